Source: an optimization exercise on an open RTL-to-GDS flow (aim: small area, a short achievable clock period and few clock cycles). Production flows keep margins and buffers that such runs may drop. Only simulation tests tie the RTL to the original design; equivalence was not proved. Order is by start time. A run may have started before the one above it ended, and the first run may already hold edits. Some runs may be left out. An edit can pass the tests and still lose a function that they never use.

**flow/design.v**
```verilog
`timescale 1ns / 1ps
`default_nettype none
package sarpd_pkg;
	localparam logic [2:0] OP_SET     = 3'd0;
	localparam logic [2:0] OP_OPEN    = 3'd1;
	localparam logic [2:0] OP_CLOSE   = 3'd2;
	localparam logic [2:0] OP_RAMP    = 3'd3;
	localparam logic [2:0] OP_DISABLE = 3'd4;
	localparam logic [2:0] OP_ENABLE  = 3'd5;
	localparam logic [2:0] REG_MIN_PULSE  = 3'd0;
	localparam logic [2:0] REG_PULSE_SPAN = 3'd1;
	localparam logic [2:0] REG_MAX_ANGLE  = 3'd2;
	localparam logic [2:0] REG_CLOSED     = 3'd3;
	localparam logic [2:0] REG_OPEN       = 3'd4;
	localparam logic [2:0] REG_PERIOD     = 3'd5;
	localparam logic [1:0] DOOR_CLOSED  = 2'd0;
	localparam logic [1:0] DOOR_OPEN    = 2'd1;
	localparam logic [1:0] DOOR_UNKNOWN = 2'd2;
	localparam int unsigned DOOR_TOL = 5;
	typedef struct packed {
		logic [2:0]  operation;
		logic [9:0]  angle;
		logic [15:0] ramp_ms;
	} cmd_t;
	typedef struct packed {
		logic [12:0] duty_cmp;
		logic [9:0]  angle_now;
		logic [1:0]  door_state;
		logic        enabled;
		logic        status;
		logic [10:0] hold_ms;
		logic        last;
	} res_t;
endpackage
`default_nettype wire
`timescale 1ns / 1ps
`default_nettype none
import sarpd_pkg::*;
module servo_angle_ramp_pwm_duty_top #(
	parameter int unsigned DUTY_FULL_SCALE = 8191,
	parameter int unsigned RAMP_STEPS      = 50
) (
	input  wire logic        clk,
	input  wire logic        arst_n,
	input  wire logic        cmd_valid,
	output logic             cmd_ready,
	input  sarpd_pkg::cmd_t  cmd,
	output logic             res_valid,
	input  wire logic        res_ready,
	output sarpd_pkg::res_t  res,
	input  wire logic        cfg_we,
	input  wire logic [2:0]  cfg_index,
	input  wire logic [15:0] cfg_data
);
	localparam int unsigned DFS_W  = $clog2(DUTY_FULL_SCALE + 1);
	localparam int unsigned N_W    = $clog2(RAMP_STEPS + 1);
	localparam int unsigned V_W    = 10 + N_W;
	localparam int unsigned PROD_W = 13 + DFS_W;
	localparam int unsigned RN_W   = V_W + 1;
	localparam int unsigned M1_W   = (PROD_W > 22) ? PROD_W : 22;
	localparam int unsigned M2_W   = (M1_W > RN_W) ? M1_W : RN_W;
	localparam int unsigned NUM_W  = (M2_W > 16) ? M2_W : 16;
	localparam int unsigned DEN_W  = 16;
	localparam int unsigned CNT_W  = $clog2(NUM_W + 1);
	localparam logic [2:0] ST_IDLE  = 3'd0;
	localparam logic [2:0] ST_HOLD  = 3'd1;
	localparam logic [2:0] ST_POINT = 3'd2;
	localparam logic [2:0] ST_MUL   = 3'd3;
	localparam logic [2:0] ST_PDIV  = 3'd4;
	localparam logic [2:0] ST_CHECK = 3'd5;
	localparam logic [2:0] ST_DDIV  = 3'd6;
	localparam logic [2:0] ST_EMIT  = 3'd7;
	logic [11:0] min_pulse_q;
	logic [11:0] span_q;
	logic [9:0]  max_angle_q;
	logic [9:0]  closed_q;
	logic [9:0]  open_q;
	logic [15:0] period_q;
	logic [2:0]        state_q;
	logic [9:0]        cur_q;
	logic [1:0]        door_q;
	logic              en_q;
	logic [12:0]       duty_q;
	logic [N_W-1:0]    step_q;
	logic              ramp_q;
	logic [9:0]        ang_q;
	logic [12:0]       pulse_q;
	logic [10:0]       hold_q;
	logic [V_W-1:0]    v_q;
	logic signed [10:0] diff_q;
	logic              st_q;
	logic              last_q;
	sarpd_pkg::res_t res_q;
	logic res_valid_q;
	logic res_load;
	logic [NUM_W-1:0] quo_q;
	logic [DEN_W-1:0] rem_q;
	logic [DEN_W-1:0] den_q;
	logic [CNT_W-1:0] div_cnt_q;
	logic             div_start;
	logic [NUM_W-1:0] div_num;
	logic [DEN_W-1:0] div_den;
	logic [DEN_W:0]   rem_shift;
	logic             rem_ge;
	logic             div_done;
	logic [9:0]        src_angle;
	logic [9:0]        src_clamped;
	logic [9:0]        pt_clamped;
	logic [9:0]        ramp_target;
	logic [15:0]       per_eff;
	logic [21:0]       mul_a;
	logic [PROD_W-1:0] mul_b;
	logic [V_W-1:0]    v_start;
	logic [V_W-1:0]    v_next;
	logic [V_W-1:0]    v_sel;
	logic [1:0]        door_next;
	logic              out_free;
	logic              step_end;
	assign cmd_ready = (state_q == ST_IDLE);
	assign res_valid = res_valid_q;
	assign res       = res_q;
	always_comb begin
		case (cmd.operation)
			OP_OPEN:  src_angle = open_q;
			OP_CLOSE: src_angle = closed_q;
			default:  src_angle = cmd.angle;
		endcase
	end
	assign src_clamped = (src_angle > max_angle_q) ? max_angle_q : src_angle;
	assign ramp_target = (cmd.angle > max_angle_q) ? max_angle_q : cmd.angle;
	assign pt_clamped  = (quo_q[9:0] > max_angle_q) ? max_angle_q : quo_q[9:0];
	assign per_eff     = (period_q == 16'd0) ? 16'd1 : period_q;
	assign mul_a   = {12'd0, ang_q} * {10'd0, span_q};
	assign mul_b   = PROD_W'(pulse_q) * PROD_W'(DUTY_FULL_SCALE);
	assign v_start = V_W'(cur_q) * V_W'(RAMP_STEPS);
	assign v_next  = v_q + V_W'($signed(diff_q));
	assign v_sel   = (state_q == ST_HOLD) ? v_start : v_next;
	assign out_free = !res_valid_q || res_ready;
	assign step_end = (step_q == N_W'(RAMP_STEPS));
	assign res_load = (state_q == ST_EMIT) && out_free;
	always_comb begin
		if ({1'b0, ang_q} <= {1'b0, closed_q} + 11'(DOOR_TOL)) begin
			door_next = DOOR_CLOSED;
		end else if ({1'b0, ang_q} + 11'(DOOR_TOL) >= {1'b0, open_q}) begin
			door_next = DOOR_OPEN;
		end else begin
			door_next = DOOR_UNKNOWN;
		end
	end
	always_comb begin
		div_start = 1'b0;
		div_num   = '0;
		div_den   = '0;
		case (state_q)
			ST_IDLE: begin
				if (cmd_valid && cmd.operation == OP_RAMP && ramp_target != cur_q) begin
					div_start = 1'b1;
					div_num   = NUM_W'(cmd.ramp_ms);
					div_den   = DEN_W'(RAMP_STEPS);
				end
			end
			ST_HOLD: begin
				if (div_done) begin
					div_start = 1'b1;
					div_num   = NUM_W'({v_sel, 1'b0}) + NUM_W'(RAMP_STEPS);
					div_den   = DEN_W'(2 * RAMP_STEPS);
				end
			end
			ST_MUL: begin
				if (max_angle_q != 10'd0) begin
					div_start = 1'b1;
					div_num   = NUM_W'(mul_a);
					div_den   = DEN_W'(max_angle_q);
				end
			end
			ST_CHECK: begin
				if ({3'd0, pulse_q} <= per_eff) begin
					div_start = 1'b1;
					div_num   = NUM_W'(mul_b);
					div_den   = per_eff;
				end
			end
			ST_EMIT: begin
				if (out_free && !last_q) begin
					div_start = 1'b1;
					div_num   = NUM_W'({v_sel, 1'b0}) + NUM_W'(RAMP_STEPS);
					div_den   = DEN_W'(2 * RAMP_STEPS);
				end
			end
			default: begin
				div_start = 1'b0;
			end
		endcase
	end
	assign rem_shift = {rem_q, quo_q[NUM_W-1]};
	assign rem_ge    = (rem_shift >= {1'b0, den_q});
	assign div_done  = (div_cnt_q == '0);
	always_ff @(posedge clk or negedge arst_n) begin
		if (!arst_n) begin
			div_cnt_q <= '0;
		end else if (div_start) begin
			div_cnt_q <= CNT_W'(NUM_W);
		end else if (!div_done) begin
			div_cnt_q <= div_cnt_q - 1'b1;
		end
	end
	always_ff @(posedge clk) begin
		if (div_start) begin
			quo_q <= div_num;
			rem_q <= '0;
			den_q <= div_den;
		end else if (!div_done) begin
			quo_q <= {quo_q[NUM_W-2:0], rem_ge};
			rem_q <= rem_ge ? DEN_W'(rem_shift - {1'b0, den_q}) : DEN_W'(rem_shift);
		end
	end
	always_ff @(posedge clk or negedge arst_n) begin
		if (!arst_n) begin
			min_pulse_q <= 12'd500;
			span_q      <= 12'd2000;
			max_angle_q <= 10'd180;
			closed_q    <= 10'd0;
			open_q      <= 10'd90;
			period_q    <= 16'd20000;
		end else if (cfg_we) begin
			case (cfg_index)
				REG_MIN_PULSE:  min_pulse_q <= cfg_data[11:0];
				REG_PULSE_SPAN: span_q      <= cfg_data[11:0];
				REG_MAX_ANGLE:  max_angle_q <= cfg_data[9:0];
				REG_CLOSED:     closed_q    <= cfg_data[9:0];
				REG_OPEN:       open_q      <= cfg_data[9:0];
				REG_PERIOD:     period_q    <= cfg_data;
				default:        ;
			endcase
		end
	end
	always_ff @(posedge clk or negedge arst_n) begin
		if (!arst_n) begin
			res_valid_q <= 1'b0;
		end else if (res_load) begin
			res_valid_q <= 1'b1;
		end else if (res_ready) begin
			res_valid_q <= 1'b0;
		end
	end
	always_ff @(posedge clk or negedge arst_n) begin
		if (!arst_n) begin
			state_q     <= ST_IDLE;
			cur_q       <= '0;
			door_q      <= DOOR_CLOSED;
			en_q        <= 1'b0;
			duty_q      <= '0;
			step_q      <= '0;
			ramp_q      <= 1'b0;
			ang_q       <= '0;
			pulse_q     <= '0;
			hold_q      <= '0;
			v_q         <= '0;
			diff_q      <= '0;
			st_q        <= 1'b0;
			last_q      <= 1'b1;
			res_q       <= '0;
		end else begin
			case (state_q)
				ST_IDLE: begin
					if (cmd_valid) begin
						st_q   <= 1'b0;
						last_q <= 1'b1;
						ramp_q <= 1'b0;
						case (cmd.operation)
							OP_SET, OP_OPEN, OP_CLOSE: begin
								ang_q   <= src_clamped;
								state_q <= ST_MUL;
							end
							OP_RAMP: begin
								ramp_q <= 1'b1;
								diff_q <= $signed({1'b0, ramp_target}) - $signed({1'b0, cur_q});
								if (ramp_target == cur_q) begin
									state_q <= ST_EMIT;
								end else begin
									state_q <= ST_HOLD;
								end
							end
							OP_DISABLE: begin
								en_q    <= 1'b0;
								duty_q  <= '0;
								state_q <= ST_EMIT;
							end
							OP_ENABLE: begin
								if (!en_q) begin
									en_q   <= 1'b1;
									duty_q <= '0;
								end
								state_q <= ST_EMIT;
							end
							default: begin
								state_q <= ST_EMIT;
							end
						endcase
					end
				end
				ST_HOLD: begin
					if (div_done) begin
						hold_q  <= quo_q[10:0];
						v_q     <= v_start;
						step_q  <= '0;
						state_q <= ST_POINT;
					end
				end
				ST_POINT: begin
					if (div_done) begin
						ang_q   <= pt_clamped;
						state_q <= ST_MUL;
					end
				end
				ST_MUL: begin
					if (max_angle_q == 10'd0) begin
						pulse_q <= {1'b0, min_pulse_q};
						state_q <= ST_CHECK;
					end else begin
						state_q <= ST_PDIV;
					end
				end
				ST_PDIV: begin
					if (div_done) begin
						pulse_q <= {1'b0, min_pulse_q} + {1'b0, quo_q[11:0]};
						state_q <= ST_CHECK;
					end
				end
				ST_CHECK: begin
					if ({3'd0, pulse_q} > per_eff) begin
						st_q    <= 1'b1;
						last_q  <= 1'b1;
						state_q <= ST_EMIT;
					end else begin
						state_q <= ST_DDIV;
					end
				end
				ST_DDIV: begin
					if (div_done) begin
						en_q    <= 1'b1;
						duty_q  <= quo_q[12:0];
						cur_q   <= ang_q;
						door_q  <= door_next;
						st_q    <= 1'b0;
						last_q  <= !ramp_q || step_end;
						state_q <= ST_EMIT;
					end
				end
				ST_EMIT: begin
					if (out_free) begin
						res_q.duty_cmp   <= en_q ? duty_q : 13'd0;
						res_q.angle_now  <= cur_q;
						res_q.door_state <= door_q;
						res_q.enabled    <= en_q;
						res_q.status     <= st_q;
						res_q.hold_ms    <= last_q ? 11'd0 : hold_q;
						res_q.last       <= last_q;
						if (last_q) begin
							state_q <= ST_IDLE;
						end else begin
							step_q  <= step_q + 1'b1;
							v_q     <= v_next;
							state_q <= ST_POINT;
						end
					end
				end
				default: begin
					state_q <= ST_IDLE;
				end
			endcase
		end
	end
endmodule
`default_nettype wire
```
**flow/run.sh**
```bash
#!/bin/bash
# synth_recipe.tcl (not shown) runs the flow's synth.tcl, then flattens the netlist and writes it again
# the make line also repeats each setting of config.mk as NAME=value (left out here)
make -C /OpenROAD-flow-scripts/flow DESIGN_CONFIG=/design/flow/config.mk WORK_HOME=/design/flow/orfs CLKGATE_MAP_FILE= SYNTH_SCRIPT=/design/flow/synth_recipe.tcl finish
```
**flow/config.mk**
```make
export PLATFORM = sky130hd
export DESIGN_NAME = servo_angle_ramp_pwm_duty_top
export DESIGN_NICKNAME = servo_angle_ramp_pwm_duty_top
export VERILOG_FILES = /design/flow/design.v
export SDC_FILE = /design/flow/constraint.sdc
export NUM_CORES = 4
export LEC_CHECK = 0
export CAP_MARGIN = 20
export CORE_MARGIN = 2
export CORE_UTILIZATION = 40
export SLEW_MARGIN = 20
```
**flow/constraint.sdc**
```tcl
create_clock -name core_clock -period 8.0 [get_ports {clk}]
set_input_delay 1.6000 -clock core_clock [delete_from_list [all_inputs] [get_ports {clk}]]
set_output_delay 1.6000 -clock core_clock [all_outputs]
set_load 0.01 [all_outputs]
```
==> results of run 1 <==
-- path summary, 6_finish.rpt --
check	from	endpoint	slack, ns	depth (start not counted)
setup reg to reg	ang_q[3]	quo_q[21]	1.34	21
hold reg to reg	res_q[2]	res_q[2]	0.46	2
hold / removal	res_q[2]	res_q[2]	0.46	2
min in group asynchronous	arst_n	step_q[5]	1.06	1
max in group asynchronous	arst_n	ang_q[5]	5.48	2
setup / recovery	ang_q[3]	quo_q[21]	1.34	21
-- state kept, by name, indices dropped and copies added (netlist names), 11 cells and up --
register     count
res_q           39
quo_q           26
den_q           16
period_q        16
rem_q           16
v_q             16
duty_q          13
pulse_q         13
min_pulse_q     12
span_q          12
diff_q          11
hold_q          11
-- cell families (layout without fill, tap and decap cells) --
logic type	count (synthesis)	in the layout	share of synthesized area
compound gates	557	557	0.151
xor+xnor	112	112	0.0400
fa+ha+maj	449	449	0.282
buf+inv	447	521	0.0687
flops	272	272	0.284
mux	82	82	0.0369
other cells	0	5	0
simple gates	722	722	0.137
-- stage by stage --
step | hold WS (ns) | std cells | area (µm²)
global route | 0.504 | 3497 | 27500
floorplan | 0.439 | 2641 | 24500
finish | 0.463 | 3502 | 27500
CTS | 0.469 | 3497 | 27500
global placement | 0.453 | 3435 | 26300
detailed placement | 0.456 | 3435 | 26300
-- layer usage --
metal / part of all wire / wire [µm]
met4: 0.033 / 2440
met2: 0.45 / 33700
met1: 0.45 / 33700
met5: 0 / 0
met3: 0.066 / 4920
-- layout make-up --
type                    instances  share of cell area
clock buffers                  46              0.0352
diodes                          5            0.000455
multi-input cells            1922               0.579
flip-flops and latches        272               0.253
repair buffers                116              0.0403
well taps                     782              0.0356
clock inverters                16             0.00909
inverters                     343              0.0468
-- worst max-delay path, delay by kind of cell, from the launching register on --
family | cells | cell delay [ns]
adder cells (fa/ha/maj) | 6 | 2.97
AO/OA/AOI/OAI | 8 | 2.06
flip-flops | 1 | 0.80
buffers and inverters | 5 | 0.24
AND/OR/NAND/NOR | 1 | 0.17
multiplexers | 1 | 0.14
-- placed cells by master (no fill, tap or decap), drive strengths merged, types with 42 or more instances in the layout --
cell type,instances
edfxtp,42
dfrtp,188
nand2,299
and2,81
xor2,50
inv,345
nand3,61
clkbuf,46
mux2,64
clkdlybuf4s50,92
a21oi,117
ha,275
o21ai,158
fa,174
nor2,134
xnor2,62
==> run_results.csv, run 1 <==
group,metric,value,unit
outcome,outcome,"no timing/DRC/antenna violations",
synthesis,synthArstFlopShare,0.787,
floorplanning,row_count,90,
clocking,clkTransAtPathRegs,0.06,ns
clocking,cts-root-buf,"clkbuf_16",
grt,met3_usage,0.0446,
timing,tightest_slew,1.12,ns
final_layout,n_fill_cell,5703,
detailed_routing,ant_nets,0,
timing,slew_viol_final,0,
place,gp_congestion,0.951,
timing,relSlewSlack,0.254,
floorplanning,core,0.0605,mm²
synthesis,netlist_instances,2641,
synthesis,synthTopCellsByArea,"dfrtp_1 (19%), fa_1 (14%), ha_1 (14%)",
timing,clock_skew,0.0262,ns
final_layout,finalNetCount,3191,
floorplanning,die_y,252,µm
final_layout,drive_gt1_frac,0.0744,
timing,rsz0062_at_grt,"false",
synthesis,synth_warnings,1,
clocking,clk_path_buf_depth,3,
synthesis,ys_ff_latch,272,
grt,antenna_found_initial,2,
timing,period_minus_slack,6.66,ns
place,dp_hpwl,58100,µm
worst_setup_path,worst-endpoint-required,8.30,ns
clocking,clk_latency,0.56,ns
worst_setup_path,cpPeakStageDelay,0.80,ns
worst_setup_path,cp_slowest_cell,"dfrtp_1",
final_layout,area_delta_synth_final,12.1,%
synthesis,synth_common_cells,"inv_1 (343), nand2_1 (299), ha_1 (275)",
floorplanning,start_util,0.406,
synthesis,synth_top_cell_area_share,0.192,
grt,grt_max_degree,82,
final_layout,fin_util,0.455,
synthesis,syn-cell-area,0.0245,mm²
floorplanning,die_width,252,µm
detailed_routing,drc,0,
clocking,htree_levels,2,
flow_run,cap_violations,0,
grt,track_usage,0.238,
final_layout,multi_input_area,0.0159,mm²
final_layout,ff_latch_area,0.00697,mm²
detailed_routing,first_iter_violations,1504,
grt,top_usage_layer,"met2",
clocking,cts_buffers,34,
timing,setup_viol,0,
worst_setup_path,arrival,6.96,ns
clocking,cts_setup_buffers,0,
place,io_buffers,93,
min_path,hold_class,"flip-flop to flip-flop",
timing,finalHoldViolations,0,
timing,fin_setup_tns,0,ns
grt,global_route.usage.met1,0.330,
worst_setup_path,end_kind,"flip-flop",
synthesis,synth.most_common_cell,"inv_1",
grt,grt.met2_usage,0.374,
clocking,cts_sinks,272,
timing,setup_slack,1.34,ns
worst_setup_path,critPathKind,"flip-flop to flip-flop",
synthesis,synthDistinctLibCells,86,
grt,grt_pass1_vias,19800,
worst_setup_path,crit_chain,"nand2_1 -> fa_1 -> inv_1 -> fa_1 -> inv_1 -> fa_1 -> inv_1 -> fa_1 -> inv_1 -> fa_1 -> inv_1 -> ha_1 -> a21o_1 -> a211oi_1 -> a31oi_1 -> o41ai_1 -> o21ai_1 -> a21oi_1 -> o21ai_0 -> mux2i_1 -> a211o_1",
synthesis,synthFlopType,"dfrtp_1",
clocking,cts_resized,0,
detailed_routing,drt-wirelength-per-cell,21.4,µm
synthesis,synth_edf_count,42,
worst_setup_path,critPathLaunchType,"flip-flop",
detailed_routing,dr_total_vias,19700,
grt,grt_pass1_wl,116000,µm
timing,max_freq,150,MHz
synthesis,yosys.area.top_type,"dfrtp_1",
timing,fin_crit_sh,0.832,
detailed_routing,wl,74800,µm
synthesis,syn_avg_cell_area,9.29,µm²
detailed_routing,drt-pass1-iter-count,6,
floorplanning,dieArea,0.0633,mm²
clocking,cts_tree,"built",
clocking,cts_hold_buf,0,
grt,gr-total-overflow,0,
place,place_ws,1.31,ns
worst_setup_path,cp_max_fo,19,
synthesis,yosysSeqAreaShare,0.284,
synthesis,synth_fp_nets,3143,
floorplanning,ios,94,
detailed_routing,viasPerCell,5.63,
Testbench counts, summed over its fixed seeds: cycles 1,430,034.
Power of run 1 is left out: the tool's default activity adds up to more than one toggle a clock period on the data nets, which glitch-free logic cannot reach.
==> run 2, diff against run 1 <==
==> flow/design.v (replaced) <==
`timescale 1ns / 1ps
`default_nettype none
package sarpd_pkg;
	localparam logic [2:0] OP_SET     = 3'd0;
	localparam logic [2:0] OP_OPEN    = 3'd1;
	localparam logic [2:0] OP_CLOSE   = 3'd2;
	localparam logic [2:0] OP_RAMP    = 3'd3;
	localparam logic [2:0] OP_DISABLE = 3'd4;
	localparam logic [2:0] OP_ENABLE  = 3'd5;
	localparam logic [2:0] REG_MIN_PULSE  = 3'd0;
	localparam logic [2:0] REG_PULSE_SPAN = 3'd1;
	localparam logic [2:0] REG_MAX_ANGLE  = 3'd2;
	localparam logic [2:0] REG_CLOSED     = 3'd3;
	localparam logic [2:0] REG_OPEN       = 3'd4;
	localparam logic [2:0] REG_PERIOD     = 3'd5;
	localparam logic [1:0] DOOR_CLOSED  = 2'd0;
	localparam logic [1:0] DOOR_OPEN    = 2'd1;
	localparam logic [1:0] DOOR_UNKNOWN = 2'd2;
	localparam int unsigned DOOR_TOL = 5;
	typedef struct packed {
		logic [2:0]  operation;
		logic [9:0]  angle;
		logic [15:0] ramp_ms;
	} cmd_t;
	typedef struct packed {
		logic [12:0] duty_cmp;
		logic [9:0]  angle_now;
		logic [1:0]  door_state;
		logic        enabled;
		logic        status;
		logic [10:0] hold_ms;
		logic        last;
	} res_t;
endpackage
`default_nettype wire
`timescale 1ns / 1ps
`default_nettype none
import sarpd_pkg::*;
module servo_angle_ramp_pwm_duty_top (
	input  wire logic        clk,
	input  wire logic        arst_n,
	input  wire logic        cmd_valid,
	output logic             cmd_ready,
	input  sarpd_pkg::cmd_t  cmd,
	output logic             res_valid,
	input  wire logic        res_ready,
	output sarpd_pkg::res_t  res,
	input  wire logic        cfg_we,
	input  wire logic [2:0]  cfg_index,
	input  wire logic [15:0] cfg_data
);
	localparam logic [1:0] K_MOVE = 2'd0;
	localparam logic [1:0] K_DIS  = 2'd1;
	localparam logic [1:0] K_EN   = 2'd2;
	localparam logic [1:0] K_NOP  = 2'd3;
	localparam logic [1:0] G_IDLE = 2'd0;
	localparam logic [1:0] G_WAIT = 2'd1;
	localparam logic [1:0] G_PREP = 2'd2;
	localparam logic [1:0] G_RUN  = 2'd3;
	logic [11:0] min_q;
	logic [11:0] span_q;
	logic [9:0]  max_q;
	logic [9:0]  closed_q;
	logic [9:0]  open_q;
	logic [15:0] per_q;
	logic [15:0] per_eff;
	assign per_eff = (per_q == 16'd0) ? 16'd1 : per_q;
	always_ff @(posedge clk or negedge arst_n) begin
		if (!arst_n) begin
			min_q    <= 12'd500;
			span_q   <= 12'd2000;
			max_q    <= 10'd180;
			closed_q <= 10'd0;
			open_q   <= 10'd90;
			per_q    <= 16'd20000;
		end else if (cfg_we) begin
			case (cfg_index)
				REG_MIN_PULSE:  min_q    <= cfg_data[11:0];
				REG_PULSE_SPAN: span_q   <= cfg_data[11:0];
				REG_MAX_ANGLE:  max_q    <= cfg_data[9:0];
				REG_CLOSED:     closed_q <= cfg_data[9:0];
				REG_OPEN:       open_q   <= cfg_data[9:0];
				REG_PERIOD:     per_q    <= cfg_data;
				default:        ;
			endcase
		end
	end
	logic [31:0] s_q;
	logic [9:0]  srem_q;
	logic [4:0]  s_cnt;
	logic        s_load;
	logic        s_ok;
	logic [31:0] s_nq;
	logic [9:0]  s_nr;
	always_comb begin
		logic [10:0] r2;
		s_nq = s_q;
		s_nr = srem_q;
		for (int k = 0; k < 2; k++) begin
			r2   = {s_nr, s_nq[31]};
			s_nq = {s_nq[30:0], 1'b0};
			if (r2 >= {1'b0, max_q}) begin
				r2      = r2 - {1'b0, max_q};
				s_nq[0] = 1'b1;
			end
			s_nr = r2[9:0];
		end
	end
	always_ff @(posedge clk or negedge arst_n) begin
		if (!arst_n) begin
			s_load <= 1'b1;
			s_ok   <= 1'b0;
			s_cnt  <= '0;
		end else if (cfg_we && (cfg_index == REG_PULSE_SPAN || cfg_index == REG_MAX_ANGLE)) begin
			s_load <= 1'b1;
			s_ok   <= 1'b0;
		end else if (s_load) begin
			s_load <= 1'b0;
			s_cnt  <= 5'd16;
		end else if (s_cnt != 5'd0) begin
			s_cnt <= s_cnt - 5'd1;
			if (s_cnt == 5'd1)
				s_ok <= 1'b1;
		end
	end
	always_ff @(posedge clk) begin
		if (s_load) begin
			s_q    <= {span_q, 10'd0, max_q};
			srem_q <= '0;
		end else if (s_cnt != 5'd0) begin
			s_q    <= s_nq;
			srem_q <= s_nr;
		end
	end
	logic [27:0] t_q;
	logic [15:0] trem_q;
	logic [3:0]  t_cnt;
	logic        t_load;
	logic        t_ok;
	logic [3:0]  lm1_q;
	logic [3:0]  msb;
	logic [15:0] t_rinit;
	logic [27:0] t_ninit;
	logic [27:0] t_nq;
	logic [15:0] t_nr;
	always_comb begin
		msb = 4'd0;
		for (int b = 0; b < 16; b++)
			if (per_eff[b])
				msb = 4'(b);
	end
	always_comb begin
		t_rinit = (msb == 4'd15) ? 16'd16382 : (16'd8191 >> (4'd14 - msb));
		for (int j = 0; j < 28; j++)
			t_ninit[j] = ((j < 16) ? per_eff[j % 16] : 1'b0) |
				((5'(j) >= 5'd14 + {1'b0, msb}) && (6'(j) <= 6'd26 + {2'b0, msb}));
	end
	always_comb begin
		logic [16:0] r2;
		t_nq = t_q;
		t_nr = trem_q;
		for (int k = 0; k < 2; k++) begin
			r2   = {t_nr, t_nq[27]};
			t_nq = {t_nq[26:0], 1'b0};
			if (r2 >= {1'b0, per_eff}) begin
				r2      = r2 - {1'b0, per_eff};
				t_nq[0] = 1'b1;
			end
			t_nr = r2[15:0];
		end
	end
	always_ff @(posedge clk or negedge arst_n) begin
		if (!arst_n) begin
			t_load <= 1'b1;
			t_ok   <= 1'b0;
			t_cnt  <= '0;
		end else if (cfg_we && cfg_index == REG_PERIOD) begin
			t_load <= 1'b1;
			t_ok   <= 1'b0;
		end else if (t_load) begin
			t_load <= 1'b0;
			t_cnt  <= 4'd14;
		end else if (t_cnt != 4'd0) begin
			t_cnt <= t_cnt - 4'd1;
			if (t_cnt == 4'd1)
				t_ok <= 1'b1;
		end
	end
	always_ff @(posedge clk) begin
		if (t_load) begin
			t_q    <= t_ninit;
			trem_q <= t_rinit;
			lm1_q  <= msb;
		end else if (t_cnt != 4'd0) begin
			t_q    <= t_nq;
			trem_q <= t_nr;
		end
	end
	logic        vI, vM, vA, vC;
	logic [1:0]  kI, kM, kA, kC;
	logic [9:0]  aI, aM, aA, aC;
	logic        lastI, lastM, lastA, lastC;
	logic        rpI, rpM;
	logic [11:0] q1M;
	logic [12:0] pulseA;
	logic        rejA, rejC;
	logic [1:0]  doorA, doorC;
	logic [10:0] holdA, holdC;
	logic [12:0] dutyC;
	logic [9:0]  a_pred;
	logic [1:0]  gen_q;
	logic [9:0]  tgt_q;
	logic [15:0] rms_q;
	logic [11:0] x_q;
	logic [9:0]  p_q;
	logic [5:0]  r_q;
	logic [5:0]  i_q;
	logic [5:0]  dq_q;
	logic [5:0]  dr_q;
	logic [4:0]  hrem_q;
	logic [5:0]  hhi_q;
	logic [10:0] hold_q;
	logic        adv;
	logic        sk_v;
	logic [31:0] prod1;
	logic [12:0] pulse_m;
	logic        rej_m;
	logic        kill;
	logic [1:0]  door_m;
	logic [39:0] prod2;
	logic [25:0] prod2_hi;
	logic [12:0] duty_a;
	assign adv = !sk_v
		&& !(vI && kI == K_MOVE && !s_ok)
		&& !(vA && kA == K_MOVE && !rejA && !t_ok);
	assign cmd_ready = (gen_q == G_IDLE) && adv;
	assign prod1   = {22'd0, aI} * s_q;
	assign pulse_m = {1'b0, min_q} + {1'b0, q1M};
	assign rej_m   = ({3'd0, pulse_m} > per_eff);
	assign kill    = vM && kM == K_MOVE && rpM && rej_m;
	always_comb begin
		if ({1'b0, aM} <= {1'b0, closed_q} + 11'd5)
			door_m = DOOR_CLOSED;
		else if ({1'b0, aM} + 11'd5 >= {1'b0, open_q})
			door_m = DOOR_OPEN;
		else
			door_m = DOOR_UNKNOWN;
	end
	assign prod2    = {27'd0, pulseA} * {13'd0, t_q[26:0]};
	assign prod2_hi = prod2[39:14];
	assign duty_a   = 13'(prod2_hi >> lm1_q);
	logic [4:0]  h1_r;
	logic [5:0]  h1_q;
	logic [4:0]  h2_r;
	logic [4:0]  h2_q;
	always_comb begin
		logic [5:0] r2;
		h1_r = {1'b0, rms_q[15:12]};
		for (int k = 0; k < 6; k++) begin
			r2 = {h1_r, rms_q[11 - k]};
			if (r2 >= 6'd25) begin
				r2 = r2 - 6'd25;
				h1_q[5 - k] = 1'b1;
			end else begin
				h1_q[5 - k] = 1'b0;
			end
			h1_r = r2[4:0];
		end
		h2_r = hrem_q;
		for (int k = 0; k < 5; k++) begin
			r2 = {h2_r, rms_q[5 - k]};
			if (r2 >= 6'd25) begin
				r2 = r2 - 6'd25;
				h2_q[4 - k] = 1'b1;
			end else begin
				h2_q[4 - k] = 1'b0;
			end
			h2_r = r2[4:0];
		end
	end
	always_ff @(posedge clk) begin
		hrem_q <= h1_r;
		hhi_q  <= h1_q;
		hold_q <= {hhi_q, h2_q};
	end
	logic [5:0] dv_q;
	logic [4:0] dv_r;
	always_comb begin
		logic [5:0] r2;
		dv_r = x_q[11:7];
		for (int k = 0; k < 6; k++) begin
			r2 = {dv_r, x_q[6 - k]};
			if (r2 >= 6'd25) begin
				r2 = r2 - 6'd25;
				dv_q[5 - k] = 1'b1;
			end else begin
				dv_q[5 - k] = 1'b0;
			end
			dv_r = r2[4:0];
		end
	end
	logic [6:0]  r_sum;
	logic        r_c;
	logic [9:0]  p_next;
	logic [5:0]  r_next;
	assign r_sum  = {1'b0, r_q} + {1'b0, dr_q};
	assign r_c    = (r_sum >= 7'd50);
	assign r_next = r_c ? 6'(r_sum - 7'd50) : r_sum[5:0];
	assign p_next = 10'(p_q + {{4{dq_q[5]}}, dq_q} + {9'd0, r_c});
	logic [9:0] src_angle;
	always_comb begin
		case (cmd.operation)
			OP_OPEN:  src_angle = open_q;
			OP_CLOSE: src_angle = closed_q;
			default:  src_angle = cmd.angle;
		endcase
	end
	logic setup_ok;
	assign setup_ok = (gen_q == G_WAIT) && !(vI && kI == K_MOVE) && !(vM && kM == K_MOVE);
	always_ff @(posedge clk or negedge arst_n) begin
		if (!arst_n) begin
			vI     <= 1'b0;
			vM     <= 1'b0;
			vA     <= 1'b0;
			vC     <= 1'b0;
			gen_q  <= G_IDLE;
			a_pred <= '0;
		end else begin
			if (gen_q == G_PREP)
				gen_q <= G_RUN;
			if (adv) begin
				vC <= vA;
				vA <= vM;
				vM <= vI && !(kill && rpI);
				if (vM && kM == K_MOVE && !rej_m)
					a_pred <= aM;
				vI <= 1'b0;
				case (gen_q)
					G_IDLE: begin
						if (cmd_valid) begin
							if (cmd.operation == OP_RAMP)
								gen_q <= G_WAIT;
							else
								vI <= 1'b1;
						end
					end
					G_WAIT: begin
						if (setup_ok) begin
							vI <= 1'b1;
							if (tgt_q == a_pred)
								gen_q <= G_IDLE;
							else
								gen_q <= G_PREP;
						end
					end
					G_RUN: begin
						if (kill) begin
							gen_q <= G_IDLE;
						end else begin
							vI <= 1'b1;
							if (i_q == 6'd50)
								gen_q <= G_IDLE;
						end
					end
					default: ;
				endcase
			end
		end
	end
	always_ff @(posedge clk) begin
		if (gen_q == G_PREP) begin
			dq_q <= dv_q - 6'd21;
			dr_q <= {dv_r, x_q[0]};
		end
		if (adv) begin
			kC     <= kA;
			aC     <= aA;
			doorC  <= doorA;
			rejC   <= rejA;
			lastC  <= lastA;
			holdC  <= holdA;
			dutyC  <= duty_a;
			kA     <= kM;
			aA     <= aM;
			doorA  <= door_m;
			pulseA <= pulse_m;
			rejA   <= (kM == K_MOVE) && rej_m;
			lastA  <= lastM || ((kM == K_MOVE) && rej_m);
			holdA  <= (kM == K_MOVE && rpM && !lastM && !rej_m) ? hold_q : 11'd0;
			kM     <= kI;
			aM     <= aI;
			q1M    <= prod1[31:20];
			lastM  <= lastI;
			rpM    <= rpI;
			case (gen_q)
				G_IDLE: begin
					if (cmd_valid) begin
						case (cmd.operation)
							OP_SET, OP_OPEN, OP_CLOSE: kI <= K_MOVE;
							OP_DISABLE:                kI <= K_DIS;
							OP_ENABLE:                 kI <= K_EN;
							default:                   kI <= K_NOP;
						endcase
						aI    <= (src_angle > max_q) ? max_q : src_angle;
						lastI <= 1'b1;
						rpI   <= 1'b0;
						tgt_q <= (cmd.angle > max_q) ? max_q : cmd.angle;
						rms_q <= cmd.ramp_ms;
					end
				end
				G_WAIT: begin
					kI    <= (tgt_q == a_pred) ? K_NOP : K_MOVE;
					aI    <= (a_pred > max_q) ? max_q : a_pred;
					lastI <= (tgt_q == a_pred);
					rpI   <= (tgt_q != a_pred);
					p_q   <= a_pred;
					r_q   <= 6'd25;
					i_q   <= 6'd1;
					x_q   <= 12'({2'b0, tgt_q} + 12'd1050 - {2'b0, a_pred});
				end
				G_RUN: begin
					kI    <= K_MOVE;
					aI    <= (p_next > max_q) ? max_q : p_next;
					lastI <= (i_q == 6'd50);
					rpI   <= 1'b1;
					p_q   <= p_next;
					r_q   <= r_next;
					i_q   <= i_q + 6'd1;
				end
				default: ;
			endcase
		end
	end
	sarpd_pkg::res_t res_q;
	logic            res_valid_q;
	sarpd_pkg::res_t res_new;
	sarpd_pkg::res_t sk_q;
	logic            commit;
	logic            res_free;
	always_comb begin
		res_new = res_q;
		res_new.status  = 1'b0;
		res_new.hold_ms = 11'd0;
		res_new.last    = 1'b1;
		case (kC)
			K_MOVE: begin
				if (rejC) begin
					res_new.status = 1'b1;
				end else begin
					res_new.duty_cmp   = dutyC;
					res_new.angle_now  = aC;
					res_new.door_state = doorC;
					res_new.enabled    = 1'b1;
					res_new.hold_ms    = holdC;
					res_new.last       = lastC;
				end
			end
			K_DIS: begin
				res_new.duty_cmp = 13'd0;
				res_new.enabled  = 1'b0;
			end
			K_EN: begin
				res_new.enabled = 1'b1;
			end
			default: ;
		endcase
	end
	assign commit   = adv && vC;
	assign res_free = (!res_valid_q || res_ready) && !(cmd_valid && cmd_ready && res_ready);
	always_ff @(posedge clk or negedge arst_n) begin
		if (!arst_n) begin
			res_q       <= '0;
			res_valid_q <= 1'b0;
			sk_v        <= 1'b0;
		end else begin
			if (res_free && (sk_v || commit)) begin
				res_q       <= sk_v ? sk_q : res_new;
				res_valid_q <= 1'b1;
				sk_v        <= 1'b0;
			end else begin
				if (res_ready)
					res_valid_q <= 1'b0;
				if (commit)
					sk_v <= 1'b1;
			end
		end
	end
	always_ff @(posedge clk) begin
		if (commit)
			sk_q <= res_new;
	end
	assign res_valid = res_valid_q;
	assign res       = res_q;
endmodule
`default_nettype wire
==> run 2 against run 1 <==
Effect of this change: global-route usage down 3.1 points; via count up 78%; synthesized area up 92%; sequential cell count up 210; clock-buffer cell count up 23; setup slack worse by 0.83 ns; register-to-register slack worse by 0.83 ns; critical path type unchanged; highest routed layer unchanged.
==> run_results.csv, run 2 <==
group,metric,value,unit
timing,max_freq,134,MHz
floorplanning,die_y,347,µm
grt,grt_pass1_wl,199000,µm
timing,clock_skew,0.0564,ns
synthesis,synthDistinctLibCells,102,
timing,tightest_slew,1.05,ns
timing,setup_viol,0,
synthesis,synth_warnings,1,
grt,grt_pass1_vias,35600,
floorplanning,dieArea,0.121,mm²
worst_setup_path,critPathLaunchType,"flip-flop",
clocking,clkTransAtPathRegs,0.06,ns
synthesis,synth_edf_count,300,
clocking,clk_latency,0.67,ns
detailed_routing,first_iter_violations,2636,
final_layout,multi_input_area,0.0308,mm²
synthesis,ys_ff_latch,482,
final_layout,final_cell_mix,"inv_1 (617), nand2_1 (590), fa_1 (480)",
floorplanning,core,0.117,mm²
final_layout,final_common_cell,"inv_1",
synthesis,yosys.area.top_type,"fa_1",
flow_run,cap_violations,0,
detailed_routing,drt-wirelength-per-cell,18.8,µm
grt,gr-total-overflow,0,
place,io_buffers,92,
final_layout,reg_top3,"res_q x39, sk_q x39, s_q x32",
final_layout,ff_latch_area,0.0134,mm²
timing,fin_crit_sh,0.935,
timing,slew_viol_final,0,
synthesis,yosysSeqAreaShare,0.284,
worst_setup_path,cp_max_fo,19,
worst_setup_path,reg2regPathDepth,25,
worst_setup_path,worst-endpoint-required,8.38,ns
outcome,outcome,"no timing/DRC/antenna violations",
clocking,htree_levels,2,
floorplanning,ios,94,
clocking,cts_sinks,482,
floorplanning,start_util,0.405,
worst_setup_path,critPathKind,"flip-flop to flip-flop",
synthesis,synthArstFlopShare,0.290,
final_layout,drive_gt1_frac,0.0853,
synthesis,synthFlopType,"edfxtp_1",
clocking,cts_hold_buf,0,
clocking,cts_tree,"built",
synthesis,syn_avg_cell_area,9.61,µm²
detailed_routing,drc,0,
synthesis,synth_top_cell_area_share,0.204,
final_layout,fin_util,0.448,
min_path,hold_depth,0,
detailed_routing,wl,123000,µm
synthesis,syn-cell-area,0.0472,mm²
place,place_ws,0.325,ns
place,gp_congestion,0.893,
clocking,cts_buffers,55,
timing,finalHoldViolations,0,
synthesis,synthTopCellsByArea,"fa_1 (20%), edfxtp_1 (19%), ha_1 (9.4%)",
detailed_routing,dr_total_vias,35100,
final_layout,finalNetCount,5857,
timing,relSlewSlack,0.297,
detailed_routing,ant_nets,0,
clocking,clk_path_buf_depth,3,
synthesis,synth_common_cells,"inv_1 (619), nand2_1 (591), fa_1 (480)",
min_path,hold_class,"flip-flop to flip-flop",
timing,rsz0062_at_grt,"false",
grt,antenna_found_initial,3,
detailed_routing,viasPerCell,5.37,
detailed_routing,drt-pass1-iter-count,8,
worst_setup_path,arrival,7.87,ns
grt,track_usage,0.207,
final_layout,n_fill_cell,11000,
grt,grt_max_degree,73,
synthesis,netlist_instances,4909,
timing,period_minus_slack,7.48,ns
timing,setup_slack,0.518,ns
clocking,cts-root-buf,"clkbuf_16",
synthesis,synth.most_common_cell,"inv_1",
floorplanning,die_width,347,µm
worst_setup_path,end_kind,"flip-flop",
synthesis,synth_fp_nets,5795,
final_layout,area_delta_synth_final,10.7,%
place,dp_hpwl,93400,µm
floorplanning,row_count,125,
timing,fin_setup_tns,0,ns
run 2: cell type report:
| class | instances | share of cell area |
|---|---|---|
| multi-input combinational | 3589 | 0.589 |
| sequential | 482 | 0.256 |
| inverter | 623 | 0.0448 |
| timing repair buffer | 220 | 0.0371 |
| tap | 1524 | 0.0365 |
| clock buffer | 69 | 0.0283 |
| clock inverter | 34 | 0.00786 |
| antenna | 1 | 0.0000479 |
run 2: layer usage:
layer	up-vias	wire length, µm	part of all wire	global-route usage
met3	176	6470	0.052	0.0242
met1	17500	54800	0.44	0.283
met4	0	2860	0.023	0.0489
met5	-	0	0	0
li1	16600	-	-	-
met2	834	59200	0.48	0.350
run 2: path summary, 6_finish.rpt:
kind                            startpoint         to  slack [ns]
worst max-delay path             pulseA[6]   dutyC[7]        0.52
worst min-delay path              hhi_q[2]  hold_q[7]        0.32
worst max register to register   pulseA[6]   dutyC[7]        0.52
worst min register to register    hhi_q[2]  hold_q[7]        0.32
max in group asynchronous           arst_n       sk_v        5.34
min in group asynchronous           arst_n  span_q[2]        0.94
run 2: timing repair:
| action | CTS | global route |
|---|---|---|
| hold endpoints to repair | 0 | 0 |
| gates resized for setup | 0 | 15 |
| setup endpoints to repair | 0 | 29 |
| setup buffers | 0 | 15 |
run 2: logic make-up (layout without fill, tap and decap cells):
group / count (synthesis) / in the layout / share of synthesized area
other cells: 0 / 1 / 0
mux: 184 / 184 / 0.0435
flops: 482 / 482 / 0.284
xor+xnor: 156 / 156 / 0.0291
buf+inv: 838 / 946 / 0.0671
fa+ha+maj: 833 / 833 / 0.297
compound gates: 894 / 894 / 0.121
simple gates: 1522 / 1522 / 0.158
run 2: per-stage QoR:
stage	instances	area (µm²)	hold slack [ns]
global placement	6421	50100	0.311
detailed placement	6423	50200	0.315
CTS	6526	52000	0.328
global route	6542	52200	0.334
finish	6542	52200	0.323
floorplan	4909	47200	0.310
run 2: critical path, cell delays in order, from the launching register on:
cell	delay (ns)
edfxtp_1	0.52
buf_4	0.28
and2_1	0.20
fa_1	0.53
inv_1	0.05
fa_1	0.51
fa_1	0.45
fa_1	0.53
fa_1	0.55
inv_1	0.05
ha_1	0.35
nand2_1	0.15
nor4_1	0.41
buf_4	0.21
a21oi_1	0.06
a2bb2oi_1	0.31
or2_2	0.20
o211ai_1	0.16
a31oi_1	0.31
o21ai_0	0.18
a21boi_0	0.26
nand2_1	0.08
o211ai_1	0.14
nor2_1	0.07
a21o_1	0.18
mux4_2	0.45
Testbench counts for the RTL of run 2, summed over its fixed seeds: cycles 19,265.
Power of run 2 is left out for the same reason.
==> run 3, diff against run 2 <==
--- a/flow/config.mk
+++ b/flow/config.mk
@@ -5,7 +5,9 @@
 export SDC_FILE = /design/flow/constraint.sdc
 export NUM_CORES = 4
 export LEC_CHECK = 0
+export ABC_CLOCK_PERIOD_IN_PS = 4000
 export CAP_MARGIN = 20
 export CORE_MARGIN = 2
 export CORE_UTILIZATION = 40
+export SETUP_SLACK_MARGIN = 3.5
 export SLEW_MARGIN = 20
==> run 3 against run 2 <==
Effect of this change: sequential share of layout area decreased by 2.6 points; critical path depth increased by 1; setup slack improved by 0.61 ns; utilization increased by 5.1 points; via count increased by 5.8%; die area unchanged; register-to-register slack improved by 0.61 ns; global-route usage increased by 0.80 points; cell area increased by 11%; largest cell class unchanged; highest routed layer is now met5.
==> run_results.csv, run 3 <==
group,metric,value,unit
grt,antenna_found_initial,4,
synthesis,synthArstFlopShare,0.290,
synthesis,synth_fp_nets,5795,
final_layout,reg_top3,"res_q x39, sk_q x39, s_q x32",
final_layout,final_common_cell,"inv_1",
worst_setup_path,arrival,7.21,ns
synthesis,synth_warnings,1,
synthesis,syn-cell-area,0.0472,mm²
detailed_routing,drt-wirelength-per-cell,19.2,µm
place,dp_hpwl,92400,µm
timing,clock_skew,0.0278,ns
synthesis,ys_ff_latch,482,
synthesis,synth.most_common_cell,"inv_1",
clocking,clkTransAtPathRegs,0.06,ns
final_layout,drive_gt1_frac,0.225,
floorplanning,row_count,125,
synthesis,synth_common_cells,"inv_1 (619), nand2_1 (591), fa_1 (480)",
worst_setup_path,cp-startpoint,"pulseA[3]",
clocking,clk_path_buf_depth,3,
timing,fin_crit_sh,0.858,
synthesis,syn_avg_cell_area,9.61,µm²
timing,period_minus_slack,6.87,ns
floorplanning,die_width,347,µm
clocking,cts_tree,"built",
worst_setup_path,critical_path.top_delay_family,"adder cells",
min_path,hold_class,"flip-flop to flip-flop",
outcome,outcome,"no timing/DRC/antenna violations",
grt,gr-total-overflow,0,
timing,relSlewSlack,0.310,
detailed_routing,viasPerCell,5.39,
place,io_buffers,92,
flow_run,cap_violations,0,
timing,rsz0062_at_grt,"true",
detailed_routing,drc,0,
detailed_routing,wl,133000,µm
synthesis,synthFlopType,"edfxtp_1",
worst_setup_path,r2r-start,"pulseA[3]",
timing,slew_viol_final,0,
clocking,cts_buffers,54,
clocking,htree_levels,2,
synthesis,netlist_instances,4909,
detailed_routing,drt-pass1-iter-count,5,
worst_setup_path,end_kind,"flip-flop",
clocking,clk_latency,0.63,ns
synthesis,synth_top_cell_area_share,0.204,
grt,grt_pass1_vias,37400,
final_layout,finalNetCount,6208,
clocking,cts_hold_buf,0,
worst_setup_path,critPathMostFrequentCell,"fa_1",
synthesis,synthTopCellsByArea,"fa_1 (20%), edfxtp_1 (19%), ha_1 (9.4%)",
synthesis,synth_edf_count,300,
worst_setup_path,worst-endpoint-required,8.34,ns
synthesis,yosys.area.top_type,"fa_1",
floorplanning,dieArea,0.121,mm²
timing,tightest_slew,1.03,ns
clocking,cts-root-buf,"clkbuf_16",
final_layout,area_delta_synth_final,23.3,%
worst_setup_path,cp_slowest_cell,"fa_1",
synthesis,synthDistinctLibCells,102,
floorplanning,die_y,347,µm
synthesis,yosysSeqAreaShare,0.284,
place,gp_congestion,0.892,
worst_setup_path,cp_max_fo,5,
floorplanning,start_util,0.405,
detailed_routing,dr_total_vias,37100,
final_layout,final_cell_mix,"inv_1 (582), nand2_1 (557), fa_1 (447)",
timing,finalHoldViolations,0,
clocking,cts_sinks,482,
grt,grt_max_degree,89,
floorplanning,core,0.117,mm²
worst_setup_path,cpPeakStageDelay,0.57,ns
grt,track_usage,0.215,
grt,grt_pass1_wl,207000,µm
floorplanning,ios,94,
min_path,hold_start,"hhi_q[3]",
detailed_routing,first_iter_violations,2262,
worst_setup_path,critPathKind,"flip-flop to flip-flop",
worst_setup_path,cp_num_buf_inv,5,
final_layout,n_fill_cell,10500,
timing,setup_viol,0,
worst_setup_path,critPathLaunchType,"flip-flop",
detailed_routing,ant_nets,0,
timing,fin_setup_tns,0,ns
timing,max_freq,146,MHz
run 3: kinds of logic (layout without fill, tap and decap cells):
family	Yosys count	count (layout)	synth area share
buf+inv	838	1296	0.0671
mux	184	184	0.0435
flops	482	482	0.284
fa+ha+maj	833	833	0.297
other cells	0	1	0
simple gates	1522	1523	0.158
xor+xnor	156	156	0.0291
compound gates	894	894	0.121
run 3: area by class of cell:
cell class	instances	area (µm²)	area share
timing repair buffer	571	5240	0.0901
antenna	1	2.50	0.0000430
clock inverter	25	249	0.00428
multi-input combinational	3590	33400	0.575
sequential	482	13400	0.231
inverter	623	2380	0.0409
tap	1524	1910	0.0328
clock buffer	77	1530	0.0263
run 3: timing repair:
item,CTS,global route
gates resized for setup,301,228
setup buffers,303,95
cloned,4,4
pin swaps,241,186
endpoints found under the setup margin,110,109
run 3: layer usage:
layer,vias to the layer above,track usage,wire [µm],share of wire
li1,17300,-,-,-
met1,18700,0.288,57800,0.44
met2,928,0.365,63900,0.48
met3,247,0.0243,6250,0.047
met4,2,0.0632,4560,0.034
met5,-,0,12,0.000091
run 3: worst paths after layout:
path / slack [ns] / depth (start not counted) / endpoint
max: 1.13 / 26 / dutyC[6]
min: 0.32 / 0 / hold_q[8]
max reg2reg: 1.13 / 26 / dutyC[6]
min reg2reg: 0.32 / 0 / hold_q[8]
max in group asynchronous: 5.56 / 2 / max_q[1]
min in group asynchronous: 1.11 / 1 / res_valid_q
run 3: metrics by stage:
| step | cells | util | hold WS, ns | setup WS, ns | area, µm² |
|---|---|---|---|---|---|
| after floorplan | 4909 | - | 0.310 | 0.697 | 48200 |
| final | 6893 | 0.499 | 0.322 | 1.13 | 58100 |
| after global routing | 6893 | 0.499 | 0.321 | 0.954 | 58100 |
| after global placement | 6384 | 0.433 | 0.311 | 0.313 | 50500 |
| after CTS | 6793 | 0.483 | 0.322 | 1.19 | 56200 |
| after detailed placement | 6384 | 0.433 | 0.313 | 0.182 | 50500 |
run 3: worst reg2reg max path: stages, from the launching register on:
cell,delay [ns]
edfxtp_1,0.51
buf_6,0.18
buf_4,0.11
nand2_2,0.05
fa_1,0.47
inv_1,0.05
fa_1,0.48
inv_1,0.05
fa_1,0.47
inv_1,0.05
fa_1,0.46
fa_1,0.57
ha_4,0.21
a21oi_1,0.13
nor2b_1,0.07
o21ai_2,0.17
a31oi_4,0.17
o41a_1,0.52
a2111oi_4,0.36
o21ai_2,0.15
a311o_1,0.37
nand3_1,0.09
o21ai_1,0.08
o21ai_2,0.09
nor2_1,0.06
a21o_1,0.20
mux4_2,0.46
Power of run 3 is left out for the same reason.
==> run 4, diff against run 3 <==
--- a/flow/design.v
+++ b/flow/design.v
@@ -53,10 +53,11 @@
 	localparam logic [1:0] K_DIS  = 2'd1;
 	localparam logic [1:0] K_EN   = 2'd2;
 	localparam logic [1:0] K_NOP  = 2'd3;
+	localparam logic [383:0] STEP25 = 384'h9a59238a183ffbdf3beb9e37db5d33cb1c2fbadb2baa9a279a59238a18185d65544d24503ce34c2ca2481c61440c2040;
+	localparam logic [895:0] STEP50 = 896'h9b325ca93223c68b121c28303ffefbf3dfaf3e3bf6ebd39f2e3c37eedbb35ead3a33e6cb931e2c382fdebb72ddab362bd6ab529d2a3427ce9b325ca93223c68b121c283018b05eb96ac56a94a84e992a446890a03e78e9c3668c982e58a9426488901e3868c16284880e182840608080;
 	localparam logic [1:0] G_IDLE = 2'd0;
 	localparam logic [1:0] G_WAIT = 2'd1;
-	localparam logic [1:0] G_PREP = 2'd2;
-	localparam logic [1:0] G_RUN  = 2'd3;
+	localparam logic [1:0] G_RUN  = 2'd2;
 	logic [11:0] min_q;
 	logic [11:0] span_q;
 	logic [9:0]  max_q;
@@ -134,6 +135,7 @@
 	end
 	logic [27:0] t_q;
 	logic [15:0] trem_q;
+	logic [17:0] p3_q;
 	logic [3:0]  t_cnt;
 	logic        t_load;
 	logic        t_ok;
@@ -141,7 +143,9 @@
 	logic [3:0]  msb;
 	logic [15:0] t_rinit;
 	logic [27:0] t_ninit;
-	logic [27:0] t_nq;
+	logic [17:0] t_r4;
+	logic [18:0] t_d1, t_d2, t_d3;
+	logic [1:0]  t_dig;
 	logic [15:0] t_nr;
 	always_comb begin
 		msb = 4'd0;
@@ -155,18 +159,23 @@
 			t_ninit[j] = ((j < 16) ? per_eff[j % 16] : 1'b0) |
 				((5'(j) >= 5'd14 + {1'b0, msb}) && (6'(j) <= 6'd26 + {2'b0, msb}));
 	end
+	assign t_r4 = {trem_q, t_q[27:26]};
+	assign t_d1 = {1'b0, t_r4} - {3'd0, per_eff};
+	assign t_d2 = {1'b0, t_r4} - {2'd0, per_eff, 1'b0};
+	assign t_d3 = {1'b0, t_r4} - {1'b0, p3_q};
 	always_comb begin
-		logic [16:0] r2;
-		t_nq = t_q;
-		t_nr = trem_q;
-		for (int k = 0; k < 2; k++) begin
-			r2   = {t_nr, t_nq[27]};
-			t_nq = {t_nq[26:0], 1'b0};
-			if (r2 >= {1'b0, per_eff}) begin
-				r2      = r2 - {1'b0, per_eff};
-				t_nq[0] = 1'b1;
-			end
-			t_nr = r2[15:0];
+		if (!t_d3[18]) begin
+			t_dig = 2'd3;
+			t_nr  = t_d3[15:0];
+		end else if (!t_d2[18]) begin
+			t_dig = 2'd2;
+			t_nr  = t_d2[15:0];
+		end else if (!t_d1[18]) begin
+			t_dig = 2'd1;
+			t_nr  = t_d1[15:0];
+		end else begin
+			t_dig = 2'd0;
+			t_nr  = t_r4[15:0];
 		end
 	end
 	always_ff @(posedge clk or negedge arst_n) begin
@@ -191,52 +200,56 @@
 			t_q    <= t_ninit;
 			trem_q <= t_rinit;
 			lm1_q  <= msb;
+			p3_q   <= {2'd0, per_eff} + {1'b0, per_eff, 1'b0};
 		end else if (t_cnt != 4'd0) begin
-			t_q    <= t_nq;
+			t_q    <= {t_q[25:0], t_dig};
 			trem_q <= t_nr;
 		end
 	end
-	logic        vI, vM, vA, vC;
-	logic [1:0]  kI, kM, kA, kC;
-	logic [9:0]  aI, aM, aA, aC;
-	logic        lastI, lastM, lastA, lastC;
-	logic        rpI, rpM;
-	logic [11:0] q1M;
-	logic [12:0] pulseA;
-	logic        rejA, rejC;
-	logic [1:0]  doorA, doorC;
-	logic [10:0] holdA, holdC;
-	logic [12:0] dutyC;
-	logic [9:0]  a_pred;
+	logic        vI, vM, vC;
+	logic [1:0]  kI, kM, kC;
+	logic [9:0]  aI, aM, aC;
+	logic        lastI, lastM, lastC;
+	logic        rpI, rpM, rpC;
+	logic [12:0] pulseM;
+	logic        rejC;
+	logic [1:0]  doorC;
+	logic [25:0] pr2C;       
+	logic [4:0]  aqM;        
+	logic [5:0]  arM;        
+	logic [9:0]  a_pred;     
+	logic [4:0]  sq_q;       
+	logic [5:0]  sr_q;       
 	logic [1:0]  gen_q;
 	logic [9:0]  tgt_q;
 	logic [15:0] rms_q;
-	logic [11:0] x_q;
+	logic        tv_q;       
+	logic [4:0]  tq_q;       
+	logic [5:0]  tr_q;       
 	logic [9:0]  p_q;
 	logic [5:0]  r_q;
 	logic [5:0]  i_q;
 	logic [5:0]  dq_q;
 	logic [5:0]  dr_q;
+	logic [5:0]  dc_q;       
 	logic [4:0]  hrem_q;
 	logic [5:0]  hhi_q;
+	logic [5:0]  hlo_q;
 	logic [10:0] hold_q;
 	logic        adv;
 	logic        sk_v;
-	logic [31:0] prod1;
-	logic [12:0] pulse_m;
+	logic [32:0] prod1;
 	logic        rej_m;
 	logic        kill;
 	logic [1:0]  door_m;
 	logic [39:0] prod2;
-	logic [25:0] prod2_hi;
-	logic [12:0] duty_a;
+	logic [12:0] duty_c;
 	assign adv = !sk_v
 		&& !(vI && kI == K_MOVE && !s_ok)
-		&& !(vA && kA == K_MOVE && !rejA && !t_ok);
+		&& !(vM && kM == K_MOVE && !t_ok);
 	assign cmd_ready = (gen_q == G_IDLE) && adv;
-	assign prod1   = {22'd0, aI} * s_q;
-	assign pulse_m = {1'b0, min_q} + {1'b0, q1M};
-	assign rej_m   = ({3'd0, pulse_m} > per_eff);
+	assign prod1   = {23'd0, aI} * {1'b0, s_q} + {1'b0, min_q, 20'd0};
+	assign rej_m   = ({3'd0, pulseM} > per_eff);
 	assign kill    = vM && kM == K_MOVE && rpM && rej_m;
 	always_comb begin
 		if ({1'b0, aM} <= {1'b0, closed_q} + 11'd5)
@@ -246,67 +259,71 @@
 		else
 			door_m = DOOR_UNKNOWN;
 	end
-	assign prod2    = {27'd0, pulseA} * {13'd0, t_q[26:0]};
-	assign prod2_hi = prod2[39:14];
-	assign duty_a   = 13'(prod2_hi >> lm1_q);
+	assign prod2  = {27'd0, pulseM} * {13'd0, t_q[26:0]};
+	assign duty_c = 13'(pr2C >> lm1_q);
 	logic [4:0]  h1_r;
 	logic [5:0]  h1_q;
 	logic [4:0]  h2_r;
 	logic [4:0]  h2_q;
 	always_comb begin
-		logic [5:0] r2;
+		logic [5:0] st;
 		h1_r = {1'b0, rms_q[15:12]};
 		for (int k = 0; k < 6; k++) begin
-			r2 = {h1_r, rms_q[11 - k]};
-			if (r2 >= 6'd25) begin
-				r2 = r2 - 6'd25;
-				h1_q[5 - k] = 1'b1;
-			end else begin
-				h1_q[5 - k] = 1'b0;
-			end
-			h1_r = r2[4:0];
+			st = STEP25[6 * {h1_r, rms_q[11 - k]} +: 6];
+			h1_q[5 - k] = st[5];
+			h1_r = st[4:0];
 		end
 		h2_r = hrem_q;
 		for (int k = 0; k < 5; k++) begin
-			r2 = {h2_r, rms_q[5 - k]};
-			if (r2 >= 6'd25) begin
-				r2 = r2 - 6'd25;
-				h2_q[4 - k] = 1'b1;
-			end else begin
-				h2_q[4 - k] = 1'b0;
-			end
-			h2_r = r2[4:0];
+			st = STEP25[6 * {h2_r, hlo_q[5 - k]} +: 6];
+			h2_q[4 - k] = st[5];
+			h2_r = st[4:0];
 		end
 	end
 	always_ff @(posedge clk) begin
-		hrem_q <= h1_r;
-		hhi_q  <= h1_q;
-		hold_q <= {hhi_q, h2_q};
-	end
-	logic [5:0] dv_q;
-	logic [4:0] dv_r;
-	always_comb begin
-		logic [5:0] r2;
-		dv_r = x_q[11:7];
-		for (int k = 0; k < 6; k++) begin
-			r2 = {dv_r, x_q[6 - k]};
-			if (r2 >= 6'd25) begin
-				r2 = r2 - 6'd25;
-				dv_q[5 - k] = 1'b1;
-			end else begin
-				dv_q[5 - k] = 1'b0;
-			end
-			dv_r = r2[4:0];
+		if (adv) begin
+			hrem_q <= h1_r;
+			hhi_q  <= h1_q;
+			hlo_q  <= rms_q[5:0];
+			hold_q <= {hhi_q, h2_q};
 		end
 	end
-	logic [6:0]  r_sum;
+	logic [15:0] tq_m, aq_m;
+	logic [4:0]  tq_c, aq_c;
+	logic [5:0]  tr_c, ar_c;
+	assign tq_m = {6'd0, tgt_q} * 16'd41;
+	assign tq_c = tq_m[15:11];
+	assign tr_c = 6'(tgt_q[5:0] - 6'(tq_c * 6'd50));
+	assign aq_m = {6'd0, aI} * 16'd41;
+	assign aq_c = aq_m[15:11];
+	assign ar_c = 6'(aI[5:0] - 6'(aq_c * 6'd50));
+	always_ff @(posedge clk) begin
+		tq_q <= tq_c;
+		tr_q <= tr_c;
+	end
+	logic       m_move;
+	logic [9:0] s_ang;
+	logic [4:0] s_q50;
+	logic [5:0] s_r50;
+	logic [6:0] d_r;
+	logic [5:0] d_q;
+	logic [5:0] d_rr;
+	assign m_move = vM && kM == K_MOVE;
+	assign s_ang  = m_move ? aM : a_pred;
+	assign s_q50  = m_move ? aqM : sq_q;
+	assign s_r50  = m_move ? arM : sr_q;
+	assign d_r    = {1'b0, tr_q} - {1'b0, s_r50};
+	assign d_q    = {1'b0, tq_q} - {1'b0, s_q50} - {5'd0, d_r[6]};
+	assign d_rr   = d_r[6] ? 6'(d_r + 7'd50) : d_r[5:0];
 	logic        r_c;
-	logic [9:0]  p_next;
 	logic [5:0]  r_next;
-	assign r_sum  = {1'b0, r_q} + {1'b0, dr_q};
-	assign r_c    = (r_sum >= 7'd50);
-	assign r_next = r_c ? 6'(r_sum - 7'd50) : r_sum[5:0];
-	assign p_next = 10'(p_q + {{4{dq_q[5]}}, dq_q} + {9'd0, r_c});
+	logic [9:0]  p_a, p_b, p_next, a_next;
+	assign r_c    = (r_q >= dc_q);
+	assign r_next = r_c ? (r_q - dc_q) : (r_q + dr_q);
+	assign p_a    = 10'(p_q + {{4{dq_q[5]}}, dq_q});
+	assign p_b    = 10'(p_q + {{4{dq_q[5]}}, dq_q} + 10'd1);
+	assign p_next = r_c ? p_b : p_a;
+	assign a_next = r_c ? ((p_b > max_q) ? max_q : p_b) : ((p_a > max_q) ? max_q : p_a);
 	logic [9:0] src_angle;
 	always_comb begin
 		case (cmd.operation)
@@ -316,24 +333,27 @@
 		endcase
 	end
 	logic setup_ok;
-	assign setup_ok = (gen_q == G_WAIT) && !(vI && kI == K_MOVE) && !(vM && kM == K_MOVE);
+	assign setup_ok = (gen_q == G_WAIT) && tv_q && !(vI && kI == K_MOVE) && !(m_move && rej_m);
 	always_ff @(posedge clk or negedge arst_n) begin
 		if (!arst_n) begin
 			vI     <= 1'b0;
 			vM     <= 1'b0;
-			vA     <= 1'b0;
 			vC     <= 1'b0;
 			gen_q  <= G_IDLE;
 			a_pred <= '0;
+			sq_q   <= '0;
+			sr_q   <= '0;
+			tv_q   <= 1'b0;
 		end else begin
-			if (gen_q == G_PREP)
-				gen_q <= G_RUN;
+			tv_q <= (gen_q == G_WAIT);
 			if (adv) begin
-				vC <= vA;
-				vA <= vM;
+				vC <= vM;
 				vM <= vI && !(kill && rpI);
-				if (vM && kM == K_MOVE && !rej_m)
+				if (m_move && !rej_m) begin
 					a_pred <= aM;
+					sq_q   <= aqM;
+					sr_q   <= arM;
+				end
 				vI <= 1'b0;
 				case (gen_q)
 					G_IDLE: begin
@@ -347,10 +367,10 @@
 					G_WAIT: begin
 						if (setup_ok) begin
 							vI <= 1'b1;
-							if (tgt_q == a_pred)
+							if (tgt_q == s_ang)
 								gen_q <= G_IDLE;
 							else
-								gen_q <= G_PREP;
+								gen_q <= G_RUN;
 						end
 					end
 					G_RUN: begin
@@ -362,34 +382,25 @@
 								gen_q <= G_IDLE;
 						end
 					end
-					default: ;
+					default: gen_q <= G_IDLE;
 				endcase
 			end
 		end
 	end
 	always_ff @(posedge clk) begin
-		if (gen_q == G_PREP) begin
-			dq_q <= dv_q - 6'd21;
-			dr_q <= {dv_r, x_q[0]};
-		end
 		if (adv) begin
-			kC     <= kA;
-			aC     <= aA;
-			doorC  <= doorA;
-			rejC   <= rejA;
-			lastC  <= lastA;
-			holdC  <= holdA;
-			dutyC  <= duty_a;
-			kA     <= kM;
-			aA     <= aM;
-			doorA  <= door_m;
-			pulseA <= pulse_m;
-			rejA   <= (kM == K_MOVE) && rej_m;
-			lastA  <= lastM || ((kM == K_MOVE) && rej_m);
-			holdA  <= (kM == K_MOVE && rpM && !lastM && !rej_m) ? hold_q : 11'd0;
+			kC     <= kM;
+			aC     <= aM;
+			doorC  <= door_m;
+			rejC   <= (kM == K_MOVE) && rej_m;
+			lastC  <= lastM || ((kM == K_MOVE) && rej_m);
+			rpC    <= rpM;
+			pr2C   <= prod2[39:14];
 			kM     <= kI;
 			aM     <= aI;
-			q1M    <= prod1[31:20];
+			pulseM <= prod1[32:20];
+			aqM    <= aq_c;
+			arM    <= ar_c;
 			lastM  <= lastI;
 			rpM    <= rpI;
 			case (gen_q)
@@ -409,18 +420,20 @@
 					end
 				end
 				G_WAIT: begin
-					kI    <= (tgt_q == a_pred) ? K_NOP : K_MOVE;
-					aI    <= (a_pred > max_q) ? max_q : a_pred;
-					lastI <= (tgt_q == a_pred);
-					rpI   <= (tgt_q != a_pred);
-					p_q   <= a_pred;
+					kI    <= (tgt_q == s_ang) ? K_NOP : K_MOVE;
+					aI    <= (s_ang > max_q) ? max_q : s_ang;
+					lastI <= (tgt_q == s_ang);
+					rpI   <= (tgt_q != s_ang);
+					p_q   <= s_ang;
 					r_q   <= 6'd25;
 					i_q   <= 6'd1;
-					x_q   <= 12'({2'b0, tgt_q} + 12'd1050 - {2'b0, a_pred});
+					dq_q  <= d_q;
+					dr_q  <= d_rr;
+					dc_q  <= 6'd50 - d_rr;
 				end
 				G_RUN: begin
 					kI    <= K_MOVE;
-					aI    <= (p_next > max_q) ? max_q : p_next;
+					aI    <= a_next;
 					lastI <= (i_q == 6'd50);
 					rpI   <= 1'b1;
 					p_q   <= p_next;
@@ -447,11 +460,11 @@
 				if (rejC) begin
 					res_new.status = 1'b1;
 				end else begin
-					res_new.duty_cmp   = dutyC;
+					res_new.duty_cmp   = duty_c;
 					res_new.angle_now  = aC;
 					res_new.door_state = doorC;
 					res_new.enabled    = 1'b1;
-					res_new.hold_ms    = holdC;
+					res_new.hold_ms    = (rpC && !lastC) ? hold_q : 11'd0;
 					res_new.last       = lastC;
 				end
 			end
--- a/flow/config.mk
+++ b/flow/config.mk
@@ -5,9 +5,7 @@
 export SDC_FILE = /design/flow/constraint.sdc
 export NUM_CORES = 4
 export LEC_CHECK = 0
-export ABC_CLOCK_PERIOD_IN_PS = 4000
 export CAP_MARGIN = 20
 export CORE_MARGIN = 2
 export CORE_UTILIZATION = 40
-export SETUP_SLACK_MARGIN = 3.5
 export SLEW_MARGIN = 20
==> run 4 against run 3 <==
Effect of this change: synthesized area grew 11%; first-iteration DRC count grew 24%; still clean on timing, DRC and antenna; cell area fell by 2.0%; via count up 4.8%; utilization decreased by 6.0 points; cell count is 6.3% higher; setup slack gained 0.085 ns.
==> run_results.csv, run 4 <==
group,metric,value,unit
floorplanning,row_count,132,
min_path,hold_class,"flip-flop to flip-flop",
floorplanning,core,0.130,mm²
synthesis,yosysSeqAreaShare,0.263,
final_layout,drive_gt1_frac,0.0597,
detailed_routing,ant_nets,0,
place,gp_congestion,0.903,
synthesis,synth.most_common_cell,"inv_1",
floorplanning,dieArea,0.134,mm²
worst_setup_path,cp_num_buf_inv,4,
synthesis,yosys.area.top_type,"fa_1",
grt,grt_pass1_wl,221000,µm
final_layout,finalNetCount,6605,
clocking,clk_path_buf_depth,3,
worst_setup_path,arrival,7.17,ns
timing,clock_skew,0.0291,ns
synthesis,synth_common_cells,"inv_1 (825), nand2_1 (766), fa_1 (513)",
detailed_routing,drt-pass1-iter-count,6,
detailed_routing,first_iter_violations,2796,
worst_setup_path,worst-endpoint-required,8.39,ns
timing,rsz0062_at_grt,"false",
worst_setup_path,reg2regPathDepth,21,
worst_setup_path,cpPeakStageDelay,0.87,ns
worst_setup_path,critPathKind,"flip-flop to flip-flop",
timing,finalHoldViolations,0,
worst_setup_path,cp_slowest_cell,"edfxtp_1",
final_layout,final_common_cell,"inv_1",
clocking,cts_setup_buffers,0,
worst_setup_path,end_kind,"flip-flop",
place,io_buffers,92,
synthesis,synth_warnings,1,
final_layout,reg_top3,"res_q x39, sk_q x39, s_q x32",
clocking,cts_sinks,493,
timing,fin_setup_tns,0,ns
synthesis,syn-cell-area,0.0523,mm²
detailed_routing,dr_total_vias,38900,
synthesis,synth_edf_count,312,
outcome,outcome,"no timing/DRC/antenna violations",
clocking,clkTransAtPathRegs,0.06,ns
worst_setup_path,cp_max_fo,19,
timing,relSlewSlack,0.258,
synthesis,synthFlopType,"edfxtp_1",
final_layout,final_cell_mix,"inv_1 (825), nand2_1 (765), fa_1 (513)",
worst_setup_path,critPathMostFrequentCell,"fa_1",
clocking,cts_buffers,58,
floorplanning,die_y,366,µm
clocking,clk_latency,0.65,ns
synthesis,synth_fp_nets,6626,
min_path,hold_depth,0,
worst_setup_path,critical_path.top_delay_family,"adder cells",
synthesis,synthArstFlopShare,0.304,
grt,gr-total-overflow,0,
timing,tightest_slew,1.11,ns
floorplanning,die_width,366,µm
worst_setup_path,critPathLaunchType,"flip-flop",
grt,grt_pass1_vias,39700,
clocking,cts_hold_buf,0,
detailed_routing,viasPerCell,5.31,
detailed_routing,wl,137000,µm
floorplanning,start_util,0.403,
clocking,cts_resized,0,
timing,fin_crit_sh,0.848,
final_layout,area_delta_synth_final,8.89,%
synthesis,netlist_instances,5550,
synthesis,syn_avg_cell_area,9.42,µm²
clocking,cts_tree,"built",
worst_setup_path,critical_path_depth,21,
timing,max_freq,147,MHz
timing,setup_viol,0,
synthesis,synth_top_cell_area_share,0.196,
place,dp_hpwl,105000,µm
grt,antenna_found_initial,5,
detailed_routing,drc,0,
synthesis,synthDistinctLibCells,105,
synthesis,synthTopCellsByArea,"fa_1 (20%), edfxtp_1 (18%), ha_1 (12%)",
floorplanning,ios,94,
worst_setup_path,crit_chain,"nand2_1 -> fa_1 -> fa_1 -> fa_1 -> inv_1 -> fa_1 -> inv_1 -> fa_1 -> inv_1 -> ha_1 -> nand4_1 -> inv_1 -> nand4_1 -> o211a_1 -> o21ai_0 -> a32o_1 -> nand3_1 -> a31o_2 -> a31o_2 -> o21ai_0 -> xnor2_1",
timing,period_minus_slack,6.78,ns
flow_run,cap_violations,0,
synthesis,ys_ff_latch,493,
timing,slew_viol_final,0,
clocking,htree_levels,2,
grt,grt_max_degree,89,
detailed_routing,drt-wirelength-per-cell,18.7,µm
grt,track_usage,0.209,
clocking,cts-root-buf,"clkbuf_16",
run 4: changes by cell type after synthesis, sizes merged, moves of 29 or more:
| cell | delta |
|---|---|
| and2 | -86 |
| fa | +33 |
| ha | +157 |
| inv | +209 |
| mux2 | -36 |
| nand2 | +176 |
| nor3 | -29 |
| o21a | +38 |
| xor2 | +35 |
run 4: cell families (layout without fill, tap and decap cells):
| family | Yosys count | count (layout) | share of synthesized area |
|---|---|---|---|
| other cells | 0 | 3 | 0 |
| compound gates | 986 | 986 | 0.125 |
| simple gates | 1610 | 1610 | 0.145 |
| mux | 166 | 166 | 0.0364 |
| buf+inv | 1067 | 1096 | 0.0773 |
| flops | 493 | 493 | 0.263 |
| xor+xnor | 205 | 205 | 0.0343 |
| fa+ha+maj | 1023 | 1023 | 0.318 |
run 4: path summary, 6_finish.rpt:
path | from | end | slack (ns)
setup reg to reg | pulseM[6] | pr2C[24] | 1.22
max in group asynchronous | arst_n | max_q[6] | 5.40
setup / recovery | pulseM[6] | pr2C[24] | 1.22
hold reg to reg | hhi_q[3] | hold_q[8] | 0.41
hold / removal | hhi_q[3] | hold_q[8] | 0.41
min in group asynchronous | arst_n | res_valid_q | 1.03
run 4: area by class of cell:
cell class              instances  area [µm²]
clock buffers                  77        1580
well taps                    1742        2180
flip-flops and latches        493       13800
repair buffers                154        1390
multi-input cells            3990       34600
inverters                     832        3120
diodes                          3        7.51
clock inverters                33         329
fillers                     12500       72700
run 4: metrics by stage:
stage                      util  std cells  area, µm²  hold slack [ns]  worst slack [ns]
final                     0.439       7324      57000            0.412              1.22
after global routing      0.439       7323      56900            0.426             0.814
after CTS                 0.439       7320      56900            0.419              1.16
after detailed placement  0.424       7210      55000            0.407              1.17
after global placement    0.424       7210      55000            0.402              1.21
after floorplan               -       5550      52300            0.400              1.78
run 4: metal layers:
layer  vias to the layer above  share of wire  track usage
li1                      18400              -            -
met1                     19400           0.45        0.285
met2                       914           0.47        0.352
met3                       208          0.045       0.0202
met4                         0          0.031       0.0633
met5                         -              0            0
Testbench counts for the RTL of run 4, summed over its fixed seeds: cycles 18,665.
Power of run 4 is left out for the same reason.
==> run 5, diff against run 4 <==
--- a/flow/design.v
+++ b/flow/design.v
@@ -53,8 +53,6 @@
 	localparam logic [1:0] K_DIS  = 2'd1;
 	localparam logic [1:0] K_EN   = 2'd2;
 	localparam logic [1:0] K_NOP  = 2'd3;
-	localparam logic [383:0] STEP25 = 384'h9a59238a183ffbdf3beb9e37db5d33cb1c2fbadb2baa9a279a59238a18185d65544d24503ce34c2ca2481c61440c2040;
-	localparam logic [895:0] STEP50 = 896'h9b325ca93223c68b121c28303ffefbf3dfaf3e3bf6ebd39f2e3c37eedbb35ead3a33e6cb931e2c382fdebb72ddab362bd6ab529d2a3427ce9b325ca93223c68b121c283018b05eb96ac56a94a84e992a446890a03e78e9c3668c982e58a9426488901e3868c16284880e182840608080;
 	localparam logic [1:0] G_IDLE = 2'd0;
 	localparam logic [1:0] G_WAIT = 2'd1;
 	localparam logic [1:0] G_RUN  = 2'd2;
@@ -88,7 +86,7 @@
 	end
 	logic [31:0] s_q;
 	logic [9:0]  srem_q;
-	logic [4:0]  s_cnt;
+	logic [5:0]  s_cnt;
 	logic        s_load;
 	logic        s_ok;
 	logic [31:0] s_nq;
@@ -97,7 +95,7 @@
 		logic [10:0] r2;
 		s_nq = s_q;
 		s_nr = srem_q;
-		for (int k = 0; k < 2; k++) begin
+		for (int k = 0; k < 1; k++) begin
 			r2   = {s_nr, s_nq[31]};
 			s_nq = {s_nq[30:0], 1'b0};
 			if (r2 >= {1'b0, max_q}) begin
@@ -117,10 +115,10 @@
 			s_ok   <= 1'b0;
 		end else if (s_load) begin
 			s_load <= 1'b0;
-			s_cnt  <= 5'd16;
-		end else if (s_cnt != 5'd0) begin
-			s_cnt <= s_cnt - 5'd1;
-			if (s_cnt == 5'd1)
+			s_cnt  <= 6'd32;
+		end else if (s_cnt != 6'd0) begin
+			s_cnt <= s_cnt - 6'd1;
+			if (s_cnt == 6'd1)
 				s_ok <= 1'b1;
 		end
 	end
@@ -128,25 +126,22 @@
 		if (s_load) begin
 			s_q    <= {span_q, 10'd0, max_q};
 			srem_q <= '0;
-		end else if (s_cnt != 5'd0) begin
+		end else if (s_cnt != 6'd0) begin
 			s_q    <= s_nq;
 			srem_q <= s_nr;
 		end
 	end
 	logic [27:0] t_q;
 	logic [15:0] trem_q;
-	logic [17:0] p3_q;
-	logic [3:0]  t_cnt;
+	logic [4:0]  t_cnt;
 	logic        t_load;
 	logic        t_ok;
 	logic [3:0]  lm1_q;
 	logic [3:0]  msb;
 	logic [15:0] t_rinit;
 	logic [27:0] t_ninit;
-	logic [17:0] t_r4;
-	logic [18:0] t_d1, t_d2, t_d3;
-	logic [1:0]  t_dig;
-	logic [15:0] t_nr;
+	logic [16:0] t_r2;
+	logic [17:0] t_d;
 	always_comb begin
 		msb = 4'd0;
 		for (int b = 0; b < 16; b++)
@@ -159,25 +154,8 @@
 			t_ninit[j] = ((j < 16) ? per_eff[j % 16] : 1'b0) |
 				((5'(j) >= 5'd14 + {1'b0, msb}) && (6'(j) <= 6'd26 + {2'b0, msb}));
 	end
-	assign t_r4 = {trem_q, t_q[27:26]};
-	assign t_d1 = {1'b0, t_r4} - {3'd0, per_eff};
-	assign t_d2 = {1'b0, t_r4} - {2'd0, per_eff, 1'b0};
-	assign t_d3 = {1'b0, t_r4} - {1'b0, p3_q};
-	always_comb begin
-		if (!t_d3[18]) begin
-			t_dig = 2'd3;
-			t_nr  = t_d3[15:0];
-		end else if (!t_d2[18]) begin
-			t_dig = 2'd2;
-			t_nr  = t_d2[15:0];
-		end else if (!t_d1[18]) begin
-			t_dig = 2'd1;
-			t_nr  = t_d1[15:0];
-		end else begin
-			t_dig = 2'd0;
-			t_nr  = t_r4[15:0];
-		end
-	end
+	assign t_r2 = {trem_q, t_q[27]};
+	assign t_d  = {1'b0, t_r2} - {2'd0, per_eff};
 	always_ff @(posedge clk or negedge arst_n) begin
 		if (!arst_n) begin
 			t_load <= 1'b1;
@@ -188,10 +166,10 @@
 			t_ok   <= 1'b0;
 		end else if (t_load) begin
 			t_load <= 1'b0;
-			t_cnt  <= 4'd14;
-		end else if (t_cnt != 4'd0) begin
-			t_cnt <= t_cnt - 4'd1;
-			if (t_cnt == 4'd1)
+			t_cnt  <= 5'd28;
+		end else if (t_cnt != 5'd0) begin
+			t_cnt <= t_cnt - 5'd1;
+			if (t_cnt == 5'd1)
 				t_ok <= 1'b1;
 		end
 	end
@@ -200,10 +178,9 @@
 			t_q    <= t_ninit;
 			trem_q <= t_rinit;
 			lm1_q  <= msb;
-			p3_q   <= {2'd0, per_eff} + {1'b0, per_eff, 1'b0};
-		end else if (t_cnt != 4'd0) begin
-			t_q    <= {t_q[25:0], t_dig};
-			trem_q <= t_nr;
+		end else if (t_cnt != 5'd0) begin
+			t_q    <= {t_q[26:0], !t_d[17]};
+			trem_q <= t_d[17] ? t_r2[15:0] : t_d[15:0];
 		end
 	end
 	logic        vI, vM, vC;
@@ -222,7 +199,6 @@
 	logic [5:0]  sr_q;       
 	logic [1:0]  gen_q;
 	logic [9:0]  tgt_q;
-	logic [15:0] rms_q;
 	logic        tv_q;       
 	logic [4:0]  tq_q;       
 	logic [5:0]  tr_q;       
@@ -232,9 +208,9 @@
 	logic [5:0]  dq_q;
 	logic [5:0]  dr_q;
 	logic [5:0]  dc_q;       
+	logic [11:0] hx_q;       
 	logic [4:0]  hrem_q;
-	logic [5:0]  hhi_q;
-	logic [5:0]  hlo_q;
+	logic [1:0]  hcnt_q;
 	logic [10:0] hold_q;
 	logic        adv;
 	logic        sk_v;
@@ -251,41 +227,53 @@
 	assign prod1   = {23'd0, aI} * {1'b0, s_q} + {1'b0, min_q, 20'd0};
 	assign rej_m   = ({3'd0, pulseM} > per_eff);
 	assign kill    = vM && kM == K_MOVE && rpM && rej_m;
+	logic signed [10:0] dcl, dop;
+	assign dcl = $signed({1'b0, aM}) - $signed({1'b0, closed_q});
+	assign dop = $signed({1'b0, aM}) - $signed({1'b0, open_q});
 	always_comb begin
-		if ({1'b0, aM} <= {1'b0, closed_q} + 11'd5)
+		if (dcl <= 11'sd5)
 			door_m = DOOR_CLOSED;
-		else if ({1'b0, aM} + 11'd5 >= {1'b0, open_q})
+		else if (dop >= -11'sd5)
 			door_m = DOOR_OPEN;
 		else
 			door_m = DOOR_UNKNOWN;
 	end
 	assign prod2  = {27'd0, pulseM} * {13'd0, t_q[26:0]};
 	assign duty_c = 13'(pr2C >> lm1_q);
-	logic [4:0]  h1_r;
-	logic [5:0]  h1_q;
-	logic [4:0]  h2_r;
-	logic [4:0]  h2_q;
+	logic [3:0]  h_q4;
+	logic [4:0]  h_r;
 	always_comb begin
-		logic [5:0] st;
-		h1_r = {1'b0, rms_q[15:12]};
-		for (int k = 0; k < 6; k++) begin
-			st = STEP25[6 * {h1_r, rms_q[11 - k]} +: 6];
-			h1_q[5 - k] = st[5];
-			h1_r = st[4:0];
+		logic [5:0] r2;
+		h_r = hrem_q;
+		for (int k = 0; k < 4; k++) begin
+			r2 = {h_r, hx_q[11 - k]};
+			h_q4[3 - k] = (r2 >= 6'd25);
+			if (r2 >= 6'd25)
+				r2 = r2 - 6'd25;
+			h_r = r2[4:0];
 		end
-		h2_r = hrem_q;
-		for (int k = 0; k < 5; k++) begin
-			st = STEP25[6 * {h2_r, hlo_q[5 - k]} +: 6];
-			h2_q[4 - k] = st[5];
-			h2_r = st[4:0];
+	end
+	always_ff @(posedge clk or negedge arst_n) begin
+		if (!arst_n) begin
+			hcnt_q <= 2'd0;
+		end else if (adv) begin
+			if (gen_q == G_IDLE && cmd_valid && cmd.operation == OP_RAMP)
+				hcnt_q <= 2'd3;
+			else if (hcnt_q != 2'd0)
+				hcnt_q <= hcnt_q - 2'd1;
 		end
 	end
 	always_ff @(posedge clk) begin
 		if (adv) begin
-			hrem_q <= h1_r;
-			hhi_q  <= h1_q;
-			hlo_q  <= rms_q[5:0];
-			hold_q <= {hhi_q, h2_q};
+			if (gen_q == G_IDLE && cmd_valid && cmd.operation == OP_RAMP) begin
+				hx_q   <= cmd.ramp_ms[12:1];
+				hrem_q <= {2'd0, cmd.ramp_ms[15:13]};
+			end else if (hcnt_q != 2'd0) begin
+				hx_q   <= {hx_q[7:0], h_q4};
+				hrem_q <= h_r;
+				if (hcnt_q == 2'd1)
+					hold_q <= {hx_q[6:0], h_q4};
+			end
 		end
 	end
 	logic [15:0] tq_m, aq_m;
@@ -416,7 +404,6 @@
 						lastI <= 1'b1;
 						rpI   <= 1'b0;
 						tgt_q <= (cmd.angle > max_q) ? max_q : cmd.angle;
-						rms_q <= cmd.ramp_ms;
 					end
 				end
 				G_WAIT: begin
==> run 5 against run 4 <==
Effect of this change: critical path depth up 1; worst hold slack better by 0.031 ns; clock skew up 0.0033 ns; utilization up 0.42 points; via count down 13%; register-to-register slack worse by 0.45 ns; fmax down 6.2%; highest routed layer unchanged; global-route usage down 0.47 points; die area down 10%; first-iteration DRC count down 19%; critical endpoint is now pr2C[25].
==> run_results.csv, run 5 <==
group,metric,value,unit
floorplanning,row_count,125,
clocking,clkTransAtPathRegs,0.07,ns
floorplanning,start_util,0.404,
detailed_routing,drc,0,
final_layout,area_delta_synth_final,9.90,%
synthesis,synthTopCellsByArea,"fa_1 (22%), edfxtp_1 (18%), ha_1 (11%)",
clocking,cts_tree,"built",
clocking,cts_resized,0,
timing,max_freq,138,MHz
synthesis,yosysSeqAreaShare,0.275,
floorplanning,ios,94,
timing,rsz0062_at_grt,"false",
synthesis,yosys.area.top_type,"fa_1",
final_layout,final_cells,6495,
synthesis,ys_ff_latch,465,
grt,grt_max_degree,116,
synthesis,synth_warnings,1,
detailed_routing,ant_nets,0,
grt,grt_pass1_vias,35100,
grt,grt_pass1_wl,196000,µm
clocking,cts_hold_buf,0,
worst_setup_path,cp_max_fo,15,
flow_run,cap_violations,0,
synthesis,synth.most_common_cell,"inv_1",
worst_setup_path,worst-endpoint-required,8.37,ns
worst_setup_path,critPathKind,"flip-flop to flip-flop",
timing,slew_viol_final,0,
final_layout,drive_gt1_frac,0.0646,
final_layout,reg_top3,"res_q x39, sk_q x39, s_q x32",
synthesis,syn-cell-area,0.0470,mm²
worst_setup_path,arrival,7.60,ns
timing,clock_skew,0.0324,ns
timing,relSlewSlack,0.249,
timing,finalHoldViolations,0,
synthesis,synthFlopType,"edfxtp_1",
outcome,outcome,"no timing/DRC/antenna violations",
clocking,clk_latency,0.65,ns
place,dp_hpwl,92000,µm
clocking,cts_setup_buffers,0,
detailed_routing,dr_total_vias,34000,
synthesis,syn_avg_cell_area,9.56,µm²
min_path,hold_class,"flip-flop to flip-flop",
final_layout,final_common_cell,"inv_1",
timing,tightest_slew,1.13,ns
clocking,htree_levels,2,
detailed_routing,viasPerCell,5.24,
synthesis,synthArstFlopShare,0.331,
timing,setup_viol,0,
detailed_routing,wl,121000,µm
grt,track_usage,0.204,
grt,antenna_found_initial,1,
synthesis,synth_common_cells,"inv_1 (760), nand2_1 (721), fa_1 (511)",
timing,period_minus_slack,7.23,ns
timing,fin_setup_tns,0,ns
detailed_routing,drt-pass1-iter-count,7,
synthesis,netlist_instances,4914,
timing,fin_crit_sh,0.904,
clocking,cts_buffers,56,
synthesis,synthDistinctLibCells,90,
final_layout,final_cell_mix,"inv_1 (759), nand2_1 (720), fa_1 (511)",
synthesis,synth_top_cell_area_share,0.218,
detailed_routing,first_iter_violations,2275,
place,dpl.cell_count,6388,
grt,gr-total-overflow,0,
floorplanning,core,0.116,mm²
final_layout,finalNetCount,5888,
floorplanning,die_y,347,µm
place,io_buffers,92,
place,gp_congestion,0.905,
floorplanning,die_width,347,µm
floorplanning,dieArea,0.120,mm²
detailed_routing,drt-wirelength-per-cell,18.7,µm
clocking,clk_path_buf_depth,3,
clocking,cts_sinks,465,
synthesis,synth_fp_nets,5880,
clocking,cts-root-buf,"clkbuf_16",
worst_setup_path,end_kind,"flip-flop",
synthesis,synth_edf_count,280,
worst_setup_path,critPathLaunchType,"flip-flop",
-- run 5: cell count changes in the layout (fill, tap and decap cells not counted), moves of 16 or more --
cell      delta
inv_1       -66
edfxtp_1    -32
a21oi_1     -38
nand4_1     -16
nand3_1     -28
xor2_1      -17
ha_1       -108
o211ai_1    -20
nor2_1      -21
a21o_1      -25
nand2_1     -45
o21ai_0     -25
-- run 5: cell type report --
cell class,instances,area [µm²]
fillers,11200,64800
multi-input cells,3471,30500
flip-flops and latches,465,12900
inverters,766,2880
well taps,1524,1910
clock buffers,77,1550
repair buffers,162,1460
clock inverters,29,430
diodes,1,2.50
-- run 5: worst paths after layout --
check	from	end	slack, ns	depth (start not counted)
worst max-delay path	pulseM[3]	pr2C[25]	0.77	22
worst min-delay path	kI[0]	kM[0]	0.44	0
worst max register to register	pulseM[3]	pr2C[25]	0.77	22
worst min register to register	kI[0]	kM[0]	0.44	0
max in group asynchronous	arst_n	sk_v	5.95	2
min in group asynchronous	arst_n	per_q[15]	0.88	1
-- run 5: metal layers --
metal | GRT usage | vias up | part of all wire
met5 | 0 | - | 0
met4 | 0.0492 | 0 | 0.021
met3 | 0.0258 | 135 | 0.050
met2 | 0.338 | 734 | 0.47
met1 | 0.286 | 17100 | 0.46
li1 | - | 16100 | -
-- run 5: kinds of logic (layout without fill, tap and decap cells) --
group,count (synthesis),count (layout),synth area share
adder cells (fa/ha/maj),913,913,0.325
AO/OA/AOI/OAI,748,748,0.100
other,0,1,0
AND/OR/NAND/NOR,1455,1455,0.145
flip-flops,465,465,0.275
buffers and inverters,978,1034,0.0784
XOR/XNOR,174,174,0.0329
multiplexers,181,181,0.0434
-- run 5: worst max-delay path, cell delays in order, from the launching register on --
cell	delay (ns)
edfxtp_1	0.69
buf_4	0.31
nand2_1	0.10
fa_1	0.55
inv_1	0.05
fa_1	0.55
fa_1	0.47
fa_1	0.50
inv_1	0.06
fa_1	0.53
inv_1	0.04
ha_1	0.24
a2111oi_0	0.60
buf_4	0.23
nand2b_1	0.05
a211oi_1	0.21
buf_4	0.18
a211oi_1	0.07
and3_1	0.24
o41a_1	0.48
a31oi_1	0.24
a21boi_0	0.18
a311o_1	0.35
-- run 5: metrics by stage --
stage               cell area (µm²)  worst slack [ns]   util  hold WS, ns
finish                        51600             0.769  0.443        0.444
global route                  51600             0.284  0.443        0.454
CTS                           51600             0.718  0.443        0.447
detailed placement            49600             0.749  0.426        0.427
global placement              49600             0.805  0.426        0.440
floorplan                     47000              1.58      -        0.400
Testbench counts for the RTL of run 5, summed over its fixed seeds: cycles 19,177.
Power of run 5 is left out for the same reason.
==> run 6, diff against run 5 <==
--- a/flow/config.mk
+++ b/flow/config.mk
@@ -8,4 +8,5 @@
 export CAP_MARGIN = 20
 export CORE_MARGIN = 2
 export CORE_UTILIZATION = 40
+export SETUP_SLACK_MARGIN = 1.0
 export SLEW_MARGIN = 20
==> run 6 against run 5 <==
Effect of this change: via count is 0.43% higher; routed wire length is 0.46% higher; sequential cell count stayed put; register-to-register slack better by 0.49 ns; still clean.
==> run_results.csv, run 6 <==
group,metric,value,unit
outcome,outcome,"no timing/DRC/antenna violations",
timing,slew_viol_final,0,
clocking,htree_levels,2,
min_path,hold_class,"flip-flop to flip-flop",
worst_setup_path,crit_chain,"buf_4 -> and2_1 -> fa_1 -> inv_1 -> fa_1 -> inv_1 -> fa_1 -> fa_1 -> inv_1 -> fa_1 -> inv_1 -> ha_1 -> a2111oi_4 -> buf_4 -> nand2b_1 -> a211oi_1 -> buf_4 -> a2111oi_2 -> a311o_1 -> nor2b_1 -> a211oi_1 -> o21ai_0 -> a21oi_1 -> xnor2_1",
timing,period_minus_slack,6.74,ns
floorplanning,start_util,0.404,
synthesis,yosys.area.top_type,"fa_1",
synthesis,synth_common_cells,"inv_1 (760), nand2_1 (721), fa_1 (511)",
detailed_routing,drc,0,
final_layout,diodes,0,
grt,grt_pass1_wl,196000,µm
detailed_routing,wl,122000,µm
timing,fin_setup_tns,0,ns
detailed_routing,drt-pass1-iter-count,5,
grt,grt_pass1_vias,35100,
timing,setup_viol,0,
place,io_buffers,92,
worst_setup_path,critPathLaunchType,"flip-flop",
timing,finalHoldViolations,0,
synthesis,yosysSeqAreaShare,0.275,
timing,rsz0062_at_grt,"true",
synthesis,synth.most_common_cell,"inv_1",
clocking,clk_path_buf_depth,3,
worst_setup_path,worst-endpoint-required,8.40,ns
floorplanning,die_width,347,µm
timing,relSlewSlack,0.309,
final_layout,finalNetCount,5927,
worst_setup_path,cp_slowest_cell,"fa_1",
floorplanning,die_y,347,µm
synthesis,synthTopCellsByArea,"fa_1 (22%), edfxtp_1 (18%), ha_1 (11%)",
synthesis,synth_warnings,1,
flow_run,cap_violations,0,
detailed_routing,first_iter_violations,2239,
timing,tightest_slew,1.03,ns
place,dp_hpwl,92000,µm
floorplanning,dieArea,0.120,mm²
clocking,clkTransAtPathRegs,0.07,ns
synthesis,netlist_instances,4914,
synthesis,synthArstFlopShare,0.331,
timing,setup_slack,1.26,ns
clocking,cts_buffers,56,
worst_setup_path,critPathKind,"flip-flop to flip-flop",
synthesis,synth_edf_count,280,
worst_setup_path,cp_num_buf_inv,7,
final_layout,area_delta_synth_final,10.8,%
floorplanning,core,0.116,mm²
synthesis,synth_top_cell_area_share,0.218,
worst_setup_path,cp_max_fo,17,
timing,max_freq,148,MHz
final_layout,reg_top3,"res_q x39, sk_q x39, s_q x32",
place,place_ws,0.749,ns
clocking,clk_latency,0.65,ns
detailed_routing,viasPerCell,5.23,
worst_setup_path,critPathMostFrequentCell,"fa_1",
final_layout,drive_gt1_frac,0.0727,
worst_setup_path,critical_path.top_delay_family,"adder cells",
synthesis,syn-cell-area,0.0470,mm²
synthesis,ys_ff_latch,465,
clocking,cts_sinks,465,
grt,track_usage,0.205,
floorplanning,row_count,125,
timing,fin_crit_sh,0.843,
clocking,cts_tree,"built",
clocking,cts-root-buf,"clkbuf_16",
grt,antenna_found_initial,2,
synthesis,synth_fp_nets,5880,
synthesis,syn_avg_cell_area,9.56,µm²
grt,gr-total-overflow,0,
detailed_routing,drt-wirelength-per-cell,18.6,µm
final_layout,final_cell_mix,"inv_1 (759), nand2_1 (720), fa_1 (511)",
detailed_routing,dr_total_vias,34200,
place,gp_congestion,0.905,
worst_setup_path,cpPeakStageDelay,0.53,ns
synthesis,synthDistinctLibCells,90,
floorplanning,ios,94,
synthesis,synthFlopType,"edfxtp_1",
detailed_routing,ant_nets,0,
grt,grt_max_degree,116,
final_layout,final_common_cell,"inv_1",
worst_setup_path,end_kind,"flip-flop",
worst_setup_path,arrival,7.14,ns
timing,clock_skew,0.0323,ns
[run 6: cell counts after synthesis]
No cell type changed its count.
[run 6: kinds of logic (layout without fill, tap and decap cells)]
group | after synthesis | count (layout) | share of synthesized area
AO/OA/AOI/OAI | 748 | 748 | 0.100
AND/OR/NAND/NOR | 1455 | 1455 | 0.145
multiplexers | 181 | 181 | 0.0434
buffers and inverters | 978 | 1073 | 0.0784
adder cells (fa/ha/maj) | 913 | 913 | 0.325
flip-flops | 465 | 465 | 0.275
XOR/XNOR | 174 | 174 | 0.0329
[run 6: worst register-to-register path: cells and delay by family, from the launching register on]
| family | cells | cell delay, ns |
|---|---|---|
| flops | 1 | 0.42 |
| xor+xnor | 1 | 0.08 |
| buf+inv | 7 | 0.80 |
| compound gates | 7 | 1.87 |
| fa+ha+maj | 6 | 2.92 |
| simple gates | 3 | 0.41 |
[run 6: area by class of cell]
cell class              instances  area, µm²
well taps                    1524       1910
clock buffers                  77       1550
multi-input cells            3471      30500
clock inverters                29        430
fillers                     11200      64300
repair buffers                201       1830
inverters                     766       2880
flip-flops and latches        465      12900
[run 6: final timing paths]
check	start	to	slack [ns]	cells past startpoint
min	kI[0]	kM[0]	0.44	0
max in group asynchronous	arst_n	sk_v	5.96	2
min in group asynchronous	arst_n	per_q[15]	0.88	1
max reg2reg	pulseM[2]	pr2C[22]	1.26	24
max	pulseM[2]	pr2C[22]	1.26	24
min reg2reg	kI[0]	kM[0]	0.44	0
[run 6: timing repair]
action / CTS / global route
endpoints found under the setup margin: 9 / 13
pin swaps: 0 / 2
hold buffers: 0 / 0
gates resized for setup: 3 / 5
setup buffers: 6 / 33
[run 6: through the flow]
stage	std cells	utilization	area, µm²	hold WS (ns)
2_1_floorplan	4914	-	47000	0.400
3_3_place_gp	6388	0.426	49600	0.440
3_5_place_dp	6388	0.426	49600	0.427
4_1_cts	6500	0.444	51700	0.447
5_1_grt	6533	0.447	52000	0.454
6_report	6533	0.447	52000	0.443
[run 6: routing by layer]
metal  up-vias  wire length (µm)  GRT usage  share of wire
met5         -                 0          0              0
met4         0              2850     0.0504          0.023
met3       150              6110     0.0258          0.050
met2       749             57100      0.338           0.47
met1     17200             55700      0.286           0.46
li1      16100                 -          -              -
Power of run 6 is left out for the same reason.
==> run 7, diff against run 6 <==
--- a/flow/design.v
+++ b/flow/design.v
@@ -305,13 +305,13 @@
 	assign d_rr   = d_r[6] ? 6'(d_r + 7'd50) : d_r[5:0];
 	logic        r_c;
 	logic [5:0]  r_next;
-	logic [9:0]  p_a, p_b, p_next, a_next;
+	logic [9:0]  p_a, p_b, p_next;
+	logic [9:0]  a_raw, a_clamp;
 	assign r_c    = (r_q >= dc_q);
 	assign r_next = r_c ? (r_q - dc_q) : (r_q + dr_q);
 	assign p_a    = 10'(p_q + {{4{dq_q[5]}}, dq_q});
 	assign p_b    = 10'(p_q + {{4{dq_q[5]}}, dq_q} + 10'd1);
 	assign p_next = r_c ? p_b : p_a;
-	assign a_next = r_c ? ((p_b > max_q) ? max_q : p_b) : ((p_a > max_q) ? max_q : p_a);
 	logic [9:0] src_angle;
 	always_comb begin
 		case (cmd.operation)
@@ -320,6 +320,14 @@
 			default:  src_angle = cmd.angle;
 		endcase
 	end
+	always_comb begin
+		case (gen_q)
+			G_IDLE:  a_raw = src_angle;
+			G_WAIT:  a_raw = s_ang;
+			default: a_raw = p_next;
+		endcase
+	end
+	assign a_clamp = (a_raw > max_q) ? max_q : a_raw;
 	logic setup_ok;
 	assign setup_ok = (gen_q == G_WAIT) && tv_q && !(vI && kI == K_MOVE) && !(m_move && rej_m);
 	always_ff @(posedge clk or negedge arst_n) begin
@@ -400,7 +408,7 @@
 							OP_ENABLE:                 kI <= K_EN;
 							default:                   kI <= K_NOP;
 						endcase
-						aI    <= (src_angle > max_q) ? max_q : src_angle;
+						aI    <= a_clamp;
 						lastI <= 1'b1;
 						rpI   <= 1'b0;
 						tgt_q <= (cmd.angle > max_q) ? max_q : cmd.angle;
@@ -408,7 +416,7 @@
 				end
 				G_WAIT: begin
 					kI    <= (tgt_q == s_ang) ? K_NOP : K_MOVE;
-					aI    <= (s_ang > max_q) ? max_q : s_ang;
+					aI    <= a_clamp;
 					lastI <= (tgt_q == s_ang);
 					rpI   <= (tgt_q != s_ang);
 					p_q   <= s_ang;
@@ -420,7 +428,7 @@
 				end
 				G_RUN: begin
 					kI    <= K_MOVE;
-					aI    <= a_next;
+					aI    <= a_clamp;
 					lastI <= (i_q == 6'd50);
 					rpI   <= 1'b1;
 					p_q   <= p_next;
--- a/flow/config.mk
+++ b/flow/config.mk
@@ -8,5 +8,5 @@
 export CAP_MARGIN = 20
 export CORE_MARGIN = 2
 export CORE_UTILIZATION = 40
-export SETUP_SLACK_MARGIN = 1.0
+export SETUP_SLACK_MARGIN = 2.5
 export SLEW_MARGIN = 20
==> run 7 against run 6 <==
Effect of this change: critical path depth decreased by 4; register-to-register slack improved by 0.33 ns; die area decreased by 1.8%; largest cell class unchanged; still clean on timing, DRC and antenna; cell count about the same; utilization increased by 1.9 points; sequential cell count unchanged; synthesized cell count decreased by 2.5%; global-route usage increased by 0.080 points; clock skew increased by 0.0033 ns.
==> run_results.csv, run 7 <==
group,metric,value,unit
outcome,outcome,"no timing/DRC/antenna violations",
place,io_buffers,92,
synthesis,syn_avg_cell_area,9.62,µm²
detailed_routing,ant_nets,0,
clocking,cts_buffers,56,
floorplanning,row_count,124,
timing,fin_crit_sh,0.801,
timing,rsz0062_at_grt,"true",
synthesis,synth_warnings,1,
floorplanning,die_y,344,µm
worst_setup_path,critPathKind,"flip-flop to flip-flop",
flow_run,cap_violations,0,
clocking,clkTransAtPathRegs,0.07,ns
grt,grt_pass1_vias,34900,
timing,slew_viol_final,0,
place,dp_hpwl,87800,µm
detailed_routing,viasPerCell,5.17,
synthesis,synth_edf_count,280,
clocking,clk_path_buf_depth,3,
floorplanning,dieArea,0.118,mm²
synthesis,syn-cell-area,0.0461,mm²
worst_setup_path,arrival,6.77,ns
clocking,clk_latency,0.65,ns
synthesis,synth_common_cells,"nand2_1 (740), inv_1 (738), fa_1 (511)",
synthesis,ys_ff_latch,465,
synthesis,netlist_instances,4792,
timing,setup_viol,0,
grt,grt_max_degree,80,
final_layout,drive_gt1_frac,0.127,
timing,finalHoldViolations,0,
worst_setup_path,critPathLaunchType,"flip-flop",
clocking,cts_tree,"built",
synthesis,yosysSeqAreaShare,0.280,
worst_setup_path,worst-endpoint-required,8.36,ns
timing,period_minus_slack,6.41,ns
synthesis,synth_fp_nets,5725,
synthesis,synthDistinctLibCells,97,
timing,max_freq,156,MHz
clocking,cts_sinks,465,
final_layout,final_cell_mix,"nand2_1 (730), inv_1 (724), fa_1 (496)",
final_layout,final_common_cell,"nand2_1",
place,gp_congestion,0.874,
detailed_routing,dr_total_vias,33700,
detailed_routing,drt-wirelength-per-cell,18.3,µm
timing,clock_skew,0.0356,ns
synthesis,yosys.area.top_type,"fa_1",
detailed_routing,drc,0,
timing,fin_setup_tns,0,ns
grt,track_usage,0.206,
clocking,cts_hold_buf,0,
timing,relSlewSlack,0.316,
final_layout,reg_top3,"res_q x39, sk_q x39, s_q x32",
floorplanning,ios,94,
floorplanning,core,0.114,mm²
detailed_routing,first_iter_violations,2234,
grt,grt_pass1_wl,194000,µm
timing,tightest_slew,1.02,ns
detailed_routing,drt-pass1-iter-count,7,
floorplanning,start_util,0.403,
floorplanning,die_width,344,µm
synthesis,synthTopCellsByArea,"fa_1 (22%), edfxtp_1 (18%), ha_1 (10%)",
worst_setup_path,cp_max_fo,5,
final_layout,area_delta_synth_final,15.7,%
clocking,cts-root-buf,"clkbuf_16",
synthesis,synthArstFlopShare,0.331,
grt,antenna_found_initial,7,
detailed_routing,wl,120000,µm
min_path,hold_class,"flip-flop to flip-flop",
grt,gr-total-overflow,0,
synthesis,synth_top_cell_area_share,0.222,
clocking,htree_levels,2,
synthesis,synth.most_common_cell,"nand2_1",
worst_setup_path,end_kind,"flip-flop",
synthesis,synthFlopType,"edfxtp_1",
final_layout,finalNetCount,5898,
==> run 7: cell families (layout without fill, tap and decap cells) <==
| kind of cell | Yosys count | after routing | synth area share |
|---|---|---|---|
| mux | 161 | 161 | 0.0397 |
| simple gates | 1492 | 1492 | 0.153 |
| flops | 465 | 465 | 0.280 |
| buf+inv | 960 | 1181 | 0.0783 |
| other cells | 0 | 4 | 0 |
| fa+ha+maj | 880 | 880 | 0.322 |
| compound gates | 671 | 671 | 0.0952 |
| xor+xnor | 163 | 163 | 0.0313 |
==> run 7: metrics by stage <==
| stage | setup slack (ns) | hold slack (ns) | instance area (µm²) | utilization | std cells |
|---|---|---|---|---|---|
| detailed placement | 0.816 | 0.405 | 48700 | 0.426 | 6231 |
| floorplan | 1.93 | 0.400 | 46400 | - | 4792 |
| global placement | 0.916 | 0.404 | 48700 | 0.426 | 6231 |
| global route | 1.38 | 0.447 | 53300 | 0.466 | 6525 |
| CTS | 1.51 | 0.419 | 52800 | 0.462 | 6494 |
| finish | 1.59 | 0.417 | 53300 | 0.466 | 6529 |
==> run 7: worst max-delay path, cell delays in order, from the launching register on <==
cell and delay (ns):
edfxtp_1 0.54, buf_8 0.20, and2_1 0.17, fa_1 0.43, fa_1 0.56, fa_1 0.45
fa_1 0.50, inv_1 0.05, fa_1 0.47, inv_1 0.04, ha_2 0.17, or4_4 0.50
a221o_1 0.26, a311o_2 0.43, a221oi_4 0.27, buf_6 0.17, o21ai_4 0.06, o41a_1 0.37
a41o_1 0.24, a21oi_2 0.14, xnor2_1 0.08
==> run 7: final cells by class <==
class	instances	area, µm²
fillers	10600	61000
multi-input cells	3367	30500
flip-flops and latches	465	12900
repair buffers	336	3270
inverters	739	2790
well taps	1512	1890
clock buffers	74	1520
clock inverters	32	470
diodes	4	10.0
==> run 7: path summary, 6_finish.rpt <==
path                        start    endpoint  slack, ns  cells after the start
min reg2reg                 lastI       lastM       0.42                      0
max in group asynchronous  arst_n        sk_v       5.73                      2
min in group asynchronous  arst_n   res_q[29]       1.04                      1
min                         lastI       lastM       0.42                      0
max reg2reg                 aI[8]  pulseM[12]       1.59                     20
max                         aI[8]  pulseM[12]       1.59                     20
==> run 7: routing by layer <==
layer,up-vias,part of all wire,GRT usage
li1,15900,-,-
met1,16900,0.44,0.278
met2,693,0.48,0.350
met3,184,0.048,0.0232
met4,2,0.029,0.0557
met5,-,0.00013,0
==> run 7: repair_timing <==
| item | in CTS | in global routing |
|---|---|---|
| gates resized for setup | 124 | 55 |
| setup buffers | 153 | 27 |
| gates cloned | 4 | 2 |
| setup endpoints to repair | 60 | 61 |
| endpoints found under the hold margin | 0 | 0 |
| pin swaps | 113 | 66 |
Testbench counts for the RTL of run 7, summed over its fixed seeds: cycles 19,177.
Power of run 7 is left out for the same reason.
==> run 8, diff against run 7 <==
--- a/flow/config.mk
+++ b/flow/config.mk
@@ -8,5 +8,5 @@
 export CAP_MARGIN = 20
 export CORE_MARGIN = 2
 export CORE_UTILIZATION = 40
-export SETUP_SLACK_MARGIN = 2.5
+export SETUP_SLACK_MARGIN = 1.5
 export SLEW_MARGIN = 20
==> run 8 against run 7 <==
Effect of this change: utilization fell by 1.6 points; register-to-register slack worse by 0.04 ns; global-route usage down 0.49 points; synthesized area did not move; cell count decreased by 1.7%; synthesized cell count did not move; via count decreased by 1.4%; fmax is 0.66% lower; critical path depth did not move; routed wire length shrank 2.6%; critical endpoint unchanged.
==> run_results.csv, run 8 <==
group,metric,value,unit
outcome,outcome,"no timing/DRC/antenna violations",
synthesis,synth_top_cell_area_share,0.222,
clocking,clk_latency,0.62,ns
synthesis,synth_common_cells,"nand2_1 (740), inv_1 (738), fa_1 (511)",
floorplanning,die_y,344,µm
synthesis,syn-cell-area,0.0461,mm²
floorplanning,row_count,124,
detailed_routing,drt-pass1-iter-count,6,
synthesis,yosys.area.top_type,"fa_1",
min_path,hold_start,"lastI",
clocking,cts_tree,"built",
final_layout,finalNetCount,5795,
final_layout,drive_gt1_frac,0.0870,
clocking,clkTransAtPathRegs,0.06,ns
synthesis,netlist_instances,4792,
synthesis,synthDistinctLibCells,97,
grt,grt_max_degree,123,
synthesis,synthFlopType,"edfxtp_1",
min_path,min_to,"lastM",
synthesis,synth_warnings,1,
floorplanning,dieArea,0.118,mm²
min_path,hold_class,"flip-flop to flip-flop",
grt,grt_pass1_vias,34100,
floorplanning,core,0.114,mm²
timing,finalHoldViolations,0,
final_layout,final_cell_mix,"nand2_1 (736), inv_1 (734), fa_1 (507)",
detailed_routing,drc,0,
final_layout,multi_input_area,0.0298,mm²
place,gp_congestion,0.880,
place,dp_hpwl,87300,µm
clocking,cts_sinks,465,
worst_setup_path,worstReg2RegEnd,"pulseM[12]",
floorplanning,start_util,0.403,
detailed_routing,first_iter_violations,2029,
synthesis,synth_fp_nets,5725,
final_layout,n_fill_cell,10800,
worst_setup_path,cp-startpoint,"aI[4]",
timing,relSlewSlack,0.267,
clocking,cts_hold_buf,0,
timing,slew_viol_final,0,
worst_setup_path,worst-endpoint-required,8.36,ns
worst_setup_path,crit_chain,"buf_6 -> and2_4 -> fa_1 -> fa_1 -> fa_1 -> fa_1 -> inv_2 -> fa_1 -> inv_1 -> ha_2 -> or4_1 -> a221o_1 -> a311o_2 -> a221oi_2 -> buf_4 -> o21ai_4 -> o41a_1 -> a41o_1 -> a21oi_2 -> xnor2_1",
worst_setup_path,cpPeakStageDelay,0.58,ns
worst_setup_path,cp_max_fo,4,
min_path,hold_depth,0,
worst_setup_path,r2r-start,"aI[4]",
synthesis,yosysSeqAreaShare,0.280,
worst_setup_path,critPathMostFrequentCell,"fa_1",
floorplanning,ios,94,
timing,setup_viol,0,
place,place_area,0.0486,mm²
grt,grt_pass1_wl,189000,µm
timing,clock_skew,0.0184,ns
worst_setup_path,critPathKind,"flip-flop to flip-flop",
timing,rsz0062_at_grt,"true",
clocking,htree_levels,2,
detailed_routing,drt-wirelength-per-cell,18.2,µm
worst_setup_path,end_kind,"flip-flop",
synthesis,synth.most_common_cell,"nand2_1",
final_layout,fin_util,0.451,
worst_setup_path,critPathLaunchType,"flip-flop",
worst_setup_path,arrival,6.81,ns
worst_setup_path,critical_path_depth,20,
worst_setup_path,r2r_slack,1.55,ns
synthesis,ys_ff_latch,465,
final_layout,diodes,0,
detailed_routing,wl,117000,µm
synthesis,synth_edf_count,280,
place,io_buffers,92,
detailed_routing,viasPerCell,5.18,
final_layout,reg_top3,"res_q x39, sk_q x39, s_q x32",
timing,fin_crit_sh,0.806,
worst_setup_path,cp_slowest_cell,"fa_1",
grt,antenna_found_initial,4,
final_layout,final_area,0.0515,mm²
final_layout,ff_latch_area,0.0129,mm²
synthesis,synthArstFlopShare,0.331,
worst_setup_path,critical_path.top_delay_family,"adder cells",
final_layout,final_common_cell,"nand2_1",
detailed_routing,ant_nets,0,
grt,track_usage,0.201,
synthesis,syn_avg_cell_area,9.62,µm²
timing,max_freq,155,MHz
worst_setup_path,cp_num_buf_inv,4,
timing,tightest_slew,1.10,ns
synthesis,synthTopCellsByArea,"fa_1 (22%), edfxtp_1 (18%), ha_1 (10%)",
worst_setup_path,reg2regPathDepth,20,
clocking,clk_path_buf_depth,3,
timing,fin_setup_tns,0,ns
timing,period_minus_slack,6.45,ns
floorplanning,die_width,344,µm
final_layout,area_delta_synth_final,11.7,%
clocking,cts-root-buf,"clkbuf_16",
flow_run,cap_violations,0,
grt,gr-total-overflow,0,
clocking,cts_buffers,54,
detailed_routing,dr_total_vias,33300,
-- run 8: cell count changes in the layout (fill, tap and decap cells not counted), sizes merged --
cell | previous run | this run
diode | 4 | 0
clkinv | 20 | 18
inv | 739 | 744
buf | 241 | 143
bufinv | 10 | 4
clkbuf | 76 | 73
bufbuf | 2 | 1
-- run 8: repair_timing --
action                                  in CTS  in global routing
endpoints found under the setup margin      19                 17
gates resized for setup                     38                 29
cloned                                       1                  0
setup buffers                               70                 16
pin swaps                                   24                 13
-- run 8: worst max-delay path by stage --
stage,to,slack (ns)
2_1_floorplan,pulseM[12],1.50
3_3_place_gp,pulseM[12],0.96
3_5_place_dp,pulseM[12],0.88
4_1_cts,pulseM[12],1.46
5_1_grt,pulseM[12],1.30
6_report,pulseM[12],1.55
-- run 8: per-layer routing --
layer,vias to the layer above,part of all wire,track usage
met3,155,0.049,0.0253
met1,16700,0.45,0.273
met4,6,0.025,0.0502
met5,-,0.00035,0
met2,688,0.48,0.340
li1,15700,-,-
-- run 8: stage by stage --
stage	instances	hold WS, ns	setup WS (ns)
after floorplan	4792	0.400	1.50
after global placement	6230	0.402	0.963
after detailed placement	6231	0.406	0.880
after CTS	6404	0.421	1.46
after global routing	6420	0.444	1.30
final	6420	0.424	1.55
-- run 8: area by class of cell --
type,count,share of cell area
multi-input cells,3367,0.578
inverters,739,0.0539
clock buffers,73,0.0296
well taps,1512,0.0367
repair buffers,235,0.0447
flip-flops and latches,465,0.251
clock inverters,29,0.00612
-- run 8: kinds of logic after synthesis --
group	count (synthesis)	share of synthesized area
AOI/OAI and AO/OA	671	0.0952
xor gates and xnor gates	163	0.0313
adders and majority gates	880	0.322
buffers and inverters	960	0.0783
DFF	465	0.280
muxes	161	0.0397
and+or+nand+nor	1492	0.153
Power of run 8 is left out for the same reason.
==> run 9, diff against run 8 <==
--- a/flow/config.mk
+++ b/flow/config.mk
@@ -7,6 +7,6 @@
 export LEC_CHECK = 0
 export CAP_MARGIN = 20
 export CORE_MARGIN = 2
-export CORE_UTILIZATION = 40
+export CORE_UTILIZATION = 60
 export SETUP_SLACK_MARGIN = 1.5
 export SLEW_MARGIN = 20
==> run 9 against run 8 <==
Effect of this change: non-clock buffer count decreased by 20; worst hold slack gained 0.020 ns; synthesized cell count did not move; cell area fell by 1.7%; critical path type unchanged; still clean; die area fell by 33%; clock skew is 0.018 ns higher; via count shrank 0.75%; cell count decreased by 7.8%; largest cell class unchanged; global-route usage increased by 9.5 points.
==> run_results.csv, run 9 <==
group,metric,value,unit
synthesis,ys_ff_latch,465,
final_layout,final_area,0.0506,mm²
floorplanning,dieArea,0.0791,mm²
clocking,clk_latency,0.65,ns
timing,period_minus_slack,6.52,ns
clocking,clk_path_buf_depth,3,
synthesis,syn_avg_cell_area,9.62,µm²
floorplanning,ios,94,
synthesis,synthDistinctLibCells,97,
final_layout,drive_gt1_frac,0.0823,
grt,gr-total-overflow,0,
worst_setup_path,end_kind,"flip-flop",
synthesis,synth_fp_nets,5725,
synthesis,synth_edf_count,280,
detailed_routing,dr_total_vias,33000,
place,dpl.cell_count,5752,
worst_setup_path,critPathKind,"flip-flop to flip-flop",
final_layout,multi_input_area,0.0298,mm²
timing,fin_crit_sh,0.815,
grt,grt_pass1_vias,33800,
detailed_routing,drt-wirelength-per-cell,19.0,µm
grt,grt_pass1_wl,184000,µm
worst_setup_path,crit_chain,"buf_4 -> and2_4 -> fa_1 -> fa_1 -> fa_1 -> fa_1 -> inv_2 -> fa_1 -> inv_2 -> ha_4 -> or4_4 -> a221o_1 -> a311o_2 -> a221oi_4 -> buf_6 -> o21ai_4 -> o41a_1 -> buf_4 -> a21o_1 -> a21oi_2 -> xnor2_1",
final_layout,finalNetCount,5774,
floorplanning,core,0.0759,mm²
clocking,cts-root-buf,"clkbuf_16",
clocking,cts_buffers,53,
floorplanning,die_width,281,µm
outcome,outcome,"no timing/DRC/antenna violations",
timing,setup_viol,0,
timing,relSlewSlack,0.280,
detailed_routing,wl,112000,µm
synthesis,synth_common_cells,"nand2_1 (740), inv_1 (738), fa_1 (511)",
floorplanning,start_util,0.607,
timing,max_freq,153,MHz
grt,antenna_found_initial,1,
timing,finalHoldViolations,0,
synthesis,synth.most_common_cell,"nand2_1",
place,dp_hpwl,83900,µm
clocking,cts_tree,"built",
synthesis,syn-cell-area,0.0461,mm²
clocking,cts_sinks,465,
grt,track_usage,0.296,
final_layout,final_common_cell,"nand2_1",
worst_setup_path,worst-endpoint-required,8.37,ns
worst_setup_path,arrival,6.89,ns
synthesis,synth_top_cell_area_share,0.222,
clocking,htree_levels,2,
final_layout,area_delta_synth_final,9.80,%
clocking,clkTransAtPathRegs,0.06,ns
synthesis,yosys.area.top_type,"fa_1",
timing,tightest_slew,1.07,ns
worst_setup_path,cp_max_fo,7,
synthesis,yosysSeqAreaShare,0.280,
worst_setup_path,critPathMostFrequentCell,"fa_1",
timing,fin_setup_tns,0,ns
min_path,hold_class,"flip-flop to flip-flop",
synthesis,synth_warnings,1,
final_layout,final_cell_mix,"nand2_1 (738), inv_1 (734), fa_1 (505)",
worst_setup_path,cpPeakStageDelay,0.57,ns
floorplanning,row_count,101,
synthesis,synthTopCellsByArea,"fa_1 (22%), edfxtp_1 (18%), ha_1 (10%)",
final_layout,ff_latch_area,0.0129,mm²
detailed_routing,ant_nets,0,
worst_setup_path,critPathLaunchType,"flip-flop",
worst_setup_path,cp_slowest_cell,"fa_1",
timing,rsz0062_at_grt,"true",
timing,slew_viol_final,0,
place,place_area,0.0480,mm²
synthesis,synthFlopType,"edfxtp_1",
final_layout,final_cells,5917,
timing,clock_skew,0.0363,ns
final_layout,n_fill_cell,6226,
detailed_routing,first_iter_violations,2016,
place,gp_congestion,0.908,
synthesis,synthArstFlopShare,0.331,
detailed_routing,drt-pass1-iter-count,5,
detailed_routing,drc,0,
place,io_buffers,92,
final_layout,fin_util,0.667,
detailed_routing,viasPerCell,5.58,
synthesis,netlist_instances,4792,
flow_run,cap_violations,0,
final_layout,reg_top3,"res_q x39, sk_q x39, s_q x32",
floorplanning,die_y,281,µm
grt,grt_max_degree,76,
[run 9: cell count changes in the layout (fill, tap and decap cells not counted), sizes merged]
cell	change
buf	-20
clkbuf	-4
bufinv	+1
bufbuf	-1
clkinvlp	+3
clkinv	+2
diode	+1
inv	-3
[run 9: worst paths after layout]
| check | slack, ns | endpoint | cells after the start | start |
|---|---|---|---|---|
| max | 1.48 | pulseM[10] | 21 | aI[9] |
| min | 0.44 | lastM | 0 | lastI |
| max reg2reg | 1.48 | pulseM[10] | 21 | aI[9] |
| min reg2reg | 0.44 | lastM | 0 | lastI |
| max in group asynchronous | 5.57 | sk_v | 2 | arst_n |
| min in group asynchronous | 1.03 | res_q[28] | 1 | arst_n |
[run 9: cells by family (layout without fill, tap and decap cells)]
group / after synthesis / after routing / synth area share
simple gates: 1492 / 1492 / 0.153
xor+xnor: 163 / 163 / 0.0313
compound gates: 671 / 671 / 0.0952
buf+inv: 960 / 1054 / 0.0783
flops: 465 / 465 / 0.280
mux: 161 / 161 / 0.0397
other cells: 0 / 1 / 0
fa+ha+maj: 880 / 880 / 0.322
[run 9: through the flow]
step	worst slack (ns)	hold WS (ns)
2_1_floorplan	1.50	0.400
3_3_place_gp	0.804	0.406
3_5_place_dp	0.781	0.413
4_1_cts	1.45	0.428
5_1_grt	1.28	0.446
6_report	1.48	0.444
[run 9: metal layers]
metal | routed length [µm] | global-route usage | vias up
met4 | 3990 | 0.0978 | 0
li1 | - | - | 15700
met1 | 48900 | 0.401 | 16400
met5 | 0 | 0 | -
met2 | 53800 | 0.492 | 757
met3 | 5620 | 0.0401 | 212
[run 9: worst max-delay path, delay by kind of cell (launching register included)]
family                     cells  cell delay, ns
adders and majority gates      6            2.72
AOI/OAI and AO/OA              7            1.66
and+or+nand+nor                2            0.65
buffers and inverters          5            0.62
DFF                            1            0.54
xor gates and xnor gates       1            0.07
[run 9: area by class of cell]
type	instances	share of cell area
Sequential cell	465	0.255
Antenna cell	1	0.0000494
Clock buffer	68	0.0277
Timing Repair Buffer	215	0.0409
Clock inverter	32	0.00709
Tap cell	1030	0.0255
Multi-Input combinational cell	3367	0.589
Inverter	739	0.0548
[run 9: what timing repair did]
| action | 4_1_cts | 5_1_grt |
|---|---|---|
| hold buffers | 0 | 0 |
| setup buffers | 45 | 18 |
| setup endpoints to repair | 15 | 19 |
| resized for setup | 31 | 30 |
| cloned | 0 | 0 |
| pin swaps | 23 | 24 |
Power of run 9 is left out for the same reason.
==> run 10, diff against run 9 <==
--- a/flow/design.v
+++ b/flow/design.v
@@ -185,12 +185,11 @@
 	end
 	logic        vI, vM, vC;
 	logic [1:0]  kI, kM, kC;
-	logic [9:0]  aI, aM, aC;
+	logic [9:0]  aI, aM;
 	logic        lastI, lastM, lastC;
 	logic        rpI, rpM, rpC;
 	logic [12:0] pulseM;
 	logic        rejC;
-	logic [1:0]  doorC;
 	logic [25:0] pr2C;       
 	logic [4:0]  aqM;        
 	logic [5:0]  arM;        
@@ -217,7 +216,7 @@
 	logic [32:0] prod1;
 	logic        rej_m;
 	logic        kill;
-	logic [1:0]  door_m;
+	logic [1:0]  door_c;
 	logic [39:0] prod2;
 	logic [12:0] duty_c;
 	assign adv = !sk_v
@@ -228,15 +227,15 @@
 	assign rej_m   = ({3'd0, pulseM} > per_eff);
 	assign kill    = vM && kM == K_MOVE && rpM && rej_m;
 	logic signed [10:0] dcl, dop;
-	assign dcl = $signed({1'b0, aM}) - $signed({1'b0, closed_q});
-	assign dop = $signed({1'b0, aM}) - $signed({1'b0, open_q});
+	assign dcl = $signed({1'b0, a_pred}) - $signed({1'b0, closed_q});
+	assign dop = $signed({1'b0, a_pred}) - $signed({1'b0, open_q});
 	always_comb begin
 		if (dcl <= 11'sd5)
-			door_m = DOOR_CLOSED;
+			door_c = DOOR_CLOSED;
 		else if (dop >= -11'sd5)
-			door_m = DOOR_OPEN;
+			door_c = DOOR_OPEN;
 		else
-			door_m = DOOR_UNKNOWN;
+			door_c = DOOR_UNKNOWN;
 	end
 	assign prod2  = {27'd0, pulseM} * {13'd0, t_q[26:0]};
 	assign duty_c = 13'(pr2C >> lm1_q);
@@ -386,8 +385,6 @@
 	always_ff @(posedge clk) begin
 		if (adv) begin
 			kC     <= kM;
-			aC     <= aM;
-			doorC  <= door_m;
 			rejC   <= (kM == K_MOVE) && rej_m;
 			lastC  <= lastM || ((kM == K_MOVE) && rej_m);
 			rpC    <= rpM;
@@ -456,8 +453,8 @@
 					res_new.status = 1'b1;
 				end else begin
 					res_new.duty_cmp   = duty_c;
-					res_new.angle_now  = aC;
-					res_new.door_state = doorC;
+					res_new.angle_now  = a_pred;
+					res_new.door_state = door_c;
 					res_new.enabled    = 1'b1;
 					res_new.hold_ms    = (rpC && !lastC) ? hold_q : 11'd0;
 					res_new.last       = lastC;
--- a/flow/config.mk
+++ b/flow/config.mk
@@ -7,6 +7,6 @@
 export LEC_CHECK = 0
 export CAP_MARGIN = 20
 export CORE_MARGIN = 2
-export CORE_UTILIZATION = 60
+export CORE_UTILIZATION = 40
 export SETUP_SLACK_MARGIN = 1.5
 export SLEW_MARGIN = 20
==> run 10 against run 9 <==
Effect of this change: register-to-register slack better by 0.31 ns; synthesized area is 1.9% lower; sequential cell count down 12; non-clock buffer count up 42; routed wire length up 2.8%; still clean; sequential share of layout area shrank 0.90 points.
==> run_results.csv, run 10 <==
group,metric,value,unit
final_layout,finalNetCount,5727,
synthesis,synth_edf_count,268,
worst_setup_path,end_kind,"flip-flop",
clocking,clkTransAtPathRegs,0.06,ns
synthesis,synthDistinctLibCells,93,
detailed_routing,viasPerCell,5.17,
place,io_buffers,92,
detailed_routing,wl,115000,µm
final_layout,n_fill_cell,10700,
synthesis,syn_avg_cell_area,9.64,µm²
grt,grt_max_degree,85,
synthesis,netlist_instances,4690,
clocking,cts_sinks,453,
synthesis,synthTopCellsByArea,"fa_1 (23%), edfxtp_1 (18%), ha_1 (10%)",
worst_setup_path,cp_max_fo,9,
grt,gr-total-overflow,0,
synthesis,synth_warnings,1,
worst_setup_path,arrival,6.56,ns
worst_setup_path,cpPeakStageDelay,0.72,ns
timing,max_freq,161,MHz
clocking,clk_path_buf_depth,3,
worst_setup_path,critPathMostFrequentCell,"inv_1",
floorplanning,die_y,340,µm
floorplanning,die_width,340,µm
final_layout,ff_latch_area,0.0126,mm²
worst_setup_path,critPathKind,"flip-flop to flip-flop",
synthesis,syn-cell-area,0.0452,mm²
synthesis,synthFlopType,"edfxtp_1",
timing,rsz0062_at_grt,"false",
timing,relSlewSlack,0.267,
final_layout,reg_top3,"res_q x39, sk_q x39, s_q x32",
timing,fin_setup_tns,0,ns
synthesis,synth_top_cell_area_share,0.226,
final_layout,drive_gt1_frac,0.0870,
final_layout,multi_input_area,0.0292,mm²
floorplanning,dieArea,0.116,mm²
clocking,cts-root-buf,"clkbuf_16",
clocking,cts_buffers,54,
synthesis,ys_ff_latch,453,
outcome,outcome,"no timing/DRC/antenna violations",
synthesis,synthArstFlopShare,0.340,
place,gp_congestion,0.903,
detailed_routing,ant_nets,0,
grt,antenna_found_initial,7,
grt,grt_pass1_wl,188000,µm
worst_setup_path,critPathLaunchType,"flip-flop",
worst_setup_path,crit_chain,"buf_12 -> buf_4 -> and2_1 -> fa_1 -> inv_1 -> fa_1 -> inv_1 -> ha_1 -> ha_1 -> inv_1 -> fa_1 -> inv_1 -> ha_1 -> and4_1 -> a41o_1 -> a31o_2 -> or4b_2 -> a21oi_2 -> o31ai_4 -> o21ai_1 -> a21oi_1 -> o21bai_1 -> xor2_1",
timing,setup_viol,0,
clocking,clk_latency,0.64,ns
clocking,cts_hold_buf,0,
synthesis,synth.most_common_cell,"inv_1",
final_layout,final_common_cell,"inv_1",
detailed_routing,first_iter_violations,2010,
worst_setup_path,cp_slowest_cell,"or4b_2",
timing,slew_viol_final,0,
final_layout,area_delta_synth_final,12.8,%
floorplanning,ios,94,
floorplanning,row_count,123,
final_layout,diodes,0,
clocking,htree_levels,2,
timing,period_minus_slack,6.21,ns
timing,clock_skew,0.0434,ns
place,dp_hpwl,86500,µm
synthesis,synth_fp_nets,5623,
worst_setup_path,worst-endpoint-required,8.35,ns
flow_run,cap_violations,0,
timing,tightest_slew,1.10,ns
grt,track_usage,0.203,
final_layout,final_cell_mix,"inv_1 (745), nand2_1 (681), fa_1 (511)",
timing,fin_crit_sh,0.776,
synthesis,synth_common_cells,"inv_1 (746), nand2_1 (682), fa_1 (511)",
grt,grt_pass1_vias,33700,
min_path,hold_class,"flip-flop to flip-flop",
synthesis,yosysSeqAreaShare,0.278,
floorplanning,core,0.112,mm²
clocking,cts_tree,"built",
detailed_routing,drt-wirelength-per-cell,18.2,µm
synthesis,yosys.area.top_type,"fa_1",
detailed_routing,drc,0,
detailed_routing,dr_total_vias,32800,
detailed_routing,drt-pass1-iter-count,6,
timing,finalHoldViolations,0,
floorplanning,start_util,0.403,
-- run 10: cell count changes in the layout (fill, tap and decap cells not counted), moves of 11 or more --
cell      previous run  this run
inv_1              734       745
buf_12              13        30
buf_6               16         5
edfxtp_1           280       268
nand2_1            738       681
a21oi_1            147       172
buf_4               93       129
o21a_1              34        19
-- run 10: per-stage QoR --
step	instance area (µm²)	cells	setup WS, ns	util	hold WS, ns
6_report	51000	6340	1.79	0.454	0.426
5_1_grt	51000	6340	1.49	0.454	0.447
4_1_cts	50700	6319	1.50	0.452	0.433
3_5_place_dp	47800	6132	1.06	0.425	0.411
3_3_place_gp	47800	6130	1.13	0.425	0.404
2_1_floorplan	45200	4690	2.01	-	0.400
-- run 10: cells by family after synthesis --
group / Yosys count / share of synthesized area
flip-flops: 453 / 0.278
AO/OA/AOI/OAI: 675 / 0.0942
XOR/XNOR: 167 / 0.0328
AND/OR/NAND/NOR: 1380 / 0.143
adder cells (fa/ha/maj): 881 / 0.328
multiplexers: 175 / 0.0437
buffers and inverters: 959 / 0.0797
-- run 10: metal layers --
metal / GRT usage / share of wire / vias up
li1: - / - / 15400
met1: 0.278 / 0.45 / 16400
met2: 0.338 / 0.47 / 738
met3: 0.0247 / 0.047 / 168
met4: 0.0562 / 0.027 / 12
met5: 0 / 0.00067 / -
-- run 10: path summary, 6_finish.rpt --
| kind | startpoint | to | slack, ns | depth (start not counted) |
|---|---|---|---|---|
| max | pulseM[3] | pr2C[24] | 1.79 | 23 |
| min | lastI | lastM | 0.43 | 0 |
| max reg2reg | pulseM[3] | pr2C[24] | 1.79 | 23 |
| min reg2reg | lastI | lastM | 0.43 | 0 |
| max in group asynchronous | arst_n | per_q[8] | 5.70 | 2 |
| min in group asynchronous | arst_n | res_q[6] | 1.03 | 1 |
-- run 10: worst max-delay path, delay by kind of cell (launching register included) --
family                     cells  cell delay, ns
adders and majority gates      6            2.41
AOI/OAI and AO/OA              7            1.38
and+or+nand+nor                3            1.09
buffers and inverters          6            0.55
DFF                            1            0.44
xor gates and xnor gates       1            0.08
-- run 10: what timing repair did --
| action | CTS | global route |
|---|---|---|
| pin swaps | 0 | 2 |
| setup buffers | 85 | 18 |
| gates resized for setup | 3 | 19 |
| setup endpoints to repair | 14 | 21 |
| gates cloned | 0 | 0 |
-- run 10: cell type report --
cell class | instances | share of cell area
clock buffers | 78 | 0.0311
clock inverters | 24 | 0.00716
inverters | 750 | 0.0552
multi-input cells | 3278 | 0.573
flip-flops and latches | 453 | 0.246
well taps | 1500 | 0.0368
repair buffers | 257 | 0.0506
Testbench counts for the RTL of run 10, summed over its fixed seeds: cycles 19,177.
Power of run 10 is left out for the same reason.
==> run 11, diff against run 10 <==
--- a/flow/design.v
+++ b/flow/design.v
@@ -198,9 +198,6 @@
 	logic [5:0]  sr_q;       
 	logic [1:0]  gen_q;
 	logic [9:0]  tgt_q;
-	logic        tv_q;       
-	logic [4:0]  tq_q;       
-	logic [5:0]  tr_q;       
 	logic [9:0]  p_q;
 	logic [5:0]  r_q;
 	logic [5:0]  i_q;
@@ -284,10 +281,6 @@
 	assign aq_m = {6'd0, aI} * 16'd41;
 	assign aq_c = aq_m[15:11];
 	assign ar_c = 6'(aI[5:0] - 6'(aq_c * 6'd50));
-	always_ff @(posedge clk) begin
-		tq_q <= tq_c;
-		tr_q <= tr_c;
-	end
 	logic       m_move;
 	logic [9:0] s_ang;
 	logic [4:0] s_q50;
@@ -299,8 +292,8 @@
 	assign s_ang  = m_move ? aM : a_pred;
 	assign s_q50  = m_move ? aqM : sq_q;
 	assign s_r50  = m_move ? arM : sr_q;
-	assign d_r    = {1'b0, tr_q} - {1'b0, s_r50};
-	assign d_q    = {1'b0, tq_q} - {1'b0, s_q50} - {5'd0, d_r[6]};
+	assign d_r    = {1'b0, tr_c} - {1'b0, s_r50};
+	assign d_q    = {1'b0, tq_c} - {1'b0, s_q50} - {5'd0, d_r[6]};
 	assign d_rr   = d_r[6] ? 6'(d_r + 7'd50) : d_r[5:0];
 	logic        r_c;
 	logic [5:0]  r_next;
@@ -328,7 +321,7 @@
 	end
 	assign a_clamp = (a_raw > max_q) ? max_q : a_raw;
 	logic setup_ok;
-	assign setup_ok = (gen_q == G_WAIT) && tv_q && !(vI && kI == K_MOVE) && !(m_move && rej_m);
+	assign setup_ok = (gen_q == G_WAIT) && !(vI && kI == K_MOVE) && !(m_move && rej_m);
 	always_ff @(posedge clk or negedge arst_n) begin
 		if (!arst_n) begin
 			vI     <= 1'b0;
@@ -338,9 +331,7 @@
 			a_pred <= '0;
 			sq_q   <= '0;
 			sr_q   <= '0;
-			tv_q   <= 1'b0;
 		end else begin
-			tv_q <= (gen_q == G_WAIT);
 			if (adv) begin
 				vC <= vM;
 				vM <= vI && !(kill && rpI);
==> run 11 against run 10 <==
Effect of this change: largest cell class unchanged; synthesized area fell by 2.2%; critical path type unchanged; cell count fell by 2.4%; still clean on timing, DRC and antenna; worst hold slack improved by 0.024 ns; die area fell by 2.1%; synthesized cell count fell by 3.6%; routed wire length fell by 0.23%; global-route usage rose by 0.34 points.
==> run_results.csv, run 11 <==
group,metric,value,unit
final_layout,final_common_cell,"nand2_1",
worst_setup_path,critPathLaunchType,"flip-flop",
timing,finalHoldViolations,0,
clocking,clkTransAtPathRegs,0.06,ns
timing,tightest_slew,1.06,ns
worst_setup_path,critPathKind,"flip-flop to flip-flop",
timing,setup_viol,0,
final_layout,area_delta_synth_final,13.3,%
synthesis,syn-cell-area,0.0443,mm²
worst_setup_path,r2r_slack,1.60,ns
floorplanning,die_y,337,µm
synthesis,synthDistinctLibCells,100,
clocking,cts_buffers,53,
min_path,hold_class,"flip-flop to flip-flop",
clocking,cts_tree,"built",
worst_setup_path,cp_max_fo,4,
timing,slew_viol_final,0,
clocking,cts-root-buf,"clkbuf_16",
final_layout,finalNetCount,5589,
worst_setup_path,worst-endpoint-required,8.37,ns
final_layout,reg_top3,"res_q x39, sk_q x39, s_q x32",
synthesis,synthTopCellsByArea,"fa_1 (23%), edfxtp_1 (18%), ha_1 (10%)",
worst_setup_path,reg2regPathDepth,29,
place,io_buffers,92,
clocking,cts_sinks,441,
detailed_routing,drc,0,
min_path,hold_start,"hx_q[2]",
grt,grt_max_degree,66,
detailed_routing,drt-wirelength-per-cell,18.6,µm
outcome,outcome,"no timing/DRC/antenna violations",
place,gp_congestion,0.883,
min_path,min_to,"hold_q[6]",
floorplanning,start_util,0.402,
synthesis,ys_ff_latch,441,
worst_setup_path,critPathMostFrequentCell,"ha_1",
grt,grt_pass1_wl,184000,µm
detailed_routing,viasPerCell,5.19,
timing,rsz0062_at_grt,"true",
clocking,clk_latency,0.62,ns
floorplanning,core,0.110,mm²
timing,relSlewSlack,0.292,
grt,antenna_found_initial,2,
timing,fin_crit_sh,0.800,
timing,clock_skew,0.0230,ns
floorplanning,dieArea,0.113,mm²
synthesis,synth.most_common_cell,"nand2_1",
timing,max_freq,156,MHz
synthesis,yosys.area.top_type,"fa_1",
detailed_routing,dr_total_vias,32100,
detailed_routing,drt-pass1-iter-count,5,
worst_setup_path,cp_slowest_cell,"fa_1",
synthesis,synth_top_cell_area_share,0.231,
min_path,hold_depth,0,
grt,track_usage,0.206,
timing,fin_setup_tns,0,ns
clocking,clk_path_buf_depth,3,
worst_setup_path,r2r-start,"tgt_q[2]",
synthesis,yosysSeqAreaShare,0.278,
final_layout,final_cell_mix,"nand2_1 (785), inv_1 (558), fa_1 (509)",
timing,whs,0.450,ns
grt,gr-total-overflow,0,
floorplanning,ios,94,
floorplanning,row_count,122,
synthesis,syn_avg_cell_area,9.79,µm²
worst_setup_path,cpPeakStageDelay,0.45,ns
synthesis,synth_warnings,1,
worst_setup_path,arrival,6.77,ns
synthesis,synth_fp_nets,5453,
synthesis,synth_common_cells,"nand2_1 (787), inv_1 (560), fa_1 (510)",
worst_setup_path,cp_num_buf_inv,3,
synthesis,synthArstFlopShare,0.347,
detailed_routing,wl,115000,µm
synthesis,netlist_instances,4521,
flow_run,cap_violations,0,
detailed_routing,first_iter_violations,1895,
floorplanning,die_width,337,µm
worst_setup_path,worstReg2RegEnd,"dq_q[5]",
timing,period_minus_slack,6.40,ns
grt,grt_pass1_vias,32900,
worst_setup_path,end_kind,"flip-flop",
synthesis,synth_edf_count,268,
clocking,htree_levels,2,
place,dp_hpwl,85900,µm
detailed_routing,ant_nets,0,
synthesis,synthFlopType,"edfxtp_1",
worst_setup_path,critical_path.top_delay_family,"adder cells",
final_layout,drive_gt1_frac,0.103,
clocking,cts_hold_buf,0,
run 11: stage by stage:
stage / setup slack, ns / cells / utilization / area [µm²]
3_3_place_gp: 0.990 / 5950 / 0.425 / 46800
3_5_place_dp: 0.885 / 5951 / 0.425 / 46800
5_1_grt: 1.33 / 6190 / 0.455 / 50100
2_1_floorplan: 1.54 / 4521 / - / 44300
6_report: 1.60 / 6191 / 0.455 / 50100
4_1_cts: 1.50 / 6158 / 0.451 / 49800
run 11: worst max path at each step:
stage | from | to | slack [ns] | cells past startpoint
floorplan | tgt_q[3] | dq_q[5] | 1.54 | 31
global placement | tgt_q[3] | dq_q[5] | 0.99 | 31
detailed placement | tgt_q[3] | dq_q[5] | 0.88 | 31
CTS | t_q[5] | pr2C[22] | 1.50 | 20
global route | tgt_q[3] | dq_q[5] | 1.33 | 30
finish | tgt_q[2] | dq_q[5] | 1.60 | 29
run 11: layout make-up:
| cell class | count | area (µm²) |
|---|---|---|
| multi-input cells | 3303 | 29300 |
| diodes | 1 | 2.50 |
| repair buffers | 294 | 2730 |
| clock inverters | 32 | 318 |
| fillers | 10500 | 60100 |
| clock buffers | 68 | 1470 |
| flip-flops and latches | 441 | 12300 |
| inverters | 564 | 2120 |
| well taps | 1488 | 1860 |
run 11: routing by layer:
layer  GRT usage  share of wire
met5           0        0.00020
met4      0.0644          0.031
met3      0.0238          0.045
met2       0.346           0.48
met1       0.279           0.44
run 11: timing repair:
| item | CTS | global route |
|---|---|---|
| endpoints found under the hold margin | 0 | 0 |
| setup endpoints to repair | 18 | 17 |
| pin swaps | 11 | 25 |
| cloned | 0 | 0 |
| setup buffers | 107 | 32 |
| resized for setup | 13 | 27 |
run 11: kinds of logic (layout without fill, tap and decap cells):
logic type | count (synthesis) | after routing | share of synthesized area
compound gates | 646 | 646 | 0.0946
xor+xnor | 171 | 171 | 0.0342
fa+ha+maj | 879 | 879 | 0.335
buf+inv | 777 | 958 | 0.0662
flops | 441 | 441 | 0.278
mux | 163 | 163 | 0.0420
other cells | 0 | 1 | 0
simple gates | 1444 | 1444 | 0.150
Testbench counts for the RTL of run 11, summed over its fixed seeds: cycles 19,163.
Power of run 11 is left out for the same reason.
==> run 12, diff against run 11 <==
--- a/flow/config.mk
+++ b/flow/config.mk
@@ -5,8 +5,8 @@
 export SDC_FILE = /design/flow/constraint.sdc
 export NUM_CORES = 4
 export LEC_CHECK = 0
-export CAP_MARGIN = 20
+export CAP_MARGIN = 10
 export CORE_MARGIN = 2
 export CORE_UTILIZATION = 40
 export SETUP_SLACK_MARGIN = 1.5
-export SLEW_MARGIN = 20
+export SLEW_MARGIN = 10
==> run 12 against run 11 <==
Effect of this change: worst hold slack got worse by 0.0029 ns; routed wire length grew 0.39%; first-iteration DRC count grew 8.5%; sequential cell count did not move; fmax decreased by 2.2%; clock skew increased by 0.0042 ns; synthesized cell count stayed put; utilization down 0.10 points; critical path type unchanged; highest routed layer unchanged.
==> run_results.csv, run 12 <==
group,metric,value,unit
outcome,outcome,"no timing/DRC/antenna violations",
synthesis,synth.most_common_cell,"nand2_1",
floorplanning,core,0.110,mm²
worst_setup_path,r2r_slack,1.46,ns
clocking,htree_levels,2,
worst_setup_path,end_kind,"flip-flop",
worst_setup_path,critPathLaunchType,"flip-flop",
worst_setup_path,r2r-start,"tgt_q[2]",
synthesis,synth_warnings,1,
clocking,clkTransAtPathRegs,0.06,ns
grt,grt_pass1_vias,33000,
synthesis,synth_common_cells,"nand2_1 (787), inv_1 (560), fa_1 (510)",
min_path,hold_class,"flip-flop to flip-flop",
clocking,cts_buffers,52,
timing,max_freq,153,MHz
detailed_routing,ant_nets,0,
synthesis,netlist_instances,4521,
synthesis,synthFlopType,"edfxtp_1",
final_layout,final_cell_mix,"nand2_1 (785), inv_1 (558), fa_1 (509)",
synthesis,synthTopCellsByArea,"fa_1 (23%), edfxtp_1 (18%), ha_1 (10%)",
worst_setup_path,arrival,6.93,ns
min_path,hold_depth,0,
floorplanning,die_width,337,µm
clocking,cts-root-buf,"clkbuf_16",
floorplanning,dieArea,0.113,mm²
timing,finalHoldViolations,0,
grt,grt_pass1_wl,186000,µm
worst_setup_path,cpPeakStageDelay,0.45,ns
detailed_routing,first_iter_violations,2056,
floorplanning,ios,94,
worst_setup_path,critPathMostFrequentCell,"ha_1",
detailed_routing,drt-pass1-iter-count,6,
flow_run,cap_violations,0,
timing,fin_crit_sh,0.818,
timing,setup_viol,0,
min_path,hold_start,"hx_q[2]",
timing,fin_setup_tns,0,ns
timing,relSlewSlack,0.216,
detailed_routing,wl,116000,µm
worst_setup_path,reg2regPathDepth,30,
grt,track_usage,0.207,
final_layout,final_area,0.0500,mm²
synthesis,yosysSeqAreaShare,0.278,
synthesis,syn-cell-area,0.0443,mm²
place,dpl.cell_count,5950,
clocking,cts_tree,"built",
detailed_routing,drc,0,
synthesis,synthArstFlopShare,0.347,
final_layout,diodes,0,
grt,gr-total-overflow,0,
detailed_routing,drt-wirelength-per-cell,18.7,µm
worst_setup_path,worstReg2RegEnd,"dq_q[5]",
worst_setup_path,worst-endpoint-required,8.38,ns
clocking,clk_latency,0.64,ns
final_layout,reg_top3,"res_q x39, sk_q x39, s_q x32",
timing,period_minus_slack,6.54,ns
synthesis,ys_ff_latch,441,
min_path,min_to,"hold_q[6]",
detailed_routing,dr_total_vias,32300,
floorplanning,die_y,337,µm
clocking,cts_hold_buf,0,
synthesis,yosys.area.top_type,"fa_1",
synthesis,synth_edf_count,268,
final_layout,final_common_cell,"nand2_1",
clocking,clk_path_buf_depth,3,
timing,clock_skew,0.0272,ns
place,dp_hpwl,85800,µm
synthesis,synth_top_cell_area_share,0.231,
place,gp_congestion,0.883,
timing,slew_viol_final,0,
place,place_area,0.0468,mm²
worst_setup_path,critPathKind,"flip-flop to flip-flop",
worst_setup_path,cp_max_fo,4,
final_layout,area_delta_synth_final,13.1,%
final_layout,drive_gt1_frac,0.102,
detailed_routing,viasPerCell,5.21,
final_layout,finalNetCount,5596,
synthesis,syn_avg_cell_area,9.79,µm²
worst_setup_path,cp_slowest_cell,"fa_1",
place,io_buffers,92,
grt,antenna_found_initial,2,
final_layout,final_cells,6196,
clocking,cts_sinks,441,
floorplanning,start_util,0.402,
grt,grt_max_degree,66,
synthesis,synth_fp_nets,5453,
timing,rsz0062_at_grt,"true",
timing,tightest_slew,1.17,ns
synthesis,synthDistinctLibCells,100,
floorplanning,row_count,122,
[run 12: cell types whose count changed in the layout (fill, tap and decap cells not counted), sizes merged]
cell,before,now
inv,565,563
clkinv,20,21
clkinvlp,7,6
diode,1,0
buf,203,211
[run 12: layout make-up]
class	instances	area, µm²
clock buffer	68	1400
clock inverter	30	304
fill	10500	60200
inverter	564	2120
multi-input combinational	3303	29300
sequential	441	12300
tap	1488	1860
timing repair buffer	302	2740
[run 12: worst max-delay path: cells and delay by family (launching register included)]
family	cells	cell delay, ns
flip-flops	1	0.41
AO/OA/AOI/OAI	10	1.78
XOR/XNOR	6	0.78
AND/OR/NAND/NOR	1	0.14
adder cells (fa/ha/maj)	9	2.74
buffers and inverters	4	0.46
[run 12: worst max-delay path by stage]
stage              from      end  slack, ns  cells after the start
3_3_place_gp   tgt_q[3]  dq_q[5]       0.99                     31
3_5_place_dp   tgt_q[3]  dq_q[5]       0.86                     31
4_1_cts        tgt_q[1]  dq_q[4]       1.51                     32
6_report       tgt_q[2]  dq_q[5]       1.46                     30
5_1_grt        tgt_q[3]  dq_q[5]       1.18                     31
2_1_floorplan  tgt_q[3]  dq_q[5]       1.54                     31
[run 12: timing repair]
item                       in CTS  in global routing
pin swaps                      14                 25
resized for setup              13                 20
cloned                          0                  0
setup endpoints to repair      19                 17
setup buffers                 112                 36
[run 12: cell families after synthesis]
| family | Yosys count | synth area share |
|---|---|---|
| AO/OA/AOI/OAI | 646 | 0.0946 |
| XOR/XNOR | 171 | 0.0342 |
| adder cells (fa/ha/maj) | 879 | 0.335 |
| buffers and inverters | 777 | 0.0662 |
| flip-flops | 441 | 0.278 |
| multiplexers | 163 | 0.0420 |
| AND/OR/NAND/NOR | 1444 | 0.150 |
[run 12: through the flow]
| step | worst slack, ns | utilization | hold slack, ns |
|---|---|---|---|
| after global routing | 1.18 | 0.454 | 0.460 |
| after global placement | 0.990 | 0.425 | 0.424 |
| after detailed placement | 0.864 | 0.425 | 0.429 |
| final | 1.46 | 0.454 | 0.447 |
| after CTS | 1.51 | 0.451 | 0.445 |
| after floorplan | 1.54 | - | 0.400 |
[run 12: layer usage]
| layer | wire length [µm] | global-route usage |
|---|---|---|
| met4 | 2660 | 0.0481 |
| met2 | 56500 | 0.354 |
| met3 | 5090 | 0.0223 |
| met1 | 51400 | 0.282 |
| met5 | 19 | 0 |
Power of run 12 is left out for the same reason.
==> run 13, diff against run 12 <==
--- a/flow/config.mk
+++ b/flow/config.mk
@@ -5,8 +5,8 @@
 export SDC_FILE = /design/flow/constraint.sdc
 export NUM_CORES = 4
 export LEC_CHECK = 0
-export CAP_MARGIN = 10
+export CAP_MARGIN = 20
 export CORE_MARGIN = 2
 export CORE_UTILIZATION = 40
-export SETUP_SLACK_MARGIN = 1.5
-export SLEW_MARGIN = 10
+export SETUP_SLACK_MARGIN = 2.0
+export SLEW_MARGIN = 20
==> run 13 against run 12 <==
Effect of this change: still clean; die area unchanged; global-route usage increased by 0.095 points; synthesized cell count unchanged; sequential cell count unchanged; worst hold slack got worse by 0.0015 ns; cell area increased by 1.6%; via count increased by 0.18%; utilization increased by 0.73 points; critical path depth unchanged; setup slack improved by 0.21 ns.
==> run_results.csv, run 13 <==
group,metric,value,unit
outcome,outcome,"no timing/DRC/antenna violations",
timing,setup_viol,0,
clocking,clk_latency,0.62,ns
worst_setup_path,cp_max_fo,4,
synthesis,synth_warnings,1,
clocking,clk_path_buf_depth,3,
timing,fin_setup_tns,0,ns
synthesis,synth.most_common_cell,"nand2_1",
timing,fin_crit_sh,0.791,
detailed_routing,wl,117000,µm
synthesis,synth_top_cell_area_share,0.231,
synthesis,synthArstFlopShare,0.347,
clocking,cts_tree,"built",
floorplanning,dieArea,0.113,mm²
timing,slew_viol_final,0,
timing,finalHoldViolations,0,
clocking,cts_buffers,52,
clocking,cts_sinks,441,
synthesis,netlist_instances,4521,
min_path,hold_depth,0,
synthesis,synthTopCellsByArea,"fa_1 (23%), edfxtp_1 (18%), ha_1 (10%)",
floorplanning,die_y,337,µm
clocking,clkTransAtPathRegs,0.06,ns
detailed_routing,ant_nets,0,
clocking,cts-root-buf,"clkbuf_16",
synthesis,synthFlopType,"edfxtp_1",
final_layout,final_area,0.0508,mm²
timing,period_minus_slack,6.33,ns
worst_setup_path,critPathLaunchType,"flip-flop",
worst_setup_path,end_kind,"flip-flop",
floorplanning,die_width,337,µm
timing,max_freq,158,MHz
timing,rsz0062_at_grt,"true",
clocking,htree_levels,2,
synthesis,synth_common_cells,"nand2_1 (787), inv_1 (560), fa_1 (510)",
floorplanning,row_count,122,
worst_setup_path,critPathMostFrequentCell,"ha_1",
detailed_routing,drt-pass1-iter-count,5,
detailed_routing,viasPerCell,5.19,
worst_setup_path,critical_path_depth,30,
timing,relSlewSlack,0.211,
worst_setup_path,cp_slowest_cell,"fa_1",
min_path,hold_class,"flip-flop to flip-flop",
place,io_buffers,92,
worst_setup_path,critPathKind,"flip-flop to flip-flop",
synthesis,yosys.area.top_type,"fa_1",
place,place_ws,1.22,ns
floorplanning,core,0.110,mm²
detailed_routing,drt-wirelength-per-cell,18.8,µm
final_layout,reg_top3,"res_q x39, sk_q x39, s_q x32",
grt,gr-total-overflow,0,
timing,setup_slack,1.67,ns
grt,grt_max_degree,72,
final_layout,finalNetCount,5622,
timing,tightest_slew,1.17,ns
worst_setup_path,arrival,6.69,ns
timing,clock_skew,0.0216,ns
final_layout,n_fill_cell,10400,
grt,track_usage,0.208,
synthesis,synth_fp_nets,5453,
final_layout,diodes,0,
synthesis,syn_avg_cell_area,9.79,µm²
place,place_area,0.0469,mm²
grt,grt_pass1_vias,33200,
floorplanning,ios,94,
worst_setup_path,worst-endpoint-required,8.36,ns
final_layout,drive_gt1_frac,0.123,
worst_setup_path,critical_path.top_delay_family,"adder cells",
synthesis,yosysSeqAreaShare,0.278,
synthesis,syn-cell-area,0.0443,mm²
detailed_routing,drc,0,
final_layout,final_cell_mix,"nand2_1 (778), inv_1 (553), fa_1 (497)",
worst_setup_path,cpPeakStageDelay,0.46,ns
synthesis,synth_edf_count,268,
grt,grt_pass1_wl,187000,µm
final_layout,area_delta_synth_final,14.9,%
detailed_routing,dr_total_vias,32300,
final_layout,final_common_cell,"nand2_1",
synthesis,ys_ff_latch,441,
grt,antenna_found_initial,3,
floorplanning,start_util,0.402,
place,gp_congestion,0.907,
synthesis,synthDistinctLibCells,100,
worst_setup_path,reg2regPathDepth,30,
detailed_routing,first_iter_violations,1946,
worst_setup_path,cp_num_buf_inv,1,
place,dp_hpwl,85000,µm
flow_run,cap_violations,0,
[run 13: cell counts after synthesis]
Identical to the previous run, type by type.
[run 13: metrics by stage]
step,hold slack (ns),util,std cells
floorplan,0.400,-,4521
global placement,0.421,0.425,5950
detailed placement,0.430,0.425,5951
CTS,0.433,0.454,6188
global route,0.455,0.461,6222
finish,0.446,0.461,6222
[run 13: kinds of logic after synthesis]
group,Yosys count,share of synthesized area
and+or+nand+nor,1444,0.150
AOI/OAI and AO/OA,646,0.0946
buffers and inverters,777,0.0662
adders and majority gates,879,0.335
muxes,163,0.0420
DFF,441,0.278
xor gates and xnor gates,171,0.0342
[run 13: final timing paths]
path / slack [ns] / to / startpoint
worst min-delay path: 0.45 / hold_q[10] / hx_q[6]
worst max-delay path: 1.67 / dq_q[5] / tgt_q[3]
min in group asynchronous: 1.02 / per_q[15] / arst_n
worst min register to register: 0.45 / hold_q[10] / hx_q[6]
worst max register to register: 1.67 / dq_q[5] / tgt_q[3]
max in group asynchronous: 5.67 / sk_v / arst_n
[run 13: cell type report]
class,instances,area [µm²],area share
timing repair buffer,328,3110,0.0612
sequential,441,12300,0.242
inverter,564,2120,0.0417
multi-input combinational,3303,29700,0.584
tap,1488,1860,0.0366
clock buffer,74,1550,0.0304
clock inverter,24,194,0.00381
[run 13: worst reg2reg max path: cells and delay by family (launching register included)]
| kind | cells | cell delay [ns] |
|---|---|---|
| flip-flops | 1 | 0.41 |
| AND/OR/NAND/NOR | 3 | 0.36 |
| XOR/XNOR | 6 | 0.87 |
| buffers and inverters | 1 | 0.07 |
| adder cells (fa/ha/maj) | 8 | 2.57 |
| AO/OA/AOI/OAI | 12 | 1.78 |
[run 13: per-layer routing]
metal / vias to the layer above / global-route usage / routed length (µm)
met5: - / 0 / 34
met4: 6 / 0.0547 / 3090
met3: 159 / 0.0257 / 5630
met2: 721 / 0.352 / 56100
met1: 16200 / 0.281 / 51800
li1: 15200 / - / -
[run 13: timing repair]
item | in CTS | in global routing
resized for setup | 41 | 93
endpoints found under the setup margin | 37 | 33
hold buffers | 0 | 0
hold endpoints to repair | 0 | 0
cloned | 0 | 4
setup buffers | 139 | 30
pin swaps | 29 | 117
Power of run 13 is left out for the same reason.
==> run 14, diff against run 13 <==
--- a/flow/config.mk
+++ b/flow/config.mk
@@ -5,8 +5,9 @@
 export SDC_FILE = /design/flow/constraint.sdc
 export NUM_CORES = 4
 export LEC_CHECK = 0
+export ABC_AREA = 1
 export CAP_MARGIN = 20
 export CORE_MARGIN = 2
 export CORE_UTILIZATION = 40
-export SETUP_SLACK_MARGIN = 2.0
+export SETUP_SLACK_MARGIN = 1.5
 export SLEW_MARGIN = 20
==> run 14 against run 13 <==
Effect of this change: sequential share of layout area rose by 0.46 points; utilization fell by 1.7 points; die area is 1.8% higher; cell area down 1.9%; highest routed layer unchanged; via count rose by 9.0%; worst hold slack worse by 0.012 ns; fmax down 2.7%.
==> run_results.csv, run 14 <==
group,metric,value,unit
grt,track_usage,0.213,
timing,max_freq,154,MHz
detailed_routing,first_iter_violations,2604,
detailed_routing,drt-wirelength-per-cell,17.5,µm
synthesis,synthFlopType,"edfxtp_1",
worst_setup_path,critPathKind,"flip-flop to flip-flop",
timing,relSlewSlack,0.296,
floorplanning,core,0.112,mm²
synthesis,synth_edf_count,268,
floorplanning,ios,94,
synthesis,synthArstFlopShare,0.347,
outcome,outcome,"no timing/DRC/antenna violations",
clocking,htree_levels,2,
timing,fin_crit_sh,0.813,
final_layout,finalNetCount,6288,
synthesis,synth_xor_area_frac,0.0303,
timing,fin_setup_tns,0,ns
synthesis,syn-cell-area,0.0451,mm²
clocking,clk_path_buf_depth,3,
min_path,hold_class,"flip-flop to flip-flop",
grt,grt_max_degree,72,
clocking,cts-root-buf,"clkbuf_16",
worst_setup_path,worst-endpoint-required,8.41,ns
synthesis,synthDistinctLibCells,59,
detailed_routing,ant_nets,0,
final_layout,reg_top3,"res_q x39, sk_q x39, s_q x32",
place,dp_hpwl,92400,µm
synthesis,synth.most_common_cell,"nand2_1",
final_layout,fin_util,0.444,
clocking,clk_latency,0.66,ns
synthesis,synth_fa_ha_area_frac,0.329,
floorplanning,die_width,340,µm
worst_setup_path,critical_path.top_delay_family,"adder cells",
synthesis,synth_warnings,1,
synthesis,syn_avg_cell_area,8.45,µm²
final_layout,n_fill_cell,10900,
detailed_routing,drc,0,
final_layout,final_common_cell,"nand2_1",
synthesis,synth_common_cells,"nand2_1 (1337), inv_1 (1014), fa_1 (510)",
grt,grt_pass1_vias,35700,
final_layout,final_cell_mix,"nand2_1 (1333), inv_1 (1008), fa_1 (509)",
grt,antenna_found_initial,5,
place,io_buffers,92,
timing,setup_slack,1.49,ns
final_layout,area_delta_synth_final,10.7,%
place,gp_congestion,0.909,
worst_setup_path,arrival,6.92,ns
worst_setup_path,cp_num_buf_inv,6,
grt,gr-total-overflow,0,
floorplanning,start_util,0.402,
synthesis,synth_comb_area_leader,"adder cells",
synthesis,synthTopCellsByArea,"fa_1 (23%), edfxtp_1 (18%), nand2_1 (11%)",
worst_setup_path,cp_max_fo,4,
worst_setup_path,critPathLaunchType,"flip-flop",
worst_setup_path,critPathMostFrequentCell,"ha_4",
synthesis,synth_top_cell_area_share,0.227,
timing,period_minus_slack,6.51,ns
final_layout,drive_gt1_frac,0.0570,
synthesis,synth-compound-area-share,0.0975,
detailed_routing,viasPerCell,5.10,
worst_setup_path,end_kind,"flip-flop",
synthesis,synth_mux_area_frac,0.00178,
timing,clock_skew,0.0384,ns
clocking,cts_buffers,53,
worst_setup_path,cp_slowest_cell,"edfxtp_1",
timing,rsz0062_at_grt,"true",
synthesis,yosys.area.top_type,"fa_1",
clocking,cts_tree,"built",
synthesis,synth_fp_nets,6265,
detailed_routing,drt-pass1-iter-count,7,
timing,setup_viol,0,
worst_setup_path,cpPeakStageDelay,0.53,ns
floorplanning,die_y,340,µm
clocking,cts_sinks,441,
grt,grt_pass1_wl,196000,µm
place,place_ws,0.969,ns
timing,finalHoldViolations,0,
flow_run,cap_violations,0,
clocking,clkTransAtPathRegs,0.06,ns
synthesis,ys_ff_latch,441,
detailed_routing,wl,121000,µm
floorplanning,row_count,123,
place,place_area,0.0475,mm²
synthesis,netlist_instances,5333,
final_layout,final_area,0.0499,mm²
floorplanning,dieArea,0.115,mm²
detailed_routing,dr_total_vias,35200,
timing,slew_viol_final,0,
synthesis,yosysSeqAreaShare,0.273,
synthesis,yosys.area_share.simple,0.165,
timing,tightest_slew,1.06,ns
-- run 14: cell types whose count changed after synthesis, sizes merged, moves of 57 or more --
cell	before	now
o21ai	196	357
nand2	790	1357
mux2i	83	8
nor2	156	278
mux2	70	0
and2	255	3
inv	562	1020
a21oi	150	207
-- run 14: repair_timing --
action,CTS,global route
endpoints found under the setup margin,6,16
hold buffers,0,0
gates resized for setup,28,18
setup buffers,19,16
pin swaps,30,20
hold endpoints to repair,0,0
-- run 14: metal layers --
| layer | GRT usage | wire (µm) | vias up |
|---|---|---|---|
| li1 | - | - | 16800 |
| met1 | 0.293 | 54400 | 17300 |
| met2 | 0.349 | 56000 | 888 |
| met3 | 0.0332 | 7250 | 175 |
| met4 | 0.0578 | 3250 | 6 |
| met5 | 0 | 42 | - |
-- run 14: cell families after synthesis --
kind of cell / after synthesis
compound gates: 773
fa+ha+maj: 879
buf+inv: 1238
mux: 8
flops: 441
simple gates: 1838
xor+xnor: 156
-- run 14: through the flow --
step / hold slack (ns) / cells
final: 0.434 / 6903
after global routing: 0.460 / 6901
after CTS: 0.432 / 6885
after detailed placement: 0.423 / 6766
after global placement: 0.427 / 6766
after floorplan: 0.400 / 5333
-- run 14: layout make-up --
cell class	count	area (µm²)	area share
sequential	441	12300	0.247
tap	1500	1880	0.0376
clock buffer	64	1410	0.0282
timing repair buffer	182	1670	0.0335
antenna	2	5.00	0.000100
multi-input combinational	3654	28400	0.569
clock inverter	36	354	0.00710
inverter	1024	3850	0.0771
-- run 14: worst paths after layout --
path / slack [ns] / startpoint / to / cells past startpoint
max in group asynchronous: 5.89 / arst_n / per_q[7] / 2
min: 0.43 / lastI / lastM / 0
max: 1.49 / tgt_q[3] / dq_q[4] / 36
min in group asynchronous: 0.89 / arst_n / sq_q[2] / 1
min reg2reg: 0.43 / lastI / lastM / 0
max reg2reg: 1.49 / tgt_q[3] / dq_q[4] / 36
-- run 14: worst register-to-register path: cells and delay by family, from the launching register on --
kind / cells / cell delay (ns)
xor+xnor: 3 / 0.36
compound gates: 6 / 0.93
fa+ha+maj: 9 / 2.74
buf+inv: 6 / 0.36
flops: 1 / 0.53
simple gates: 12 / 1.36
Power of run 14 is left out for the same reason.

-- static timing again, ports no longer ideal --
In the flow no input, the clock included, has a driving cell. The finished layouts below were timed again as built, in two steps.
Step 1, drivers: a clkbuf_16 drives clk and a buf_2 each remaining input, both assumed.
Step 2 moves the port delays by t, midway between the first and last clock arrival at a register: inputs arrive t later, outputs are due t later. That takes back most of the time a late clock gives input paths.
a / b / c = ideal ports / drivers / drivers and shift; a / b = the first two.
run | t, ns | setup WS [ns] | hold WS [ns] | pins driven straight from the clock port
run 1 | 0.615 | 1.343 / 1.343 / 1.192 | 0.463 / 0.463 / 0.463 | 1
run 2 | 0.711 | 0.518 / 0.518 / 0.518 | 0.323 / 0.323 / 0.323 | 1
run 3 | 0.680 | 1.132 / 1.132 / 1.132 | 0.322 / 0.322 / 0.322 | 1
run 4 | 0.706 | 1.217 / 1.217 / 1.217 | 0.412 / 0.412 / 0.412 | 1
run 5 | 0.708 | 0.769 / 0.769 / 0.769 | 0.444 / 0.444 / 0.444 | 1
run 6 | 0.706 | 1.257 / 1.257 / 1.257 | 0.443 / 0.443 / 0.443 | 1
run 7 | 0.694 | 1.591 / 1.591 / 1.591 | 0.417 / 0.417 / 0.417 | 1
run 8 | 0.683 | 1.548 / 1.548 / 1.548 | 0.424 / 0.424 / 0.424 | 1
run 9 | 0.693 | 1.480 / 1.480 / 1.480 | 0.444 / 0.444 / 0.444 | 1
run 10 | 0.690 | 1.792 / 1.792 / 1.792 | 0.426 / 0.426 / 0.426 | 1
run 11 | 0.682 | 1.601 / 1.601 / 1.601 | 0.450 / 0.450 / 0.450 | 1
run 12 | 0.689 | 1.456 / 1.456 / 1.456 | 0.447 / 0.447 / 0.447 | 1
run 13 | 0.679 | 1.669 / 1.669 / 1.669 | 0.446 / 0.446 / 0.446 | 1
run 14 | 0.710 | 1.494 / 1.494 / 1.494 | 0.434 / 0.434 / 0.434 | 1
After both steps setup and hold are still met in every run listed. The setup slack of run 1, which loses most, moves by 0.000 ns with the drivers and by -0.151 ns with both steps.
